Background: an optimization exercise with open tools, aiming at small area, a short achievable clock period and few clock cycles. Do not read the settings as production practice.
RTL that was checked went through simulation tests only; none was proved equivalent to the original.
Runs are listed by start time; runs that overlapped did not see each other's results, and the first one shown may already differ from the original design.
Some runs may be left out. An edit can pass the tests and still lose a function that they never use.
For run 2, only the layout was checked, not whether the RTL still works.
Power and IR drop assume default switching activity.

File: flow/constraint.sdc
create_clock -name core_clock -period 9.5 [get_ports {clk}]
set_input_delay 1.9000 -clock core_clock [delete_from_list [all_inputs] [get_ports {clk}]]
set_output_delay 1.9000 -clock core_clock [all_outputs]
set_load 0.01 [all_outputs]
File: flow/run.sh
#!/bin/bash
# synth_recipe.tcl (not shown) runs the flow's synth.tcl, then flattens the netlist and writes it again
# the make line also repeats each setting of config.mk as NAME=value (left out here)
make -C /OpenROAD-flow-scripts/flow DESIGN_CONFIG=/design/flow/config.mk WORK_HOME=/design/flow/orfs CLKGATE_MAP_FILE= SYNTH_SCRIPT=/design/flow/synth_recipe.tcl finish
File: flow/design.v
`default_nettype none
module alu_muldiv_unit #(
    parameter int WIDTH = 32,
    parameter int SHW   = $clog2(WIDTH)
) (
    input  wire logic             clk,
    input  wire logic             rst,
    input  wire logic [4:0]       ALUControl,
    input  wire logic [WIDTH-1:0] SrcA,
    input  wire logic [WIDTH-1:0] SrcB,
    input  wire logic             start,
    output logic      [WIDTH-1:0] ALUOut,
    output logic                  ZERO,
    output logic                  OVF,
    output logic                  busy,
    output logic                  done,
    output logic                  dz,
    output logic                  stall,
    output logic      [WIDTH-1:0] hi_o,
    output logic      [WIDTH-1:0] lo_o
);
    localparam logic [1:0]     c_idle = 2'd0;
    localparam logic [1:0]     c_run  = 2'd1;
    localparam logic [1:0]     c_fix  = 2'd2;
    localparam logic [SHW-1:0] c_last = SHW'(WIDTH - 1);
    logic [1:0]       r_state, w_next;
    logic [SHW-1:0]   r_cnt;
    logic [WIDTH-1:0] r_hi, r_lo;
    logic             r_done, r_dz;
    logic [WIDTH-1:0] r_ph, r_pl, r_opb, r_dvd;
    logic [1:0]       r_kind;
    logic             r_neg_q, r_neg_r;
    logic [4:0]       w_op;
    logic [WIDTH-1:0] w_a, w_b, w_sum, w_diff, w_alu;
    logic [SHW-1:0]   w_shamt;
    logic             w_ovf, w_busy_state, w_accept, w_seq_op;
    logic             w_sgn, w_a_neg, w_b_neg;
    logic [WIDTH-1:0] w_mag_a, w_mag_b;
    logic [WIDTH:0]   w_madd, w_rs, w_dsub;
    logic             w_dge;
    logic [2*WIDTH-1:0] w_prod_mag, w_prod;
    logic [WIDTH-1:0] w_quo, w_rem, w_fix_hi, w_fix_lo;
    logic             w_divz;
    assign w_op    = ALUControl;
    assign w_a     = SrcA;
    assign w_b     = SrcB;
    assign w_sum   = w_a + w_b;
    assign w_diff  = w_a - w_b;
    assign w_shamt = w_a[SHW-1:0];
    always_comb begin
        w_alu = '0;
        w_ovf = 1'b0;
        case (w_op)
            5'd0:  w_alu = w_b;
            5'd1: begin
                w_alu = w_sum;
                w_ovf = (w_a[WIDTH-1] == w_b[WIDTH-1]) && (w_sum[WIDTH-1] != w_a[WIDTH-1]);
            end
            5'd2: begin
                w_alu = w_diff;
                w_ovf = (w_a[WIDTH-1] != w_b[WIDTH-1]) && (w_diff[WIDTH-1] != w_a[WIDTH-1]);
            end
            5'd3:  w_alu = w_a | w_b;
            5'd4:  w_alu = w_a & w_b;
            5'd5:  w_alu = w_a ^ w_b;
            5'd6:  w_alu = ~(w_a | w_b);
            5'd7:  w_alu = {{(WIDTH-1){1'b0}}, ($signed(w_a) < $signed(w_b))};
            5'd8:  w_alu = {{(WIDTH-1){1'b0}}, (w_a < w_b)};
            5'd9:  w_alu = w_b << w_shamt;
            5'd10: w_alu = w_b >> w_shamt;
            5'd11: w_alu = $signed(w_b) >>> w_shamt;
            5'd16: w_alu = r_hi;
            5'd17: w_alu = r_lo;
            default: w_alu = '0;
        endcase
    end
    assign w_sgn    = ~w_op[0];
    assign w_a_neg  = w_sgn & w_a[WIDTH-1];
    assign w_b_neg  = w_sgn & w_b[WIDTH-1];
    assign w_mag_a  = w_a_neg ? (~w_a + 1'b1) : w_a;
    assign w_mag_b  = w_b_neg ? (~w_b + 1'b1) : w_b;
    assign w_seq_op = (w_op >= 5'd12) && (w_op <= 5'd19);
    assign w_accept = (r_state == c_idle) && start && (w_op >= 5'd12) && (w_op <= 5'd15);
    assign w_madd = {1'b0, r_ph} + (r_pl[0] ? {1'b0, r_opb} : {(WIDTH+1){1'b0}});
    assign w_rs   = {r_ph, r_pl[WIDTH-1]};
    assign w_dge  = (w_rs >= {1'b0, r_opb});
    assign w_dsub = w_rs - {1'b0, r_opb};
    assign w_prod_mag = {r_ph, r_pl};
    assign w_prod     = r_neg_q ? (~w_prod_mag + 1'b1) : w_prod_mag;
    assign w_quo      = r_neg_q ? (~r_pl + 1'b1) : r_pl;
    assign w_rem      = r_neg_r ? (~r_ph + 1'b1) : r_ph;
    assign w_divz     = (r_opb == '0);
    always_comb begin
        w_fix_hi = w_prod[2*WIDTH-1:WIDTH];
        w_fix_lo = w_prod[WIDTH-1:0];
        if (r_kind[1]) begin
            if (w_divz) begin
                w_fix_hi = r_dvd;
                w_fix_lo = (!r_kind[0] && r_dvd[WIDTH-1]) ? {{(WIDTH-1){1'b0}}, 1'b1} : '1;
            end else begin
                w_fix_hi = w_rem;
                w_fix_lo = w_quo;
            end
        end
    end
    always_ff @(posedge clk) begin
        if (rst) r_state <= c_idle;
        else     r_state <= w_next;
    end
    always_comb begin
        w_next = r_state;
        case (r_state)
            c_idle:  if (w_accept) w_next = c_run;
            c_run:   if (r_cnt == c_last) w_next = c_fix;
            c_fix:   w_next = c_idle;
            default: w_next = c_idle;
        endcase
    end
    always_comb begin
        w_busy_state = (r_state != c_idle);
    end
    always_ff @(posedge clk) begin
        if (rst) begin
            r_hi    <= '0;
            r_lo    <= '0;
            r_done  <= 1'b0;
            r_dz    <= 1'b0;
            r_cnt   <= '0;
            r_ph    <= '0;
            r_pl    <= '0;
            r_opb   <= '0;
            r_dvd   <= '0;
            r_kind  <= 2'd0;
            r_neg_q <= 1'b0;
            r_neg_r <= 1'b0;
        end else begin
            r_done <= 1'b0;
            if (w_accept) begin
                r_kind  <= w_op[1:0];
                r_cnt   <= '0;
                r_dz    <= 1'b0;
                r_ph    <= '0;
                r_pl    <= w_op[1] ? w_mag_a : w_mag_b;
                r_opb   <= w_op[1] ? w_mag_b : w_mag_a;
                r_dvd   <= w_a;
                r_neg_q <= w_a_neg ^ w_b_neg;
                r_neg_r <= w_a_neg;
            end else if (r_state == c_run) begin
                r_cnt <= r_cnt + 1'b1;
                if (r_kind[1]) begin
                    r_ph <= w_dge ? w_dsub[WIDTH-1:0] : w_rs[WIDTH-1:0];
                    r_pl <= {r_pl[WIDTH-2:0], w_dge};
                end else begin
                    r_ph <= w_madd[WIDTH:1];
                    r_pl <= {w_madd[0], r_pl[WIDTH-1:1]};
                end
            end else if (r_state == c_fix) begin
                r_done <= 1'b1;
                r_hi   <= w_fix_hi;
                r_lo   <= w_fix_lo;
                r_dz   <= r_kind[1] & w_divz;
            end else if ((r_state == c_idle) && start) begin
                if (w_op == 5'd18) r_hi <= w_a;
                if (w_op == 5'd19) r_lo <= w_a;
            end
        end
    end
    assign ALUOut = w_alu;
    assign ZERO   = (w_alu == '0);
    assign OVF    = w_ovf;
    assign busy   = w_busy_state | w_accept;
    assign done   = r_done;
    assign dz     = r_dz;
    assign stall  = (w_busy_state | w_accept) & w_seq_op;
    assign hi_o   = r_hi;
    assign lo_o   = r_lo;
endmodule
`default_nettype wire
File: flow/config.mk
export PLATFORM = sky130hd
export DESIGN_NAME = alu_muldiv_unit
export DESIGN_NICKNAME = alu_muldiv_unit
export VERILOG_FILES = /design/flow/design.v
export SDC_FILE = /design/flow/constraint.sdc
export NUM_CORES = 4
export LEC_CHECK = 0
export CAP_MARGIN = 20
export CORE_MARGIN = 2
export CORE_UTILIZATION = 40
export PLACE_DENSITY = 0.6
export SETUP_SLACK_MARGIN = 0.4
export SLEW_MARGIN = 20
==> Flow_metrics.wiki, run 1 <==
{| class="wikitable"
! Metric !! Value
|-
| Result of the run || timing/DRC/antenna clean
|-
| Die width || 263 um
|-
| Multiplexer share of the synthesized area || 0.0857
|-
| Fraction of registers with async set or reset after synthesis || 0
|-
| Placed insts || 4828
|-
| Internal Power || 0.00206 W
|-
| Final worst clock skew || 0.0533 ns
|-
| Commonest non-fill, non-tap cell in the layout || sky130_fd_sc_hd__nand2_1
|-
| Number of cells on the worst reg-to-reg path || 16
|-
| Net switching power || 0.00150 W
|-
| Largest fanout of any net on the critical path || 4
|-
| Max transition margin || 0.300
|-
| Worst Path Buf+Inv || 4
|-
| Complex-gate fraction of the synthesized area || 0.316
|-
| Largest delay share family, worst path || simple AND/OR/NAND/NOR gates
|-
| Skew-Pair Late Insertion Delay || 0.60 ns
|-
| Number of remaining DRC errors || 0
|-
| Commonest non-fill, non-tap cells in the layout || sky130_fd_sc_hd__nand2_1 (451), sky130_fd_sc_hd__nor2_1 (387), sky130_fd_sc_hd__a21oi_1 (355)
|-
| Clock power frac || 0.305
|-
| Buffers added on ports || 173
|-
| Site Rows || 94
|-
| Main flop type after synthesis || sky130_fd_sc_hd__dfxtp_1
|-
| Synthesized netlist cell count || 3827
|-
| Synthesized-area fraction occupied by and/or/nand/nor cells || 0.232
|-
| Top achievable clock speed || 111 MHz
|-
| Switching share of total power || 0.420
|-
| Starting density of the core || 0.405
|-
| Sinks on the clock net || 205
|-
| P_leak || 12.1 nW
|-
| Crit path largest cell delay || 0.60 ns
|-
| Syn avg cell area || 6.99 um^2
|-
| Core area || 66000 um^2
|-
| Main combinational cell family by area after synthesis || compound AO/OA/AOI/OAI gates
|-
| Number of synthesized register bits || 205
|-
| Post-detailed-route wirelength per cell || 32.4 um
|-
| Final ANT Viol Nets || 0
|-
| Peak supply drop || 0.139 mV
|-
| Critical path launch point type || input port
|-
| Utilization after layout || 0.480
|-
| Category of the worst setup path capture point || output port
|-
| Critical Path, Cell by Cell || clkdlybuf4s50_1 -> inv_1 -> ha_1 -> nor3_1 -> nand2_1 -> a211oi_1 -> buf_4 -> o31ai_1 -> a221oi_1 -> o21bai_1 -> o2111ai_1 -> or4b_4 -> or4_4 -> or4_1 -> or4_1 -> nor4_2 -> buf_2
|-
| Library cell used as clock root buffer || sky130_fd_sc_hd__clkbuf_16
|-
| Number of global-route vias before repair || 30600
|-
| Summed negative setup slack over all endpoints || 0 ns
|-
| First-pass detailed-route iteration total || 9
|-
| DRC violation total after the first TritonRoute iteration || 4577
|-
| Overall fraction of global-route tracks in use || 0.441
|-
| Count of endpoints failing setup in the final report || 0
|-
| Final HPWL DP || 126000 um
|-
| Synth Warn # || 1
|-
| Worst min-delay path category || flop to flop
|-
| Sequential-to-total area share from yosys stat || 0.153
|-
| Avg Vias per Cell || 6.79
|-
| Share of the clock period used by the worst path after layout || 0.947
|-
| Last weighted congestion value of the routability-driven placer || 1.07
|-
| Fraction of final layout cells with drive strength greater than 1 || 0.127
|-
| Die Area || 68900 um^2
|-
| Antenna violations before repair || 10
|-
| Arr. time, crit path || 7.10 ns
|-
| Hold Slack || 0.456 ns
|-
| Adder-Cell Fraction of Synth Area || 0.0844
|-
| Setup Crit Path Kind || input port to output port
|-
| Height of the die || 263 um
|-
| Hold buffer count at cts || 0
|-
| Max clock buf depth || 3
|-
| Xor/xnor share of the synthesized area || 0.0576
|-
| Number of synthesized flops with an enable pin || 0
|-
| PwrDens || 112 nW/um^2
|-
| Post-detailed-routing wire length || 159000 um
|-
| Deepest level of the CTS H-tree || 1
|-
| TritonCTS clock tree || built
|-
| Slew at the pin closest to its max-slew limit || 1.05 ns
|-
| Mapped cell area || 26700 um^2
|-
| Slowest cell on the critical path || sky130_fd_sc_hd__clkdlybuf4s50_1
|-
| Final Critical Period || 9.00 ns
|-
| Required arrival time at the worst endpoint || 7.60 ns
|-
| Finished Layout Cells || 4887
|-
| Cell with the most instances on the worst path || sky130_fd_sc_hd__or4_1
|-
| Number of vias after detailed routing || 33200
|-
| Clock-pin slew reported for the worst setup and hold paths after clock tree synthesis || 0.06 ns
|-
| Total count of hold-check failures in the final report || 0
|-
| Relative contribution of sequential cells to total power || 0.260
|-
| Synthesis-to-finish area growth || 18.4%
|-
| Count of cell instances traversed by the critical path || 17
|-
| Register-to-Register Setup Slack || 4.76 ns
|-
| First-pass GRT wire length || 225000 um
|-
| Count of final max-slew check failures || 0
|-
| Sum of overflow across all layers after global routing || 0
|-
| NumNets Final || 4242
|-
| Total clock buffers created by CTS || 26
|-
| Number of different library cells in the post-synthesis netlist || 91
|-
| Cell count of the worst hold path || 2
|-
| RSZ-0062 raised after global routing || true
|-
| Max cap viols || 0
|-
| Proportion of power drawn by combinational gates || 0.435
|-
| Pin count of the biggest net entering global routing || 95
|-
| Top-Level Pins || 174
|-
| Mapped Nets || 4077
|}
metal layers:
metal,track usage,routed length [um]
met4,0.240,10400
met1,0.569,61500
met5,0,72
met2,0.674,67500
met3,0.111,19100
cell families (layout without fill, tap and decap cells):
kind of cell | after synthesis | in the layout
simple gates | 1349 | 1349
xor+xnor | 176 | 176
compound gates | 1270 | 1270
fa+ha+maj | 178 | 178
buf+inv | 484 | 669
mux | 165 | 165
flops | 205 | 205
other cells | 0 | 11
layout make-up:
cell class	instances	area, um^2
fill	6828	34300
multi-input combinational	3138	20900
sequential	205	4110
timing repair buffer	467	4030
tap	864	1080
clock buffer	31	709
inverter	154	578
clock inverter	17	214
antenna	11	27.5
metrics by stage:
| step | worst slack (ns) | total power [W] | area (um^2) |
|---|---|---|---|
| after floorplan | 0.403 | 0.00179 | 26700 |
| after global placement | 0.0737 | 0.00243 | 30600 |
| after detailed placement | -0.0363 | 0.00242 | 30600 |
| after CTS | 0.400 | 0.00350 | 31600 |
| after global routing | 0.395 | 0.00367 | 31600 |
| final | 0.500 | 0.00356 | 31700 |
worst min-delay path, delay by kind of cell, from the launching register on:
family | cells | cell delay (ns)
simple gates | 1 | 0.05
flops | 1 | 0.31
compound gates | 1 | 0.05
sequential cells by signal, indices dropped and copies added, names as in the netlist, 2 cells and up:
register / flops
r_kind: 2
r_ph: 32
r_dvd: 32
r_cnt: 5
r_lo: 32
r_state: 2
r_hi: 32
r_pl: 32
r_opb: 32
cells in the mapped netlist (21+ instances only):
cell                          n  share of area
sky130_fd_sc_hd__a22oi_1     38          0.011
sky130_fd_sc_hd__nand3_1     74          0.014
sky130_fd_sc_hd__o22ai_1     23         0.0054
sky130_fd_sc_hd__inv_1      149          0.021
sky130_fd_sc_hd__ha_1       174          0.081
sky130_fd_sc_hd__nor2b_1     34         0.0080
sky130_fd_sc_hd__xnor2_1    139          0.046
sky130_fd_sc_hd__mux2i_1     85          0.032
sky130_fd_sc_hd__buf_2       24         0.0045
sky130_fd_sc_hd__nor3_1     131          0.025
sky130_fd_sc_hd__dfxtp_1    205           0.15
sky130_fd_sc_hd__a21o_1      41          0.012
sky130_fd_sc_hd__a31oi_1     36         0.0084
sky130_fd_sc_hd__o31ai_1     34         0.0095
sky130_fd_sc_hd__nor4_1      48          0.011
sky130_fd_sc_hd__a2111oi_0   23         0.0075
sky130_fd_sc_hd__o21bai_1    24         0.0067
sky130_fd_sc_hd__and3_1      23         0.0054
sky130_fd_sc_hd__or2_2       21         0.0049
sky130_fd_sc_hd__o21a_1      21         0.0059
sky130_fd_sc_hd__buf_1       33         0.0046
sky130_fd_sc_hd__o211ai_1   113          0.032
sky130_fd_sc_hd__a21oi_1    356          0.067
sky130_fd_sc_hd__nor2_1     393          0.055
sky130_fd_sc_hd__nand2_1    451          0.063
sky130_fd_sc_hd__a221oi_1    61          0.020
sky130_fd_sc_hd__a211oi_1    85          0.024
sky130_fd_sc_hd__o21ai_0    223          0.042
sky130_fd_sc_hd__nand4_1     30         0.0070
sky130_fd_sc_hd__mux2_2      32          0.013
sky130_fd_sc_hd__xor2_1      37          0.012
sky130_fd_sc_hd__mux4_2      48          0.040
sky130_fd_sc_hd__or3_1       25         0.0058
sky130_fd_sc_hd__clkbuf_1   267          0.037
sky130_fd_sc_hd__nand2b_1    34         0.0080
power by group through the flow:
stage               Clock (W)  Sequential, W  Combinational (W)
floorplan                   0       0.000917           0.000873
global placement            0       0.000940            0.00149
detailed placement          0       0.000940            0.00148
CTS                   0.00109       0.000921            0.00149
global route          0.00112       0.000925            0.00163
finish                0.00109       0.000924            0.00155
worst paths after layout:
path / startpoint / to
worst max-delay path: SrcA[11] / ZERO
worst min-delay path: r_dvd[13] / r_dvd[13]
worst max register to register: r_pl[0] / r_ph[31]
worst min register to register: r_dvd[13] / r_dvd[13]
what timing repair did:
item | 4_1_cts | 5_1_grt
pin swaps | 2 | 3
resized for setup | 10 | 19
endpoints found under the setup margin | 1 | 3
setup buffers | 0 | 0
Testbench counts, summed over its fixed seeds: cycles 54,408.
==> run 2, diff against run 1 <==
==> flow/design.v (replaced) <==
`default_nettype none
module alu_muldiv_unit #(
    parameter int WIDTH = 32,
    parameter int SHW   = $clog2(WIDTH)
) (
    input  wire logic             clk,
    input  wire logic             rst,
    input  wire logic [4:0]       ALUControl,
    input  wire logic [WIDTH-1:0] SrcA,
    input  wire logic [WIDTH-1:0] SrcB,
    input  wire logic             start,
    output logic      [WIDTH-1:0] ALUOut,
    output logic                  ZERO,
    output logic                  OVF,
    output logic                  busy,
    output logic                  done,
    output logic                  dz,
    output logic                  stall,
    output logic      [WIDTH-1:0] hi_o,
    output logic      [WIDTH-1:0] lo_o
);
    function automatic logic [5:0] bitlen(input logic [31:0] v);
        bitlen = 6'd0;
        for (int i = 0; i < 32; i++)
            if (v[i]) bitlen = 6'(i + 1);
    endfunction
    function automatic logic [31:0] rev32(input logic [31:0] v);
        for (int i = 0; i < 32; i++) rev32[i] = v[31-i];
    endfunction
    logic        r_busy, r_div, r_done, r_dz, r_negq, r_negr;
    logic [3:0]  r_cnt;
    logic [31:0] r_hi, r_lo;
    logic [33:0] r_x;      
    logic [31:0] r_y;      
    logic [4:0]  op;
    logic [31:0] a, b;
    assign op = ALUControl;
    assign a  = SrcA;
    assign b  = SrcB;
    logic [31:0] sum, diff, shres, alu;
    logic        cout_n, slt, sltu, ovf;
    logic [31:0] sh_in, sh_out;
    logic [63:0] sh_ext;
    logic        sh_left, sh_fill;
    assign sum = a + b;
    assign {cout_n, diff} = {1'b0, a} - {1'b0, b};
    assign sltu = cout_n;
    assign slt  = (a[31] ^ b[31]) ? a[31] : diff[31];
    assign sh_left = (op == 5'd9);
    assign sh_fill = (op == 5'd11) & b[31];
    assign sh_in   = sh_left ? rev32(b) : b;
    assign sh_ext  = {{32{sh_fill}}, sh_in};
    assign sh_out  = 32'(sh_ext >> a[4:0]);
    assign shres   = sh_left ? rev32(sh_out) : sh_out;
    always_comb begin
        alu = '0;
        ovf = 1'b0;
        case (op)
            5'd0:  alu = b;
            5'd1: begin
                alu = sum;
                ovf = (a[31] == b[31]) && (sum[31] != a[31]);
            end
            5'd2: begin
                alu = diff;
                ovf = (a[31] != b[31]) && (diff[31] != a[31]);
            end
            5'd3:  alu = a | b;
            5'd4:  alu = a & b;
            5'd5:  alu = a ^ b;
            5'd6:  alu = ~(a | b);
            5'd7:  alu = {31'd0, slt};
            5'd8:  alu = {31'd0, sltu};
            5'd9, 5'd10, 5'd11: alu = shres;
            5'd16: alu = hi_o;
            5'd17: alu = lo_o;
            default: alu = '0;
        endcase
    end
    assign ALUOut = alu;
    assign ZERO   = (alu == '0);
    assign OVF    = ovf;
    logic accept, is_md, is_seq;
    assign is_md  = (op[4:2] == 3'b011);                  
    assign is_seq = is_md | (op[4:2] == 3'b100);           
    assign accept = ~r_busy & start & is_md;
    assign busy  = r_busy | accept;
    assign stall = busy & is_seq;
    assign done  = r_done;
    assign dz    = r_dz;
    logic [31:0] hi_neg, lo_neg;
    assign hi_neg = ~r_hi + 32'd1;
    assign lo_neg = ~r_lo + 32'd1;
    assign hi_o = (r_done & r_negr) ? hi_neg : r_hi;
    assign lo_o = (r_done & r_negq) ? lo_neg : r_lo;
    logic        sgn, a_neg, b_neg, is_div;
    logic [31:0] mag_a, mag_b;
    assign is_div = op[1];
    assign sgn    = ~op[0];
    assign a_neg  = sgn & a[31];
    assign b_neg  = sgn & b[31];
    assign mag_a  = a_neg ? (~a + 32'd1) : a;
    assign mag_b  = b_neg ? (~b + 32'd1) : b;
    logic [5:0]  wa, wb;
    logic signed [6:0] dsh;
    logic [4:0]  dsh_odd;
    logic        b_zero, d_none;
    logic [3:0]  d_cnt;
    logic [33:0] d_al;
    assign wa      = a_neg ? bitlen(~a) + 6'd1 : bitlen(a);
    assign wb      = b_neg ? bitlen(~b | 32'd1) : bitlen(b);
    assign dsh     = $signed({1'b0, wa}) - $signed({1'b0, wb});
    assign b_zero  = (b == '0);
    assign d_none  = dsh[6] & ~b_zero;                    
    assign dsh_odd = b_zero ? 5'd31 : (dsh[4:0] | 5'd1);
    assign d_cnt   = dsh_odd[4:1];                         
    assign d_al    = {2'b00, mag_b} << dsh_odd;
    logic        uns;
    logic [2:0]  ga, gb, gm;
    logic        swap;
    logic [31:0] m_x, m_y;
    assign uns = op[0];
    function automatic logic [2:0] groups(input logic [31:0] v, input logic u);
        logic s;
        s = v[31];
        if (u & s)                       groups = 3'd4;
        else if (v == '0)                groups = 3'd0;
        else if (v[31:7]  == {25{s}})    groups = 3'd1;
        else if (v[31:15] == {17{s}})    groups = 3'd2;
        else if (v[31:23] == {9{s}})     groups = 3'd3;
        else                             groups = 3'd4;
    endfunction
    assign ga   = groups(a, uns);
    assign gb   = groups(b, uns);
    assign swap = (gb > ga);
    assign m_y  = swap ? a : b;
    assign m_x  = swap ? b : a;
    assign gm   = swap ? ga : gb;
    logic [8:0]  ybits;
    logic [63:0] acc_new;
    always_comb begin
        case (r_cnt[1:0])
            2'd0: ybits = {r_y[7:0], 1'b0};
            2'd1: ybits = r_y[15:7];
            2'd2: ybits = r_y[23:15];
            default: ybits = r_y[31:23];
        endcase
    end
    logic [63:0] pp [4];
    always_comb begin
        for (int j = 0; j < 4; j++) begin
            logic y0, y1, y2, one, two, neg;
            logic [33:0] mag;
            y0  = ybits[2*j];
            y1  = ybits[2*j+1];
            y2  = ybits[2*j+2];
            one = y1 ^ y0;
            two = (y2 ^ y1) & ~one;
            neg = y2;
            mag = one ? {r_x[32], r_x[32:0]} : (two ? {r_x[32:0], 1'b0} : 34'd0);
            pp[j] = 64'($signed(neg ? ~mag : mag)) << (2*j);
        end
    end
    logic [63:0] negs;
    always_comb begin
        negs = '0;
        for (int j = 0; j < 4; j++) negs[2*j] = ybits[2*j+2];
    end
    assign acc_new = {r_hi[23:0], r_lo, 8'd0} + pp[0] + pp[1] + pp[2] + pp[3] + negs;
    logic [34:0] t1, t2;
    logic        ge1, ge2;
    logic [31:0] r1, r2;
    logic [33:0] dx1;
    assign dx1 = {1'b0, r_x[33:1]};
    assign t1  = {3'b000, r_hi} - {1'b0, r_x};
    assign ge1 = ~t1[34];
    assign r1  = ge1 ? t1[31:0] : r_hi;
    assign t2  = {3'b000, r1} - {1'b0, dx1};
    assign ge2 = ~t2[34];
    assign r2  = ge2 ? t2[31:0] : r1;
    logic last;
    assign last = (r_cnt == 4'd0);
    always_ff @(posedge clk) begin
        if (rst) begin
            r_busy <= 1'b0;
            r_done <= 1'b0;
            r_dz   <= 1'b0;
            r_negq <= 1'b0;
            r_negr <= 1'b0;
            r_hi   <= '0;
            r_lo   <= '0;
        end else begin
            r_done <= 1'b0;
            r_hi   <= hi_o;
            r_lo   <= lo_o;
            if (accept) begin
                r_div <= is_div;
                if (is_div) begin
                    r_busy <= ~d_none;
                    r_done <= d_none;
                    r_cnt  <= d_cnt;
                    r_x    <= d_al;
                    r_hi   <= mag_a;
                    r_lo   <= '0;
                    r_dz   <= b_zero;
                    r_negq <= a_neg ^ b_neg;
                    r_negr <= a_neg;
                end else begin
                    r_busy <= (gm != 3'd0);
                    r_done <= (gm == 3'd0);
                    r_cnt  <= {2'b00, gm[1:0] - 2'd1};
                    r_x    <= {1'b0, ~uns & m_x[31], m_x};
                    r_y    <= m_y;
                    r_hi   <= '0;
                    r_lo   <= (uns & m_y[31]) ? m_x : '0;
                    r_dz   <= 1'b0;
                    r_negq <= 1'b0;
                    r_negr <= 1'b0;
                end
            end else if (r_busy) begin
                r_cnt <= r_cnt - 4'd1;
                if (last) begin
                    r_busy <= 1'b0;
                    r_done <= 1'b1;
                end
                if (r_div) begin
                    r_x  <= {2'b00, r_x[33:2]};
                    r_hi <= r2;
                    r_lo <= {r_lo[29:0], ge1, ge2};
                end else begin
                    {r_hi, r_lo} <= acc_new;
                end
            end else if (start) begin
                if (op == 5'd18) r_hi <= a;
                if (op == 5'd19) r_lo <= a;
            end
        end
    end
endmodule
`default_nettype wire
--- a/flow/config.mk
+++ b/flow/config.mk
@@ -5,9 +5,10 @@
 export SDC_FILE = /design/flow/constraint.sdc
 export NUM_CORES = 4
 export LEC_CHECK = 0
+export ABC_CLOCK_PERIOD_IN_PS = 6500
 export CAP_MARGIN = 20
 export CORE_MARGIN = 2
 export CORE_UTILIZATION = 40
 export PLACE_DENSITY = 0.6
-export SETUP_SLACK_MARGIN = 0.4
+export SETUP_SLACK_MARGIN = 2.5
 export SLEW_MARGIN = 20
==> run 2 against run 1 <==
Against the previous run: register-to-register slack got worse by 2.9 ns; core utilization rose by 5.2 points; sequential cell count fell by 65; worst hold slack improved by 0.041 ns; largest cell class unchanged; synthesized cell count rose by 35%; setup slack improved by 0.95 ns; highest routed layer unchanged; first-iteration DRC count rose by 74%; die area rose by 39%; critical path type unchanged.
==> Flow_metrics.wiki, run 2 <==
{| class="wikitable"
! Metric !! Value
|-
| Number of global-route vias before repair || 43100
|-
| Count of final max-slew check failures || 0
|-
| Final worst clock skew || 0.0198 ns
|-
| Relative contribution of sequential cells to total power || 0.104
|-
| Height of the die || 309 um
|-
| Number of synthesized register bits || 140
|-
| Number of different library cells in the post-synthesis netlist || 94
|-
| Required arrival time at the worst endpoint || 7.60 ns
|-
| Most area-hungry cell type in the Yosys netlist || sky130_fd_sc_hd__fa_1
|-
| Post-detailed-route wirelength per cell || 34.5 um
|-
| Number of synthesized flops with an enable pin || 71
|-
| Register bank with the most flops || r_x
|-
| Core area || 91900 um^2
|-
| Max clock buf depth || 2
|-
| DRC violation total after the first TritonRoute iteration || 7952
|-
| Peak supply drop || 0.136 mV
|-
| Worst min-delay path category || flop to flop
|-
| Utilization after layout || 0.532
|-
| Die Area || 95600 um^2
|-
| Top post-synthesis cells by count || sky130_fd_sc_hd__nor2_1 (557), sky130_fd_sc_hd__nand2_1 (463), sky130_fd_sc_hd__o21ai_0 (433), sky130_fd_sc_hd__a21oi_1 (402), sky130_fd_sc_hd__inv_1 (372)
|-
| Final ANT Viol Nets || 0
|-
| Commonest non-fill, non-tap cell in the layout || sky130_fd_sc_hd__nor2_1
|-
| Setup Crit Path Kind || input port to output port
|-
| Crit path largest cell delay || 0.44 ns
|-
| Min setup slack post-route || 1.45 ns
|-
| Synth Warn # || 2
|-
| RSZ-0062 raised after global routing || true
|-
| Synthesized netlist cell count || 5177
|-
| Overall fraction of global-route tracks in use || 0.473
|-
| Syn avg cell area || 7.20 um^2
|-
| Top post-synthesis cells by area || sky130_fd_sc_hd__fa_1 (9.6%), sky130_fd_sc_hd__ha_1 (8.5%), sky130_fd_sc_hd__o21ai_0 (5.8%)
|-
| Max cap viols || 0
|-
| Final HPWL DP || 176000 um
|-
| Library cell used as clock root buffer || sky130_fd_sc_hd__clkbuf_16
|-
| Sum of overflow across all layers after global routing || 0
|-
| Top achievable clock speed || 124 MHz
|-
| Total count of hold-check failures in the final report || 0
|-
| Internal Power || 0.00321 W
|-
| Max FFs per register || 34
|-
| Avg Vias per Cell || 6.98
|-
| Category of the worst setup path capture point || output port
|-
| Proportion of power drawn by combinational gates || 0.792
|-
| Buffers added on ports || 173
|-
| Top-Level Pins || 174
|-
| Mapped Nets || 5681
|-
| Cell count of the worst hold path || 2
|-
| Overall power consumption || 0.00663 W
|-
| Most used standard cell by instance count after synthesis || sky130_fd_sc_hd__nor2_1
|-
| Clock power frac || 0.104
|-
| Slew at the pin closest to its max-slew limit || 1.18 ns
|-
| Post-place setup slack || 0.0954 ns
|-
| Total clock buffers created by CTS || 17
|-
| Critical Path, Cell by Cell || buf_8 -> clkinvlp_4 -> ha_4 -> inv_6 -> a21o_1 -> a21o_1 -> a21oi_2 -> o21bai_1 -> a21oi_2 -> a21oi_2 -> o41a_1 -> a21oi_2 -> o21ai_1 -> a221o_1 -> fa_2 -> a22oi_2 -> nand2_1 -> a2111oi_4 -> buf_4 -> and3_4 -> o211a_1 -> nand4_1 -> nor2_2 -> buf_2
|-
| TritonCTS clock tree || built
|-
| Number of cells on the worst reg-to-reg path || 33
|-
| Cell with the most instances on the worst path || sky130_fd_sc_hd__a21oi_2
|-
| Starting density of the core || 0.405
|-
| Sinks on the clock net || 140
|-
| Critical path launch point type || input port
|-
| Fraction of registers with async set or reset after synthesis || 0
|-
| Last weighted congestion value of the routability-driven placer || 1.13
|-
| Pin count of the biggest net entering global routing || 67
|-
| Synthesis-to-finish area growth || 31.3%
|-
| Post-detailed-routing wire length || 237000 um
|-
| Net switching power || 0.00342 W
|-
| Die width || 309 um
|-
| Mapped cell area || 37300 um^2
|-
| Count of endpoints failing setup in the final report || 0
|-
| Largest fanout of any net on the critical path || 4
|-
| NumNets Final || 6105
|-
| PwrDens || 136 nW/um^2
|-
| Fraction of final layout cells with drive strength greater than 1 || 0.252
|-
| Hold Slack || 0.497 ns
|-
| Arr. time, crit path || 6.15 ns
|-
| Max transition margin || 0.202
|-
| Slowest cell on the critical path || sky130_fd_sc_hd__fa_2
|-
| Result of the run || timing/DRC/antenna clean
|-
| Clock-pin slew reported for the worst setup and hold paths after clock tree synthesis || 0.06 ns
|-
| Area share of the largest cell type after synthesis || 0.0962
|-
| Site Rows || 111
|-
| Share of the clock period used by the worst path after layout || 0.848
|-
| Skew-Pair Late Insertion Delay || 0.48 ns
|-
| P_leak || 19.5 nW
|-
| Number of remaining DRC errors || 0
|-
| Number of vias after detailed routing || 47900
|-
| Antenna violations before repair || 24
|-
| Final Critical Period || 8.05 ns
|-
| Main flop type after synthesis || sky130_fd_sc_hd__edfxtp_1
|-
| Deepest level of the CTS H-tree || 4
|-
| Sequential-to-total area share from yosys stat || 0.0943
|-
| Switching share of total power || 0.516
|-
| Commonest non-fill, non-tap cells in the layout || sky130_fd_sc_hd__nor2_1 (531), sky130_fd_sc_hd__buf_4 (504), sky130_fd_sc_hd__nand2_1 (446)
|-
| First-pass GRT wire length || 324000 um
|-
| First-pass detailed-route iteration total || 12
|}
-- run 2: final timing paths --
check	from	end	slack (ns)
worst max-delay path	SrcB[18]	ZERO	1.45
worst min-delay path	r_negr	r_negr	0.50
worst max register to register	r_cnt[0]	r_hi[30]	1.90
worst min register to register	r_negr	r_negr	0.50
-- run 2: cells by family after synthesis --
group                      count (synthesis)  synth area share
AOI/OAI and AO/OA                       1927             0.348
xor gates and xnor gates                 229            0.0538
adders and majority gates                432             0.181
buffers and inverters                    796            0.0836
DFF                                      140            0.0943
muxes                                    143            0.0570
and+or+nand+nor                         1510             0.182
-- run 2: routing by layer --
layer,up-vias,track usage,part of all wire
li1,20100,-,-
met1,22800,0.592,0.36
met2,3922,0.668,0.40
met3,1091,0.145,0.14
met4,28,0.384,0.10
met5,-,0,0.00097
-- run 2: power groups by stage --
stage                     Combinational [W]  Clock (W)  Sequential, W
after CTS                           0.00429   0.000694       0.000684
after detailed placement            0.00379          0       0.000698
after global routing                0.00547   0.000714       0.000686
after global placement              0.00380          0       0.000697
final                               0.00525   0.000691       0.000687
after floorplan                     0.00243          0       0.000678
-- run 2: metrics by stage --
stage	area, um^2	instances	setup TNS, ns
2_1_floorplan	37400	5177	0
3_3_place_gp	41900	6543	-0.0925
3_5_place_dp	42000	6544	0
4_1_cts	46300	6756	0
5_1_grt	48900	6857	0
6_report	48900	6867	0
-- run 2: repair_timing --
item,4_1_cts,5_1_grt
resized for setup,782,413
gates cloned,10,7
setup buffers,170,93
setup endpoints to repair,132,124
hold buffers,0,0
pin swaps,174,248
hold endpoints to repair,0,0
-- run 2: cell type report --
type	instances	area [um^2]
Sequential cell	140	3510
Multi-Input combinational cell	4249	34400
Tap cell	1243	1560
Clock buffer	21	440
Inverter	384	1560
Fill cell	8959	43000
Clock inverter	11	134
Antenna cell	10	25.0
Timing Repair Buffer	809	7290
-- run 2: worst max-delay path, delay by kind of cell --
kind / cells / cell delay (ns)
and+or+nand+nor: 4 / 0.44
AOI/OAI and AO/OA: 13 / 2.34
buffers and inverters: 5 / 0.63
adders and majority gates: 2 / 0.83
==> run 3, diff against run 2 <==
--- a/flow/design.v
+++ b/flow/design.v
@@ -24,6 +24,14 @@
         for (int i = 0; i < 32; i++)
             if (v[i]) bitlen = 6'(i + 1);
     endfunction
+    function automatic logic [31:0] lowor(input logic [31:0] v);
+        logic [31:0] t;
+        t = {v[30:0], 1'b0};
+        for (int l = 0; l < 5; l++)
+            for (int i = 0; i < 32; i++)
+                if ((i >> l) & 1) t[i] = t[i] | t[((i >> l) << l) - 1];
+        lowor = t;
+    endfunction
     function automatic logic [31:0] rev32(input logic [31:0] v);
         for (int i = 0; i < 32; i++) rev32[i] = v[31-i];
     endfunction
@@ -89,8 +97,8 @@
     assign done  = r_done;
     assign dz    = r_dz;
     logic [31:0] hi_neg, lo_neg;
-    assign hi_neg = ~r_hi + 32'd1;
-    assign lo_neg = ~r_lo + 32'd1;
+    assign hi_neg = r_hi ^ lowor(r_hi);
+    assign lo_neg = r_lo ^ lowor(r_lo);
     assign hi_o = (r_done & r_negr) ? hi_neg : r_hi;
     assign lo_o = (r_done & r_negq) ? lo_neg : r_lo;
     logic        sgn, a_neg, b_neg, is_div;
@@ -99,8 +107,8 @@
     assign sgn    = ~op[0];
     assign a_neg  = sgn & a[31];
     assign b_neg  = sgn & b[31];
-    assign mag_a  = a_neg ? (~a + 32'd1) : a;
-    assign mag_b  = b_neg ? (~b + 32'd1) : b;
+    assign mag_a  = a ^ ({32{a_neg}} & lowor(a));
+    assign mag_b  = b ^ ({32{b_neg}} & lowor(b));
     logic [5:0]  wa, wb;
     logic signed [6:0] dsh;
     logic [4:0]  dsh_odd;
@@ -147,10 +155,13 @@
         endcase
     end
     logic [63:0] pp [4];
-    always_comb begin
+    logic [63:0] nk;
+    always_comb begin
+        nk = '0;
+        nk[63:33] = 31'h7FFFFFAB;    
         for (int j = 0; j < 4; j++) begin
             logic y0, y1, y2, one, two, neg;
-            logic [33:0] mag;
+            logic [33:0] mag, p;
             y0  = ybits[2*j];
             y1  = ybits[2*j+1];
             y2  = ybits[2*j+2];
@@ -158,25 +169,30 @@
             two = (y2 ^ y1) & ~one;
             neg = y2;
             mag = one ? {r_x[32], r_x[32:0]} : (two ? {r_x[32:0], 1'b0} : 34'd0);
-            pp[j] = 64'($signed(neg ? ~mag : mag)) << (2*j);
-        end
-    end
-    logic [63:0] negs;
-    always_comb begin
-        negs = '0;
-        for (int j = 0; j < 4; j++) negs[2*j] = ybits[2*j+2];
-    end
-    assign acc_new = {r_hi[23:0], r_lo, 8'd0} + pp[0] + pp[1] + pp[2] + pp[3] + negs;
-    logic [34:0] t1, t2;
+            p   = neg ? ~mag : mag;
+            pp[j] = 64'({~p[33], p[32:0]}) << (2*j);
+            nk[2*j] = neg;
+        end
+    end
+    function automatic logic [127:0] csa(input logic [63:0] x, y, z);
+        csa = {((x & y) | (x & z) | (y & z)) << 1, x ^ y ^ z};
+    endfunction
+    logic [63:0] s1, c1, s2, c2, s3, c3, s4, c4, acc8;
+    logic        acc_co;
+    assign acc8 = {r_hi[23:0], r_lo, 8'd0};
+    assign {c1, s1} = csa(pp[0], pp[1], pp[2]);
+    assign {c2, s2} = csa(pp[3], acc8, nk);
+    assign {c3, s3} = csa(s1, c1, s2);
+    assign {c4, s4} = csa(s3, c3, c2);
+    amd_pfx_add #(64) u_mcpa (.a(s4), .b(c4), .cin(1'b0), .s(acc_new), .cout(acc_co));
+    logic [33:0] t1, t2;
     logic        ge1, ge2;
     logic [31:0] r1, r2;
     logic [33:0] dx1;
     assign dx1 = {1'b0, r_x[33:1]};
-    assign t1  = {3'b000, r_hi} - {1'b0, r_x};
-    assign ge1 = ~t1[34];
+    amd_pfx_add #(34) u_ds1 (.a({2'b00, r_hi}), .b(~r_x), .cin(1'b1), .s(t1), .cout(ge1));
     assign r1  = ge1 ? t1[31:0] : r_hi;
-    assign t2  = {3'b000, r1} - {1'b0, dx1};
-    assign ge2 = ~t2[34];
+    amd_pfx_add #(34) u_ds2 (.a({2'b00, r1}), .b(~dx1), .cin(1'b1), .s(t2), .cout(ge2));
     assign r2  = ge2 ? t2[31:0] : r1;
     logic last;
     assign last = (r_cnt == 4'd0);
@@ -237,4 +253,38 @@
         end
     end
 endmodule
+module amd_pfx_add #(
+    parameter int N = 32
+) (
+    input  wire logic [N-1:0] a,
+    input  wire logic [N-1:0] b,
+    input  wire logic         cin,
+    output logic      [N-1:0] s,
+    output logic              cout
+);
+    localparam int L = $clog2(N + 1);
+    logic [N:0] g, p, gg, pp;
+    always_comb begin
+        g  = {a & b, cin};
+        p  = {a ^ b, 1'b0};
+        gg = g;
+        pp = p;
+        for (int l = 0; l < L; l++) begin
+            for (int i = N; i >= 0; i--)
+                if (((i + 1) % (2 << l)) == 0) begin
+                    gg[i] = gg[i] | (pp[i] & gg[i - (1 << l)]);
+                    pp[i] = pp[i] & pp[i - (1 << l)];
+                end
+        end
+        for (int l = L - 1; l >= 0; l--) begin
+            for (int i = N; i >= 0; i--)
+                if (((i + 1) % (2 << l)) == (1 << l) && i >= (2 << l)) begin
+                    gg[i] = gg[i] | (pp[i] & gg[i - (1 << l)]);
+                    pp[i] = pp[i] & pp[i - (1 << l)];
+                end
+        end
+        s    = p[N:1] ^ gg[N-1:0];
+        cout = gg[N];
+    end
+endmodule
 `default_nettype wire
==> flow/config.mk (replaced) <==
export PLATFORM = sky130hd
export DESIGN_NAME = alu_muldiv_unit
export DESIGN_NICKNAME = alu_muldiv_unit
export VERILOG_FILES = /design/flow/design.v
export SDC_FILE = /design/flow/constraint.sdc
export NUM_CORES = 4
export LEC_CHECK = 0
export ABC_AREA = 1
export CAP_MARGIN = 20
export CORE_MARGIN = 2
export CORE_UTILIZATION = 45
export PLACE_DENSITY = 0.6
export SETUP_SLACK_MARGIN = 1.0
export SLEW_MARGIN = 20
==> run 3 against run 2 <==
Against the previous run: count of clock-buffer cells in the layout fell by 4; clock power rose by 2.9%; sequential power fell by 0.9%; sequential cell count did not move; highest routed layer unchanged; clock skew fell by 0.0040 ns; fmax fell by 4.1%.
==> Flow_metrics.wiki, run 3 <==
{| class="wikitable"
! Metric !! Value
|-
| Result of the run || timing/DRC/antenna clean
|-
| Number of cells on the worst reg-to-reg path || 44
|-
| Critical path launch point type || input port
|-
| Number of different library cells in the post-synthesis netlist || 66
|-
| Number of remaining DRC errors || 0
|-
| Height of the die || 271 um
|-
| Library cell used as clock root buffer || sky130_fd_sc_hd__clkbuf_16
|-
| Buffers added on ports || 173
|-
| Peak supply drop || 0.206 mV
|-
| Category of the worst setup path capture point || output port
|-
| Max cap viols || 0
|-
| DRC violation total after the first TritonRoute iteration || 5369
|-
| NumNets Final || 5679
|-
| Synth Warn # || 4
|-
| Overall fraction of global-route tracks in use || 0.476
|-
| Overall power consumption || 0.00470 W
|-
| Site Rows || 97
|-
| Count of endpoints failing setup in the final report || 0
|-
| Commonest non-fill, non-tap cell in the layout || sky130_fd_sc_hd__nand2_1
|-
| Synthesis-to-finish area growth || 16.6%
|-
| Cell count of the worst hold path || 2
|-
| Area share of the largest cell type after synthesis || 0.128
|-
| Number of vias after detailed routing || 38600
|-
| Total count of hold-check failures in the final report || 0
|-
| Final instance area || 37300 um^2
|-
| Die width || 271 um
|-
| Synthesized-area fraction occupied by and/or/nand/nor cells || 0.217
|-
| Worst min-delay path category || flop to flop
|-
| P_leak || 17.0 nW
|-
| Xor/xnor share of the synthesized area || 0.0828
|-
| Fraction of final layout cells with drive strength greater than 1 || 0.103
|-
| Deepest level of the CTS H-tree || 4
|-
| Required arrival time at the worst endpoint || 7.60 ns
|-
| Adder-Cell Fraction of Synth Area || 0.226
|-
| TritonCTS clock tree || built
|-
| Final HPWL DP || 144000 um
|-
| Total clock buffers created by CTS || 17
|-
| Setup Crit Path Kind || input port to output port
|-
| Clock-pin slew reported for the worst setup and hold paths after clock tree synthesis || 0.07 ns
|-
| Finished Layout Cells || 6081
|-
| Top-Level Pins || 174
|-
| Post-detailed-routing wire length || 181000 um
|-
| Summed negative setup slack over all endpoints || 0 ns
|-
| Hold Slack || 0.465 ns
|-
| Hold buffer count at cts || 0
|-
| Multiplexer share of the synthesized area || 0.00344
|-
| First-pass detailed-route iteration total || 6
|-
| Area of combinational cells with multiple inputs || 25800 um^2
|-
| Top post-synthesis cells by area || sky130_fd_sc_hd__ha_1 (13%), sky130_fd_sc_hd__nand2_1 (12%), sky130_fd_sc_hd__fa_1 (9.7%)
|-
| Main flop type after synthesis || sky130_fd_sc_hd__edfxtp_1
|-
| Avg Vias per Cell || 6.34
|-
| Placed insts || 6013
|-
| Last weighted congestion value of the routability-driven placer || 1.06
|-
| Commonest non-fill, non-tap cells in the layout || sky130_fd_sc_hd__nand2_1 (1001), sky130_fd_sc_hd__o21ai_0 (517), sky130_fd_sc_hd__inv_1 (473)
|-
| Mapped cell area || 32000 um^2
|-
| Final worst clock skew || 0.0159 ns
|-
| Number of inserted filler cells in the final layout || 7230
|-
| Number of synthesized register bits || 140
|-
| Slew at the pin closest to its max-slew limit || 1.37 ns
|-
| Post-detailed-route wirelength per cell || 29.7 um
|-
| Starting density of the core || 0.456
|-
| Skew-Pair Late Insertion Delay || 0.46 ns
|-
| Main combinational cell family by area after synthesis || compound AO/OA/AOI/OAI gates
|-
| Syn avg cell area || 6.55 um^2
|-
| Final ANT Viol Nets || 0
|-
| Largest fanout of any net on the critical path || 11
|-
| Count of final max-slew check failures || 0
|-
| Sum of overflow across all layers after global routing || 0
|-
| Synthesized netlist cell count || 4892
|-
| Sinks on the clock net || 140
|-
| Die Area || 73300 um^2
|-
| Top post-synthesis cells by count || sky130_fd_sc_hd__nand2_1 (1006), sky130_fd_sc_hd__o21ai_0 (543), sky130_fd_sc_hd__inv_1 (481), sky130_fd_sc_hd__a21oi_1 (375), sky130_fd_sc_hd__nor2_1 (349)
|-
| Pin count of the biggest net entering global routing || 92
|-
| Most area-hungry cell type in the Yosys netlist || sky130_fd_sc_hd__ha_1
|-
| Sequential-to-total area share from yosys stat || 0.110
|-
| Max FFs per register || 34
|-
| Complex-gate fraction of the synthesized area || 0.260
|-
| Final Critical Period || 8.40 ns
|-
| DP Area || 36000 um^2
|-
| Core area || 70300 um^2
|-
| Max clock buf depth || 2
|-
| PwrDens || 126 nW/um^2
|-
| Share of the clock period used by the worst path after layout || 0.884
|-
| Top achievable clock speed || 119 MHz
|-
| Register bank with the most flops || r_x
|-
| Antenna violations before repair || 13
|-
| Area used by sequential logic in the layout || 3510 um^2
|-
| Number of global-route vias before repair || 35400
|-
| RSZ-0062 raised after global routing || true
|-
| Number of synthesized flops with an enable pin || 71
|-
| Arr. time, crit path || 6.50 ns
|-
| Fraction of registers with async set or reset after synthesis || 0
|-
| Mapped Nets || 5449
|-
| Max transition margin || 0.0854
|-
| First-pass GRT wire length || 253000 um
|-
| Most used standard cell by instance count after synthesis || sky130_fd_sc_hd__nand2_1
|}
-- run 3: cell count changes after synthesis, moves of 134 or more --
cell,before,now
sky130_fd_sc_hd__nand2_1,463,1006
sky130_fd_sc_hd__xor2_1,49,262
sky130_fd_sc_hd__nor2_1,557,349
sky130_fd_sc_hd__a211oi_1,178,30
sky130_fd_sc_hd__xnor2_1,180,41
sky130_fd_sc_hd__clkbuf_1,344,209
sky130_fd_sc_hd__o22ai_1,23,157
-- run 3: cell type report --
class | instances | share of cell area
diodes | 6 | 0.000402
clock buffers | 17 | 0.0114
clock inverters | 15 | 0.00513
inverters | 562 | 0.0570
multi-input cells | 3917 | 0.690
flip-flops and latches | 140 | 0.0941
well taps | 940 | 0.0315
repair buffers | 484 | 0.110
-- run 3: metal layers --
metal  GRT usage  wire length, um  vias up
met1       0.586            66600    18100
met2       0.707            74700     2682
met5           0               46        -
li1            -                -    17100
met3       0.120            21800      712
met4       0.372            17500        8
-- run 3: critical path: stages --
cell                              delay, ns
sky130_fd_sc_hd__clkdlybuf4s50_1       0.57
sky130_fd_sc_hd__buf_4                 0.34
sky130_fd_sc_hd__nand2_1               0.19
sky130_fd_sc_hd__nor3_2                0.61
sky130_fd_sc_hd__inv_1                 0.12
sky130_fd_sc_hd__nand2_1               0.10
sky130_fd_sc_hd__o21ai_0               0.11
sky130_fd_sc_hd__o21ai_0               0.61
sky130_fd_sc_hd__o21ai_0               0.22
sky130_fd_sc_hd__nand2_1               0.09
sky130_fd_sc_hd__nand2_1               0.07
sky130_fd_sc_hd__a21oi_1               0.16
sky130_fd_sc_hd__o21ai_0               0.16
sky130_fd_sc_hd__buf_4                 0.19
sky130_fd_sc_hd__o2111ai_1             0.07
sky130_fd_sc_hd__a21oi_1               0.10
sky130_fd_sc_hd__o211ai_1              0.18
sky130_fd_sc_hd__buf_4                 0.16
sky130_fd_sc_hd__clkdlybuf4s50_1       0.53
-- run 3: path summary, 6_finish.rpt --
| path | slack [ns] | to | startpoint |
|---|---|---|---|
| max | 1.10 | ALUOut[26] | ALUControl[0] |
| min | 0.47 | r_negr | r_negr |
| max reg2reg | 1.17 | r_hi[30] | r_cnt[0] |
| min reg2reg | 0.47 | r_negr | r_negr |
-- run 3: repair_timing --
action                     CTS  global route
setup endpoints to repair   41            43
hold endpoints to repair     0             0
resized for setup           40            87
setup buffers               11            19
pin swaps                   10            26
-- run 3: where the power goes --
| part | switching [W] | internal [W] | leakage, nW |
|---|---|---|---|
| Clock | 0.000352 | 0.000359 | 0.299 |
| Combinational | 0.00211 | 0.00120 | 15.5 |
| Sequential | 0.0000292 | 0.000652 | 1.20 |
-- run 3: stage by stage --
step,worst slack (ns),utilization
after CTS,0.980,0.525
final,1.10,0.532
after floorplan,1.43,-
after detailed placement,0.222,0.513
after global placement,0.312,0.513
after global routing,0.758,0.531
-- run 3: kinds of logic after synthesis --
kind of cell	after synthesis
xor+xnor	303
fa+ha+maj	485
simple gates	1680
compound gates	1438
buf+inv	835
flops	140
mux	11
Testbench counts for the RTL of run 3, summed over its fixed seeds: cycles 6,323.
==> run 4, diff against run 3 <==
--- a/flow/design.v
+++ b/flow/design.v
@@ -40,53 +40,54 @@
     logic [31:0] r_hi, r_lo;
     logic [33:0] r_x;      
     logic [31:0] r_y;      
+    logic [8:0]  r_yb;     
     logic [4:0]  op;
     logic [31:0] a, b;
     assign op = ALUControl;
     assign a  = SrcA;
     assign b  = SrcB;
-    logic [31:0] sum, diff, shres, alu;
-    logic        cout_n, slt, sltu, ovf;
+    logic [31:0] addr, bx, shres, alu;
+    logic        co, sub, slt, sltu, ovf;
     logic [31:0] sh_in, sh_out;
     logic [63:0] sh_ext;
     logic        sh_left, sh_fill;
-    assign sum = a + b;
-    assign {cout_n, diff} = {1'b0, a} - {1'b0, b};
-    assign sltu = cout_n;
-    assign slt  = (a[31] ^ b[31]) ? a[31] : diff[31];
+    assign sub  = ~op[0] | op[1];
+    assign bx   = b ^ {32{sub}};
+    assign {co, addr} = {1'b0, a} + {1'b0, bx} + {32'd0, sub};
+    assign sltu = ~co;
+    assign slt  = (a[31] ^ b[31]) ? a[31] : addr[31];
     assign sh_left = (op == 5'd9);
     assign sh_fill = (op == 5'd11) & b[31];
     assign sh_in   = sh_left ? rev32(b) : b;
     assign sh_ext  = {{32{sh_fill}}, sh_in};
     assign sh_out  = 32'(sh_ext >> a[4:0]);
     assign shres   = sh_left ? rev32(sh_out) : sh_out;
+    logic [31:0] alu_o, zk;
+    logic        s_as, s_lt, lt, z_as, z_o;
     always_comb begin
-        alu = '0;
-        ovf = 1'b0;
+        alu_o = '0;
         case (op)
-            5'd0:  alu = b;
-            5'd1: begin
-                alu = sum;
-                ovf = (a[31] == b[31]) && (sum[31] != a[31]);
-            end
-            5'd2: begin
-                alu = diff;
-                ovf = (a[31] != b[31]) && (diff[31] != a[31]);
-            end
-            5'd3:  alu = a | b;
-            5'd4:  alu = a & b;
-            5'd5:  alu = a ^ b;
-            5'd6:  alu = ~(a | b);
-            5'd7:  alu = {31'd0, slt};
-            5'd8:  alu = {31'd0, sltu};
-            5'd9, 5'd10, 5'd11: alu = shres;
-            5'd16: alu = hi_o;
-            5'd17: alu = lo_o;
-            default: alu = '0;
+            5'd0:  alu_o = b;
+            5'd3:  alu_o = a | b;
+            5'd4:  alu_o = a & b;
+            5'd5:  alu_o = a ^ b;
+            5'd6:  alu_o = ~(a | b);
+            5'd9, 5'd10, 5'd11: alu_o = shres;
+            5'd16: alu_o = hi_o;
+            5'd17: alu_o = lo_o;
+            default: alu_o = '0;
         endcase
     end
+    assign s_as = (op == 5'd1) | (op == 5'd2);
+    assign s_lt = (op == 5'd7) | (op == 5'd8);
+    assign lt   = op[0] ? slt : sltu;
+    assign alu  = s_as ? addr : (s_lt ? {31'd0, lt} : alu_o);
+    assign ovf  = s_as & (a[31] == bx[31]) & (addr[31] != a[31]);
+    assign zk   = (a ^ bx) ^ {a[30:0] | bx[30:0], sub};
+    assign z_as = ~|zk;
+    assign z_o  = ~|alu_o;
     assign ALUOut = alu;
-    assign ZERO   = (alu == '0);
+    assign ZERO   = s_as ? z_as : (s_lt ? ~lt : z_o);
     assign OVF    = ovf;
     logic accept, is_md, is_seq;
     assign is_md  = (op[4:2] == 3'b011);                  
@@ -144,16 +145,17 @@
     assign m_y  = swap ? a : b;
     assign m_x  = swap ? b : a;
     assign gm   = swap ? ga : gb;
-    logic [8:0]  ybits;
+    function automatic logic [8:0] ygroup(input logic [31:0] y, input logic [1:0] g);
+        case (g)
+            2'd0:    ygroup = {y[7:0], 1'b0};
+            2'd1:    ygroup = y[15:7];
+            2'd2:    ygroup = y[23:15];
+            default: ygroup = y[31:23];
+        endcase
+    endfunction
+    logic [8:0]  ybits;       
     logic [63:0] acc_new;
-    always_comb begin
-        case (r_cnt[1:0])
-            2'd0: ybits = {r_y[7:0], 1'b0};
-            2'd1: ybits = r_y[15:7];
-            2'd2: ybits = r_y[23:15];
-            default: ybits = r_y[31:23];
-        endcase
-    end
+    assign ybits = r_yb;
     logic [63:0] pp [4];
     logic [63:0] nk;
     always_comb begin
@@ -184,7 +186,7 @@
     assign {c2, s2} = csa(pp[3], acc8, nk);
     assign {c3, s3} = csa(s1, c1, s2);
     assign {c4, s4} = csa(s3, c3, c2);
-    amd_pfx_add #(64) u_mcpa (.a(s4), .b(c4), .cin(1'b0), .s(acc_new), .cout(acc_co));
+    amd_pfx_add #(64, 1) u_mcpa (.a(s4), .b(c4), .cin(1'b0), .s(acc_new), .cout(acc_co));
     logic [33:0] t1, t2;
     logic        ge1, ge2;
     logic [31:0] r1, r2;
@@ -227,6 +229,7 @@
                     r_cnt  <= {2'b00, gm[1:0] - 2'd1};
                     r_x    <= {1'b0, ~uns & m_x[31], m_x};
                     r_y    <= m_y;
+                    r_yb   <= ygroup(m_y, gm[1:0] - 2'd1);
                     r_hi   <= '0;
                     r_lo   <= (uns & m_y[31]) ? m_x : '0;
                     r_dz   <= 1'b0;
@@ -245,6 +248,7 @@
                     r_lo <= {r_lo[29:0], ge1, ge2};
                 end else begin
                     {r_hi, r_lo} <= acc_new;
+                    r_yb         <= ygroup(r_y, r_cnt[1:0] - 2'd1);
                 end
             end else if (start) begin
                 if (op == 5'd18) r_hi <= a;
@@ -254,7 +258,8 @@
     end
 endmodule
 module amd_pfx_add #(
-    parameter int N = 32
+    parameter int N    = 32,
+    parameter int FAST = 0
 ) (
     input  wire logic [N-1:0] a,
     input  wire logic [N-1:0] b,
@@ -269,19 +274,29 @@
         p  = {a ^ b, 1'b0};
         gg = g;
         pp = p;
-        for (int l = 0; l < L; l++) begin
-            for (int i = N; i >= 0; i--)
-                if (((i + 1) % (2 << l)) == 0) begin
-                    gg[i] = gg[i] | (pp[i] & gg[i - (1 << l)]);
-                    pp[i] = pp[i] & pp[i - (1 << l)];
-                end
-        end
-        for (int l = L - 1; l >= 0; l--) begin
-            for (int i = N; i >= 0; i--)
-                if (((i + 1) % (2 << l)) == (1 << l) && i >= (2 << l)) begin
-                    gg[i] = gg[i] | (pp[i] & gg[i - (1 << l)]);
-                    pp[i] = pp[i] & pp[i - (1 << l)];
-                end
+        if (FAST != 0) begin
+            for (int l = 0; l < L; l++) begin
+                for (int i = N; i >= 0; i--)
+                    if ((i >> l) & 1) begin
+                        gg[i] = gg[i] | (pp[i] & gg[((i >> l) << l) - 1]);
+                        pp[i] = pp[i] & pp[((i >> l) << l) - 1];
+                    end
+            end
+        end else begin
+            for (int l = 0; l < L; l++) begin
+                for (int i = N; i >= 0; i--)
+                    if (((i + 1) % (2 << l)) == 0) begin
+                        gg[i] = gg[i] | (pp[i] & gg[i - (1 << l)]);
+                        pp[i] = pp[i] & pp[i - (1 << l)];
+                    end
+            end
+            for (int l = L - 1; l >= 0; l--) begin
+                for (int i = N; i >= 0; i--)
+                    if (((i + 1) % (2 << l)) == (1 << l) && i >= (2 << l)) begin
+                        gg[i] = gg[i] | (pp[i] & gg[i - (1 << l)]);
+                        pp[i] = pp[i] & pp[i - (1 << l)];
+                    end
+            end
         end
         s    = p[N:1] ^ gg[N-1:0];
         cout = gg[N];
--- a/flow/config.mk
+++ b/flow/config.mk
@@ -10,5 +10,5 @@
 export CORE_MARGIN = 2
 export CORE_UTILIZATION = 45
 export PLACE_DENSITY = 0.6
-export SETUP_SLACK_MARGIN = 1.0
+export SETUP_SLACK_MARGIN = 1.5
 export SLEW_MARGIN = 20
==> run 4 against run 3 <==
Against the previous run: die area up 4.1%; first-iteration DRC count up 4.6%; still clean on timing, DRC and antenna; largest cell class unchanged; count of clock-buffer cells in the layout unchanged; critical path depth up 3; fmax up 6.1%; via count up 2.8%.
==> Flow_metrics.wiki, run 4 <==
{| class="wikitable"
! Metric !! Value
|-
| Result of the run || timing/DRC/antenna clean
|-
| PwrDens || 104 nW/um^2
|-
| Top achievable clock speed || 126 MHz
|-
| Final worst clock skew || 0.0243 ns
|-
| Synth Warn # || 4
|-
| Category of the worst setup path capture point || output port
|-
| Worst r2r dst || r_hi[2]
|-
| Skew-Pair Late Insertion Delay || 0.46 ns
|-
| Site Rows || 99
|-
| Library cell used as clock root buffer || sky130_fd_sc_hd__clkbuf_16
|-
| Proportion of power drawn by combinational gates || 0.633
|-
| Sum of overflow across all layers after global routing || 0
|-
| Arr. time, crit path || 6.02 ns
|-
| Area share of the largest cell type after synthesis || 0.135
|-
| Complex-gate fraction of the synthesized area || 0.268
|-
| Count of final max-slew check failures || 0
|-
| Register bank with the most flops || r_x
|-
| First-pass GRT wire length || 261000 um
|-
| Most used standard cell by instance count after synthesis || sky130_fd_sc_hd__nand2_1
|-
| Total count of hold-check failures in the final report || 0
|-
| Adder-Cell Fraction of Synth Area || 0.212
|-
| Number of different library cells in the post-synthesis netlist || 78
|-
| Slew at the pin closest to its max-slew limit || 1.22 ns
|-
| DR WL met2 || 74500 um
|-
| Main combinational cell family by area after synthesis || compound AO/OA/AOI/OAI gates
|-
| Number of cells on the worst reg-to-reg path || 48
|-
| Last weighted congestion value of the routability-driven placer || 1.12
|-
| P_leak || 17.6 nW
|-
| Top-Level Pins || 174
|-
| Pin count of the biggest net entering global routing || 70
|-
| Hold buffer count at cts || 0
|-
| Setup Crit Path Kind || input port to output port
|-
| Met3 Routed Length || 22500 um
|-
| Required arrival time at the worst endpoint || 7.60 ns
|-
| Max FFs per register || 34
|-
| Worst min-delay path category || flop to flop
|-
| Height of the die || 276 um
|-
| Number of synthesized register bits || 149
|-
| Endpoint with the worst hold slack || r_negr
|-
| Critical path launch point type || input port
|-
| Antenna violations before repair || 18
|-
| First-pass detailed-route iteration total || 8
|-
| Mapped Nets || 5713
|-
| Commonest non-fill, non-tap cells in the layout || sky130_fd_sc_hd__nand2_1 (998), sky130_fd_sc_hd__inv_1 (608), sky130_fd_sc_hd__o21ai_0 (536)
|-
| Number of global-route vias before repair || 36000
|-
| Top layer in use || met5
|-
| Commonest non-fill, non-tap cell in the layout || sky130_fd_sc_hd__nand2_1
|-
| Summed negative setup slack over all endpoints || 0 ns
|-
| Startpoint of the worst hold path || r_negr
|-
| Clock power frac || 0.183
|-
| Internal Power || 0.00188 W
|-
| Core area || 73200 um^2
|-
| NumNets Final || 5849
|-
| Final HPWL DP || 147000 um
|-
| Worst flop-to-flop path startpoint || r_x[1]
|-
| Peak supply drop || 0.126 mV
|-
| Die Area || 76400 um^2
|-
| Top post-synthesis cells by area || sky130_fd_sc_hd__ha_1 (13%), sky130_fd_sc_hd__nand2_1 (11%), sky130_fd_sc_hd__o21ai_0 (8.3%)
|-
| Avg Vias per Cell || 6.33
|-
| Multiplexer share of the synthesized area || 0.00600
|-
| Post-detailed-routing wire length || 186000 um
|-
| Fraction of final layout cells with drive strength greater than 1 || 0.0881
|-
| Buffers added on ports || 173
|-
| Total clock buffers created by CTS || 17
|-
| Share of the clock period used by the worst path after layout || 0.833
|-
| Final ANT Viol Nets || 0
|-
| Syn avg cell area || 6.48 um^2
|-
| Number of remaining DRC errors || 0
|-
| Max clock buf depth || 2
|-
| Number of synthesized flops with an enable pin || 80
|-
| Synthesized netlist cell count || 5153
|-
| Clock-pin slew reported for the worst setup and hold paths after clock tree synthesis || 0.07 ns
|-
| Deepest level of the CTS H-tree || 4
|-
| Sequential-to-total area share from yosys stat || 0.113
|-
| Mapped cell area || 33400 um^2
|-
| Max transition margin || 0.184
|-
| Fraction of registers with async set or reset after synthesis || 0
|-
| Overall fraction of global-route tracks in use || 0.470
|-
| Die width || 276 um
|-
| Xor/xnor share of the synthesized area || 0.0900
|-
| Max cap viols || 0
|-
| Final Critical Period || 7.92 ns
|-
| Post-detailed-route wirelength per cell || 29.7 um
|-
| Net switching power || 0.00208 W
|-
| Number of vias after detailed routing || 39600
|-
| Switching share of total power || 0.526
|-
| Most area-hungry cell type in the Yosys netlist || sky130_fd_sc_hd__ha_1
|-
| Register-to-Register Setup Slack || 1.98 ns
|-
| Wire length the detailed router placed on met1 || 72100 um
|-
| Starting density of the core || 0.456
|-
| RSZ-0062 raised after global routing || true
|-
| Top post-synthesis cells by count || sky130_fd_sc_hd__nand2_1 (1007), sky130_fd_sc_hd__inv_1 (614), sky130_fd_sc_hd__o21ai_0 (552), sky130_fd_sc_hd__a21oi_1 (467)
|-
| Count of endpoints failing setup in the final report || 0
|-
| TritonCTS clock tree || built
|-
| Cell count of the worst hold path || 2
|-
| Relative contribution of sequential cells to total power || 0.184
|-
| Main flop type after synthesis || sky130_fd_sc_hd__edfxtp_1
|-
| Synthesis-to-finish area growth || 14.0%
|-
| Synthesized-area fraction occupied by and/or/nand/nor cells || 0.199
|-
| Overall power consumption || 0.00396 W
|-
| DRC violation total after the first TritonRoute iteration || 5618
|-
| Number of inserted filler cells in the final layout || 7607
|-
| Largest fanout of any net on the critical path || 10
|-
| Sinks on the clock net || 149
|}
-- run 4: worst max path at each step --
stage,endpoint,startpoint,slack [ns],cells after the start
2_1_floorplan,ALUOut[0],ALUControl[0],1.85,30
3_5_place_dp,ZERO,ALUControl[0],0.15,34
4_1_cts,ZERO,ALUControl[0],1.40,34
6_report,ZERO,SrcB[12],1.58,22
5_1_grt,ZERO,ALUControl[3],1.37,27
3_3_place_gp,ZERO,ALUControl[0],0.20,34
-- run 4: what timing repair did --
item,in CTS,in global routing
setup endpoints to repair,19,92
pin swaps,13,25
resized for setup,34,83
gates cloned,0,1
endpoints found under the hold margin,0,0
setup buffers,13,27
-- run 4: logic make-up (layout without fill, tap and decap cells) --
| logic type | Yosys count | count (layout) |
|---|---|---|
| AOI/OAI and AO/OA | 1550 | 1550 |
| xor gates and xnor gates | 342 | 342 |
| adders and majority gates | 488 | 488 |
| buffers and inverters | 971 | 1120 |
| DFF | 149 | 149 |
| muxes | 20 | 20 |
| other | 0 | 5 |
| and+or+nand+nor | 1633 | 1633 |
-- run 4: area by class of cell --
type | instances | area (um^2) | share of cell area
Multi-Input combinational cell | 4033 | 26200 | 0.688
Tap cell | 959 | 1200 | 0.0315
Inverter | 665 | 2520 | 0.0664
Sequential cell | 149 | 3780 | 0.0995
Clock inverter | 15 | 176 | 0.00464
Antenna cell | 5 | 12.5 | 0.000329
Timing Repair Buffer | 423 | 3740 | 0.0983
Clock buffer | 17 | 425 | 0.0112
-- run 4: metal layers --
| metal | up-vias | global-route usage |
|---|---|---|
| met5 | - | 0 |
| met4 | 22 | 0.336 |
| met3 | 675 | 0.106 |
| met2 | 2835 | 0.680 |
| met1 | 18600 | 0.615 |
| li1 | 17600 | - |
-- run 4: per-stage QoR --
step / std cells / area, um^2 / utilization / hold WS, ns / worst slack, ns
6_report: 6266 / 38000 / 0.520 / 0.479 / 1.58
5_1_grt: 6262 / 38000 / 0.519 / 0.512 / 1.37
4_1_cts: 6233 / 37500 / 0.512 / 0.472 / 1.40
3_5_place_dp: 6188 / 36700 / 0.502 / 0.461 / 0.146
3_3_place_gp: 6188 / 36700 / 0.502 / 0.453 / 0.196
2_1_floorplan: 5153 / 33400 / - / 0.446 / 1.85
-- run 4: power groups by stage --
| stage | logic, W | registers [W] | clock network [W] |
|---|---|---|---|
| finish | 0.00251 | 0.000726 | 0.000725 |
| detailed placement | 0.00233 | 0.000739 | 0 |
| CTS | 0.00236 | 0.000724 | 0.000717 |
| floorplan | 0.00146 | 0.000723 | 0 |
| global placement | 0.00233 | 0.000739 | 0 |
| global route | 0.00268 | 0.000727 | 0.000741 |
-- run 4: critical path: stages --
cell and delay [ns]:
sky130_fd_sc_hd__clkdlybuf4s50_1 0.89, sky130_fd_sc_hd__xor2_1 0.38, sky130_fd_sc_hd__ha_1 0.44, sky130_fd_sc_hd__a21oi_1 0.21, sky130_fd_sc_hd__o21ai_0 0.12, sky130_fd_sc_hd__a21oi_2 0.18, sky130_fd_sc_hd__o21ai_2 0.13, sky130_fd_sc_hd__a21oi_4 0.21
sky130_fd_sc_hd__inv_2 0.05, sky130_fd_sc_hd__nand2_1 0.07, sky130_fd_sc_hd__nand2_2 0.09, sky130_fd_sc_hd__a21oi_2 0.21, sky130_fd_sc_hd__o21ai_1 0.10, sky130_fd_sc_hd__xor2_1 0.22, sky130_fd_sc_hd__inv_2 0.06, sky130_fd_sc_hd__o21ai_1 0.15
sky130_fd_sc_hd__nand2_2 0.10, sky130_fd_sc_hd__nand3_1 0.11, sky130_fd_sc_hd__nand2_2 0.08, sky130_fd_sc_hd__nand2_2 0.10, sky130_fd_sc_hd__nand2_2 0.07, sky130_fd_sc_hd__buf_2 0.14
Testbench counts for the RTL of run 4, summed over its fixed seeds: cycles 6,323.
==> run 5, diff against run 4 <==
==> flow/flow/run.sh (new file) <==
#!/bin/bash
# Standard layout, with the ports buffered by buf_2 cells (in place of the
# default delay-buffer cells) and repair free to resize across footprints.
set -euo pipefail
cd "$(dirname "${BASH_SOURCE[0]}")/.."
bash standard.sh 'BUFFER_PORTS_ARGS=-buffer_cell sky130_fd_sc_hd__buf_2' \
    MATCH_CELL_FOOTPRINT=0 finish > flow_make.log 2>&1
==> flow/standard.sh (new file) <==
#!/bin/bash
# synth_recipe.tcl (not shown) runs the flow's synth.tcl, then flattens the netlist and writes it again
# the make line also repeats each setting of config.mk as NAME=value (left out here)
make -C /OpenROAD-flow-scripts/flow DESIGN_CONFIG=/design/flow/config.mk WORK_HOME=/design/flow/orfs CLKGATE_MAP_FILE= SYNTH_SCRIPT=/design/flow/synth_recipe.tcl "${@:-finish}"
removed: flow/run.sh
==> run 5 against run 4 <==
Against the previous run: highest routed layer unchanged; sequential cell count unchanged; via count decreased by 0.49%; design area decreased by 4.3%; still clean on timing, DRC and antenna; synthesized cell count unchanged; worst hold slack got worse by 0.0076 ns; non-clock buffer count decreased by 89.
==> Flow_metrics.wiki, run 5 <==
{| class="wikitable"
! Metric !! Value
|-
| Slew at the pin closest to its max-slew limit || 1.32 ns
|-
| Last weighted congestion value of the routability-driven placer || 1.09
|-
| Fraction of registers with async set or reset after synthesis || 0
|-
| Most area-hungry cell type in the Yosys netlist || sky130_fd_sc_hd__ha_1
|-
| Height of the die || 276 um
|-
| Deepest level of the CTS H-tree || 4
|-
| Mapped cell area || 33400 um^2
|-
| Slowest cell on the critical path || sky130_fd_sc_hd__o21ai_0
|-
| Clock-pin slew reported for the worst setup and hold paths after clock tree synthesis || 0.07 ns
|-
| Max transition margin || 0.112
|-
| Top achievable clock speed || 126 MHz
|-
| Number of different library cells in the post-synthesis netlist || 78
|-
| Area share of the largest cell type after synthesis || 0.135
|-
| Critical path launch point type || input port
|-
| Site Rows || 99
|-
| Total clock buffers created by CTS || 17
|-
| Top-Level Pins || 174
|-
| Post-detailed-route wirelength per cell || 29.9 um
|-
| Number of cells on the worst reg-to-reg path || 47
|-
| Total count of hold-check failures in the final report || 0
|-
| Met1 Resource Use GR || 0.611
|-
| Critical Path, Cell by Cell || buf_2 -> buf_4 -> nor2_1 -> inv_1 -> nor2_1 -> inv_1 -> nor2_1 -> inv_1 -> nor3_1 -> and3_1 -> o21ai_0 -> ha_1 -> nand2_1 -> o21ai_0 -> nand2_2 -> o21ai_0 -> ha_1 -> clkinv_1 -> nand2_1 -> a32oi_1
|-
| RSZ-0062 raised after global routing || true
|-
| Final HPWL DP || 144000 um
|-
| Result of the run || timing/DRC/antenna clean
|-
| Number of synthesized register bits || 149
|-
| Syn avg cell area || 6.48 um^2
|-
| PwrDens || 107 nW/um^2
|-
| Commonest non-fill, non-tap cell in the layout || sky130_fd_sc_hd__nand2_1
|-
| Commonest non-fill, non-tap cells in the layout || sky130_fd_sc_hd__nand2_1 (999), sky130_fd_sc_hd__inv_1 (607), sky130_fd_sc_hd__o21ai_0 (542)
|-
| Final Critical Period || 7.95 ns
|-
| Hold Slack || 0.472 ns
|-
| NumNets Final || 5760
|-
| Setup Crit Path Kind || input port to flop
|-
| Category of the worst setup path capture point || flop
|-
| Count of endpoints failing setup in the final report || 0
|-
| Post-detailed-routing wire length || 185000 um
|-
| Count of final max-slew check failures || 0
|-
| Avg Vias per Cell || 6.38
|-
| Max cap viols || 0
|-
| P_leak || 17.2 nW
|-
| Most used standard cell by instance count after synthesis || sky130_fd_sc_hd__nand2_1
|-
| Number of vias after detailed routing || 39400
|-
| Library cell used as clock root buffer || sky130_fd_sc_hd__clkbuf_16
|-
| Max clock buf depth || 2
|-
| Top post-synthesis cells by count || sky130_fd_sc_hd__nand2_1 (1007), sky130_fd_sc_hd__inv_1 (614), sky130_fd_sc_hd__o21ai_0 (552), sky130_fd_sc_hd__a21oi_1 (467)
|-
| Final worst clock skew || 0.0206 ns
|-
| Synth Warn # || 4
|-
| Sum of overflow across all layers after global routing || 0
|-
| Peak supply drop || 0.138 mV
|-
| Busiest layer in global routing || met2
|-
| Hold buffer count at cts || 0
|-
| Final ANT Viol Nets || 0
|-
| Starting density of the core || 0.456
|-
| Die Area || 76400 um^2
|-
| Core area || 73200 um^2
|-
| Finished Layout Cells || 6182
|-
| GR Layer Usage met3 || 0.127
|-
| Arr. time, crit path || 8.06 ns
|-
| Number of synthesized flops with an enable pin || 80
|-
| Summed negative setup slack over all endpoints || 0 ns
|-
| DRC violation total after the first TritonRoute iteration || 5949
|-
| Sinks on the clock net || 149
|-
| Register bank with the most flops || r_x
|-
| First-pass detailed-route iteration total || 7
|-
| Number of global-route vias before repair || 35600
|-
| Mapped Nets || 5713
|-
| Utilization after layout || 0.497
|-
| First-pass GRT wire length || 260000 um
|-
| Fraction of final layout cells with drive strength greater than 1 || 0.102
|-
| Required arrival time at the worst endpoint || 9.61 ns
|-
| TritonCTS clock tree || built
|-
| Die width || 276 um
|-
| Synthesis-to-finish area growth || 9.08%
|-
| Largest fanout of any net on the critical path || 28
|-
| Top post-synthesis cells by area || sky130_fd_sc_hd__ha_1 (13%), sky130_fd_sc_hd__nand2_1 (11%), sky130_fd_sc_hd__o21ai_0 (8.3%)
|-
| Antenna violations before repair || 19
|-
| Global Route met2 Usage || 0.658
|-
| Worst min-delay path category || flop to flop
|-
| Crit path largest cell delay || 1.05 ns
|-
| Cell count of the worst hold path || 2
|-
| Max FFs per register || 34
|-
| Share of the clock period used by the worst path after layout || 0.837
|-
| Placed insts || 6117
|-
| Skew-Pair Late Insertion Delay || 0.49 ns
|-
| Overall fraction of global-route tracks in use || 0.469
|-
| Number of remaining DRC errors || 0
|-
| Buffers added on ports || 173
|-
| Sequential-to-total area share from yosys stat || 0.113
|-
| Main flop type after synthesis || sky130_fd_sc_hd__edfxtp_1
|-
| Synthesized netlist cell count || 5153
|-
| Pin count of the biggest net entering global routing || 70
|}
## run 5: power breakdown
part	leakage (nW)	internal, W	switching (W)	total (W)
clock network	0.294	0.000404	0.000335	0.000739
registers	1.29	0.000694	0.0000302	0.000725
logic	15.6	0.000748	0.00168	0.00242
## run 5: layout make-up
cell class	count	area, um^2
repair buffers	334	2150
diodes	10	25.0
clock buffers	22	497
clock inverters	10	108
flip-flops and latches	149	3780
fillers	7790	36800
well taps	959	1200
inverters	665	2510
multi-input cells	4033	26100
## run 5: critical path: cells and delay by family
kind            cells  cell delay [ns]
compound gates      4             1.93
fa+ha+maj           2             1.26
buf+inv             6             1.10
simple gates        8             1.83
## run 5: layer usage
metal / vias up / wire length (um)
met3: 698 / 24300
met2: 2886 / 72500
li1: 17400 / -
met4: 10 / 17000
met1: 18400 / 70800
met5: - / 65
## run 5: metrics by stage
step           power (W)  area, um^2  setup WS, ns
2_1_floorplan    0.00218       33400          1.85
3_3_place_gp     0.00300       35300         0.957
3_5_place_dp     0.00301       35300         0.881
4_1_cts          0.00375       36000          1.47
5_1_grt          0.00408       36400          1.38
6_report         0.00389       36400          1.55
## run 5: final timing paths
| check | endpoint | from | slack (ns) |
|---|---|---|---|
| worst max-delay path | r_yb[7] | SrcB[1] | 1.55 |
| worst min-delay path | r_negr | r_negr | 0.47 |
| worst max register to register | r_hi[2] | r_x[2] | 1.97 |
| worst min register to register | r_negr | r_negr | 0.47 |
## run 5: repair_timing
item,CTS,global route
gates resized for setup,15,56
hold endpoints to repair,0,0
setup buffers,6,17
pin swaps,5,29
setup endpoints to repair,8,57
## run 5: kinds of logic (layout without fill, tap and decap cells)
logic type | after synthesis | count (layout) | share of synthesized area
AND/OR/NAND/NOR | 1633 | 1633 | 0.199
buffers and inverters | 971 | 1031 | 0.112
adder cells (fa/ha/maj) | 488 | 488 | 0.212
other | 0 | 10 | 0
AO/OA/AOI/OAI | 1550 | 1550 | 0.268
XOR/XNOR | 342 | 342 | 0.0900
flip-flops | 149 | 149 | 0.113
multiplexers | 20 | 20 | 0.00600
==> run 6, diff against run 5 <==
==> flow/flow/run.sh (replaced) <==
#!/bin/bash
# Standard layout, except: synthesis leaves adders to ABC (no full/half-adder
# cell mapping), the ports are buffered by buf_2 cells (in place of the
# default delay-buffer cells), and repair may resize across footprints.
set -euo pipefail
cd "$(dirname "${BASH_SOURCE[0]}")/.."
bash standard.sh ADDER_MAP_FILE= \
    'BUFFER_PORTS_ARGS=-buffer_cell sky130_fd_sc_hd__buf_2' \
    MATCH_CELL_FOOTPRINT=0 finish > flow_make.log 2>&1
--- a/flow/config.mk
+++ b/flow/config.mk
@@ -10,5 +10,5 @@
 export CORE_MARGIN = 2
 export CORE_UTILIZATION = 45
 export PLACE_DENSITY = 0.6
-export SETUP_SLACK_MARGIN = 1.5
+export SETUP_SLACK_MARGIN = 2.0
 export SLEW_MARGIN = 20
==> run 6 against run 5 <==
Against the previous run: global-route usage up 2.2 points; register-to-register slack improved by 1.0 ns; count of clock-buffer cells in the layout down 5; largest cell class unchanged; largest power group unchanged.
==> Flow_metrics.wiki, run 6 <==
{| class="wikitable"
! Metric !! Value
|-
| Result of the run || timing/DRC/antenna clean
|-
| Top achievable clock speed || 134 MHz
|-
| Busiest layer in global routing || met2
|-
| Global Route met2 Usage || 0.706
|-
| Syn avg cell area || 5.36 um^2
|-
| Max cap viols || 0
|-
| RSZ-0062 raised after global routing || true
|-
| Most area-hungry cell type in the Yosys netlist || sky130_fd_sc_hd__nand2_1
|-
| Synthesized netlist cell count || 6327
|-
| Number of inserted filler cells in the final layout || 8092
|-
| Hold buffer count at cts || 0
|-
| Setup Crit Path Kind || input port to output port
|-
| Count of final max-slew check failures || 0
|-
| NumNets Final || 6559
|-
| First-pass detailed-route iteration total || 9
|-
| Synthesis-to-finish area growth || 13.7%
|-
| Multiplexer share of the synthesized area || 0.00207
|-
| Utilization after layout || 0.518
|-
| Area share of the largest cell type after synthesis || 0.221
|-
| Adder-Cell Fraction of Synth Area || 0.00122
|-
| Mapped Nets || 6399
|-
| P_leak || 18.9 nW
|-
| Main combinational cell family by area after synthesis || simple AND/OR/NAND/NOR gates
|-
| Fraction of registers with async set or reset after synthesis || 0
|-
| Antenna violations before repair || 12
|-
| Category of the worst setup path capture point || output port
|-
| Sinks on the clock net || 149
|-
| DRC violation total after the first TritonRoute iteration || 7266
|-
| TritonCTS clock tree || built
|-
| Main flop type after synthesis || sky130_fd_sc_hd__edfxtp_1
|-
| Synth Warn # || 4
|-
| Peak supply drop || 0.150 mV
|-
| Die Area || 77500 um^2
|-
| Site Rows || 100
|-
| Number of synthesized register bits || 149
|-
| Core area || 74400 um^2
|-
| Synthesized-area fraction occupied by and/or/nand/nor cells || 0.389
|-
| Complex-gate fraction of the synthesized area || 0.251
|-
| Starting density of the core || 0.455
|-
| Buffers added on ports || 173
|-
| Slew at the pin closest to its max-slew limit || 1.42 ns
|-
| Max transition margin || 0.0481
|-
| Summed negative setup slack over all endpoints || 0 ns
|-
| Top post-synthesis cells by area || sky130_fd_sc_hd__nand2_1 (22%), sky130_fd_sc_hd__xor2_1 (11%), sky130_fd_sc_hd__o21ai_0 (7.6%)
|-
| Number of global-route vias before repair || 40200
|-
| Arr. time, crit path || 5.56 ns
|-
| Max FFs per register || 34
|-
| Finished Layout Cells || 7475
|-
| Total clock buffers created by CTS || 17
|-
| Max clock buf depth || 2
|-
| Number of remaining DRC errors || 0
|-
| Post-detailed-routing wire length || 198000 um
|-
| Commonest non-fill, non-tap cell in the layout || sky130_fd_sc_hd__nand2_1
|-
| Height of the die || 278 um
|-
| Most used standard cell by instance count after synthesis || sky130_fd_sc_hd__nand2_1
|-
| Met1 Resource Use GR || 0.601
|-
| Total count of hold-check failures in the final report || 0
|-
| Placed insts || 7282
|-
| Deepest level of the CTS H-tree || 4
|-
| Top post-synthesis cells by count || sky130_fd_sc_hd__nand2_1 (1997), sky130_fd_sc_hd__inv_1 (627), sky130_fd_sc_hd__nor2_1 (574), sky130_fd_sc_hd__o21ai_0 (512), sky130_fd_sc_hd__a21oi_1 (492)
|-
| Number of different library cells in the post-synthesis netlist || 78
|-
| Count of endpoints failing setup in the final report || 0
|-
| Final ANT Viol Nets || 0
|-
| Final worst clock skew || 0.0186 ns
|-
| Sum of overflow across all layers after global routing || 0
|-
| Critical path launch point type || input port
|-
| Clock-pin slew reported for the worst setup and hold paths after clock tree synthesis || 0.07 ns
|-
| Avg Vias per Cell || 6.11
|-
| Overall fraction of global-route tracks in use || 0.491
|-
| First-pass GRT wire length || 278000 um
|-
| Number of synthesized flops with an enable pin || 80
|-
| Post-detailed-route wirelength per cell || 26.5 um
|-
| Library cell used as clock root buffer || sky130_fd_sc_hd__clkbuf_16
|-
| Last weighted congestion value of the routability-driven placer || 1.08
|-
| Register bank with the most flops || r_x
|-
| PwrDens || 99.5 nW/um^2
|-
| Die width || 278 um
|-
| Final HPWL DP || 153000 um
|-
| GR Layer Usage met3 || 0.155
|-
| Pin count of the biggest net entering global routing || 69
|-
| Fraction of final layout cells with drive strength greater than 1 || 0.136
|-
| Worst min-delay path category || flop to flop
|-
| Mapped cell area || 33900 um^2
|-
| Share of the clock period used by the worst path after layout || 0.786
|-
| Xor/xnor share of the synthesized area || 0.124
|-
| Commonest non-fill, non-tap cells in the layout || sky130_fd_sc_hd__nand2_1 (1965), sky130_fd_sc_hd__inv_1 (601), sky130_fd_sc_hd__nor2_1 (553)
|-
| Top-Level Pins || 174
|-
| Skew-Pair Late Insertion Delay || 0.49 ns
|-
| Largest fanout of any net on the critical path || 8
|-
| Final Critical Period || 7.46 ns
|-
| Number of vias after detailed routing || 45700
|-
| Required arrival time at the worst endpoint || 7.60 ns
|-
| Sequential-to-total area share from yosys stat || 0.112
|}
[run 6: cell types whose count changed after synthesis, moves of 50 or more]
cell	change
sky130_fd_sc_hd__fa_1	-128
sky130_fd_sc_hd__ha_1	-360
sky130_fd_sc_hd__nand2_1	+990
sky130_fd_sc_hd__nand3_1	+228
sky130_fd_sc_hd__nor2_1	+214
sky130_fd_sc_hd__o21ai_1	-86
sky130_fd_sc_hd__o22ai_1	+50
sky130_fd_sc_hd__or2_1	+52
sky130_fd_sc_hd__xor2_1	+116
[run 6: repair_timing]
item,CTS,global route
cloned,2,4
setup buffers,95,53
endpoints found under the setup margin,19,17
pin swaps,48,83
gates resized for setup,160,249
[run 6: final timing paths]
check                           startpoint          to  slack (ns)  cells past startpoint
worst min-delay path                  r_dz        r_dz        0.47                      2
worst max-delay path              SrcB[25]  ALUOut[20]        2.04                     23
worst min register to register        r_dz        r_dz        0.47                      2
worst max register to register     r_yb[2]    r_hi[24]        3.01                     33
[run 6: power by group]
group          switching, W  internal (W)  leakage [nW]
Combinational       0.00166      0.000739          17.3
Clock              0.000354      0.000355         0.292
Sequential        0.0000331      0.000696          1.29
[run 6: routing by layer]
layer / share of wire / wire (um) / vias to the layer above
met1: 0.37 / 72900 / 20600
met2: 0.40 / 78500 / 3243
li1: - / - / 21000
met3: 0.14 / 27200 / 825
met5: 0.00069 / 136 / -
met4: 0.098 / 19300 / 20
[run 6: critical path: stages]
cell	delay, ns
sky130_fd_sc_hd__buf_2	0.36
sky130_fd_sc_hd__clkinvlp_4	0.45
sky130_fd_sc_hd__nand2_1	0.16
sky130_fd_sc_hd__o21ai_1	0.09
sky130_fd_sc_hd__o21ai_1	0.18
sky130_fd_sc_hd__o21ai_1	0.12
sky130_fd_sc_hd__o21ai_2	0.19
sky130_fd_sc_hd__nand2_1	0.07
sky130_fd_sc_hd__o21ai_1	0.17
sky130_fd_sc_hd__o21ai_1	0.13
sky130_fd_sc_hd__nand2_1	0.11
sky130_fd_sc_hd__nand3_2	0.10
sky130_fd_sc_hd__o21ai_1	0.14
sky130_fd_sc_hd__a221oi_2	0.07
sky130_fd_sc_hd__buf_4	0.21
sky130_fd_sc_hd__buf_4	0.12
sky130_fd_sc_hd__buf_4	0.12
sky130_fd_sc_hd__buf_4	0.13
sky130_fd_sc_hd__buf_4	0.12
sky130_fd_sc_hd__buf_4	0.12
sky130_fd_sc_hd__buf_4	0.12
sky130_fd_sc_hd__o21ai_0	0.16
sky130_fd_sc_hd__buf_2	0.22
[run 6: kinds of logic (layout without fill, tap and decap cells)]
| group | count (synthesis) | after routing |
|---|---|---|
| fa+ha+maj | 4 | 4 |
| xor+xnor | 475 | 475 |
| mux | 7 | 7 |
| buf+inv | 1028 | 1197 |
| other cells | 0 | 6 |
| compound gates | 1463 | 1463 |
| simple gates | 3201 | 3205 |
| flops | 149 | 149 |
[run 6: cell type report]
type | count | area [um^2] | area share
antenna | 6 | 15.0 | 0.000390
inverter | 724 | 2820 | 0.0730
timing repair buffer | 441 | 3120 | 0.0810
tap | 969 | 1210 | 0.0315
clock buffer | 17 | 425 | 0.0110
multi-input combinational | 5154 | 27000 | 0.700
clock inverter | 15 | 180 | 0.00468
sequential | 149 | 3780 | 0.0982
[run 6: stage by stage]
step	area, um^2	worst slack, ns	hold WS, ns	power (W)
final	38500	2.04	0.470	0.00384
after global routing	38500	1.86	0.505	0.00403
after CTS	37300	1.96	0.466	0.00364
after detailed placement	35500	1.01	0.456	0.00282
after global placement	35500	1.02	0.452	0.00282
after floorplan	33900	2.43	0.446	0.00217
==> run 7, diff against run 6 <==
--- a/flow/design.v
+++ b/flow/design.v
@@ -32,13 +32,50 @@
                 if ((i >> l) & 1) t[i] = t[i] | t[((i >> l) << l) - 1];
         lowor = t;
     endfunction
+    function automatic logic [3:0] div3(input logic [4:0] v);
+        case (v)
+            5'd0: div3 = 4'd0;
+            5'd1: div3 = 4'd0;
+            5'd2: div3 = 4'd0;
+            5'd3: div3 = 4'd1;
+            5'd4: div3 = 4'd1;
+            5'd5: div3 = 4'd1;
+            5'd6: div3 = 4'd2;
+            5'd7: div3 = 4'd2;
+            5'd8: div3 = 4'd2;
+            5'd9: div3 = 4'd3;
+            5'd10: div3 = 4'd3;
+            5'd11: div3 = 4'd3;
+            5'd12: div3 = 4'd4;
+            5'd13: div3 = 4'd4;
+            5'd14: div3 = 4'd4;
+            5'd15: div3 = 4'd5;
+            5'd16: div3 = 4'd5;
+            5'd17: div3 = 4'd5;
+            5'd18: div3 = 4'd6;
+            5'd19: div3 = 4'd6;
+            5'd20: div3 = 4'd6;
+            5'd21: div3 = 4'd7;
+            5'd22: div3 = 4'd7;
+            5'd23: div3 = 4'd7;
+            5'd24: div3 = 4'd8;
+            5'd25: div3 = 4'd8;
+            5'd26: div3 = 4'd8;
+            5'd27: div3 = 4'd9;
+            5'd28: div3 = 4'd9;
+            5'd29: div3 = 4'd9;
+            5'd30: div3 = 4'd10;
+            5'd31: div3 = 4'd10;
+            default: div3 = 4'd0;
+        endcase
+    endfunction
     function automatic logic [31:0] rev32(input logic [31:0] v);
         for (int i = 0; i < 32; i++) rev32[i] = v[31-i];
     endfunction
     logic        r_busy, r_div, r_done, r_dz, r_negq, r_negr;
     logic [3:0]  r_cnt;
     logic [31:0] r_hi, r_lo;
-    logic [33:0] r_x;      
+    logic [34:0] r_x;      
     logic [31:0] r_y;      
     logic [8:0]  r_yb;     
     logic [4:0]  op;
@@ -112,18 +149,18 @@
     assign mag_b  = b ^ ({32{b_neg}} & lowor(b));
     logic [5:0]  wa, wb;
     logic signed [6:0] dsh;
-    logic [4:0]  dsh_odd;
+    logic [5:0]  d_sh;
     logic        b_zero, d_none;
     logic [3:0]  d_cnt;
-    logic [33:0] d_al;
+    logic [34:0] d_al;
     assign wa      = a_neg ? bitlen(~a) + 6'd1 : bitlen(a);
     assign wb      = b_neg ? bitlen(~b | 32'd1) : bitlen(b);
     assign dsh     = $signed({1'b0, wa}) - $signed({1'b0, wb});
     assign b_zero  = (b == '0);
     assign d_none  = dsh[6] & ~b_zero;                    
-    assign dsh_odd = b_zero ? 5'd31 : (dsh[4:0] | 5'd1);
-    assign d_cnt   = dsh_odd[4:1];                         
-    assign d_al    = {2'b00, mag_b} << dsh_odd;
+    assign d_cnt   = b_zero ? 4'd10 : div3(dsh[4:0]);         
+    assign d_sh    = {d_cnt, 1'b0} + {2'b00, d_cnt} + 6'd2;
+    assign d_al    = {3'b000, mag_b} << d_sh;
     logic        uns;
     logic [2:0]  ga, gb, gm;
     logic        swap;
@@ -187,15 +224,18 @@
     assign {c3, s3} = csa(s1, c1, s2);
     assign {c4, s4} = csa(s3, c3, c2);
     amd_pfx_add #(64, 1) u_mcpa (.a(s4), .b(c4), .cin(1'b0), .s(acc_new), .cout(acc_co));
-    logic [33:0] t1, t2;
-    logic        ge1, ge2;
-    logic [31:0] r1, r2;
-    logic [33:0] dx1;
-    assign dx1 = {1'b0, r_x[33:1]};
-    amd_pfx_add #(34) u_ds1 (.a({2'b00, r_hi}), .b(~r_x), .cin(1'b1), .s(t1), .cout(ge1));
+    logic [34:0] t1, t2, t3;
+    logic        ge1, ge2, ge3;
+    logic [31:0] r1, r2, r3;
+    logic [34:0] dx1, dx2;
+    assign dx1 = {1'b0, r_x[34:1]};
+    assign dx2 = {2'b00, r_x[34:2]};
+    amd_pfx_add #(35) u_ds1 (.a({3'b000, r_hi}), .b(~r_x), .cin(1'b1), .s(t1), .cout(ge1));
     assign r1  = ge1 ? t1[31:0] : r_hi;
-    amd_pfx_add #(34) u_ds2 (.a({2'b00, r1}), .b(~dx1), .cin(1'b1), .s(t2), .cout(ge2));
+    amd_pfx_add #(35) u_ds2 (.a({3'b000, r1}), .b(~dx1), .cin(1'b1), .s(t2), .cout(ge2));
     assign r2  = ge2 ? t2[31:0] : r1;
+    amd_pfx_add #(35) u_ds3 (.a({3'b000, r2}), .b(~dx2), .cin(1'b1), .s(t3), .cout(ge3));
+    assign r3  = ge3 ? t3[31:0] : r2;
     logic last;
     assign last = (r_cnt == 4'd0);
     always_ff @(posedge clk) begin
@@ -227,7 +267,7 @@
                     r_busy <= (gm != 3'd0);
                     r_done <= (gm == 3'd0);
                     r_cnt  <= {2'b00, gm[1:0] - 2'd1};
-                    r_x    <= {1'b0, ~uns & m_x[31], m_x};
+                    r_x    <= {2'b00, ~uns & m_x[31], m_x};
                     r_y    <= m_y;
                     r_yb   <= ygroup(m_y, gm[1:0] - 2'd1);
                     r_hi   <= '0;
@@ -243,9 +283,9 @@
                     r_done <= 1'b1;
                 end
                 if (r_div) begin
-                    r_x  <= {2'b00, r_x[33:2]};
-                    r_hi <= r2;
-                    r_lo <= {r_lo[29:0], ge1, ge2};
+                    r_x  <= {3'b000, r_x[34:3]};
+                    r_hi <= r3;
+                    r_lo <= {r_lo[28:0], ge1, ge2, ge3};
                 end else begin
                     {r_hi, r_lo} <= acc_new;
                     r_yb         <= ygroup(r_y, r_cnt[1:0] - 2'd1);
==> run 7 against run 6 <==
Against the previous run: largest power group unchanged; non-clock buffer count rose by 112; clock power up 7.5%; die area grew 5.4%; via count rose by 10%; count of clock-buffer cells in the layout stayed put; design area grew 7.9%; highest routed layer unchanged; fmax shrank 9.5%; sequential cell count is 1 higher.
==> Flow_metrics.wiki, run 7 <==
{| class="wikitable"
! Metric !! Value
|-
| Result of the run || timing/DRC/antenna clean
|-
| Mapped cell area || 35800 um^2
|-
| Startpoint of the worst hold path || r_negr
|-
| Max transition margin || 0.179
|-
| Worst flop-to-flop path startpoint || r_x[6]
|-
| Most area-hungry cell type in the Yosys netlist || sky130_fd_sc_hd__nand2_1
|-
| Min setup slack post-route || 1.25 ns
|-
| Main flop type after synthesis || sky130_fd_sc_hd__edfxtp_1
|-
| Pin count of the biggest net entering global routing || 79
|-
| Max FFs per register || 35
|-
| Slowest cell on the critical path || sky130_fd_sc_hd__inv_1
|-
| Number of global-route vias before repair || 44100
|-
| Number of remaining DRC errors || 0
|-
| Xor/xnor share of the synthesized area || 0.117
|-
| Top post-synthesis cells by area || sky130_fd_sc_hd__nand2_1 (23%), sky130_fd_sc_hd__xor2_1 (10%), sky130_fd_sc_hd__o21ai_0 (8.0%)
|-
| Final ANT Viol Nets || 0
|-
| Number of inserted filler cells in the final layout || 8658
|-
| Final Critical Period || 8.25 ns
|-
| Top post-synthesis cells by count || sky130_fd_sc_hd__nand2_1 (2198), sky130_fd_sc_hd__inv_1 (717), sky130_fd_sc_hd__o21ai_0 (570), sky130_fd_sc_hd__nor2_1 (564), sky130_fd_sc_hd__a21oi_1 (474)
|-
| Cell count of the worst hold path || 2
|-
| Area share of the largest cell type after synthesis || 0.231
|-
| Cell with the most instances on the worst path || sky130_fd_sc_hd__nand2_1
|-
| Final worst clock skew || 0.0183 ns
|-
| Peak supply drop || 0.193 mV
|-
| Fraction of final layout cells with drive strength greater than 1 || 0.142
|-
| Starting density of the core || 0.453
|-
| Sinks on the clock net || 150
|-
| Mapped Nets || 6889
|-
| Core area || 78900 um^2
|-
| Site Rows || 103
|-
| Post-place setup slack || 1.05 ns
|-
| Adder-Cell Fraction of Synth Area || 0
|-
| Final HPWL DP || 168000 um
|-
| Clock-pin slew reported for the worst setup and hold paths after clock tree synthesis || 0.07 ns
|-
| Worst r2r dst || r_hi[1]
|-
| Category of the worst setup path capture point || output port
|-
| Post-detailed-routing wire length || 221000 um
|-
| Max cap viols || 0
|-
| Sequential-to-total area share from yosys stat || 0.107
|-
| Setup Crit Path Kind || flop to output port
|-
| Worst Path Buf+Inv || 3
|-
| P_leak || 21.0 nW
|-
| Die width || 286 um
|-
| Required arrival time at the worst endpoint || 7.60 ns
|-
| Number of synthesized register bits || 150
|-
| Commonest non-fill, non-tap cell in the layout || sky130_fd_sc_hd__nand2_1
|-
| Synthesized-area fraction occupied by and/or/nand/nor cells || 0.403
|-
| Top-Level Pins || 174
|-
| TritonCTS clock tree || built
|-
| Skew-Pair Late Insertion Delay || 0.47 ns
|-
| Avg Vias per Cell || 6.20
|-
| Synthesis-to-finish area growth || 16.3%
|-
| First-pass GRT wire length || 309000 um
|-
| Endpoint with the worst hold slack || r_negr
|-
| Die Area || 81700 um^2
|-
| Largest fanout of any net on the critical path || 22
|-
| Register bank with the most flops || r_x
|-
| Count of final max-slew check failures || 0
|-
| First-pass detailed-route iteration total || 9
|-
| Complex-gate fraction of the synthesized area || 0.243
|-
| Largest delay share family, worst path || simple AND/OR/NAND/NOR gates
|-
| Number of different library cells in the post-synthesis netlist || 69
|-
| Most used standard cell by instance count after synthesis || sky130_fd_sc_hd__nand2_1
|-
| Post-detailed-route wirelength per cell || 27.2 um
|-
| Summed negative setup slack over all endpoints || 0 ns
|-
| Number of vias after detailed routing || 50300
|-
| Arr. time, crit path || 6.35 ns
|-
| Share of the clock period used by the worst path after layout || 0.869
|-
| Count of endpoints failing setup in the final report || 0
|-
| Register-to-Register Setup Slack || 2.38 ns
|-
| Total clock buffers created by CTS || 17
|-
| Buffers added on ports || 173
|-
| Crit path largest cell delay || 0.90 ns
|-
| Synthesized netlist cell count || 6817
|-
| Number of synthesized flops with an enable pin || 81
|-
| Worst min-delay path category || flop to flop
|-
| Multiplexer share of the synthesized area || 0.00336
|-
| Overall fraction of global-route tracks in use || 0.519
|-
| Critical path launch point type || flop
|-
| Last weighted congestion value of the routability-driven placer || 1.16
|-
| Slew at the pin closest to its max-slew limit || 1.23 ns
|-
| PwrDens || 120 nW/um^2
|-
| Antenna violations before repair || 19
|-
| Overall power consumption || 0.00497 W
|-
| Total count of hold-check failures in the final report || 0
|-
| Main combinational cell family by area after synthesis || simple AND/OR/NAND/NOR gates
|-
| Number of cells on the worst reg-to-reg path || 47
|-
| Critical Path, Cell by Cell || nand2_1 -> inv_1 -> o21ai_0 -> xor2_1 -> inv_1 -> a221oi_1 -> nand2_1 -> nor3_2 -> nand4_1 -> nor2_1 -> nand3_1 -> or3_4 -> nor4_2 -> nand4_1 -> nand2_1 -> nand2_1 -> o41ai_2 -> buf_2
|-
| Library cell used as clock root buffer || sky130_fd_sc_hd__clkbuf_16
|-
| Utilization after layout || 0.527
|-
| Commonest non-fill, non-tap cells in the layout || sky130_fd_sc_hd__nand2_1 (2154), sky130_fd_sc_hd__inv_1 (683), sky130_fd_sc_hd__nor2_1 (526)
|-
| Sum of overflow across all layers after global routing || 0
|-
| Max clock buf depth || 2
|-
| Fraction of registers with async set or reset after synthesis || 0
|-
| Top achievable clock speed || 121 MHz
|-
| Deepest level of the CTS H-tree || 4
|-
| Syn avg cell area || 5.25 um^2
|-
| Synth Warn # || 4
|-
| NumNets Final || 7114
|-
| DRC violation total after the first TritonRoute iteration || 7119
|-
| RSZ-0062 raised after global routing || true
|-
| Height of the die || 286 um
|-
| Start point of the critical path || r_done
|}
[run 7: tightest hold or removal path, delay by kind of cell (launching register included)]
| kind | cells | cell delay [ns] |
|---|---|---|
| flops | 1 | 0.31 |
| simple gates | 1 | 0.06 |
| compound gates | 1 | 0.06 |
[run 7: kinds of logic (layout without fill, tap and decap cells)]
group | count (synthesis) | count (layout)
simple gates | 3502 | 3504
mux | 12 | 12
xor+xnor | 477 | 477
buf+inv | 1157 | 1393
flops | 150 | 150
compound gates | 1519 | 1519
other cells | 0 | 16
[run 7: layout make-up]
type	count	area (um^2)	share of cell area
multi-input cells	5512	28500	0.684
repair buffers	553	4180	0.101
flip-flops and latches	150	3830	0.0920
inverters	807	3130	0.0754
well taps	1050	1310	0.0316
clock buffers	17	425	0.0102
clock inverters	15	193	0.00463
diodes	16	40.0	0.000963
repair inverters	1	7.51	0.000181
[run 7: power breakdown]
part / switching [W] / total [W] / internal (W)
registers: 0.0000302 / 0.000732 / 0.000702
clock network: 0.000342 / 0.000762 / 0.000420
logic: 0.00238 / 0.00347 / 0.00109
[run 7: worst max path at each step]
stage | endpoint | slack [ns] | cells after the start
2_1_floorplan | ALUOut[30] | 2.00 | 37
3_3_place_gp | ALUOut[30] | 1.06 | 35
3_5_place_dp | ALUOut[30] | 1.05 | 35
4_1_cts | ZERO | 1.59 | 33
5_1_grt | ZERO | 1.17 | 33
6_report | ZERO | 1.25 | 18
[run 7: metal layers]
layer / wire [um] / GRT usage
met3: 32300 / 0.184
met2: 85200 / 0.730
met5: 61 / 0
met4: 24400 / 0.445
met1: 79200 / 0.625
[run 7: through the flow]
step | cell area, um^2 | hold WS (ns) | std cells
after floorplan | 35800 | 0.446 | 6817
after global placement | 38000 | 0.453 | 7880
after detailed placement | 38000 | 0.456 | 7880
after CTS | 40200 | 0.466 | 8039
after global routing | 41500 | 0.488 | 8106
final | 41600 | 0.471 | 8121
[run 7: repair_timing]
| action | CTS | global route |
|---|---|---|
| hold buffers | 0 | 0 |
| resized for setup | 195 | 243 |
| setup buffers | 124 | 63 |
| setup endpoints to repair | 65 | 92 |
| gates cloned | 3 | 3 |
| pin swaps | 52 | 56 |
Testbench counts for the RTL of run 7, summed over its fixed seeds: cycles 5,630.
==> run 8, diff against run 7 <==
==> flow/design.v: back to that of run 4 <==
--- a/flow/config.mk
+++ b/flow/config.mk
@@ -10,5 +10,5 @@
 export CORE_MARGIN = 2
 export CORE_UTILIZATION = 45
 export PLACE_DENSITY = 0.6
-export SETUP_SLACK_MARGIN = 2.0
+export SETUP_SLACK_MARGIN = 2.6
 export SLEW_MARGIN = 20
==> run 8 against run 7 <==
Against the previous run: sequential cell count decreased by 1; worst hold slack got worse by 0.0034 ns; count of clock-buffer cells in the layout unchanged; still clean on timing, DRC and antenna; die area decreased by 5.2%; clock skew decreased by 0.0062 ns; area after synthesis decreased by 5.2%; sequential share of layout area increased by 0.64 points; global-route usage decreased by 2.6 points; largest power group unchanged.
==> Flow_metrics.wiki, run 8 <==
{| class="wikitable"
! Metric !! Value
|-
| Result of the run || timing/DRC/antenna clean
|-
| First-pass detailed-route iteration total || 10
|-
| P_leak || 18.8 nW
|-
| Final worst clock skew || 0.0121 ns
|-
| Height of the die || 278 um
|-
| Peak supply drop || 0.137 mV
|-
| Starting density of the core || 0.455
|-
| PwrDens || 101 nW/um^2
|-
| Buffers added on ports || 173
|-
| Number of synthesized register bits || 149
|-
| Mapped cell area || 33900 um^2
|-
| Commonest non-fill, non-tap cells in the layout || sky130_fd_sc_hd__nand2_1 (1963), sky130_fd_sc_hd__inv_1 (609), sky130_fd_sc_hd__nor2_1 (552)
|-
| RSZ-0062 raised after global routing || true
|-
| Area share of the largest cell type after synthesis || 0.221
|-
| Number of different library cells in the post-synthesis netlist || 78
|-
| Sum of overflow across all layers after global routing || 0
|-
| Worst Path Buf+Inv || 16
|-
| Final instance area || 38400 um^2
|-
| Total clock buffers created by CTS || 17
|-
| Largest fanout of any net on the critical path || 6
|-
| Library cell used as clock root buffer || sky130_fd_sc_hd__clkbuf_16
|-
| Synthesis-to-finish area growth || 13.4%
|-
| Slew at the pin closest to its max-slew limit || 1.15 ns
|-
| Number of global-route vias before repair || 40300
|-
| Min setup slack post-route || 1.87 ns
|-
| Area used by sequential logic in the layout || 3780 um^2
|-
| Post-detailed-route wirelength per cell || 26.7 um
|-
| Core area || 74400 um^2
|-
| Overall fraction of global-route tracks in use || 0.493
|-
| Max cap viols || 0
|-
| Synthesized netlist cell count || 6327
|-
| Number of remaining DRC errors || 0
|-
| Cell with the most instances on the worst path || sky130_fd_sc_hd__buf_4
|-
| Pin count of the biggest net entering global routing || 65
|-
| Hold buffer count at cts || 0
|-
| Arr. time, crit path || 5.73 ns
|-
| Fraction of registers with async set or reset after synthesis || 0
|-
| Number of inserted filler cells in the final layout || 8128
|-
| Sinks on the clock net || 149
|-
| Register bank with the most flops || r_x
|-
| Sequential-to-total area share from yosys stat || 0.112
|-
| Required arrival time at the worst endpoint || 7.60 ns
|-
| First-pass GRT wire length || 279000 um
|-
| DP Area || 35500 um^2
|-
| Avg Vias per Cell || 6.19
|-
| Crit path largest cell delay || 0.61 ns
|-
| Count of final max-slew check failures || 0
|-
| Post-place setup slack || 0.998 ns
|-
| Mapped Nets || 6399
|-
| Count of endpoints failing setup in the final report || 0
|-
| Site Rows || 100
|-
| Most used standard cell by instance count after synthesis || sky130_fd_sc_hd__nand2_1
|-
| Summed negative setup slack over all endpoints || 0 ns
|-
| Die width || 278 um
|-
| Skew-Pair Late Insertion Delay || 0.48 ns
|-
| Syn avg cell area || 5.36 um^2
|-
| Number of synthesized flops with an enable pin || 80
|-
| Largest delay share family, worst path || buffers and inverters
|-
| Top post-synthesis cells by area || sky130_fd_sc_hd__nand2_1 (22%), sky130_fd_sc_hd__xor2_1 (11%), sky130_fd_sc_hd__o21ai_0 (7.6%)
|-
| Main flop type after synthesis || sky130_fd_sc_hd__edfxtp_1
|-
| Category of the worst setup path capture point || output port
|-
| Share of the clock period used by the worst path after layout || 0.803
|-
| Synth Warn # || 4
|-
| Most area-hungry cell type in the Yosys netlist || sky130_fd_sc_hd__nand2_1
|-
| Final Critical Period || 7.63 ns
|-
| Post-detailed-routing wire length || 199000 um
|-
| Final HPWL DP || 151000 um
|-
| Top achievable clock speed || 131 MHz
|-
| Clock-pin slew reported for the worst setup and hold paths after clock tree synthesis || 0.07 ns
|-
| Area of combinational cells with multiple inputs || 26900 um^2
|-
| Antenna violations before repair || 11
|-
| Critical path launch point type || input port
|-
| Top-Level Pins || 174
|-
| Slowest cell on the critical path || sky130_fd_sc_hd__nor4b_1
|-
| NumNets Final || 6539
|-
| Total count of hold-check failures in the final report || 0
|-
| Max clock buf depth || 2
|-
| Die Area || 77500 um^2
|-
| Deepest level of the CTS H-tree || 4
|-
| TritonCTS clock tree || built
|-
| Setup Crit Path Kind || input port to output port
|-
| Max transition margin || 0.228
|-
| Last weighted congestion value of the routability-driven placer || 1.11
|-
| Top post-synthesis cells by count || sky130_fd_sc_hd__nand2_1 (1997), sky130_fd_sc_hd__inv_1 (627), sky130_fd_sc_hd__nor2_1 (574), sky130_fd_sc_hd__o21ai_0 (512), sky130_fd_sc_hd__a21oi_1 (492)
|-
| Final ANT Viol Nets || 0
|-
| DRC violation total after the first TritonRoute iteration || 6871
|-
| Worst min-delay path category || flop to flop
|-
| Max FFs per register || 34
|-
| Fraction of final layout cells with drive strength greater than 1 || 0.126
|-
| Commonest non-fill, non-tap cell in the layout || sky130_fd_sc_hd__nand2_1
|-
| Number of vias after detailed routing || 46200
|}
==> run 8: stage by stage <==
step	power, W	hold WS, ns	instances	utilization
5_1_grt	0.00407	0.496	7449	0.516
3_5_place_dp	0.00282	0.456	7272	0.476
4_1_cts	0.00366	0.466	7405	0.505
3_3_place_gp	0.00282	0.454	7272	0.476
2_1_floorplan	0.00217	0.446	6327	-
6_report	0.00388	0.467	7460	0.516
==> run 8: cell type report <==
type	count	share of cell area
Clock inverter	15	0.00469
Timing Repair inverter	2	0.000326
Sequential cell	149	0.0985
Clock buffer	17	0.0111
Inverter	724	0.0733
Antenna cell	11	0.000716
Multi-Input combinational cell	5155	0.700
Tap cell	969	0.0315
Timing Repair Buffer	418	0.0802
==> run 8: routing by layer <==
metal  routed length [um]  vias to the layer above  GRT usage
li1                     -                    21000          -
met1                72100                    20900      0.592
met2                78500                     3469      0.706
met3                27800                      916      0.172
met4                20300                       14      0.405
met5                  103                        -          0
==> run 8: worst min-delay path, cell delays in order (launching register included) <==
cell	delay (ns)
sky130_fd_sc_hd__dfxtp_1	0.31
sky130_fd_sc_hd__nand2_1	0.06
sky130_fd_sc_hd__a21oi_1	0.06
==> run 8: power breakdown <==
group | total [W] | switching [W] | internal (W)
Combinational | 0.00244 | 0.00168 | 0.000761
Clock | 0.000712 | 0.000358 | 0.000355
Sequential | 0.000730 | 0.0000342 | 0.000696
==> run 8: worst paths after layout <==
check                           endpoint  slack, ns  depth (start not counted)          start
worst min register to register      r_dz       0.47                          2           r_dz
worst max-delay path                ZERO       1.87                         26  ALUControl[0]
worst min-delay path                r_dz       0.47                          2           r_dz
worst max register to register  r_hi[24]       3.12                         34        r_yb[2]
==> run 8: timing repair <==
action	4_1_cts	5_1_grt
setup buffers	95	42
endpoints found under the setup margin	68	82
pin swaps	46	38
gates resized for setup	218	120
cloned	6	1
==> run 8: kinds of logic (layout without fill, tap and decap cells) <==
| family | after synthesis | after routing | synth area share |
|---|---|---|---|
| compound gates | 1463 | 1463 | 0.251 |
| simple gates | 3201 | 3206 | 0.389 |
| xor+xnor | 475 | 475 | 0.124 |
| mux | 7 | 7 | 0.00207 |
| fa+ha+maj | 4 | 4 | 0.00122 |
| buf+inv | 1028 | 1176 | 0.121 |
| flops | 149 | 149 | 0.112 |
| other cells | 0 | 11 | 0 |
Testbench counts for the RTL of run 8, summed over its fixed seeds: cycles 6,323.
==> run 9, diff against run 8 <==
--- a/flow/config.mk
+++ b/flow/config.mk
@@ -8,7 +8,7 @@
 export ABC_AREA = 1
 export CAP_MARGIN = 20
 export CORE_MARGIN = 2
-export CORE_UTILIZATION = 45
-export PLACE_DENSITY = 0.6
-export SETUP_SLACK_MARGIN = 2.6
+export CORE_UTILIZATION = 55
+export PLACE_DENSITY = 0.7
+export SETUP_SLACK_MARGIN = 2.0
 export SLEW_MARGIN = 20
==> run 9 against run 8 <==
Against the previous run: area after synthesis did not move; largest cell class unchanged; still clean on timing, DRC and antenna; core utilization rose by 9.1 points; synthesized cell count did not move; clock power fell by 0.8%; sequential cell count did not move; register-to-register slack got worse by 0.33 ns; design area fell by 3.1%; worst hold slack got worse by 0.0050 ns.
==> Flow_metrics.wiki, run 9 <==
{| class="wikitable"
! Metric !! Value
|-
| Number of inserted filler cells in the final layout || 6200
|-
| Avg Vias per Cell || 6.46
|-
| Number of synthesized flops with an enable pin || 80
|-
| Top-Level Pins || 174
|-
| Height of the die || 252 um
|-
| Sinks on the clock net || 149
|-
| Final HPWL DP || 141000 um
|-
| TritonCTS clock tree || built
|-
| Count of endpoints failing setup in the final report || 0
|-
| Pin count of the biggest net entering global routing || 70
|-
| Largest fanout of any net on the critical path || 8
|-
| Post-detailed-route wirelength per cell || 25.9 um
|-
| Count of final max-slew check failures || 0
|-
| Commonest non-fill, non-tap cell in the layout || sky130_fd_sc_hd__nand2_1
|-
| Mapped cell area || 33900 um^2
|-
| Number of different library cells in the post-synthesis netlist || 78
|-
| Number of remaining DRC errors || 0
|-
| Final instance area || 37300 um^2
|-
| Max cap viols || 0
|-
| NumNets Final || 6463
|-
| Number of global-route vias before repair || 40300
|-
| Starting density of the core || 0.552
|-
| Mapped Nets || 6399
|-
| Slew at the pin closest to its max-slew limit || 1.25 ns
|-
| Clock-pin slew reported for the worst setup and hold paths after clock tree synthesis || 0.07 ns
|-
| DP Area || 35200 um^2
|-
| Fraction of registers with async set or reset after synthesis || 0
|-
| Max FFs per register || 34
|-
| P_leak || 18.4 nW
|-
| Last weighted congestion value of the routability-driven placer || 1.16
|-
| Max clock buf depth || 2
|-
| Buffers added on ports || 173
|-
| Final worst clock skew || 0.0196 ns
|-
| Arr. time, crit path || 5.81 ns
|-
| Commonest non-fill, non-tap cells in the layout || sky130_fd_sc_hd__nand2_1 (1969), sky130_fd_sc_hd__inv_1 (614), sky130_fd_sc_hd__nor2_1 (559)
|-
| Top achievable clock speed || 130 MHz
|-
| First-pass detailed-route iteration total || 17
|-
| Site Rows || 91
|-
| Skew-Pair Late Insertion Delay || 0.47 ns
|-
| DRC violation total after the first TritonRoute iteration || 8414
|-
| Peak supply drop || 0.134 mV
|-
| Final Critical Period || 7.71 ns
|-
| Top post-synthesis cells by count || sky130_fd_sc_hd__nand2_1 (1997), sky130_fd_sc_hd__inv_1 (627), sky130_fd_sc_hd__nor2_1 (574), sky130_fd_sc_hd__o21ai_0 (512), sky130_fd_sc_hd__a21oi_1 (492)
|-
| Worst min-delay path category || flop to flop
|-
| Category of the worst setup path capture point || output port
|-
| Largest delay share family, worst path || simple AND/OR/NAND/NOR gates
|-
| Syn avg cell area || 5.36 um^2
|-
| Overall fraction of global-route tracks in use || 0.561
|-
| Required arrival time at the worst endpoint || 7.60 ns
|-
| Die width || 252 um
|-
| First-pass GRT wire length || 264000 um
|-
| Cell with the most instances on the worst path || sky130_fd_sc_hd__nand2_1
|-
| Min setup slack post-route || 1.79 ns
|-
| Post-detailed-routing wire length || 187000 um
|-
| Total clock buffers created by CTS || 17
|-
| Sum of overflow across all layers after global routing || 0
|-
| Slowest cell on the critical path || sky130_fd_sc_hd__clkinv_1
|-
| RSZ-0062 raised after global routing || true
|-
| Area share of the largest cell type after synthesis || 0.221
|-
| Most used standard cell by instance count after synthesis || sky130_fd_sc_hd__nand2_1
|-
| Synthesis-to-finish area growth || 9.91%
|-
| Critical path launch point type || input port
|-
| Number of synthesized register bits || 149
|-
| Share of the clock period used by the worst path after layout || 0.812
|-
| Synthesized netlist cell count || 6327
|-
| PwrDens || 101 nW/um^2
|-
| Post-place setup slack || 1.10 ns
|-
| Synth Warn # || 4
|-
| Main flop type after synthesis || sky130_fd_sc_hd__edfxtp_1
|-
| Antenna violations before repair || 16
|-
| Hold buffer count at cts || 0
|-
| Top post-synthesis cells by area || sky130_fd_sc_hd__nand2_1 (22%), sky130_fd_sc_hd__xor2_1 (11%), sky130_fd_sc_hd__o21ai_0 (7.6%)
|-
| Die Area || 63600 um^2
|-
| Worst Path Buf+Inv || 3
|-
| Number of vias after detailed routing || 46500
|-
| Most area-hungry cell type in the Yosys netlist || sky130_fd_sc_hd__nand2_1
|-
| Max transition margin || 0.163
|-
| Fraction of final layout cells with drive strength greater than 1 || 0.114
|-
| Final ANT Viol Nets || 0
|-
| Result of the run || timing/DRC/antenna clean
|-
| Deepest level of the CTS H-tree || 4
|-
| Register bank with the most flops || r_x
|-
| Library cell used as clock root buffer || sky130_fd_sc_hd__clkbuf_16
|-
| Core area || 61400 um^2
|-
| Crit path largest cell delay || 0.51 ns
|-
| Total count of hold-check failures in the final report || 0
|-
| Setup Crit Path Kind || input port to output port
|-
| Summed negative setup slack over all endpoints || 0 ns
|-
| Sequential-to-total area share from yosys stat || 0.112
|}
## run 9: cell counts after synthesis
Identical to the previous run, type by type.
## run 9: cells by family (layout without fill, tap and decap cells)
logic type | Yosys count | in the layout | share of synthesized area
adders and majority gates | 4 | 4 | 0.00122
other | 0 | 13 | 0
xor gates and xnor gates | 475 | 475 | 0.124
AOI/OAI and AO/OA | 1463 | 1463 | 0.251
and+or+nand+nor | 3201 | 3205 | 0.389
muxes | 7 | 7 | 0.00207
DFF | 149 | 149 | 0.112
buffers and inverters | 1028 | 1101 | 0.121
## run 9: metrics by stage
step / hold slack, ns / utilization / total power (W) / std cells
2_1_floorplan: 0.446 / - / 0.00217 / 6327
3_3_place_gp: 0.454 / 0.573 / 0.00278 / 7088
3_5_place_dp: 0.452 / 0.573 / 0.00279 / 7088
4_1_cts: 0.463 / 0.590 / 0.00351 / 7144
5_1_grt: 0.498 / 0.606 / 0.00391 / 7194
6_report: 0.462 / 0.607 / 0.00375 / 7207
## run 9: tightest hold or removal path: cells and delay by family (launching register included)
family | cells | cell delay (ns)
flops | 1 | 0.31
compound gates | 1 | 0.05
simple gates | 1 | 0.06
## run 9: path summary, 6_finish.rpt
path | cells after the start | end | startpoint | slack, ns
worst max register to register | 31 | r_hi[29] | r_x[28] | 2.79
worst min register to register | 2 | r_dz | r_dz | 0.46
worst min-delay path | 2 | r_dz | r_dz | 0.46
worst max-delay path | 25 | ZERO | SrcB[29] | 1.79
## run 9: area by class of cell
type                            instances  area [um^2]  area share
Clock buffer                           17          425      0.0114
Sequential cell                       149         3780       0.102
Timing Repair Buffer                  344         2320      0.0623
Antenna cell                           13         32.5    0.000873
Multi-Input combinational cell       5154        26700       0.718
Inverter                              724         2790      0.0749
Clock inverter                         15          169     0.00453
Tap cell                              790          988      0.0265
Timing Repair inverter                  1         7.51    0.000202
## run 9: power by group
| group | switching, W | total [W] | leakage [nW] | internal [W] |
|---|---|---|---|---|
| clock network | 0.000351 | 0.000706 | 0.293 | 0.000355 |
| registers | 0.0000321 | 0.000728 | 1.29 | 0.000696 |
| logic | 0.00164 | 0.00231 | 16.8 | 0.000677 |
## run 9: metal layers
metal  vias up  part of all wire  global-route usage
li1      20800                 -                   -
met1     20400              0.34               0.663
met2      4139              0.37               0.768
met3      1223              0.17               0.230
met4        10              0.12               0.509
met5         -           0.00033                   0
## run 9: timing repair
action                     CTS  global route
resized for setup          118           199
pin swaps                   23            79
setup buffers               21            46
gates cloned                 3             4
setup endpoints to repair   16            24
==> run 10, diff against run 9 <==
--- a/flow/design.v
+++ b/flow/design.v
@@ -85,7 +85,19 @@
     assign ovf  = s_as & (a[31] == bx[31]) & (addr[31] != a[31]);
     assign zk   = (a ^ bx) ^ {a[30:0] | bx[30:0], sub};
     assign z_as = ~|zk;
-    assign z_o  = ~|alu_o;
+    always_comb begin
+        case (op)
+            5'd0:    z_o = ~|b;
+            5'd3:    z_o = ~|(a | b);
+            5'd4:    z_o = ~|(a & b);
+            5'd5:    z_o = (a == b);
+            5'd6:    z_o = &(a | b);
+            5'd9, 5'd10, 5'd11: z_o = ~|shres;
+            5'd16:   z_o = ~|r_hi;           
+            5'd17:   z_o = ~|r_lo;
+            default: z_o = 1'b1;
+        endcase
+    end
     assign ALUOut = alu;
     assign ZERO   = s_as ? z_as : (s_lt ? ~lt : z_o);
     assign OVF    = ovf;
--- a/flow/config.mk
+++ b/flow/config.mk
@@ -8,7 +8,7 @@
 export ABC_AREA = 1
 export CAP_MARGIN = 20
 export CORE_MARGIN = 2
-export CORE_UTILIZATION = 55
-export PLACE_DENSITY = 0.7
+export CORE_UTILIZATION = 45
+export PLACE_DENSITY = 0.6
 export SETUP_SLACK_MARGIN = 2.0
 export SLEW_MARGIN = 20
==> run 10 against run 9 <==
Against the previous run: highest routed layer unchanged; still clean on timing, DRC and antenna; largest cell class unchanged; sequential share of layout area down 0.33 points; via count up 2.4%; area after synthesis up 2.5%; sequential power about the same; design area up 3.4%; register-to-register slack worse by 0.40 ns.
==> Flow_metrics.wiki, run 10 <==
{| class="wikitable"
! Metric !! Value
|-
| Result of the run || timing/DRC/antenna clean
|-
| Proportion of power drawn by combinational gates || 0.620
|-
| Site Rows || 101
|-
| Main flop type after synthesis || sky130_fd_sc_hd__edfxtp_1
|-
| Avg Vias per Cell || 6.21
|-
| Number of different library cells in the post-synthesis netlist || 77
|-
| Synthesized netlist cell count || 6537
|-
| Summed negative setup slack over all endpoints || 0 ns
|-
| Fraction of registers with async set or reset after synthesis || 0
|-
| First-pass GRT wire length || 295000 um
|-
| Internal Power || 0.00174 W
|-
| Slowest cell on the critical path || sky130_fd_sc_hd__clkinv_1
|-
| Critical path launch point type || input port
|-
| Number of remaining DRC errors || 0
|-
| Register bank with the most flops || r_x
|-
| Overall fraction of global-route tracks in use || 0.514
|-
| Peak supply drop || 0.155 mV
|-
| Number of vias after detailed routing || 47600
|-
| Number of global-route vias before repair || 42100
|-
| Skew-Pair Late Insertion Delay || 0.50 ns
|-
| TritonCTS clock tree || built
|-
| DRC violation total after the first TritonRoute iteration || 7298
|-
| Count of endpoints failing setup in the final report || 0
|-
| Cell with the most instances on the worst path || sky130_fd_sc_hd__nand2_1
|-
| Die Area || 79400 um^2
|-
| Commonest non-fill, non-tap cells in the layout || sky130_fd_sc_hd__nand2_1 (2054), sky130_fd_sc_hd__inv_1 (708), sky130_fd_sc_hd__nor2_1 (616)
|-
| Last weighted congestion value of the routability-driven placer || 1.18
|-
| Mapped cell area || 34700 um^2
|-
| Die width || 282 um
|-
| Largest fanout of any net on the critical path || 8
|-
| Net switching power || 0.00207 W
|-
| Required arrival time at the worst endpoint || 7.60 ns
|-
| Crit path largest cell delay || 0.82 ns
|-
| Synthesis-to-finish area growth || 10.9%
|-
| Commonest non-fill, non-tap cell in the layout || sky130_fd_sc_hd__nand2_1
|-
| Pin count of the biggest net entering global routing || 99
|-
| Count of final max-slew check failures || 0
|-
| Post-detailed-route wirelength per cell || 27.7 um
|-
| P_leak || 19.4 nW
|-
| Most area-hungry cell type in the Yosys netlist || sky130_fd_sc_hd__nand2_1
|-
| Clock power frac || 0.189
|-
| Hold Slack || 0.469 ns
|-
| Area of combinational cells with multiple inputs || 27200 um^2
|-
| Setup Crit Path Kind || input port to output port
|-
| Worst min-delay path category || flop to flop
|-
| Synth Warn # || 4
|-
| Top achievable clock speed || 131 MHz
|-
| RSZ-0062 raised after global routing || true
|-
| Top post-synthesis cells by count || sky130_fd_sc_hd__nand2_1 (2079), sky130_fd_sc_hd__inv_1 (719), sky130_fd_sc_hd__nor2_1 (634), sky130_fd_sc_hd__a21oi_1 (472), sky130_fd_sc_hd__o21ai_0 (460)
|-
| Area share of the largest cell type after synthesis || 0.225
|-
| Category of the worst setup path capture point || output port
|-
| Critical Path, Cell by Cell || buf_2 -> clkinv_1 -> nand2_1 -> o21ai_2 -> or2_2 -> o21ai_0 -> mux2i_1 -> nand2_1 -> o21ai_0 -> a22oi_1 -> nand2_1 -> o21ai_0 -> nor4_1 -> nand3_1 -> nor4b_2 -> nand4_1 -> o211ai_1 -> nand2_1 -> nand3_2 -> buf_6
|-
| Top post-synthesis cells by area || sky130_fd_sc_hd__nand2_1 (22%), sky130_fd_sc_hd__xor2_1 (11%), sky130_fd_sc_hd__inv_1 (7.8%)
|-
| Sinks on the clock net || 149
|-
| Share of the clock period used by the worst path after layout || 0.806
|-
| Core area || 76200 um^2
|-
| Sequential-to-total area share from yosys stat || 0.109
|-
| Final worst clock skew || 0.0257 ns
|-
| Max clock buf depth || 2
|-
| Mapped Nets || 6609
|-
| Final HPWL DP || 163000 um
|-
| Relative contribution of sequential cells to total power || 0.191
|-
| Area used by sequential logic in the layout || 3780 um^2
|-
| Starting density of the core || 0.456
|-
| Slew at the pin closest to its max-slew limit || 1.38 ns
|-
| Final Critical Period || 7.66 ns
|-
| Max transition margin || 0.0787
|-
| Total count of hold-check failures in the final report || 0
|-
| Final ANT Viol Nets || 0
|-
| Number of synthesized flops with an enable pin || 80
|-
| Fraction of final layout cells with drive strength greater than 1 || 0.101
|-
| Buffers added on ports || 173
|-
| Top-Level Pins || 174
|-
| Total clock buffers created by CTS || 17
|-
| Sum of overflow across all layers after global routing || 0
|-
| Max FFs per register || 34
|-
| Max cap viols || 0
|-
| Switching share of total power || 0.543
|-
| NumNets Final || 6694
|-
| Most used standard cell by instance count after synthesis || sky130_fd_sc_hd__nand2_1
|-
| Antenna violations before repair || 20
|-
| PwrDens || 98.9 nW/um^2
|-
| Syn avg cell area || 5.31 um^2
|-
| Arr. time, crit path || 5.76 ns
|-
| Clock-pin slew reported for the worst setup and hold paths after clock tree synthesis || 0.07 ns
|-
| Library cell used as clock root buffer || sky130_fd_sc_hd__clkbuf_16
|-
| Number of inserted filler cells in the final layout || 8423
|-
| Post-detailed-routing wire length || 212000 um
|-
| Height of the die || 282 um
|-
| Deepest level of the CTS H-tree || 4
|-
| First-pass detailed-route iteration total || 10
|-
| Number of synthesized register bits || 149
|}
## run 10: cell type report
type                            instances  share of cell area
Multi-Input combinational cell       5282               0.705
Sequential cell                       149              0.0983
Inverter                              785              0.0774
Timing Repair Buffer                  386              0.0693
Tap cell                             1030              0.0335
Clock buffer                           17              0.0110
Clock inverter                         15             0.00478
Antenna cell                            8            0.000520
Timing Repair inverter                  1            0.000195
## run 10: per-stage QoR
stage               total power [W]   util  instances  instance area, um^2  setup WS [ns]
detailed placement          0.00286  0.479       7546                36500          0.816
global placement            0.00285  0.479       7546                36500          0.875
finish                      0.00381  0.505       7673                38500           1.84
floorplan                   0.00219      -       6537                34700           2.41
CTS                         0.00363  0.495       7632                37700           1.97
global route                0.00399  0.505       7666                38500           1.55
## run 10: path summary, 6_finish.rpt
kind         startpoint  endpoint  slack, ns  cells after the start
max            SrcB[18]      ZERO       1.84                     20
min                r_dz      r_dz       0.47                      2
max reg2reg     r_x[10]  r_hi[31]       2.39                     29
min reg2reg        r_dz      r_dz       0.47                      2
## run 10: kinds of logic after synthesis
family / after synthesis / share of synthesized area
simple gates: 3364 / 0.398
compound gates: 1405 / 0.237
buf+inv: 1106 / 0.126
xor+xnor: 500 / 0.127
flops: 149 / 0.109
mux: 12 / 0.00346
fa+ha+maj: 1 / 0.000288
## run 10: layer usage
layer  global-route usage  share of wire
met4                0.447           0.11
met3                0.168           0.14
met1                0.608           0.35
met2                0.745           0.40
met5                    0        0.00084
## run 10: power groups by stage
stage | combinational, W | sequential [W] | clock, W
floorplan | 0.00147 | 0.000721 | 0
global placement | 0.00211 | 0.000739 | 0
detailed placement | 0.00212 | 0.000739 | 0
CTS | 0.00219 | 0.000724 | 0.000713
global route | 0.00253 | 0.000727 | 0.000732
finish | 0.00236 | 0.000727 | 0.000718
## run 10: critical path: cells and delay by family
family                 cells  cell delay (ns)
AND/OR/NAND/NOR           10             1.45
AO/OA/AOI/OAI              6             0.94
buffers and inverters      3             1.27
multiplexers               1             0.18
## run 10: what timing repair did
| action | in CTS | in global routing |
|---|---|---|
| resized for setup | 65 | 150 |
| endpoints found under the hold margin | 0 | 0 |
| gates cloned | 1 | 3 |
| setup endpoints to repair | 21 | 61 |
| pin swaps | 22 | 34 |
| hold buffers | 0 | 0 |
| setup buffers | 53 | 30 |
Testbench counts for the RTL of run 10, summed over its fixed seeds: cycles 6,323.
==> run 11, diff against run 10 <==
--- a/flow/design.v
+++ b/flow/design.v
@@ -157,6 +157,9 @@
     assign m_y  = swap ? a : b;
     assign m_x  = swap ? b : a;
     assign gm   = swap ? ga : gb;
+    logic [8:0]  yb_a, yb_b;
+    assign yb_a = ygroup(a, ga[1:0] - 2'd1);
+    assign yb_b = ygroup(b, gb[1:0] - 2'd1);
     function automatic logic [8:0] ygroup(input logic [31:0] y, input logic [1:0] g);
         case (g)
             2'd0:    ygroup = {y[7:0], 1'b0};
@@ -241,7 +244,7 @@
                     r_cnt  <= {2'b00, gm[1:0] - 2'd1};
                     r_x    <= {1'b0, ~uns & m_x[31], m_x};
                     r_y    <= m_y;
-                    r_yb   <= ygroup(m_y, gm[1:0] - 2'd1);
+                    r_yb   <= swap ? yb_a : yb_b;
                     r_hi   <= '0;
                     r_lo   <= (uns & m_y[31]) ? m_x : '0;
                     r_dz   <= 1'b0;
==> run 11 against run 10 <==
Against the previous run: clock skew fell by 0.013 ns; still clean; via count is essentially flat; sequential share of layout area shrank 0.060 points; first-iteration DRC count rose by 5.1%; highest routed layer unchanged; design area rose by 0.62%; area after synthesis is 0.28% higher; largest cell class unchanged.
==> Flow_metrics.wiki, run 11 <==
{| class="wikitable"
! Metric !! Value
|-
| Result of the run || timing/DRC/antenna clean
|-
| Endpoint with the worst hold slack || r_negr
|-
| Sum of overflow across all layers after global routing || 0
|-
| Count of endpoints failing setup in the final report || 0
|-
| Arr. time, crit path || 5.89 ns
|-
| Cell with the most instances on the worst path || sky130_fd_sc_hd__nand2_1
|-
| Count of final max-slew check failures || 0
|-
| Peak supply drop || 0.138 mV
|-
| Post-detailed-route wirelength per cell || 28.2 um
|-
| Main flop type after synthesis || sky130_fd_sc_hd__edfxtp_1
|-
| Number of vias after detailed routing || 47600
|-
| Syn avg cell area || 5.42 um^2
|-
| Height of the die || 282 um
|-
| Number of different library cells in the post-synthesis netlist || 84
|-
| Number of inserted filler cells in the final layout || 8527
|-
| Slew at the pin closest to its max-slew limit || 1.36 ns
|-
| Final ANT Viol Nets || 0
|-
| Critical Path, Cell by Cell || buf_8 -> buf_4 -> nor2_1 -> inv_1 -> nor2_2 -> inv_1 -> nor4_1 -> nor3_1 -> nand3_1 -> nand2_1 -> nand2_1 -> nand2_1 -> o31ai_2 -> buf_2
|-
| Commonest non-fill, non-tap cells in the layout || sky130_fd_sc_hd__nand2_1 (1902), sky130_fd_sc_hd__inv_1 (651), sky130_fd_sc_hd__nor2_1 (631)
|-
| Number of synthesized flops with an enable pin || 80
|-
| Antenna violations before repair || 21
|-
| Worst r2r dst || r_hi[11]
|-
| Skew-Pair Late Insertion Delay || 0.49 ns
|-
| PwrDens || 99.3 nW/um^2
|-
| Starting density of the core || 0.452
|-
| Number of cells on the worst reg-to-reg path || 30
|-
| Number of remaining DRC errors || 0
|-
| Setup Crit Path Kind || input port to output port
|-
| First-pass detailed-route iteration total || 11
|-
| Synthesis-to-finish area growth || 11.3%
|-
| Largest fanout of any net on the critical path || 13
|-
| Top post-synthesis cells by count || sky130_fd_sc_hd__nand2_1 (1929), sky130_fd_sc_hd__inv_1 (670), sky130_fd_sc_hd__nor2_1 (645), sky130_fd_sc_hd__o21ai_0 (497), sky130_fd_sc_hd__a21oi_1 (468)
|-
| Max transition margin || 0.0865
|-
| P_leak || 19.1 nW
|-
| Die width || 282 um
|-
| Worst flop-to-flop path startpoint || r_yb[2]
|-
| Site Rows || 102
|-
| Die Area || 79600 um^2
|-
| Fraction of registers with async set or reset after synthesis || 0
|-
| Synth Warn # || 4
|-
| Synthesized netlist cell count || 6429
|-
| Total count of hold-check failures in the final report || 0
|-
| Required arrival time at the worst endpoint || 7.60 ns
|-
| Fraction of final layout cells with drive strength greater than 1 || 0.123
|-
| Summed negative setup slack over all endpoints || 0 ns
|-
| RSZ-0062 raised after global routing || true
|-
| Last weighted congestion value of the routability-driven placer || 1.12
|-
| Most used standard cell by instance count after synthesis || sky130_fd_sc_hd__nand2_1
|-
| Commonest non-fill, non-tap cell in the layout || sky130_fd_sc_hd__nand2_1
|-
| Pin count of the biggest net entering global routing || 78
|-
| Overall fraction of global-route tracks in use || 0.519
|-
| Core area || 77100 um^2
|-
| Clock-pin slew reported for the worst setup and hold paths after clock tree synthesis || 0.07 ns
|-
| Critical path launch point type || input port
|-
| Overall power consumption || 0.00385 W
|-
| Library cell used as clock root buffer || sky130_fd_sc_hd__clkbuf_16
|-
| Buffers added on ports || 173
|-
| Register bank with the most flops || r_x
|-
| Final Critical Period || 7.79 ns
|-
| Worst min-delay path category || flop to flop
|-
| TritonCTS clock tree || built
|-
| Most area-hungry cell type in the Yosys netlist || sky130_fd_sc_hd__nand2_1
|-
| Final HPWL DP || 162000 um
|-
| Avg Vias per Cell || 6.27
|-
| First-pass GRT wire length || 296000 um
|-
| Crit path largest cell delay || 1.21 ns
|-
| Mapped cell area || 34800 um^2
|-
| Top post-synthesis cells by area || sky130_fd_sc_hd__nand2_1 (21%), sky130_fd_sc_hd__xor2_1 (10%), sky130_fd_sc_hd__inv_1 (7.2%)
|-
| Cell count of the worst hold path || 2
|-
| Startpoint of the worst hold path || r_negr
|-
| Register-to-Register Setup Slack || 2.94 ns
|-
| Mapped Nets || 6501
|-
| Final worst clock skew || 0.0124 ns
|-
| Start point of the critical path || ALUControl[1]
|-
| Max cap viols || 0
|-
| Max clock buf depth || 2
|-
| Number of synthesized register bits || 149
|-
| Number of global-route vias before repair || 41300
|-
| Total clock buffers created by CTS || 17
|-
| Category of the worst setup path capture point || output port
|-
| Sinks on the clock net || 149
|-
| Max FFs per register || 34
|-
| Share of the clock period used by the worst path after layout || 0.820
|-
| DRC violation total after the first TritonRoute iteration || 7668
|-
| Top achievable clock speed || 128 MHz
|-
| Slowest cell on the critical path || sky130_fd_sc_hd__nor4_1
|-
| Top-Level Pins || 174
|-
| Hold buffer count at cts || 0
|-
| NumNets Final || 6606
|-
| Sequential-to-total area share from yosys stat || 0.109
|-
| Area share of the largest cell type after synthesis || 0.208
|-
| Post-detailed-routing wire length || 215000 um
|-
| Deepest level of the CTS H-tree || 4
|}
[run 11: cell count changes in the layout (fill, tap and decap cells not counted), moves of 16 or more]
| cell | previous run | this run |
|---|---|---|
| sky130_fd_sc_hd__buf_6 | 16 | 33 |
| sky130_fd_sc_hd__o21ai_1 | 51 | 102 |
| sky130_fd_sc_hd__or2_1 | 37 | 69 |
| sky130_fd_sc_hd__o22ai_1 | 139 | 123 |
| sky130_fd_sc_hd__nand3_1 | 362 | 324 |
| sky130_fd_sc_hd__clkinv_1 | 42 | 25 |
| sky130_fd_sc_hd__nand4_1 | 68 | 50 |
| sky130_fd_sc_hd__xor2_1 | 426 | 393 |
| sky130_fd_sc_hd__inv_1 | 708 | 651 |
| sky130_fd_sc_hd__nand2_1 | 2054 | 1902 |
| sky130_fd_sc_hd__inv_2 | 26 | 72 |
| sky130_fd_sc_hd__o221ai_1 | 13 | 29 |
[run 11: worst max-delay path: cells and delay by family]
kind            cells  cell delay [ns]
buf+inv             5             1.09
simple gates        8             2.76
compound gates      1             0.10
[run 11: per-layer routing]
layer | vias up | global-route usage | part of all wire
met5 | - | 0.0128 | 0.00096
met1 | 21500 | 0.611 | 0.35
met2 | 3726 | 0.746 | 0.40
li1 | 21300 | - | -
met4 | 20 | 0.432 | 0.11
met3 | 1137 | 0.192 | 0.14
[run 11: worst max-delay path by stage]
| stage | to | slack, ns | depth (start not counted) |
|---|---|---|---|
| final | ZERO | 1.71 | 14 |
| after CTS | ZERO | 1.97 | 26 |
| after global routing | ALUOut[23] | 1.69 | 31 |
| after detailed placement | ALUOut[25] | 0.97 | 28 |
| after global placement | ALUOut[23] | 1.07 | 28 |
| after floorplan | ALUOut[21] | 2.32 | 28 |
[run 11: kinds of logic after synthesis]
family                 count (synthesis)  synth area share
AO/OA/AOI/OAI                       1475             0.251
XOR/XNOR                             472             0.120
buffers and inverters               1093             0.132
flip-flops                           149             0.109
multiplexers                           9           0.00259
AND/OR/NAND/NOR                     3231             0.386
[run 11: through the flow]
stage	std cells	hold slack, ns	util	instance area (um^2)	setup slack [ns]
2_1_floorplan	6429	0.446	-	34800	2.32
3_3_place_gp	7426	0.453	0.469	36200	1.07
3_5_place_dp	7426	0.456	0.469	36200	0.970
4_1_cts	7521	0.466	0.488	37600	1.97
5_1_grt	7588	0.515	0.503	38700	1.69
6_report	7596	0.469	0.503	38800	1.71
[run 11: repair_timing]
action	in CTS	in global routing
endpoints found under the hold margin	0	0
pin swaps	26	63
setup buffers	60	62
endpoints found under the setup margin	23	30
resized for setup	115	191
cloned	3	3
[run 11: cell type report]
cell class / count / area [um^2] / area share
well taps: 1040 / 1300 / 0.0336
clock inverters: 14 / 175 / 0.00452
repair buffers: 404 / 2910 / 0.0751
diodes: 9 / 22.5 / 0.000581
inverters: 773 / 3010 / 0.0776
clock buffers: 18 / 429 / 0.0111
flip-flops and latches: 149 / 3780 / 0.0977
repair inverters: 2 / 20.0 / 0.000517
multi-input cells: 5187 / 27100 / 0.699
[run 11: power breakdown]
part	switching [W]	internal, W	leakage, nW	total, W
logic	0.00168	0.000702	17.5	0.00238
clock network	0.000324	0.000414	0.289	0.000738
registers	0.0000337	0.000694	1.28	0.000728
total	0.00204	0.00181	19.1	0.00385
Testbench counts for the RTL of run 11, summed over its fixed seeds: cycles 6,323.
==> run 12, diff against run 11 <==
--- a/flow/config.mk
+++ b/flow/config.mk
@@ -10,5 +10,5 @@
 export CORE_MARGIN = 2
 export CORE_UTILIZATION = 45
 export PLACE_DENSITY = 0.6
-export SETUP_SLACK_MARGIN = 2.0
+export SETUP_SLACK_MARGIN = 1.5
 export SLEW_MARGIN = 20
==> run 12 against run 11 <==
Against the previous run: the layout now fails its checks (capacitance limit, slew limit); highest routed layer unchanged; die area is the same; combinational power shrank 5%; worst hold slack lost 0.0017 ns.
==> Flow_metrics.wiki, run 12 <==
{| class="wikitable"
! Metric !! Value
|-
| Buffers added on ports || 173
|-
| Post-detailed-route wirelength per cell || 28.2 um
|-
| Sinks on the clock net || 149
|-
| Skew-Pair Late Insertion Delay || 0.49 ns
|-
| Synthesis-to-finish area growth || 7.71%
|-
| DRC violation total after the first TritonRoute iteration || 7202
|-
| Synthesized netlist cell count || 6429
|-
| Top post-synthesis cells by count || sky130_fd_sc_hd__nand2_1 (1929), sky130_fd_sc_hd__inv_1 (670), sky130_fd_sc_hd__nor2_1 (645), sky130_fd_sc_hd__o21ai_0 (497), sky130_fd_sc_hd__a21oi_1 (468)
|-
| Fraction of registers with async set or reset after synthesis || 0
|-
| Category of the worst setup path capture point || output port
|-
| Final Critical Period || 8.01 ns
|-
| Library cell used as clock root buffer || sky130_fd_sc_hd__clkbuf_16
|-
| Utilization after layout || 0.487
|-
| RSZ-0062 raised after global routing || true
|-
| Setup Crit Path Kind || input port to output port
|-
| NumNets Final || 6515
|-
| PwrDens || 99.5 nW/um^2
|-
| P_leak || 18.6 nW
|-
| Most used standard cell by instance count after synthesis || sky130_fd_sc_hd__nand2_1
|-
| TritonCTS clock tree || built
|-
| Overall fraction of global-route tracks in use || 0.515
|-
| Max transition margin || -0.0334
|-
| First-pass detailed-route iteration total || 10
|-
| Number of synthesized flops with an enable pin || 80
|-
| Final worst clock skew || 0.0104 ns
|-
| Final HPWL DP || 162000 um
|-
| Critical path launch point type || input port
|-
| Peak supply drop || 0.136 mV
|-
| Commonest non-fill, non-tap cell in the layout || sky130_fd_sc_hd__nand2_1
|-
| Count of final max-slew check failures || 3
|-
| Avg Vias per Cell || 6.26
|-
| Sequential-to-total area share from yosys stat || 0.109
|-
| Start point of the critical path || SrcA[30]
|-
| Top achievable clock speed || 125 MHz
|-
| Slew at the pin closest to its max-slew limit || 1.53 ns
|-
| Count of endpoints failing setup in the final report || 0
|-
| Main flop type after synthesis || sky130_fd_sc_hd__edfxtp_1
|-
| Hold buffer count at cts || 0
|-
| Number of different library cells in the post-synthesis netlist || 84
|-
| Top-Level Pins || 174
|-
| Mapped cell area || 34800 um^2
|-
| Number of remaining DRC errors || 0
|-
| Total count of hold-check failures in the final report || 0
|-
| Top post-synthesis cells by area || sky130_fd_sc_hd__nand2_1 (21%), sky130_fd_sc_hd__xor2_1 (10%), sky130_fd_sc_hd__inv_1 (7.2%)
|-
| Max cap viols || 1
|-
| Die Area || 79600 um^2
|-
| Site Rows || 102
|-
| Number of synthesized register bits || 149
|-
| Result of the run || failed layout checks
|-
| Antenna violations before repair || 16
|-
| Share of the clock period used by the worst path after layout || 0.843
|-
| First-pass GRT wire length || 293000 um
|-
| Max clock buf depth || 2
|-
| Startpoint of the worst hold path || r_dz
|-
| Violated checks || capacitance limit, slew limit
|-
| Starting density of the core || 0.452
|-
| Area share of the largest cell type after synthesis || 0.208
|-
| Worst flop-to-flop path startpoint || r_yb[2]
|-
| Fraction of final layout cells with drive strength greater than 1 || 0.101
|-
| Die width || 282 um
|-
| Required arrival time at the worst endpoint || 7.60 ns
|-
| Arr. time, crit path || 6.11 ns
|-
| Clock-pin slew reported for the worst setup and hold paths after clock tree synthesis || 0.07 ns
|-
| Deepest level of the CTS H-tree || 4
|-
| Mapped Nets || 6501
|-
| Summed negative setup slack over all endpoints || 0 ns
|-
| Commonest non-fill, non-tap cells in the layout || sky130_fd_sc_hd__nand2_1 (1912), sky130_fd_sc_hd__inv_1 (663), sky130_fd_sc_hd__nor2_1 (639)
|-
| Register bank with the most flops || r_x
|-
| Worst min-delay path category || flop to flop
|-
| Largest fanout of any net on the critical path || 16
|-
| Most area-hungry cell type in the Yosys netlist || sky130_fd_sc_hd__nand2_1
|-
| Number of vias after detailed routing || 47000
|-
| Max FFs per register || 34
|-
| Hold Slack || 0.467 ns
|-
| Synth Warn # || 4
|-
| Post-detailed-routing wire length || 212000 um
|-
| Syn avg cell area || 5.42 um^2
|-
| Sum of overflow across all layers after global routing || 0
|-
| Pin count of the biggest net entering global routing || 78
|-
| Final ANT Viol Nets || 0
|-
| Number of global-route vias before repair || 40800
|-
| Height of the die || 282 um
|-
| Total clock buffers created by CTS || 17
|-
| Core area || 77100 um^2
|-
| Last weighted congestion value of the routability-driven placer || 1.12
|}
==> run 12: final timing paths <==
path / endpoint / slack, ns / cells after the start
worst max-delay path: ZERO / 1.49 / 15
worst max register to register: r_hi[11] / 2.97 / 30
worst min register to register: r_dz / 0.47 / 2
worst min-delay path: r_dz / 0.47 / 2
==> run 12: kinds of logic (layout without fill, tap and decap cells) <==
logic type	after synthesis	count (layout)	synth area share
compound gates	1475	1475	0.251
xor+xnor	472	472	0.120
buf+inv	1093	1120	0.132
flops	149	149	0.109
mux	9	9	0.00259
other cells	0	13	0
simple gates	3231	3231	0.386
==> run 12: final cells by class <==
| type | count | area (um^2) |
|---|---|---|
| clock inverters | 14 | 175 |
| well taps | 1040 | 1300 |
| flip-flops and latches | 149 | 3780 |
| clock buffers | 18 | 429 |
| fillers | 8646 | 39600 |
| repair buffers | 315 | 2040 |
| diodes | 13 | 32.5 |
| multi-input cells | 5187 | 26800 |
| inverters | 773 | 2950 |
==> run 12: through the flow <==
stage	setup slack, ns	power (W)	instance area, um^2	instances
6_report	1.49	0.00373	37500	7509
5_1_grt	1.36	0.00391	37500	7497
4_1_cts	1.52	0.00357	36800	7459
3_5_place_dp	0.970	0.00283	36200	7426
3_3_place_gp	1.07	0.00283	36200	7426
2_1_floorplan	2.32	0.00215	34800	6429
==> run 12: timing repair <==
item | 4_1_cts | 5_1_grt
gates resized for setup | 20 | 87
setup endpoints to repair | 11 | 11
pin swaps | 0 | 35
hold endpoints to repair | 0 | 0
cloned | 0 | 3
setup buffers | 1 | 34
==> run 12: worst max-delay path, cell delays in order <==
cell	delay, ns
sky130_fd_sc_hd__buf_2	0.31
sky130_fd_sc_hd__inv_1	0.59
sky130_fd_sc_hd__nand2_1	0.18
sky130_fd_sc_hd__nor3_1	0.90
sky130_fd_sc_hd__nand2_1	0.11
sky130_fd_sc_hd__nor4_1	0.68
sky130_fd_sc_hd__nand4_1	0.27
sky130_fd_sc_hd__o311ai_0	0.24
sky130_fd_sc_hd__nor3_1	0.25
sky130_fd_sc_hd__nand3_1	0.18
sky130_fd_sc_hd__nand2_1	0.06
sky130_fd_sc_hd__nand2_1	0.07
sky130_fd_sc_hd__nand2_1	0.06
sky130_fd_sc_hd__o31ai_2	0.10
sky130_fd_sc_hd__buf_2	0.18
==> run 12: report_power, final <==
group | switching (W) | leakage (nW) | internal (W)
Combinational | 0.00164 | 17.0 | 0.000629
Sequential | 0.0000330 | 1.28 | 0.000694
Clock | 0.000321 | 0.289 | 0.000415
==> run 12: layer usage <==
| layer | vias to the layer above | wire length [um] | track usage |
|---|---|---|---|
| li1 | 21100 | - | - |
| met1 | 21200 | 74400 | 0.608 |
| met2 | 3658 | 84300 | 0.741 |
| met3 | 1080 | 30800 | 0.188 |
| met4 | 14 | 22300 | 0.426 |
| met5 | - | 207 | 0.0122 |

[static timing again, ports no longer ideal]
In the flow no input, the clock included, has a driving cell. The finished layouts below were timed again as built, in two steps.
Step 1 sets driving cells, clkbuf_16 on the clock port and buf_2 on the other inputs (assumed; they add their load-dependent delay and slew).
Step 2, shift: input delay + t, output delay - t, t = (earliest + latest rising clock arrival at the registers) / 2. This alone moves slack from input paths to output paths.
Three values: ideal ports, drivers, drivers and shift; two values: the first two.
run | shift t [ns] | setup WS [ns] | hold WS [ns] | pins driven straight from the clock port
run 1 | 0.632 | 0.500 / 0.468 / 0.468 | 0.456 / 0.456 / 0.456 | 1
run 2 | 0.537 | 1.446 / 1.385 / 1.385 | 0.497 / 0.497 / 0.497 | 1
run 3 | 0.519 | 1.098 / 1.068 / 0.960 | 0.465 / 0.465 / 0.465 | 1
run 4 | 0.516 | 1.582 / 1.555 / 1.367 | 0.479 / 0.479 / 0.479 | 1
run 5 | 0.551 | 1.548 / 1.529 / 1.044 | 0.472 / 0.472 / 0.472 | 1
run 6 | 0.540 | 2.036 / 2.013 / 1.756 | 0.470 / 0.470 / 0.470 | 1
run 7 | 0.533 | 1.248 / 1.180 / 1.370 | 0.471 / 0.471 / 0.471 | 1
run 8 | 0.538 | 1.871 / 1.795 / 1.795 | 0.467 / 0.467 / 0.467 | 1
run 9 | 0.516 | 1.791 / 1.755 / 1.487 | 0.462 / 0.462 / 0.462 | 1
run 10 | 0.549 | 1.839 / 1.816 / 1.405 | 0.469 / 0.469 / 0.469 | 1
run 11 | 0.555 | 1.711 / 1.673 / 1.454 | 0.469 / 0.469 / 0.469 | 1
run 12 | 0.548 | 1.491 / 1.464 / 1.317 | 0.467 / 0.467 / 0.467 | 1
The setup slack of run 5, which loses most, moves by -0.019 ns with the drivers and by -0.504 ns with both steps.
